Context: an optimization exercise on an open-source flow, tuned for small area. The choices shown serve that exercise and are no tape-out recipe.
Function was checked by simulation only, so behaviour that the tests miss may differ from the original.
Runs are listed by start time; runs that overlapped did not see each other's results, and the first one shown may already differ from the original design.
The series may have gaps, and a smaller design here may also do less where the tests do not look.
No activity file was given, so power comes from the tool's default toggle rates.

<file path="design/flow/run.sh">
#!/bin/bash
# synth_recipe.tcl (not shown) runs the flow's synth.tcl, then flattens the netlist and writes it again
# the make line also repeats each setting of config.mk as NAME=value (left out here)
make -C /OpenROAD-flow-scripts/flow DESIGN_CONFIG=/design/flow/config.mk WORK_HOME=/design/flow/orfs CLKGATE_MAP_FILE= SYNTH_SCRIPT=/design/flow/synth_recipe.tcl finish
</file>
<file path="design/flow/config.mk">
export PLATFORM = sky130hd
export DESIGN_NAME = ex_top
export DESIGN_NICKNAME = ex_top
export VERILOG_FILES = /design/flow/design.v
export SDC_FILE = /design/flow/constraint.sdc
export NUM_CORES = 4
export LEC_CHECK = 0
export ABC_AREA = 1
export CAP_MARGIN = 20
export CORE_MARGIN = 2
export CORE_UTILIZATION = 40
export SLEW_MARGIN = 20
</file>
<file path="design/flow/constraint.sdc">
create_clock -name core_clock -period 8.0 [get_ports {clk}]
set_input_delay 1.6000 -clock core_clock [delete_from_list [all_inputs] [get_ports {clk}]]
set_output_delay 1.6000 -clock core_clock [all_outputs]
set_load 0.01 [all_outputs]
</file>
<file path="design/flow/design.v">
`default_nettype none
package riscv_pkg;
    localparam int XLEN           = 32;
    localparam int REG_ADDR_WIDTH = 5;
    localparam int FUNCT3_WIDTH   = 3;
    typedef logic [XLEN-1:0]           word_t;      
    typedef logic [REG_ADDR_WIDTH-1:0] reg_addr_t;  
    typedef logic [FUNCT3_WIDTH-1:0]   funct3_t;    
    typedef enum logic [3:0] {
        ADD    = 4'd0,
        SUB    = 4'd1,
        SLL    = 4'd2,
        SLT    = 4'd3,
        SLTU   = 4'd4,
        XOR    = 4'd5,
        SRL    = 4'd6,
        SRA    = 4'd7,
        OR     = 4'd8,
        AND    = 4'd9,
        PASS_B = 4'd10   
    } alu_op_e;
    typedef enum logic [1:0] {
        FWD_NONE = 2'd0,  
        FWD_MEM  = 2'd1,  
        FWD_WB   = 2'd2   
    } forward_src_e;
    typedef enum logic [6:0] {
        OP_IMM    = 7'b0010011,
        OP_REG    = 7'b0110011,
        OP_LUI    = 7'b0110111,
        OP_AUIPC  = 7'b0010111,
        OP_BRANCH = 7'b1100011,
        OP_JAL    = 7'b1101111,
        OP_JALR   = 7'b1100111,
        OP_LOAD   = 7'b0000011,
        OP_STORE  = 7'b0100011
    } opcode_e;
    typedef enum logic [FUNCT3_WIDTH-1:0] {
        BEQ  = 3'b000,
        BNE  = 3'b001,
        BLT  = 3'b100,
        BGE  = 3'b101,
        BLTU = 3'b110,
        BGEU = 3'b111
    } funct3_branch_e;
    typedef struct packed {
        opcode_e opcode;
        alu_op_e alu_op;
        logic    alu_src;    
        logic    reg_write;
        logic    mem_read;
        logic    mem_write;
        logic    is_branch;
        logic    is_jump;    
        logic    is_jalr;
    } ctrl_t;
    typedef struct packed {
        word_t     pc;
        word_t     rs1_data;
        word_t     rs2_data;
        word_t     immediate;
        reg_addr_t rs1_addr;
        reg_addr_t rs2_addr;
        reg_addr_t rd_addr;
        funct3_t   funct3_for_branch;
        ctrl_t     ctrl;
        logic      valid_id_ex;
    } id_ex_reg_t;
    typedef struct packed {
        word_t     alu_result;    
        word_t     rs2_data_str;  
        reg_addr_t rd_addr;
        ctrl_t     ctrl;
        logic      valid_ex_mem;
    } ex_mem_reg_t;
endpackage
`default_nettype wire
`default_nettype none
module forwarding_unit
(
    input  riscv_pkg::reg_addr_t    rs1_addr,
    input  riscv_pkg::reg_addr_t    rs2_addr,
    input  riscv_pkg::ex_mem_reg_t  ex_mem_fwd,    
    input  riscv_pkg::reg_addr_t    wb_rd_addr,
    input  logic         wb_reg_write,
    output riscv_pkg::forward_src_e forward_a,
    output riscv_pkg::forward_src_e forward_b
);
    logic mem_writes;  
    logic wb_writes;
    assign mem_writes = ex_mem_fwd.valid_ex_mem && ex_mem_fwd.ctrl.reg_write
                        && (ex_mem_fwd.rd_addr != '0);
    assign wb_writes  = wb_reg_write && (wb_rd_addr != '0);
    function automatic riscv_pkg::forward_src_e pick_src(input riscv_pkg::reg_addr_t src, input logic mem_ok,
                                              input riscv_pkg::reg_addr_t mem_rd, input logic wb_ok,
                                              input riscv_pkg::reg_addr_t wb_rd);
        riscv_pkg::forward_src_e sel;
        if (mem_ok && (mem_rd == src)) begin
            sel = riscv_pkg::FWD_MEM;
        end else if (wb_ok && (wb_rd == src)) begin
            sel = riscv_pkg::FWD_WB;
        end else begin
            sel = riscv_pkg::FWD_NONE;
        end
        pick_src = sel;
    endfunction
    assign forward_a = pick_src(rs1_addr, mem_writes, ex_mem_fwd.rd_addr,
                                wb_writes, wb_rd_addr);
    assign forward_b = pick_src(rs2_addr, mem_writes, ex_mem_fwd.rd_addr,
                                wb_writes, wb_rd_addr);
endmodule
`default_nettype wire
`default_nettype none
module alu
(
    input  riscv_pkg::word_t   a,
    input  riscv_pkg::word_t   b,
    input  riscv_pkg::alu_op_e op,
    output riscv_pkg::word_t   result,
    output logic    zero
);
    logic [4:0] shamt;  
    assign shamt = b[4:0];
    always_comb begin
        case (op)
            riscv_pkg::ADD:  result = a + b;
            riscv_pkg::SUB:  result = a - b;
            riscv_pkg::SLL:  result = a << shamt;
            riscv_pkg::SLT: begin
                result = ($signed(a) < $signed(b)) ? riscv_pkg::word_t'(1) : '0;
            end
            riscv_pkg::SLTU: begin
                result = (a < b) ? riscv_pkg::word_t'(1) : '0;
            end
            riscv_pkg::XOR:  result = a ^ b;
            riscv_pkg::SRL:  result = a >> shamt;
            riscv_pkg::SRA:  result = riscv_pkg::word_t'($signed(a) >>> shamt);  
            riscv_pkg::OR:   result = a | b;
            riscv_pkg::AND:  result = a & b;
            riscv_pkg::PASS_B: begin
                result = b;  
            end
            default: begin
                result = '0;
            end
        endcase
    end
    assign zero = (result == '0);
endmodule
`default_nettype wire
`default_nettype none
module branch_unit
(
    input  riscv_pkg::word_t          rs1_data,   
    input  riscv_pkg::word_t          rs2_data,   
    input  riscv_pkg::word_t          pc,
    input  riscv_pkg::word_t          imm,
    input  riscv_pkg::funct3_branch_e funct3,
    input  riscv_pkg::opcode_e        opcode,
    input  logic           valid,
    output logic           branch_taken,
    output riscv_pkg::word_t          branch_target,
    output riscv_pkg::word_t          link_addr
);
    logic  cond;        
    riscv_pkg::word_t target_sum;
    always_comb begin
        case (funct3)
            riscv_pkg::BEQ:  cond = (rs1_data == rs2_data);
            riscv_pkg::BNE:  cond = (rs1_data != rs2_data);
            riscv_pkg::BLT:  cond = ($signed(rs1_data) < $signed(rs2_data));
            riscv_pkg::BGE:  cond = ($signed(rs1_data) >= $signed(rs2_data));
            riscv_pkg::BLTU: cond = (rs1_data < rs2_data);
            riscv_pkg::BGEU: cond = (rs1_data >= rs2_data);
            default: begin
                cond = 1'b0;  
            end
        endcase
    end
    always_comb begin
        branch_taken = 1'b0;
        if (valid) begin
            case (opcode)
                riscv_pkg::OP_BRANCH: branch_taken = cond;
                riscv_pkg::OP_JAL:    branch_taken = 1'b1;
                riscv_pkg::OP_JALR:   branch_taken = 1'b1;
                default:   branch_taken = 1'b0;
            endcase
        end
    end
    assign target_sum    = ((opcode == riscv_pkg::OP_JALR) ? rs1_data : pc) + imm;
    assign branch_target = (opcode == riscv_pkg::OP_JALR) ? {target_sum[riscv_pkg::XLEN-1:1], 1'b0}
                                               : target_sum;
    assign link_addr = pc + riscv_pkg::word_t'(4);
endmodule
`default_nettype wire
`default_nettype none
module ex_stage
(
    input  riscv_pkg::id_ex_reg_t  id_ex_in,
    input  riscv_pkg::ex_mem_reg_t ex_mem_fwd,     
    input  riscv_pkg::word_t       wb_write_data,
    input  riscv_pkg::reg_addr_t   wb_rd_addr,
    input  logic        wb_reg_write,
    output logic        branch_taken,
    output riscv_pkg::word_t       branch_target,
    output riscv_pkg::ex_mem_reg_t ex_mem_next
);
    riscv_pkg::forward_src_e   forward_a;
    riscv_pkg::forward_src_e   forward_b;
    riscv_pkg::word_t          rs1_fwd;
    riscv_pkg::word_t          rs2_fwd;
    riscv_pkg::word_t          alu_a;
    riscv_pkg::word_t          alu_b;
    riscv_pkg::word_t          alu_result;
    riscv_pkg::word_t          link_addr;
    riscv_pkg::funct3_branch_e funct3_branch;
    logic           jump;
    function automatic riscv_pkg::word_t fwd_value(input riscv_pkg::forward_src_e sel, input riscv_pkg::word_t reg_val,
                                        input riscv_pkg::word_t mem_val, input riscv_pkg::word_t wb_val);
        riscv_pkg::word_t val;
        case (sel)
            riscv_pkg::FWD_MEM: val = mem_val;
            riscv_pkg::FWD_WB:  val = wb_val;
            default: val = reg_val;
        endcase
        fwd_value = val;
    endfunction
    forwarding_unit u_fwd (
        .rs1_addr    (id_ex_in.rs1_addr),
        .rs2_addr    (id_ex_in.rs2_addr),
        .ex_mem_fwd  (ex_mem_fwd),
        .wb_rd_addr  (wb_rd_addr),
        .wb_reg_write(wb_reg_write),
        .forward_a   (forward_a),
        .forward_b   (forward_b)
    );
    assign rs1_fwd = fwd_value(forward_a, id_ex_in.rs1_data, ex_mem_fwd.alu_result,
                               wb_write_data);
    assign rs2_fwd = fwd_value(forward_b, id_ex_in.rs2_data, ex_mem_fwd.alu_result,
                               wb_write_data);
    assign alu_a = (id_ex_in.ctrl.opcode == riscv_pkg::OP_AUIPC) ? id_ex_in.pc : rs1_fwd;
    assign alu_b = id_ex_in.ctrl.alu_src ? id_ex_in.immediate : rs2_fwd;
    alu u_alu (
        .a     (alu_a),
        .b     (alu_b),
        .op    (id_ex_in.ctrl.alu_op),
        .result(alu_result),
        .zero  ()             
    );
    assign funct3_branch = riscv_pkg::funct3_branch_e'(id_ex_in.funct3_for_branch);
    branch_unit u_branch (
        .rs1_data     (rs1_fwd),
        .rs2_data     (rs2_fwd),
        .pc           (id_ex_in.pc),
        .imm          (id_ex_in.immediate),
        .funct3       (funct3_branch),
        .opcode       (id_ex_in.ctrl.opcode),
        .valid        (id_ex_in.valid_id_ex),
        .branch_taken (branch_taken),
        .branch_target(branch_target),
        .link_addr    (link_addr)
    );
    assign jump = id_ex_in.ctrl.is_jump || id_ex_in.ctrl.is_jalr;
    always_comb begin
        ex_mem_next.alu_result   = jump ? link_addr : alu_result;
        ex_mem_next.rs2_data_str = rs2_fwd;  
        ex_mem_next.rd_addr      = id_ex_in.rd_addr;
        ex_mem_next.ctrl         = id_ex_in.ctrl;
        ex_mem_next.valid_ex_mem = id_ex_in.valid_id_ex;
    end
endmodule
`default_nettype wire
`default_nettype none
module ex_mem_reg
(
    input  logic        clk,
    input  logic        rst_n,
    input  logic        stall,   
    input  logic        flush,   
    input  riscv_pkg::ex_mem_reg_t d,
    output riscv_pkg::ex_mem_reg_t q
);
    localparam riscv_pkg::ex_mem_reg_t BUBBLE = '0;
    always_ff @(posedge clk or negedge rst_n) begin
        if (!rst_n) begin
            q <= BUBBLE;
        end else if (flush) begin
            q <= BUBBLE;
        end else if (!stall) begin
            q <= d;
        end
    end
endmodule
`default_nettype wire
`default_nettype none
module ex_top
(
    input  logic         clk,
    input  logic         rst_n,
    input  logic [164:0] id_ex_in,        
    input  riscv_pkg::word_t        wb_write_data,   
    input  riscv_pkg::reg_addr_t    wb_rd_addr,
    input  logic         wb_reg_write,
    input  logic         stall,
    input  logic         flush,
    output logic         branch_taken,    
    output riscv_pkg::word_t        branch_target,
    output logic [87:0]  ex_mem_out       
);
    riscv_pkg::id_ex_reg_t  id_ex;
    riscv_pkg::ex_mem_reg_t ex_mem_q;
    riscv_pkg::ex_mem_reg_t ex_mem_next;
    assign id_ex      = riscv_pkg::id_ex_reg_t'(id_ex_in);
    assign ex_mem_out = ex_mem_q;
    ex_stage u_ex_stage (
        .id_ex_in     (id_ex),
        .ex_mem_fwd   (ex_mem_q),        
        .wb_write_data(wb_write_data),
        .wb_rd_addr   (wb_rd_addr),
        .wb_reg_write (wb_reg_write),
        .branch_taken (branch_taken),
        .branch_target(branch_target),
        .ex_mem_next  (ex_mem_next)
    );
    ex_mem_reg u_ex_mem_reg (
        .clk  (clk),
        .rst_n(rst_n),
        .stall(stall),
        .flush(flush),
        .d    (ex_mem_next),
        .q    (ex_mem_q)
    );
endmodule
`default_nettype wire
</file>
==> results of run 1 <==
cells by family after synthesis:
logic type | count (synthesis) | synth area share [%]
buffers and inverters | 578 | 12.98
and+or+nand+nor | 1839 | 42.88
adders and majority gates | 164 | 10.83
xor gates and xnor gates | 55 | 2.514
DFF | 88 | 11.49
AOI/OAI and AO/OA | 627 | 19.30
critical path: cells and delay by family:
kind            cells  cell delay (ns)
simple gates       11             1.22
buf+inv             6             1.71
compound gates      7             1.06
xor+xnor            1             0.17
fa+ha+maj           1             0.35
what timing repair did:
action	in CTS	in global routing
setup endpoints to repair	6	16
cloned	0	0
setup buffers	0	2
pin swaps	0	4
resized for setup	3	36
cell usage after synthesis, types with 14 or more instances:
| library cell | number |
|---|---|
| o22ai_1 | 15 |
| o221ai_1 | 14 |
| dfrtp_1 | 88 |
| buf_2 | 42 |
| o211ai_1 | 23 |
| nand2_2 | 31 |
| a21oi_1 | 251 |
| nand2_1 | 916 |
| nor2_1 | 273 |
| inv_1 | 398 |
| ha_1 | 161 |
| buf_6 | 23 |
| o21ai_1 | 33 |
| or2_2 | 23 |
| nand3_1 | 427 |
| xor2_1 | 45 |
| a31oi_1 | 16 |
| nand3b_1 | 29 |
| clkbuf_1 | 68 |
| nand3_2 | 22 |
| o21ai_0 | 178 |
| buf_4 | 24 |
| nand4_1 | 52 |
| nor3_1 | 22 |
final timing paths:
| kind | from | end | depth (start not counted) |
|---|---|---|---|
| min reg2reg | u_ex_mem_reg.q[26]$_DFFE_PN0P_ | u_ex_mem_reg.q[26]$_DFFE_PN0P_ | 2 |
| max in group asynchronous | rst_n | u_ex_mem_reg.q[82]$_DFFE_PN0P_ | 2 |
| min | u_ex_mem_reg.q[26]$_DFFE_PN0P_ | u_ex_mem_reg.q[26]$_DFFE_PN0P_ | 2 |
| max reg2reg | u_ex_mem_reg.q[19]$_DFFE_PN0P_ | u_ex_mem_reg.q[79]$_DFFE_PN0P_ | 31 |
| min in group asynchronous | rst_n | u_ex_mem_reg.q[21]$_DFFE_PN0P_ | 1 |
| max | wb_rd_addr[1] | branch_target[25] | 26 |
power groups by stage:
stage / logic, mW / registers, mW / clock network, mW
6_report: 1.77 / 0.506 / 0.447
5_1_grt: 1.90 / 0.508 / 0.466
4_1_cts: 1.71 / 0.505 / 0.451
3_5_place_dp: 1.70 / 0.513 / 0
3_3_place_gp: 1.69 / 0.513 / 0
2_1_floorplan: 0.960 / 0.515 / 0
layer usage:
layer  up-vias  track usage, %  wire (um)
met5         -               0         24
met4         4           19.16       5588
met3       288           9.377      10500
met2      1587           62.39      44350
met1     11949           53.15      42770
li1      11778               -          -
layout make-up:
cell class	instances	share of cell area [%]
tap	615	3.211
antenna	6	0.06266
timing repair buffer	482	18.86
clock inverter	7	0.2924
multi-input combinational	2685	60.91
clock buffer	9	0.9398
sequential	88	9.190
inverter	415	6.527
==> flow_metrics.env, run 1 <==
export IMPL_status="finished clean"
export IMPL_hp_class="reg2reg"
export IMPL_placed_cells=4283
export IMPL_grt_total_usage_pct=40.40
export IMPL_pin_count=328
export IMPL_p_int_mw=1.332
export IMPL_ys_seq_area_share_pct=11.49
export IMPL_required_ns=6.40
export IMPL_synth_top_cell_by_area="nand2_1"
export IMPL_seqCellArea_um2=2202
export IMPL_start_kind="primary input"
export IMPL_drt_first_iter_violations=3092
export IMPL_max_vdd_ir_drop_mv=0.08228
export IMPL_clkPwrFrac_pct=16.4
export IMPL_max_freq_mhz=129.2
export IMPL_ys_async_sr_fraction_pct=100.0
export IMPL_postSynthAreaPerCell_um2=5.718
export IMPL_fin_nets=4052
export IMPL_setup_viol=0
export IMPL_synth_enable_flop_cells=0
export IMPL_cpMostUsedCell="nand2_1"
export IMPL_vias=25606
export IMPL_final_layout_size_suffix_gt1_share_pct=8.926
export IMPL_fin_crit_ns=7.742
export IMPL_grt_pass1_vias=23967
export IMPL_hold_viol=0
export IMPL_io_buffer_count=327
export IMPL_yosys_top_cells_area="nand2_1 18%, dfrtp_1 11%, nand3_1 11%, ha_1 11%, inv_1 7.8%"
export IMPL_utilization_pct=50.40
export IMPL_crit_type="in2out"
export IMPL_cp_slowest_stage_delay_ns=0.56
export IMPL_fin_cells=4307
export IMPL_cts_sinks=88
export IMPL_std_cell_rows=80
export IMPL_drt_pre_antenna_iters=6
export IMPL_place_ws_ns=-0.1252
export IMPL_drc_errors=0
export IMPL_gp_congestion=1.063
export IMPL_start_util_pct=40.30
export IMPL_antenna_found_initial=9
export IMPL_leakagePower_nw=11.84
export IMPL_final_max_slew_viol_count=0
export IMPL_timing_final_crit_share_pct=96.78
export IMPL_cts_buffer_depth=2
export IMPL_die_height_um=222.9
export IMPL_final_cell_mix="915 x nand2_1, 424 x nand3_1, 397 x inv_1"
export IMPL_multi_input_area_um2=14600
export IMPL_crit_path_end_kind="output port"
export IMPL_setup_ws_ns=0.2576
export IMPL_powerDensity_nw_per_um2=113.6
export IMPL_swShare_pct=51.07
export IMPL_htreeDepth=3
export IMPL_wl_per_cell_um=23.97
export IMPL_p_switching_mw=1.390
export IMPL_root_buffer="clkbuf_16"
export IMPL_final_common_cell="nand2_1"
export IMPL_final_area_um2=23960
export IMPL_coreArea_um2=47550
export IMPL_viasPerCell=5.945
export IMPL_ant_nets=0
export IMPL_grt_overflow=0
export IMPL_pwr_share_seq_pct=18.6
export IMPL_dieArea_um2=49670
export IMPL_ys_dominant_reg_cell="dfrtp_1"
export IMPL_fill_cells=5034
export IMPL_die_x_um=222.9
export IMPL_ys_ff_latch=88
export IMPL_reg2reg_setup_slack_ns=1.85
export IMPL_ys_types=68
export IMPL_netlist_instances=3351
export IMPL_area_growth_pct=25.06
export IMPL_cts_tree="done"
export IMPL_finalSetupTns_ns=0
export IMPL_grt_max_degree=79
export IMPL_top_register="u_ex_mem_reg.q"
export IMPL_crit_arrival_ns=6.14
export IMPL_wl_um=103200
export IMPL_p_total_mw=2.722
export IMPL_holdBufCountCts=0
export IMPL_clkLatencyLatePin_ns=0.39
export IMPL_whs_ns=0.4891
export IMPL_yosysWarnings=5
export IMPL_cap_violations=0
export IMPL_clk_pin_slew_ns=0.07
export IMPL_dpl_hpwl_um=84410
export IMPL_skew_ns=0.02083
export IMPL_worst_pin_slew_ns=1.160
export IMPL_crit_fanout=24
export IMPL_largest_reg_flops=88
export IMPL_post_dp_cell_area_um2=23500
export IMPL_combPwrFrac_pct=65.0
export IMPL_maxSlewHeadroom_pct=21.84
export IMPL_cts_inserted_buffers=9
export IMPL_syn_area_um2=19160
export IMPL_grt_pass1_wl_um=152200
export IMPL_synth_top_cell_area_share_pct=17.94
export IMPL_reg_top3="u_ex_mem_reg.q: 88 flops"
export IMPL_slowest_stage="clkdlybuf4s50_1"
==> inputs of run 2 (changes only) <==
==> design/flow/design.v (replaced) <==
`default_nettype none
package riscv_pkg;
    localparam int XLEN           = 32;
    localparam int REG_ADDR_WIDTH = 5;
    localparam int FUNCT3_WIDTH   = 3;
    typedef logic [XLEN-1:0]           word_t;      
    typedef logic [REG_ADDR_WIDTH-1:0] reg_addr_t;  
    typedef logic [FUNCT3_WIDTH-1:0]   funct3_t;    
    typedef enum logic [3:0] {
        ADD    = 4'd0,
        SUB    = 4'd1,
        SLL    = 4'd2,
        SLT    = 4'd3,
        SLTU   = 4'd4,
        XOR    = 4'd5,
        SRL    = 4'd6,
        SRA    = 4'd7,
        OR     = 4'd8,
        AND    = 4'd9,
        PASS_B = 4'd10   
    } alu_op_e;
    typedef enum logic [1:0] {
        FWD_NONE = 2'd0,  
        FWD_MEM  = 2'd1,  
        FWD_WB   = 2'd2   
    } forward_src_e;
    typedef enum logic [6:0] {
        OP_IMM    = 7'b0010011,
        OP_REG    = 7'b0110011,
        OP_LUI    = 7'b0110111,
        OP_AUIPC  = 7'b0010111,
        OP_BRANCH = 7'b1100011,
        OP_JAL    = 7'b1101111,
        OP_JALR   = 7'b1100111,
        OP_LOAD   = 7'b0000011,
        OP_STORE  = 7'b0100011
    } opcode_e;
    typedef enum logic [FUNCT3_WIDTH-1:0] {
        BEQ  = 3'b000,
        BNE  = 3'b001,
        BLT  = 3'b100,
        BGE  = 3'b101,
        BLTU = 3'b110,
        BGEU = 3'b111
    } funct3_branch_e;
    typedef struct packed {
        opcode_e opcode;
        alu_op_e alu_op;
        logic    alu_src;    
        logic    reg_write;
        logic    mem_read;
        logic    mem_write;
        logic    is_branch;
        logic    is_jump;    
        logic    is_jalr;
    } ctrl_t;
    typedef struct packed {
        word_t     pc;
        word_t     rs1_data;
        word_t     rs2_data;
        word_t     immediate;
        reg_addr_t rs1_addr;
        reg_addr_t rs2_addr;
        reg_addr_t rd_addr;
        funct3_t   funct3_for_branch;
        ctrl_t     ctrl;
        logic      valid_id_ex;
    } id_ex_reg_t;
    typedef struct packed {
        word_t     alu_result;    
        word_t     rs2_data_str;  
        reg_addr_t rd_addr;
        ctrl_t     ctrl;
        logic      valid_ex_mem;
    } ex_mem_reg_t;
endpackage
`default_nettype wire
`default_nettype none
module ex_pfx32
(
    input  logic [31:0] p,
    input  logic [31:0] g,
    output logic [31:0] co
);
    logic [31:0] G, P;
    integer l, j;
    always_comb begin
        G = g;
        P = p;
        for (l = 0; l < 5; l = l + 1)
            for (j = (2 << l) - 1; j < 32; j = j + (2 << l)) begin
                G[j] = G[j] | (P[j] & G[j - (1 << l)]);
                P[j] = P[j] & P[j - (1 << l)];
            end
        for (l = 3; l >= 0; l = l - 1)
            for (j = 3 * (1 << l) - 1; j < 32; j = j + (2 << l)) begin
                G[j] = G[j] | (P[j] & G[j - (1 << l)]);
                P[j] = P[j] & P[j - (1 << l)];
            end
        co = G;
    end
endmodule
module ex_top
(
    input  logic         clk,
    input  logic         rst_n,
    input  logic [164:0] id_ex_in,
    input  logic [31:0]  wb_write_data,
    input  logic [4:0]   wb_rd_addr,
    input  logic         wb_reg_write,
    input  logic         stall,
    input  logic         flush,
    output logic         branch_taken,
    output logic [31:0]  branch_target,
    output logic [87:0]  ex_mem_out
);
    logic [31:0] pc, rs1d, rs2d, imm;
    logic [4:0]  a1, a2;
    logic [2:0]  f3;
    logic [6:0]  opc;
    logic [3:0]  aop;
    logic        alu_src, is_jump, is_jalr, valid;
    assign pc      = id_ex_in[164:133];
    assign rs1d    = id_ex_in[132:101];
    assign rs2d    = id_ex_in[100:69];
    assign imm     = id_ex_in[68:37];
    assign a1      = id_ex_in[36:32];
    assign a2      = id_ex_in[31:27];
    assign f3      = id_ex_in[21:19];
    assign opc     = id_ex_in[18:12];
    assign aop     = id_ex_in[11:8];
    assign alu_src = id_ex_in[7];
    assign is_jump = id_ex_in[2];
    assign is_jalr = id_ex_in[1];
    assign valid   = id_ex_in[0];
    logic [87:0] q, d;
    logic [31:0] q_alu;
    logic [4:0]  q_rd;
    assign q_alu = q[87:56];
    assign q_rd  = q[23:19];
    assign ex_mem_out = q;
    logic mem_ok, wb_ok, m1, w1, n1, m2, w2, n2;
    logic [31:0] rs1f, rs2f;
    assign mem_ok = q[0] & q[6] & (|q_rd);
    assign wb_ok  = wb_reg_write & (|wb_rd_addr);
    assign m1 = mem_ok & (q_rd == a1);
    assign w1 = ~m1 & wb_ok & (wb_rd_addr == a1);
    assign n1 = ~m1 & ~w1;
    assign m2 = mem_ok & (q_rd == a2);
    assign w2 = ~m2 & wb_ok & (wb_rd_addr == a2);
    assign n2 = ~m2 & ~w2;
    assign rs1f = ({32{m1}} & q_alu) | ({32{w1}} & wb_write_data) | ({32{n1}} & rs1d);
    assign rs2f = ({32{m2}} & q_alu) | ({32{w2}} & wb_write_data) | ({32{n2}} & rs2d);
    logic op_jalr, op_jal, op_br, op_auipc;
    assign op_jalr  = (opc == 7'b1100111);
    assign op_jal   = (opc == 7'b1101111);
    assign op_br    = (opc == 7'b1100011);
    assign op_auipc = (opc == 7'b0010111);
    logic [31:0] tx, tsum, tco;
    assign tx = op_jalr ? rs1f : pc;
    ex_pfx32 u_tpfx (.p(tx ^ imm), .g(tx & imm), .co(tco));
    assign tsum = (tx ^ imm) ^ {tco[30:0], 1'b0};
    assign branch_target = {tsum[31:1], tsum[0] & ~op_jalr};
    logic [31:0] cco;
    logic eq, ltu, lts, cond;
    ex_pfx32 u_cpfx (.p(~(rs1f ^ rs2f)), .g(rs1f & ~rs2f), .co(cco));
    assign eq   = &(~(rs1f ^ rs2f));
    assign ltu  = ~(cco[31] | eq);
    assign lts  = ltu ^ rs1f[31] ^ rs2f[31];
    always_comb begin
        case (f3)
            3'b000:  cond = eq;
            3'b001:  cond = ~eq;
            3'b100:  cond = lts;
            3'b101:  cond = ~lts;
            3'b110:  cond = ltu;
            3'b111:  cond = ~ltu;
            default: cond = 1'b0;
        endcase
    end
    assign branch_taken = valid & ((op_br & cond) | op_jal | op_jalr);
    logic jump, sub, a_pc;
    logic [31:0] a, b, bx, ap, ag, aco, sum;
    assign jump = is_jump | is_jalr;
    assign a_pc = op_auipc | jump;
    assign a  = a_pc ? pc : rs1f;
    assign b  = jump ? 32'd4 : (alu_src ? imm : rs2f);
    assign sub = ~jump & ((aop == 4'd1) | (aop == 4'd3) | (aop == 4'd4));
    assign bx = b ^ {32{sub}};
    assign ap = a ^ bx;
    assign ag = a & bx;
    ex_pfx32 u_apfx (.p(ap), .g({ag[31:1], ag[0] | (ap[0] & sub)}), .co(aco));
    assign sum = ap ^ {aco[30:0], sub};
    logic c_ltu, c_lt;
    assign c_ltu = ~aco[31];
    assign c_lt  = c_ltu ^ a[31] ^ b[31];
    logic is_sll;
    logic [31:0] sx, sr, sl;
    logic fill;
    assign is_sll = (aop == 4'd2);
    assign fill   = (aop == 4'd7) & a[31];
    always_comb begin
        for (int i = 0; i < 32; i++) sx[i] = is_sll ? a[31 - i] : a[i];
    end
    logic signed [32:0] srw;
    assign srw = $signed({fill, sx}) >>> b[4:0];
    assign sr  = srw[31:0];
    always_comb begin
        for (int i = 0; i < 32; i++) sl[i] = sr[31 - i];
    end
    logic [31:0] res, alu_out;
    always_comb begin
        case (aop)
            4'd0, 4'd1: res = sum;
            4'd2:       res = sl;
            4'd3:       res = {31'd0, c_lt};
            4'd4:       res = {31'd0, c_ltu};
            4'd5:       res = a ^ b;
            4'd6, 4'd7: res = sr;
            4'd8:       res = a | b;
            4'd9:       res = a & b;
            4'd10:      res = b;
            default:    res = 32'd0;
        endcase
    end
    assign alu_out = jump ? sum : res;
    assign d = {alu_out, rs2f, id_ex_in[26:22], id_ex_in[18:1], valid};
    always_ff @(posedge clk or negedge rst_n) begin
        if (!rst_n)      q <= '0;
        else if (flush)  q <= '0;
        else if (!stall) q <= d;
    end
endmodule
`default_nettype wire
==> flow_metrics.env, run 2 <==
export IMPL_status="finished clean"
export IMPL_coreArea_um2=37840
export IMPL_start_util_pct=40.74
export IMPL_grt_pass1_vias=18517
export IMPL_pin_count=328
export IMPL_powerDensity_nw_per_um2=111.8
export IMPL_gp_congestion=1.000
export IMPL_syn_area_um2=15420
export IMPL_yosysMostFrequentCell="nand2_1"
export IMPL_crit_type="in2out"
export IMPL_largest_reg_flops=88
export IMPL_cts_tree="done"
export IMPL_yosysWarnings=2
export IMPL_postSynthAreaPerCell_um2=6.245
export IMPL_fin_crit_ns=7.834
export IMPL_drc_errors=0
export IMPL_wl_per_cell_um=22.78
export IMPL_final_common_cell="nand2_1"
export IMPL_top_register="q"
export IMPL_antenna_found_initial=3
export IMPL_viasPerCell=5.653
export IMPL_netlist_instances=2469
export IMPL_holdBufCountCts=0
export IMPL_start_kind="primary input"
export IMPL_io_buffer_count=327
export IMPL_ys_seq_area_share_pct=14.28
export IMPL_dpl_hpwl_um=61400
export IMPL_synth_top_cell_by_area="nand2_1"
export IMPL_die_height_um=200.3
export IMPL_maxSlewHeadroom_pct=25.90
export IMPL_leakagePower_nw=10.31
export IMPL_reg_top3="q: 88 flops"
export IMPL_ys_dominant_reg_cell="dfrtp_1"
export IMPL_drt_first_iter_violations=1731
export IMPL_synth_top_cell_area_share_pct=18.06
export IMPL_drt_pre_antenna_iters=5
export IMPL_yosys_top_cells_area="nand2_1 18%, nand3_1 15%, dfrtp_1 14%, ha_1 13%, inv_1 6.6%"
export IMPL_max_vdd_ir_drop_mv=0.1103
export IMPL_required_ns=6.40
export IMPL_cts_buffer_depth=2
export IMPL_yosys_top_cells_count="742 x nand2_1, 472 x nand3_1, 270 x inv_1"
export IMPL_crit_arrival_ns=6.23
export IMPL_die_x_um=200.3
export IMPL_ys_async_sr_fraction_pct=100.0
export IMPL_setup_viol=0
export IMPL_ys_ff_latch=88
export IMPL_hold_viol=0
export IMPL_max_freq_mhz=127.7
export IMPL_crit_path_end_kind="output port"
export IMPL_vias=18874
export IMPL_worst_pin_slew_ns=1.111
export IMPL_ant_nets=0
export IMPL_p_total_mw=2.269
export IMPL_cts_sinks=88
export IMPL_final_layout_size_suffix_gt1_share_pct=10.16
export IMPL_synth_enable_flop_cells=0
export IMPL_grt_pass1_wl_um=113800
export IMPL_wl_um=76050
export IMPL_clk_pin_slew_ns=0.07
export IMPL_whs_ns=0.4906
export IMPL_cts_inserted_buffers=9
export IMPL_htreeDepth=3
export IMPL_grt_overflow=0
export IMPL_final_max_slew_viol_count=0
export IMPL_std_cell_rows=71
export IMPL_skew_ns=0.01061
export IMPL_root_buffer="clkbuf_16"
export IMPL_crit_fanout=5
export IMPL_fin_nets=3214
export IMPL_final_cell_mix="741 x nand2_1, 468 x nand3_1, 308 x clkdlybuf4s50_1"
export IMPL_grt_total_usage_pct=37.24
export IMPL_clkLatencyLatePin_ns=0.38
export IMPL_grt_max_degree=88
export IMPL_timing_final_crit_share_pct=97.92
export IMPL_dieArea_um2=40130
export IMPL_ys_types=56
export IMPL_area_growth_pct=31.65
export IMPL_hp_class="reg2reg"
export IMPL_cap_violations=0
run 2: through the flow:
stage | setup WS, ns | utilization (%) | instance area, um2 | instances | setup TNS [ns]
final | 0.1664 | 53.64 | 20300 | 3339 | 0
after global routing | -0.01583 | 53.64 | 20300 | 3339 | -0.01719
after CTS | -0.002034 | 53.26 | 20160 | 3333 | -0.002034
after detailed placement | -0.8075 | 52.26 | 19780 | 3316 | -4.388
after global placement | -0.6847 | 52.26 | 19780 | 3316 | -3.176
after floorplan | 0.8073 | - | 15420 | 2469 | 0
run 2: path summary, 6_finish.rpt:
path / startpoint / endpoint / slack, ns / depth (start not counted)
max in group asynchronous: rst_n / q[74]$_DFFE_PN0P_ / 5.57 / 2
min in group asynchronous: rst_n / q[19]$_DFFE_PN0P_ / 1.18 / 1
worst min register to register: q[42]$_DFFE_PN0P_ / q[42]$_DFFE_PN0P_ / 0.49 / 2
worst max-delay path: id_ex_in[32] / branch_target[31] / 0.17 / 28
worst max register to register: q[19]$_DFFE_PN0P_ / q[86]$_DFFE_PN0P_ / 2.50 / 27
worst min-delay path: q[42]$_DFFE_PN0P_ / q[42]$_DFFE_PN0P_ / 0.49 / 2
run 2: per-layer routing:
layer	global-route usage (%)	up-vias	part of all wire, %
met5	0	-	0
met4	18.52	0	5.3
met3	5.190	183	7.1
met2	64.00	923	48
met1	45.59	8918	40
li1	-	8850	-
run 2: cell families after synthesis:
family | count (synthesis) | share of synthesized area, %
XOR/XNOR | 79 | 4.488
multiplexers | 1 | 0.06492
buffers and inverters | 415 | 11.52
AND/OR/NAND/NOR | 1436 | 41.77
flip-flops | 88 | 14.28
AO/OA/AOI/OAI | 263 | 11.14
adder cells (fa/ha/maj) | 187 | 16.73
run 2: cell type report:
type / count / area, um2
fill: 3969 / 17550
multi-input combinational: 1966 / 11690
timing repair buffer: 472 / 4365
sequential: 88 / 2202
inverter: 283 / 1077
tap: 511 / 639.4
clock buffer: 11 / 252.7
clock inverter: 5 / 63.81
antenna: 3 / 7.507
run 2: what timing repair did:
item | CTS | global route
gates resized for setup | 35 | 31
pin swaps | 9 | 13
setup buffers | 1 | 3
endpoints found under the setup margin | 11 | 14
run 2: worst max-delay path: stages:
cell           delay, ns
dlygate4sd2_1       0.27
xnor2_1             0.15
nand2_1             0.11
nor2_4              0.12
nand3_4             0.13
buf_4               0.18
nand3_1             0.11
nand3_2             0.11
nand2_1             0.06
o21ai_0             0.10
ha_1                0.36
nand2_1             0.08
nand2_1             0.07
a31oi_2             0.05
inv_1               0.10
a221o_1             0.26
a21oi_2             0.11
nand3b_1            0.23
o21ai_2             0.23
a21oi_4             0.10
o21ai_4             0.24
inv_2               0.07
o21bai_2            0.17
a21boi_2            0.09
fa_1                0.42
xnor2_1             0.18
xor2_1              0.32
buf_2               0.21
run 2: power breakdown:
group | switching (mW) | internal (mW)
sequential | 0.0572 | 0.478
clock | 0.222 | 0.262
combinational | 0.721 | 0.530
total | 1.00 | 1.27
==> inputs of run 3 (changes only) <==
--- a/design/flow/design.v
+++ b/design/flow/design.v
@@ -134,5 +134,5 @@
     assign is_jalr = id_ex_in[1];
     assign valid   = id_ex_in[0];
-    logic [87:0] q, d;
+    logic [87:0] q;
     logic [31:0] q_alu;
     logic [4:0]  q_rd;
@@ -180,9 +180,11 @@
     end
     assign branch_taken = valid & ((op_br & cond) | op_jal | op_jalr);
-    logic jump, sub, a_pc;
+    logic jump, sub, a_pc, a_rs, pass_b;
     logic [31:0] a, b, bx, ap, ag, aco, sum;
-    assign jump = is_jump | is_jalr;
-    assign a_pc = op_auipc | jump;
-    assign a  = a_pc ? pc : rs1f;
+    assign jump   = is_jump | is_jalr;
+    assign pass_b = (aop == 4'd10);
+    assign a_pc   = jump | (op_auipc & ~pass_b);
+    assign a_rs   = ~jump & ~op_auipc & ~pass_b;
+    assign a  = ({32{a_pc}} & pc) | ({32{a_rs}} & rs1f);
     assign b  = jump ? 32'd4 : (alu_src ? imm : rs2f);
     assign sub = ~jump & ((aop == 4'd1) | (aop == 4'd3) | (aop == 4'd4));
@@ -196,5 +198,6 @@
     assign c_lt  = c_ltu ^ a[31] ^ b[31];
     logic is_sll;
-    logic [31:0] sx, sr, sl;
+    logic [31:0] sx, sl;
+    logic [31:0] sh [0:5];
     logic fill;
     assign is_sll = (aop == 4'd2);
@@ -202,32 +205,30 @@
     always_comb begin
         for (int i = 0; i < 32; i++) sx[i] = is_sll ? a[31 - i] : a[i];
-    end
-    logic signed [32:0] srw;
-    assign srw = $signed({fill, sx}) >>> b[4:0];
-    assign sr  = srw[31:0];
-    always_comb begin
-        for (int i = 0; i < 32; i++) sl[i] = sr[31 - i];
-    end
-    logic [31:0] res, alu_out;
-    always_comb begin
-        case (aop)
-            4'd0, 4'd1: res = sum;
-            4'd2:       res = sl;
-            4'd3:       res = {31'd0, c_lt};
-            4'd4:       res = {31'd0, c_ltu};
-            4'd5:       res = a ^ b;
-            4'd6, 4'd7: res = sr;
-            4'd8:       res = a | b;
-            4'd9:       res = a & b;
-            4'd10:      res = b;
-            default:    res = 32'd0;
-        endcase
-    end
-    assign alu_out = jump ? sum : res;
-    assign d = {alu_out, rs2f, id_ex_in[26:22], id_ex_in[18:1], valid};
+        sh[0] = sx;
+        for (int k = 0; k < 5; k++)
+            for (int i = 0; i < 32; i++)
+                sh[k+1][i] = b[k] ? ((i + (1 << k) < 32) ? sh[k][i + (1 << k)] : fill) : sh[k][i];
+        for (int i = 0; i < 32; i++) sl[i] = sh[5][31 - i];
+    end
+    logic load, hold;
+    assign load = ~flush & ~stall;
+    assign hold = ~flush & stall;
+    logic s_sum, s_sr, s_sl, s_p, s_g, s_lt, s_ltu;
+    assign s_sum = load & (jump | (aop == 4'd0) | (aop == 4'd1) | pass_b);
+    assign s_sl  = load & ~jump & is_sll;
+    assign s_sr  = load & ~jump & ((aop == 4'd6) | (aop == 4'd7));
+    assign s_p   = load & ~jump & ((aop == 4'd5) | (aop == 4'd8));
+    assign s_g   = load & ~jump & ((aop == 4'd9) | (aop == 4'd8));
+    assign s_lt  = load & ~jump & (aop == 4'd3);
+    assign s_ltu = load & ~jump & (aop == 4'd4);
+    logic [31:0] alu_d;
+    assign alu_d = ({32{s_sum}} & sum) | ({32{s_sr}} & sh[5]) | ({32{s_sl}} & sl)
+                 | ({32{s_p}} & ap) | ({32{s_g}} & ag) | ({32{hold}} & q_alu)
+                 | {31'd0, (s_lt & c_lt) | (s_ltu & c_ltu)};
+    logic [55:0] lo_d;
+    assign lo_d = {rs2f, id_ex_in[26:22], id_ex_in[18:1], valid};
     always_ff @(posedge clk or negedge rst_n) begin
-        if (!rst_n)      q <= '0;
-        else if (flush)  q <= '0;
-        else if (!stall) q <= d;
+        if (!rst_n) q <= '0;
+        else        q <= {alu_d, ({56{load}} & lo_d) | ({56{hold}} & q[55:0])};
     end
 endmodule
==> design/flow/flow/run.sh (new file) <==
#!/bin/bash
export BUFFER_PORTS_ARGS="-buffer_cell sky130_fd_sc_hd__buf_1"
bash standard.sh > standard.log 2>&1
==> design/flow/standard.sh (new file) <==
#!/bin/bash
# synth_recipe.tcl (not shown) runs the flow's synth.tcl, then flattens the netlist and writes it again
# the make line also repeats each setting of config.mk as NAME=value (left out here)
make -C /OpenROAD-flow-scripts/flow DESIGN_CONFIG=/design/flow/config.mk WORK_HOME=/design/flow/orfs CLKGATE_MAP_FILE= SYNTH_SCRIPT=/design/flow/synth_recipe.tcl "${@:-finish}"
removed: design/flow/run.sh
==> flow_metrics.env, run 3 <==
export IMPL_final_area_um2=15340
export IMPL_reg2reg_from="q[21]$_DFF_PN0_"
export IMPL_cts_setup_buffers=0
export IMPL_startpoint="wb_rd_addr[0]"
export IMPL_ys_ff_latch=88
export IMPL_finalSetupTns_ns=0
export IMPL_ys_types=50
export IMPL_yosysWarnings=3
export IMPL_syn_area_um2=13250
export IMPL_vias=17520
export IMPL_max_freq_mhz=131.0
export IMPL_ys_dominant_reg_cell="dfrtp_1"
export IMPL_cp_slowest_stage_delay_ns=0.43
export IMPL_die_height_um=186.0
export IMPL_synth_top_cell_area_share_pct=19.76
export IMPL_rsz0062_at_grt="false"
export IMPL_hold_viol=0
export IMPL_hp_start="q[7]$_DFF_PN0_"
export IMPL_timing_final_crit_share_pct=95.43
export IMPL_final_layout_size_suffix_gt1_share_pct=5.470
export IMPL_drt_first_iter_violations=2287
export IMPL_hp_class="reg2reg"
export IMPL_utilization_pct=47.14
export IMPL_status="finished clean"
export IMPL_final_cell_mix="525 x nand2_1, 522 x nand3_1, 325 x buf_1"
export IMPL_root_buffer="clkbuf_16"
export IMPL_cts_buffer_depth=2
export IMPL_place_ws_ns=0.2858
export IMPL_grt_max_degree=62
export IMPL_die_x_um=186.0
export IMPL_start_util_pct=40.72
export IMPL_fin_nets=2795
export IMPL_start_kind="primary input"
export IMPL_ant_nets=0
export IMPL_std_cell_rows=66
export IMPL_area_growth_pct=15.76
export IMPL_fill_cells=3627
export IMPL_crit_fanout=6
export IMPL_dieArea_um2=34590
export IMPL_synth_top_cell_by_area="nand3_1"
export IMPL_clkLatencyLatePin_ns=0.42
export IMPL_grt_total_usage_pct=42.61
export IMPL_yosys_top_cells_area="nand3_1 20%, dfrtp_1 17%, nand2_1 15%, ha_1 8.8%, inv_1 6.5%"
export IMPL_crit_arrival_ns=6.03
export IMPL_grt_pass1_wl_um=105200
export IMPL_skew_ns=0.03234
export IMPL_crit_type="in2out"
export IMPL_top_register="q"
export IMPL_cpMostUsedCell="nand2_1"
export IMPL_crit_path_end_kind="output port"
export IMPL_antenna_found_initial=3
export IMPL_reg_top3="q: 88 flops"
export IMPL_clk_pin_slew_ns=0.07
export IMPL_cts_sinks=88
export IMPL_leakagePower_nw=7.438
export IMPL_drc_errors=0
export IMPL_ys_seq_area_share_pct=16.62
export IMPL_max_vdd_ir_drop_mv=0.1190
export IMPL_cts_tree="done"
export IMPL_drt_pre_antenna_iters=6
export IMPL_yosysMostFrequentCell="nand2_1"
export IMPL_synth_enable_flop_cells=0
export IMPL_ys_async_sr_fraction_pct=100.0
export IMPL_fin_crit_ns=7.634
export IMPL_cap_violations=0
export IMPL_postSynthAreaPerCell_um2=6.075
export IMPL_wl_um=74900
export IMPL_final_common_cell="nand2_1"
export IMPL_gp_congestion=1.062
export IMPL_final_max_slew_viol_count=0
export IMPL_dpl_hpwl_um=62340
export IMPL_setup_ws_ns=0.3655
export IMPL_largest_reg_flops=88
export IMPL_io_buffer_count=327
export IMPL_worst_pin_slew_ns=1.084
export IMPL_grt_pass1_vias=15852
export IMPL_slowest_stage="fa_1"
export IMPL_viasPerCell=6.014
export IMPL_p_total_mw=1.966
export IMPL_setup_viol=0
export IMPL_required_ns=6.40
export IMPL_coreArea_um2=32540
export IMPL_post_dp_cell_area_um2=15020
export IMPL_yosys_top_cells_count="525 x nand2_1, 523 x nand3_1, 230 x inv_1"
export IMPL_pin_count=328
export IMPL_netlist_instances=2181
export IMPL_maxSlewHeadroom_pct=27.33
export IMPL_wl_per_cell_um=25.71
export IMPL_grt_overflow=0
export IMPL_cts_inserted_buffers=9
export IMPL_htreeDepth=3
export IMPL_powerDensity_nw_per_um2=128.2
-- run 3: path summary, 6_finish.rpt --
path	to	slack [ns]	cells after the start
worst max-delay path	branch_target[31]	0.37	26
worst min-delay path	q[7]$_DFF_PN0_	0.51	2
worst max register to register	q[78]$_DFF_PN0_	1.88	23
worst min register to register	q[7]$_DFF_PN0_	0.51	2
max in group asynchronous	q[39]$_DFF_PN0_	5.64	2
min in group asynchronous	q[65]$_DFF_PN0_	1.14	1
-- run 3: layout make-up --
cell class,instances,area [um2],area share [%]
diodes,3,7.507,0.04895
clock buffers,9,225.2,1.468
clock inverters,7,72.57,0.4732
inverters,242,908.4,5.923
multi-input cells,1729,9624,62.75
flip-flops and latches,88,2202,14.36
well taps,442,553.0,3.606
repair buffers,393,1744,11.37
-- run 3: kinds of logic (layout without fill, tap and decap cells) --
| group | Yosys count | count (layout) | share of synthesized area (%) |
|---|---|---|---|
| other | 0 | 3 | 0 |
| buffers and inverters | 364 | 651 | 11.01 |
| flip-flops | 88 | 88 | 16.62 |
| AO/OA/AOI/OAI | 313 | 313 | 14.20 |
| AND/OR/NAND/NOR | 1248 | 1248 | 41.69 |
| adder cells (fa/ha/maj) | 125 | 125 | 13.62 |
| multiplexers | 1 | 1 | 0.07555 |
| XOR/XNOR | 42 | 42 | 2.776 |
-- run 3: power breakdown --
group | total [mW] | leakage (nW) | switching, mW | internal, mW
Combinational | 0.967 | 6.12 | 0.665 | 0.302
Sequential | 0.534 | 1.17 | 0.0550 | 0.479
Clock | 0.465 | 0.143 | 0.244 | 0.221
-- run 3: repair_timing --
item	4_1_cts	5_1_grt
setup endpoints to repair	0	2
endpoints found under the hold margin	0	0
hold buffers	0	0
gates resized for setup	0	4
-- run 3: through the flow --
stage               cells  hold slack (ns)
floorplan            2181           0.5431
global placement     2894           0.4932
detailed placement   2894           0.4986
CTS                  2910           0.5179
global route         2913           0.5413
finish               2913           0.5134
-- run 3: metal layers --
layer,global-route usage (%),vias up,wire length [um]
met5,0,-,0
met4,19.34,0,3542
met3,9.744,159,7985
met2,62.80,1052,31600
met1,58.86,8381,31770
li1,-,7928,-
-- run 3: critical path: cells and delay by family --
family | cells | cell delay [ns]
compound gates | 7 | 1.54
xor+xnor | 2 | 0.32
fa+ha+maj | 3 | 0.92
buf+inv | 3 | 0.49
simple gates | 11 | 1.17
==> inputs of run 4 (changes only) <==
==> design/flow/flow/run.sh (replaced) <==
#!/bin/bash
# The standard layout with two changes:
#  - synthesis maps the logic with ABC's area-oriented mapper (amap) instead of map;
#    everything else in synthesis (synth_recipe.tcl, ORFS synth.tcl) is unchanged
#  - the ports are buffered with buf_1 instead of the resizer's default buffer
set -euo pipefail
here=$(pwd)
sed "s#log_cmd abc {\*}\$abc_args#log_cmd abc {*}[lreplace \$abc_args 1 1 $here/flow/abc_area_amap.script]#" \
    "$FLOW_HOME/scripts/synth.tcl" > "$here/synth_amap.tcl"
grep -q abc_area_amap "$here/synth_amap.tcl"
sed "s#source \$::env(SCRIPTS_DIR)/synth.tcl#source $here/synth_amap.tcl#" synth_recipe.tcl > "$here/my_synth.tcl"
grep -q synth_amap "$here/my_synth.tcl"
export BUFFER_PORTS_ARGS="-buffer_cell sky130_fd_sc_hd__buf_1"
bash standard.sh SYNTH_SCRIPT="$here/my_synth.tcl" finish > standard.log 2>&1
==> design/flow/flow/abc_area_amap.script (new file) <==
strash
dch
amap
topo
stime -c
buffer -c
upsize -c
dnsize -c
==> flow_metrics.env, run 4 <==
export IMPL_reg2reg_from="q[19]$_DFF_PN0_"
export IMPL_p_total_mw=2.117
export IMPL_final_max_slew_viol_count=0
export IMPL_yosys_top_cells_count="239 x inv_1, 152 x nor2_1, 122 x o21ai_0"
export IMPL_worst_pin_slew_ns=1.183
export IMPL_final_layout_size_suffix_gt1_share_pct=24.75
export IMPL_max_freq_mhz=114.0
export IMPL_reg2regPathDepth=37
export IMPL_multi_input_area_um2=8805
export IMPL_wl_per_cell_um=23.86
export IMPL_yosys_top_cells_area="dfrtp_1 19%, ha_1 10%, inv_1 7.8%, o22a_1 6.1%, o22ai_1 6.0%"
export IMPL_required_ns=6.40
export IMPL_start_kind="primary input"
export IMPL_synth_xor_area_share_pct=0.1520
export IMPL_ys_seq_area_share_pct=19.11
export IMPL_hold_viol=0
export IMPL_synth_top_cell_area_share_pct=19.11
export IMPL_cts_tree="done"
export IMPL_rsz0062_at_grt="true"
export IMPL_grt_total_usage_pct=38.27
export IMPL_worstReg2RegEnd="q[82]$_DFF_PN0_"
export IMPL_synth_comb_area_leader="compound AO/OA/AOI/OAI gates"
export IMPL_coreArea_um2=28550
export IMPL_placed_cells=2434
export IMPL_synthAdderAreaFrac_pct=15.66
export IMPL_ant_nets=0
export IMPL_hp_class="reg2reg"
export IMPL_fin_crit_ns=8.774
export IMPL_max_vdd_ir_drop_mv=0.1261
export IMPL_failed_checks="setup timing"
export IMPL_setup_worst_path_end="branch_target[31]"
export IMPL_synthMuxAreaShare_pct=0
export IMPL_largest_reg_flops=88
export IMPL_netlist_instances=1568
export IMPL_start_util_pct=40.37
export IMPL_antenna_found_initial=6
export IMPL_synth_enable_flop_cells=0
export IMPL_cap_violations=0
export IMPL_powerDensity_nw_per_um2=127.7
export IMPL_die_x_um=173.7
export IMPL_ys_ff_latch=88
export IMPL_cp_slowest_stage_delay_ns=0.53
export IMPL_cts_sinks=88
export IMPL_grt_pass1_vias=14092
export IMPL_synth_top_cell_by_area="dfrtp_1"
export IMPL_fin_cells=2515
export IMPL_dieArea_um2=30190
export IMPL_pin_count=328
export IMPL_vias=15194
export IMPL_htreeDepth=3
export IMPL_top_register="q"
export IMPL_grt_max_degree=85
export IMPL_timing_final_crit_share_pct=109.7
export IMPL_ys_types=52
export IMPL_drt_first_iter_violations=1624
export IMPL_fill_cells=2843
export IMPL_die_height_um=173.7
export IMPL_setup_viol=23
export IMPL_crit_fanout=4
export IMPL_seqCellArea_um2=2202
export IMPL_cts_inserted_buffers=9
export IMPL_holdPathStages=2
export IMPL_slowest_stage="or4_4"
export IMPL_setup_ws_ns=-0.7739
export IMPL_maxSlewHeadroom_pct=21.13
export IMPL_yosysMostFrequentCell="inv_1"
export IMPL_final_cell_mix="306 x buf_1, 306 x buf_4, 222 x inv_1"
export IMPL_crit_type="in2out"
export IMPL_utilization_pct=58.08
export IMPL_clkLatencyLatePin_ns=0.38
export IMPL_drt_pre_antenna_iters=6
export IMPL_crit_arrival_ns=7.17
export IMPL_postSynthAreaPerCell_um2=7.350
export IMPL_viasPerCell=6.041
export IMPL_startpoint="id_ex_in[34]"
export IMPL_wl_um=60000
export IMPL_path_depth=35
export IMPL_ys_dominant_reg_cell="dfrtp_1"
export IMPL_synth_simple_area_share_pct=13.16
export IMPL_root_buffer="clkbuf_16"
export IMPL_area_growth_pct=43.87
export IMPL_synth_compound_gate_area_share_pct=40.14
export IMPL_leakagePower_nw=7.391
export IMPL_skew_ns=0.01774
export IMPL_grt_pass1_wl_um=87620
export IMPL_cts_buffer_depth=2
export IMPL_cpMostUsedCell="o21ai_2"
export IMPL_holdBufCountCts=0
export IMPL_ys_async_sr_fraction_pct=100.0
export IMPL_io_buffer_count=327
export IMPL_crit_path_end_kind="output port"
export IMPL_gp_congestion=0.9818
export IMPL_cpLargestDelayFamily="compound AO/OA/AOI/OAI gates"
export IMPL_fin_nets=2452
export IMPL_dpl_hpwl_um=47270
export IMPL_reg2reg_setup_slack_ns=0.53
export IMPL_drc_errors=0
export IMPL_syn_area_um2=11520
export IMPL_std_cell_rows=62
export IMPL_reg_top3="q: 88 flops"
export IMPL_status="finished with violations"
export IMPL_clk_pin_slew_ns=0.07
export IMPL_grt_overflow=0
export IMPL_critPathBufInv=8
export IMPL_yosysWarnings=3
## run 4: power breakdown
group / switching [mW] / internal [mW] / leakage, nW / total [mW]
clock: 0.220 / 0.221 / 0.135 / 0.441
combinational: 0.643 / 0.495 / 6.08 / 1.14
sequential: 0.0593 / 0.479 / 1.17 / 0.539
total: 0.922 / 1.20 / 7.39 / 2.12
## run 4: per-stage QoR
stage	setup TNS [ns]	cell area [um2]	hold slack [ns]	setup slack (ns)
finish	-7.312	16580	0.4800	-0.7739
global route	-17.14	16580	0.5044	-1.113
CTS	-7.502	16050	0.4847	-0.6950
detailed placement	-21.19	15000	0.4689	-1.452
global placement	-20.43	15000	0.4632	-1.345
floorplan	-1.255	11700	0.5162	-0.4609
## run 4: how the worst min path moves through the flow
| stage | from | to | slack [ns] |
|---|---|---|---|
| 2_1_floorplan | q[10]$_DFF_PN0_ | q[10]$_DFF_PN0_ | 0.52 |
| 3_5_place_dp | q[12]$_DFF_PN0_ | q[12]$_DFF_PN0_ | 0.47 |
| 5_1_grt | q[45]$_DFF_PN0_ | q[45]$_DFF_PN0_ | 0.50 |
| 6_report | q[8]$_DFF_PN0_ | q[8]$_DFF_PN0_ | 0.48 |
| 3_3_place_gp | q[3]$_DFF_PN0_ | q[3]$_DFF_PN0_ | 0.46 |
| 4_1_cts | q[12]$_DFF_PN0_ | q[12]$_DFF_PN0_ | 0.48 |
## run 4: cells by family after synthesis
logic type,after synthesis
adder cells (fa/ha/maj),125
AO/OA/AOI/OAI,656
XOR/XNOR,2
AND/OR/NAND/NOR,338
buffers and inverters,359
flip-flops,88
## run 4: worst register-to-register path: cells and delay by family, from the launching register on
family | cells | cell delay, ns
AO/OA/AOI/OAI | 15 | 3.20
adder cells (fa/ha/maj) | 2 | 0.79
buffers and inverters | 8 | 1.14
flip-flops | 1 | 0.42
AND/OR/NAND/NOR | 12 | 1.74
## run 4: cell type report
class	instances	share of cell area, %
well taps	384	2.898
clock inverters	6	0.2566
diodes	6	0.09055
flip-flops and latches	88	13.28
multi-input cells	1121	53.10
clock buffers	10	1.441
repair buffers	655	23.30
inverters	245	5.629
## run 4: what timing repair did
item	in CTS	in global routing
setup endpoints to repair	31	35
pin swaps	60	74
resized for setup	117	93
gates cloned	0	1
setup buffers	45	22
## run 4: routing by layer
layer  share of wire, %  track usage [%]  vias to the layer above
li1                   -                -                     6976
met1                 42            52.84                     7267
met2                 45            59.13                      827
met3                9.1            7.237                      120
met4                3.5            14.88                        4
met5              0.038                0                        -
==> inputs of run 5 (changes only) <==
--- a/design/flow/flow/run.sh
+++ b/design/flow/flow/run.sh
@@ -1,5 +1,5 @@
 #!/bin/bash
 # The standard layout with two changes:
-#  - synthesis maps the logic with ABC's area-oriented mapper (amap) instead of map;
+#  - synthesis maps the logic with the ABC script in flow/abc_area_amap.script;
 #    everything else in synthesis (synth_recipe.tcl, ORFS synth.tcl) is unchanged
 #  - the ports are buffered with buf_1 instead of the resizer's default buffer
==> design/flow/flow/abc_area_amap.script (replaced) <==
strash
dch
map -D 2000
topo
stime -c
buffer -c
upsize -c
dnsize -c
==> flow_metrics.env, run 5 <==
export IMPL_status="finished clean"
export IMPL_grt_use_met2_pct=53.55
export IMPL_fill_cells=3329
export IMPL_fin_nets=2494
export IMPL_grt_pass1_wl_um=88230
export IMPL_cts_inserted_buffers=9
export IMPL_start_util_pct=40.27
export IMPL_reg_top3="q: 88 flops"
export IMPL_dpl_hpwl_um=49310
export IMPL_synth_top_cell_area_share_pct=17.46
export IMPL_ys_types=63
export IMPL_crit_arrival_ns=6.12
export IMPL_synth_compound_gate_area_share_pct=31.80
export IMPL_use_met1_pct=51.63
export IMPL_netlist_instances=1817
export IMPL_io_buffer_count=327
export IMPL_grt_total_usage_pct=35.43
export IMPL_rsz0062_at_grt="true"
export IMPL_htreeDepth=3
export IMPL_hold_viol=0
export IMPL_multi_input_area_um2=9258
export IMPL_worst_pin_slew_ns=1.024
export IMPL_synth_enable_flop_cells=0
export IMPL_root_buffer="clkbuf_16"
export IMPL_place_ws_ns=-0.04413
export IMPL_grt_max_degree=64
export IMPL_max_vdd_ir_drop_mv=0.1144
export IMPL_required_ns=6.40
export IMPL_max_freq_mhz=129.5
export IMPL_final_max_slew_viol_count=0
export IMPL_vias=14942
export IMPL_drt_first_iter_violations=1604
export IMPL_cts_tree="done"
export IMPL_synth_top_cell_by_area="dfrtp_1"
export IMPL_synth_xor_area_share_pct=5.070
export IMPL_drt_pre_antenna_iters=6
export IMPL_p_total_mw=1.923
export IMPL_clkLatencyLatePin_ns=0.39
export IMPL_wl_um=58880
export IMPL_leakagePower_nw=6.700
export IMPL_grt_pass1_vias=14101
export IMPL_clk_pin_slew_ns=0.06
export IMPL_finalSetupTns_ns=0
export IMPL_synth_simple_area_share_pct=21.12
export IMPL_seqCellArea_um2=2202
export IMPL_synthMuxAreaShare_pct=0.4465
export IMPL_fin_crit_ns=7.720
export IMPL_start_kind="primary input"
export IMPL_antenna_found_initial=1
export IMPL_setup_ws_ns=0.2804
export IMPL_crit_type="in2out"
export IMPL_area_growth_pct=20.28
export IMPL_dieArea_um2=32960
export IMPL_yosysMostFrequentCell="nand2_1"
export IMPL_cpMostUsedCell="nor2_1"
export IMPL_cts_buffer_depth=2
export IMPL_cap_violations=0
export IMPL_crit_path_end_kind="output port"
export IMPL_top_register="q"
export IMPL_syn_area_um2=12610
export IMPL_synth_comb_area_leader="compound AO/OA/AOI/OAI gates"
export IMPL_final_layout_size_suffix_gt1_share_pct=11.58
export IMPL_pin_count=328
export IMPL_gp_congestion=1.026
export IMPL_hp_class="reg2reg"
export IMPL_cp_slowest_stage_delay_ns=0.28
export IMPL_yosys_top_cells_area="dfrtp_1 17%, nand2_1 11%, ha_1 9.2%, inv_1 5.7%, o21ai_0 5.6%"
export IMPL_skew_ns=0.01342
export IMPL_ys_seq_area_share_pct=17.46
export IMPL_final_cell_mix="361 x nand2_1, 323 x buf_1, 192 x inv_1"
export IMPL_crit_fanout=12
export IMPL_grt_busiest_layer="met2"
export IMPL_ys_dominant_reg_cell="dfrtp_1"
export IMPL_ys_ff_latch=88
export IMPL_viasPerCell=5.812
export IMPL_yosys_top_cells_count="361 x nand2_1, 193 x inv_1, 141 x o21ai_0"
export IMPL_holdBufCountCts=0
export IMPL_grt_overflow=0
export IMPL_slowest_stage="ha_1"
export IMPL_die_height_um=181.6
export IMPL_placed_cells=2553
export IMPL_ant_nets=0
export IMPL_reg2reg_setup_slack_ns=1.28
export IMPL_setup_viol=0
export IMPL_std_cell_rows=65
export IMPL_final_common_cell="nand2_1"
export IMPL_drc_errors=0
export IMPL_postSynthAreaPerCell_um2=6.940
export IMPL_cts_setup_buffers=0
export IMPL_synthAdderAreaFrac_pct=14.31
export IMPL_maxSlewHeadroom_pct=31.59
export IMPL_yosysWarnings=3
export IMPL_largest_reg_flops=88
export IMPL_die_x_um=181.6
export IMPL_coreArea_um2=31310
export IMPL_wl_per_cell_um=22.90
export IMPL_powerDensity_nw_per_um2=126.8
export IMPL_ys_async_sr_fraction_pct=100.0
export IMPL_timing_final_crit_share_pct=96.49
export IMPL_cts_sinks=88
export IMPL_fin_cells=2571
export IMPL_use_met3_pct=5.997
run 5: changes by cell type after synthesis, sizes merged, moves of 40 or more:
cell / delta
nand2: +272
o22ai: -101
o21ai: +96
o22a: -80
nand3: +67
a222oi: -64
o211ai: +51
a22oi: +43
inv: -41
o221ai: -40
run 5: where the power goes:
group          switching, mW  internal, mW  total (mW)
Combinational          0.616         0.337       0.953
Sequential            0.0464         0.479       0.526
Clock                  0.226         0.218       0.445
run 5: through the flow:
step / hold WS [ns] / utilization [%] / area (um2)
3_5_place_dp: 0.4763 / 47.28 / 14810
3_3_place_gp: 0.4645 / 47.28 / 14800
2_1_floorplan: 0.5187 / - / 12610
5_1_grt: 0.5113 / 48.43 / 15160
6_report: 0.4857 / 48.44 / 15170
4_1_cts: 0.4921 / 48.23 / 15100
run 5: critical path, delay by kind of cell:
| kind | cells | cell delay, ns |
|---|---|---|
| AND/OR/NAND/NOR | 10 | 1.17 |
| buffers and inverters | 5 | 0.63 |
| adder cells (fa/ha/maj) | 2 | 0.55 |
| AO/OA/AOI/OAI | 11 | 1.72 |
| XOR/XNOR | 3 | 0.46 |
run 5: kinds of logic after synthesis:
group	count (synthesis)
multiplexers	4
flip-flops	88
buffers and inverters	310
adder cells (fa/ha/maj)	125
AO/OA/AOI/OAI	588
AND/OR/NAND/NOR	629
XOR/XNOR	73
run 5: final timing paths:
path	to	start	depth (start not counted)
max in group asynchronous	q[76]$_DFF_PN0_	rst_n	2
setup reg to reg	q[87]$_DFF_PN0_	q[22]$_DFF_PN0_	34
setup / recovery	branch_target[31]	wb_rd_addr[0]	31
min in group asynchronous	q[55]$_DFF_PN0_	rst_n	1
hold reg to reg	q[49]$_DFF_PN0_	q[49]$_DFF_PN0_	2
hold / removal	q[49]$_DFF_PN0_	q[49]$_DFF_PN0_	2
run 5: timing repair:
action / 4_1_cts / 5_1_grt
pin swaps: 0 / 4
setup endpoints to repair: 1 / 10
resized for setup: 3 / 16
run 5: final cells by class:
cell class | instances | area share, %
clock inverters | 7 | 0.4207
repair buffers | 440 | 14.14
well taps | 402 | 3.316
diodes | 2 | 0.03300
inverters | 204 | 5.049
multi-input cells | 1419 | 61.04
flip-flops and latches | 88 | 14.52
clock buffers | 9 | 1.485
run 5: layer usage:
metal | vias up | part of all wire, %
li1 | 7053 | -
met1 | 7119 | 45
met2 | 697 | 43
met3 | 73 | 8.7
met4 | 0 | 2.6
met5 | - | 0
==> inputs of run 6 (changes only) <==
--- a/design/flow/design.v
+++ b/design/flow/design.v
@@ -101,4 +101,29 @@
     end
 endmodule
+module ex_skl32
+(
+    input  logic [31:0] p,
+    input  logic [31:0] g,
+    output logic [31:0] co
+);
+    logic [31:0] G, P, Gn, Pn;
+    integer l, j;
+    always_comb begin
+        G = g;
+        P = p;
+        for (l = 0; l < 5; l = l + 1) begin
+            Gn = G;
+            Pn = P;
+            for (j = 0; j < 32; j = j + 1)
+                if (j & (1 << l)) begin
+                    Gn[j] = G[j] | (P[j] & G[(j >> l << l) - 1]);
+                    Pn[j] = P[j] & P[(j >> l << l) - 1];
+                end
+            G = Gn;
+            P = Pn;
+        end
+        co = G;
+    end
+endmodule
 module ex_top
 (
@@ -159,5 +184,5 @@
     logic [31:0] tx, tsum, tco;
     assign tx = op_jalr ? rs1f : pc;
-    ex_pfx32 u_tpfx (.p(tx ^ imm), .g(tx & imm), .co(tco));
+    ex_skl32 u_tpfx (.p(tx ^ imm), .g(tx & imm), .co(tco));
     assign tsum = (tx ^ imm) ^ {tco[30:0], 1'b0};
     assign branch_target = {tsum[31:1], tsum[0] & ~op_jalr};
==> flow_metrics.env, run 6 <==
export IMPL_status="finished clean"
export IMPL_setup_viol=0
export IMPL_final_common_cell="nand2_1"
export IMPL_finalSetupTns_ns=0
export IMPL_use_met1_pct=50.94
export IMPL_cp_cell_sequence="buf_1 -> buf_4 -> xnor2_1 -> nand2_1 -> nor3_1 -> nand4_1 -> nor2_4 -> nor2_4 -> a221oi_1 -> ha_1 -> a21o_1 -> a221oi_1 -> o221ai_1 -> nand2_1 -> o2111ai_1 -> a31oi_1 -> nand2_1 -> xor2_1 -> o21ai_0 -> nand4_1 -> a211oi_1 -> buf_1"
export IMPL_holdBufCountCts=0
export IMPL_io_buffer_count=327
export IMPL_grt_max_degree=60
export IMPL_postSynthAreaPerCell_um2=6.792
export IMPL_drt_pre_antenna_iters=6
export IMPL_grt_overflow=0
export IMPL_drc_errors=0
export IMPL_netlist_instances=1822
export IMPL_leakagePower_nw=6.370
export IMPL_die_x_um=179.9
export IMPL_root_buffer="clkbuf_16"
export IMPL_cts_inserted_buffers=9
export IMPL_synth_top_cell_by_area="dfrtp_1"
export IMPL_cts_buffer_depth=2
export IMPL_clkLatencyLatePin_ns=0.37
export IMPL_cpMostUsedCell="nand2_1"
export IMPL_slowest_stage="a221oi_1"
export IMPL_cts_sinks=88
export IMPL_synth_enable_flop_cells=0
export IMPL_max_vdd_ir_drop_mv=0.1078
export IMPL_setup_ws_ns=0.3061
export IMPL_final_cell_mix="365 x nand2_1, 319 x buf_1, 169 x inv_1"
export IMPL_final_layout_size_suffix_gt1_share_pct=8.098
export IMPL_die_height_um=179.9
export IMPL_max_freq_mhz=130.0
export IMPL_final_max_slew_viol_count=0
export IMPL_ys_async_sr_fraction_pct=100.0
export IMPL_ys_types=61
export IMPL_start_kind="primary input"
export IMPL_whs_ns=0.4839
export IMPL_vias=14990
export IMPL_grt_pass1_vias=13921
export IMPL_worst_pin_slew_ns=1.034
export IMPL_area_growth_pct=17.26
export IMPL_antenna_found_initial=1
export IMPL_crit_arrival_ns=6.09
export IMPL_ant_nets=0
export IMPL_fin_cells=2521
export IMPL_final_area_um2=14510
export IMPL_fin_crit_ns=7.694
export IMPL_ys_dominant_reg_cell="dfrtp_1"
export IMPL_yosys_top_cells_area="dfrtp_1 18%, nand2_1 11%, ha_1 9.5%, o21ai_0 6.0%, inv_1 5.2%"
export IMPL_cp_slowest_stage_delay_ns=0.67
export IMPL_skew_ns=0.01180
export IMPL_placed_cells=2503
export IMPL_rsz0062_at_grt="false"
export IMPL_top_register="q"
export IMPL_fin_nets=2441
export IMPL_cts_tree="done"
export IMPL_post_dp_cell_area_um2=14140
export IMPL_std_cell_rows=64
export IMPL_synth_top_cell_area_share_pct=17.79
export IMPL_wl_per_cell_um=23.61
export IMPL_grt_use_met2_pct=53.49
export IMPL_hp_class="reg2reg"
export IMPL_critPathBufInv=3
export IMPL_yosysMostFrequentCell="nand2_1"
export IMPL_reg_top3="q: 88 flops"
export IMPL_ys_ff_latch=88
export IMPL_syn_area_um2=12380
export IMPL_clk_pin_slew_ns=0.06
export IMPL_crit_fanout=9
export IMPL_hold_viol=0
export IMPL_cpLargestDelayFamily="compound AO/OA/AOI/OAI gates"
export IMPL_utilization_pct=47.56
export IMPL_coreArea_um2=30510
export IMPL_crit_path_end_kind="output port"
export IMPL_pin_count=328
export IMPL_required_ns=6.40
export IMPL_grt_pass1_wl_um=88060
export IMPL_largest_reg_flops=88
export IMPL_drt_first_iter_violations=1804
export IMPL_yosys_top_cells_count="366 x nand2_1, 170 x inv_1, 152 x nor2_1"
export IMPL_grt_busiest_layer="met2"
export IMPL_use_met3_pct=7.942
export IMPL_place_ws_ns=0.03381
export IMPL_crit_type="in2out"
export IMPL_timing_final_crit_share_pct=96.17
export IMPL_p_total_mw=1.856
export IMPL_reg2reg_setup_slack_ns=1.26
export IMPL_wl_um=59520
export IMPL_powerDensity_nw_per_um2=127.9
export IMPL_htreeDepth=3
export IMPL_yosysWarnings=4
export IMPL_cap_violations=0
export IMPL_viasPerCell=5.946
export IMPL_dpl_hpwl_um=48250
export IMPL_ys_seq_area_share_pct=17.79
export IMPL_grt_total_usage_pct=35.64
export IMPL_maxSlewHeadroom_pct=30.85
export IMPL_gp_congestion=1.033
export IMPL_dieArea_um2=32360
export IMPL_start_util_pct=40.56
export IMPL_fill_cells=3244
[run 6: logic make-up after synthesis]
kind of cell	after synthesis	share of synthesized area (%)
flip-flops	88	17.79
adder cells (fa/ha/maj)	115	12.90
multiplexers	6	0.6875
XOR/XNOR	72	5.096
AO/OA/AOI/OAI	598	31.93
buffers and inverters	291	9.574
AND/OR/NAND/NOR	652	22.02
[run 6: area by class of cell]
class / count / area [um2] / area share (%)
Inverter: 184 / 690.7 / 4.759
Sequential cell: 88 / 2202 / 15.18
Multi-Input combinational cell: 1443 / 9106 / 62.75
Tap cell: 396 / 495.5 / 3.414
Clock inverter: 5 / 33.78 / 0.2328
Clock buffer: 11 / 232.7 / 1.604
Antenna cell: 1 / 2.502 / 0.01724
Timing Repair Buffer: 393 / 1748 / 12.05
[run 6: power by group]
part	internal [mW]	switching (mW)
logic	0.312	0.609
clock network	0.211	0.201
registers	0.479	0.0438
[run 6: timing repair]
item                       in CTS  in global routing
gates resized for setup         0                 27
setup buffers                   0                  1
setup endpoints to repair       0                 21
[run 6: tightest hold or removal path, delay by kind of cell, from the launching register on]
family,cells,cell delay [ns]
AND/OR/NAND/NOR,1,0.05
AO/OA/AOI/OAI,1,0.06
flip-flops,1,0.34
[run 6: worst paths after layout]
| path | from | to | cells past startpoint |
|---|---|---|---|
| setup / recovery | wb_rd_addr[1] | branch_taken | 22 |
| hold / removal | q[37]$_DFF_PN0_ | q[37]$_DFF_PN0_ | 2 |
| max in group asynchronous | rst_n | q[78]$_DFF_PN0_ | 2 |
| setup reg to reg | q[22]$_DFF_PN0_ | q[87]$_DFF_PN0_ | 34 |
| min in group asynchronous | rst_n | q[19]$_DFF_PN0_ | 1 |
| hold reg to reg | q[37]$_DFF_PN0_ | q[37]$_DFF_PN0_ | 2 |
[run 6: routing by layer]
layer	vias up	wire, um
met1	7132	26390
li1	6977	-
met2	781	25620
met4	0	1660
met5	-	0
met3	100	5843
==> inputs of run 7 (changes only) <==
--- a/design/flow/design.v
+++ b/design/flow/design.v
@@ -187,21 +187,14 @@
     assign tsum = (tx ^ imm) ^ {tco[30:0], 1'b0};
     assign branch_target = {tsum[31:1], tsum[0] & ~op_jalr};
-    logic [31:0] cco;
-    logic eq, ltu, lts, cond;
-    ex_pfx32 u_cpfx (.p(~(rs1f ^ rs2f)), .g(rs1f & ~rs2f), .co(cco));
-    assign eq   = &(~(rs1f ^ rs2f));
-    assign ltu  = ~(cco[31] | eq);
-    assign lts  = ltu ^ rs1f[31] ^ rs2f[31];
-    always_comb begin
-        case (f3)
-            3'b000:  cond = eq;
-            3'b001:  cond = ~eq;
-            3'b100:  cond = lts;
-            3'b101:  cond = ~lts;
-            3'b110:  cond = ltu;
-            3'b111:  cond = ~ltu;
-            default: cond = 1'b0;
-        endcase
-    end
+    logic [31:0] cx, cy, ceq, cco;
+    logic sgn, eq, lt, cond;
+    assign sgn = ~f3[1];
+    assign cx  = {rs1f[31] ^ sgn, rs1f[30:0]};
+    assign cy  = {rs2f[31] ^ sgn, rs2f[30:0]};
+    assign ceq = ~(cx ^ cy);
+    ex_pfx32 u_cpfx (.p(ceq), .g(~cx & cy), .co(cco));
+    assign eq   = &ceq;
+    assign lt   = cco[31];
+    assign cond = f3[2] ? (lt ^ f3[0]) : (~f3[1] & (eq ^ f3[0]));
     assign branch_taken = valid & ((op_br & cond) | op_jal | op_jalr);
     logic jump, sub, a_pc, a_rs, pass_b;
@@ -217,5 +210,5 @@
     assign ap = a ^ bx;
     assign ag = a & bx;
-    ex_pfx32 u_apfx (.p(ap), .g({ag[31:1], ag[0] | (ap[0] & sub)}), .co(aco));
+    ex_skl32 u_apfx (.p(ap), .g({ag[31:1], ag[0] | (ap[0] & sub)}), .co(aco));
     assign sum = ap ^ {aco[30:0], sub};
     logic c_ltu, c_lt;
==> design/flow/flow/abc_area_amap.script (replaced) <==
strash
amap
topo
stime -c
buffer -c
upsize -c
dnsize -c
==> flow_metrics.env, run 7 <==
export IMPL_grt_total_usage_pct=36.03
export IMPL_cap_violations=0
export IMPL_std_cell_rows=63
export IMPL_yosys_top_cells_count="287 x inv_1, 152 x o22a_1, 145 x nor2_1"
export IMPL_grt_pass1_wl_um=85510
export IMPL_ys_types=50
export IMPL_antenna_found_initial=2
export IMPL_final_common_cell="buf_1"
export IMPL_start_util_pct=40.56
export IMPL_leakagePower_nw=6.422
export IMPL_place_ws_ns=-0.2134
export IMPL_yosysMostFrequentCell="inv_1"
export IMPL_crit_arrival_ns=6.21
export IMPL_final_area_um2=14790
export IMPL_syn_area_um2=11990
export IMPL_ys_dominant_reg_cell="dfrtp_1"
export IMPL_die_height_um=177.1
export IMPL_yosys_top_cells_area="dfrtp_1 18%, o22a_1 11%, ha_1 9.8%, inv_1 9.0%, a222oi_1 8.0%"
export IMPL_ys_ff_latch=88
export IMPL_worst_pin_slew_ns=1.104
export IMPL_critPathBufInv=5
export IMPL_ant_nets=0
export IMPL_synth_enable_flop_cells=0
export IMPL_yosysWarnings=4
export IMPL_crit_fanout=32
export IMPL_io_buffer_count=327
export IMPL_gp_congestion=1.056
export IMPL_setup_ws_ns=0.1904
export IMPL_cts_buffer_depth=2
export IMPL_hold_viol=0
export IMPL_drt_pre_antenna_iters=11
export IMPL_grt_max_degree=89
export IMPL_synth_top_cell_by_area="dfrtp_1"
export IMPL_slowest_stage="or4_4"
export IMPL_start_kind="primary input"
export IMPL_viasPerCell=6.364
export IMPL_dieArea_um2=31370
export IMPL_htreeDepth=3
export IMPL_final_cell_mix="323 x buf_1, 287 x inv_1, 152 x o22a_1"
export IMPL_final_max_slew_viol_count=0
export IMPL_netlist_instances=1650
export IMPL_postSynthAreaPerCell_um2=7.266
export IMPL_grt_overflow=0
export IMPL_fin_crit_ns=7.810
export IMPL_fin_nets=2323
export IMPL_p_total_mw=2.031
export IMPL_status="finished clean"
export IMPL_rsz0062_at_grt="true"
export IMPL_cpLargestDelayFamily="simple AND/OR/NAND/NOR gates"
export IMPL_drt_met1_wl_um=25300
export IMPL_top_layer="met4"
export IMPL_cp_slowest_stage_delay_ns=0.55
export IMPL_final_layout_size_suffix_gt1_share_pct=10.36
export IMPL_wl_um=59150
export IMPL_fill_cells=3028
export IMPL_top_register="q"
export IMPL_synth_top_cell_area_share_pct=18.37
export IMPL_pin_count=328
export IMPL_skew_ns=0.01904
export IMPL_area_growth_pct=23.37
export IMPL_grt_pass1_vias=13761
export IMPL_clk_pin_slew_ns=0.07
export IMPL_wl_per_cell_um=24.55
export IMPL_ys_async_sr_fraction_pct=100.0
export IMPL_timing_final_crit_share_pct=97.62
export IMPL_reg_top3="q: 88 flops"
export IMPL_maxSlewHeadroom_pct=26.41
export IMPL_max_freq_mhz=128.0
export IMPL_powerDensity_nw_per_um2=137.3
export IMPL_max_vdd_ir_drop_mv=0.09529
export IMPL_crit_path_end_kind="output port"
export IMPL_crit_type="in2out"
export IMPL_post_dp_cell_area_um2=14260
export IMPL_required_ns=6.40
export IMPL_wl_met2_um=25360
export IMPL_coreArea_um2=29560
export IMPL_cp_cell_sequence="buf_1 -> o22ai_1 -> or4_4 -> nor3_4 -> nor4_4 -> buf_4 -> buf_4 -> buf_8 -> a222oi_1 -> a22oi_1 -> ha_1 -> nand4_1 -> or3_1 -> or4_4 -> nor4_4 -> o21ai_0 -> o21ai_0 -> nand2b_1 -> nand3b_1 -> o41ai_1 -> nor2_1 -> nor2_1 -> clkbuf_2"
export IMPL_clkLatencyLatePin_ns=0.36
export IMPL_root_buffer="clkbuf_16"
export IMPL_hp_class="reg2reg"
export IMPL_largest_reg_flops=88
export IMPL_dpl_hpwl_um=47340
export IMPL_vias=15332
export IMPL_drc_errors=0
export IMPL_setup_viol=0
export IMPL_die_x_um=177.1
export IMPL_holdBufCountCts=0
export IMPL_drt_first_iter_violations=2253
export IMPL_cts_sinks=88
export IMPL_cts_tree="done"
export IMPL_ys_seq_area_share_pct=18.37
export IMPL_cts_inserted_buffers=9
export IMPL_wl_met3_um=5929
-- run 7: worst reg2reg max path, delay by kind of cell (launching register included) --
family,cells,cell delay [ns]
and+or+nand+nor,7,1.65
DFF,1,0.43
adders and majority gates,1,0.29
buffers and inverters,8,1.12
AOI/OAI and AO/OA,12,2.93
-- run 7: final timing paths --
path / startpoint / to / slack [ns] / cells after the start
min: q[18]$_DFF_PN0_ / q[18]$_DFF_PN0_ / 0.54 / 2
min reg2reg: q[18]$_DFF_PN0_ / q[18]$_DFF_PN0_ / 0.54 / 2
max: id_ex_in[30] / branch_taken / 0.19 / 23
min in group asynchronous: rst_n / q[48]$_DFF_PN0_ / 1.30 / 1
max reg2reg: q[22]$_DFF_PN0_ / q[69]$_DFF_PN0_ / 1.41 / 28
max in group asynchronous: rst_n / q[84]$_DFF_PN0_ / 5.61 / 2
-- run 7: kinds of logic after synthesis --
group | Yosys count | synth area share [%]
xor+xnor | 8 | 0.5845
fa+ha+maj | 104 | 11.48
flops | 88 | 18.37
buf+inv | 417 | 13.10
compound gates | 765 | 46.62
simple gates | 268 | 9.852
-- run 7: routing by layer --
layer  vias up  track usage [%]
met5         -                0
met1      7212            50.90
met4         0            13.53
met2       919            54.75
met3       148            5.971
li1       7053                -
-- run 7: timing repair --
| item | CTS | global route |
|---|---|---|
| setup buffers | 0 | 17 |
| hold endpoints to repair | 0 | 0 |
| setup endpoints to repair | 1 | 15 |
| pin swaps | 0 | 20 |
| gates resized for setup | 1 | 18 |
| gates cloned | 0 | 1 |
-- run 7: area by class of cell --
class | count | area [um2] | area share (%)
sequential | 88 | 2202 | 14.89
clock buffer | 10 | 239.0 | 1.616
inverter | 303 | 1137 | 7.690
timing repair buffer | 464 | 2283 | 15.44
clock inverter | 6 | 65.06 | 0.4399
tap | 390 | 488.0 | 3.299
antenna | 2 | 5.005 | 0.03384
multi-input combinational | 1146 | 8371 | 56.59
-- run 7: power breakdown --
group | total (mW) | switching [mW] | internal, mW
Sequential | 0.526 | 0.0467 | 0.479
Combinational | 1.06 | 0.660 | 0.397
Clock | 0.447 | 0.195 | 0.252
-- run 7: per-stage QoR --
step / utilization [%] / hold slack, ns / cells / TNS, ns
finish: 50.04 / 0.5370 / 2409 / 0
global route: 50.04 / 0.5588 / 2409 / -0.08794
detailed placement: 48.24 / 0.5304 / 2373 / -0.2134
floorplan: - / 0.5701 / 1650 / 0
global placement: 48.24 / 0.5258 / 2373 / -0.1237
CTS: 49.29 / 0.5411 / 2389 / 0
==> inputs of run 8 (changes only) <==
==> design/flow/flow/abc_area_amap.script (replaced) <==
strash
dch
map -D 2000
topo
stime -c
buffer -c
upsize -c
dnsize -c
--- a/design/flow/config.mk
+++ b/design/flow/config.mk
@@ -10,3 +10,5 @@
 export CORE_MARGIN = 2
 export CORE_UTILIZATION = 40
+export CTS_CLUSTER_DIAMETER = 100
+export CTS_CLUSTER_SIZE = 30
 export SLEW_MARGIN = 20
==> flow_metrics.env, run 8 <==
export IMPL_whs_ns=0.4844
export IMPL_drc_errors=0
export IMPL_place_ws_ns=-0.01986
export IMPL_antenna_found_initial=3
export IMPL_wl_met2_um=26680
export IMPL_wl_met3_um=5914
export IMPL_ys_dominant_reg_cell="dfrtp_1"
export IMPL_startpoint="id_ex_in[32]"
export IMPL_pin_count=328
export IMPL_skew_ns=0.01190
export IMPL_path_depth=29
export IMPL_fin_crit_ns=7.640
export IMPL_cap_violations=0
export IMPL_grt_max_degree=77
export IMPL_io_buffer_count=327
export IMPL_finalSetupTns_ns=0
export IMPL_clkLatencyLatePin_ns=0.37
export IMPL_powerDensity_nw_per_um2=132.6
export IMPL_grt_pass1_wl_um=87160
export IMPL_cp_slowest_stage_delay_ns=0.24
export IMPL_reg2reg_setup_slack_ns=1.37
export IMPL_syn_area_um2=12260
export IMPL_std_cell_rows=64
export IMPL_die_height_um=179.1
export IMPL_ant_nets=0
export IMPL_timing_final_crit_share_pct=95.50
export IMPL_synth_top_cell_by_area="dfrtp_1"
export IMPL_drt_met1_wl_um=26780
export IMPL_synth_enable_flop_cells=0
export IMPL_status="finished clean"
export IMPL_final_common_cell="nand2_1"
export IMPL_final_layout_size_suffix_gt1_share_pct=4.901
export IMPL_top_register="q"
export IMPL_yosys_top_cells_area="dfrtp_1 18%, nand2_1 12%, ha_1 9.6%, o21ai_0 8.5%, inv_1 6.1%"
export IMPL_ys_types=55
export IMPL_dieArea_um2=32060
export IMPL_reg2reg_from="q[19]$_DFF_PN0_"
export IMPL_ys_async_sr_fraction_pct=100.0
export IMPL_crit_path_end_kind="output port"
export IMPL_max_freq_mhz=130.9
export IMPL_netlist_instances=1885
export IMPL_max_vdd_ir_drop_mv=0.09085
export IMPL_reg2regPathDepth=30
export IMPL_cts_tree="done"
export IMPL_cpMostUsedCell="nor2_4"
export IMPL_fin_nets=2469
export IMPL_utilization_pct=46.97
export IMPL_cts_sinks=88
export IMPL_coreArea_um2=30350
export IMPL_worst_pin_slew_ns=1.100
export IMPL_critPathBufInv=5
export IMPL_crit_arrival_ns=6.04
export IMPL_setup_ws_ns=0.3597
export IMPL_crit_type="in2out"
export IMPL_synth_top_cell_area_share_pct=17.97
export IMPL_cts_buffer_depth=2
export IMPL_gp_congestion=0.9643
export IMPL_seqCellArea_um2=2202
export IMPL_grt_pass1_vias=13906
export IMPL_vias=15278
export IMPL_start_kind="primary input"
export IMPL_viasPerCell=5.968
export IMPL_setup_viol=0
export IMPL_yosysWarnings=4
export IMPL_dpl_hpwl_um=49470
export IMPL_postSynthAreaPerCell_um2=6.502
export IMPL_setup_worst_path_end="branch_target[29]"
export IMPL_yosys_top_cells_count="381 x nand2_1, 207 x o21ai_0, 199 x inv_1"
export IMPL_hold_viol=0
export IMPL_fill_cells=3324
export IMPL_start_util_pct=40.39
export IMPL_yosysMostFrequentCell="nand2_1"
export IMPL_final_max_slew_viol_count=0
export IMPL_drt_first_iter_violations=1702
export IMPL_htreeDepth=3
export IMPL_drt_pre_antenna_iters=6
export IMPL_ys_seq_area_share_pct=17.97
export IMPL_crit_fanout=9
export IMPL_cpLargestDelayFamily="compound AO/OA/AOI/OAI gates"
export IMPL_area_growth_pct=16.30
export IMPL_hp_class="reg2reg"
export IMPL_largest_reg_flops=88
export IMPL_slowest_stage="a21o_2"
export IMPL_top_layer="met5"
export IMPL_required_ns=6.40
export IMPL_cts_inserted_buffers=9
export IMPL_grt_total_usage_pct=36.98
export IMPL_p_total_mw=1.890
export IMPL_clk_pin_slew_ns=0.07
export IMPL_reg_top3="q: 88 flops"
export IMPL_final_cell_mix="381 x nand2_1, 326 x buf_1, 203 x o21ai_0"
export IMPL_wl_per_cell_um=23.72
export IMPL_grt_overflow=0
export IMPL_die_x_um=179.1
export IMPL_wl_um=60710
export IMPL_leakagePower_nw=6.419
export IMPL_worstReg2RegEnd="q[56]$_DFF_PN0_"
export IMPL_root_buffer="clkbuf_16"
export IMPL_maxSlewHeadroom_pct=25.88
export IMPL_multi_input_area_um2=8869
export IMPL_ys_ff_latch=88
[run 8: worst min-delay path by stage]
stage	cells past startpoint	slack (ns)	start	to
final	2	0.48	q[40]$_DFF_PN0_	q[40]$_DFF_PN0_
after floorplan	2	0.52	q[26]$_DFF_PN0_	q[26]$_DFF_PN0_
after CTS	2	0.49	q[26]$_DFF_PN0_	q[26]$_DFF_PN0_
after global routing	2	0.50	q[49]$_DFF_PN0_	q[49]$_DFF_PN0_
after global placement	2	0.47	q[26]$_DFF_PN0_	q[26]$_DFF_PN0_
after detailed placement	2	0.47	q[26]$_DFF_PN0_	q[26]$_DFF_PN0_
[run 8: per-layer routing]
layer  up-vias  track usage (%)
met5         -                0
met4         4            9.383
met3        85            7.040
met2       775            57.12
met1      7272            52.63
li1       7142                -
[run 8: cell type report]
type,instances,area share [%]
multi-input combinational,1481,62.21
sequential,88,15.45
timing repair buffer,373,11.15
inverter,205,5.398
tap,396,3.476
clock buffer,9,1.580
clock inverter,7,0.7197
antenna,1,0.01755
[run 8: timing repair]
item                                    in CTS  in global routing
gates cloned                                 0                  0
endpoints found under the setup margin       4                 17
resized for setup                            1                  8
setup buffers                                0                  4
pin swaps                                    0                  2
hold buffers                                 0                  0
[run 8: per-stage QoR]
step | instance area [um2] | std cells
after floorplan | 12260 | 1885
after global placement | 13860 | 2539
after detailed placement | 13860 | 2539
after CTS | 14190 | 2555
after global routing | 14250 | 2560
final | 14250 | 2560
[run 8: where the power goes]
part / switching [mW] / internal [mW]
clock network: 0.223 / 0.278
logic: 0.583 / 0.281
registers: 0.0482 / 0.478
[run 8: worst min-delay path, delay by kind of cell (launching register included)]
kind | cells | cell delay [ns]
compound gates | 1 | 0.06
simple gates | 1 | 0.05
flops | 1 | 0.34
[run 8: cell families (layout without fill, tap and decap cells)]
logic type               after synthesis  count (layout)  share of synthesized area (%)
flip-flops                            88              88                          17.97
buffers and inverters                316             594                          10.03
other                                  0               1                              0
XOR/XNOR                              55              55                          3.930
AND/OR/NAND/NOR                      667             667                          23.15
multiplexers                           9               9                         0.7350
adder cells (fa/ha/maj)              104             104                          11.23
AO/OA/AOI/OAI                        646             646                          32.95
==> inputs of run 9 (changes only) <==
--- a/design/flow/flow/run.sh
+++ b/design/flow/flow/run.sh
@@ -4,4 +4,5 @@
 #    everything else in synthesis (synth_recipe.tcl, ORFS synth.tcl) is unchanged
 #  - the ports are buffered with buf_1 instead of the resizer's default buffer
+#  - clock tree: larger sink clusters and no dummy loads
 set -euo pipefail
 here=$(pwd)
@@ -11,4 +12,5 @@
 sed "s#source \$::env(SCRIPTS_DIR)/synth.tcl#source $here/synth_amap.tcl#" synth_recipe.tcl > "$here/my_synth.tcl"
 grep -q synth_amap "$here/my_synth.tcl"
+export CTS_ARGS="-sink_clustering_enable -repair_clock_nets -dont_use_dummy_load -sink_clustering_size 30 -sink_clustering_max_diameter 100"
 export BUFFER_PORTS_ARGS="-buffer_cell sky130_fd_sc_hd__buf_1"
 bash standard.sh SYNTH_SCRIPT="$here/my_synth.tcl" finish > standard.log 2>&1
--- a/design/flow/config.mk
+++ b/design/flow/config.mk
@@ -10,5 +10,3 @@
 export CORE_MARGIN = 2
 export CORE_UTILIZATION = 40
-export CTS_CLUSTER_DIAMETER = 100
-export CTS_CLUSTER_SIZE = 30
 export SLEW_MARGIN = 20
==> flow_metrics.env, run 9 <==
export IMPL_status="finished clean"
export IMPL_leakagePower_nw=6.380
export IMPL_postSynthAreaPerCell_um2=6.502
export IMPL_synth_enable_flop_cells=0
export IMPL_wl_um=60540
export IMPL_cts_tree="done"
export IMPL_drc_errors=0
export IMPL_yosys_top_cells_area="dfrtp_1 18%, nand2_1 12%, ha_1 9.6%, o21ai_0 8.5%, inv_1 6.1%"
export IMPL_cpLargestDelayFamily="compound AO/OA/AOI/OAI gates"
export IMPL_synth_comb_area_leader="compound AO/OA/AOI/OAI gates"
export IMPL_finalSetupTns_ns=0
export IMPL_grt_overflow=0
export IMPL_vias=15169
export IMPL_final_cell_mix="381 x nand2_1, 326 x buf_1, 203 x o21ai_0"
export IMPL_max_freq_mhz=131.1
export IMPL_cp_slowest_stage_delay_ns=0.24
export IMPL_hold_end="q[40]$_DFF_PN0_"
export IMPL_grt_pass1_vias=13879
export IMPL_yosysWarnings=4
export IMPL_fin_crit_ns=7.628
export IMPL_place_ws_ns=-0.01986
export IMPL_skew_ns=0.01818
export IMPL_reg2reg_setup_slack_ns=1.30
export IMPL_antenna_found_initial=3
export IMPL_crit_path_end_kind="output port"
export IMPL_cpMostUsedCell="nor2_4"
export IMPL_start_kind="primary input"
export IMPL_synth_simple_area_share_pct=23.15
export IMPL_ys_ff_latch=88
export IMPL_critPathBufInv=5
export IMPL_hold_viol=0
export IMPL_dieArea_um2=32060
export IMPL_worst_pin_slew_ns=1.126
export IMPL_crit_arrival_ns=6.03
export IMPL_grt_pass1_wl_um=86950
export IMPL_top_register="q"
export IMPL_reg2reg_from="q[19]$_DFF_PN0_"
export IMPL_final_common_cell="nand2_1"
export IMPL_die_x_um=179.1
export IMPL_root_buffer="clkbuf_16"
export IMPL_synth_compound_gate_area_share_pct=32.95
export IMPL_holdPathStages=2
export IMPL_syn_area_um2=12260
export IMPL_setup_ws_ns=0.3721
export IMPL_pin_count=328
export IMPL_htreeDepth=3
export IMPL_yosys_top_cells_count="381 x nand2_1, 207 x o21ai_0, 199 x inv_1"
export IMPL_ant_nets=0
export IMPL_setup_viol=0
export IMPL_synthAdderAreaFrac_pct=11.23
export IMPL_clkLatencyLatePin_ns=0.36
export IMPL_coreArea_um2=30350
export IMPL_fill_cells=3331
export IMPL_wl_per_cell_um=23.71
export IMPL_crit_fanout=9
export IMPL_ys_seq_area_share_pct=17.97
export IMPL_cap_violations=0
export IMPL_clk_pin_slew_ns=0.06
export IMPL_final_max_slew_viol_count=0
export IMPL_crit_type="in2out"
export IMPL_cts_sinks=88
export IMPL_required_ns=6.40
export IMPL_slowest_stage="a21o_2"
export IMPL_cts_inserted_buffers=9
export IMPL_drt_first_iter_violations=1691
export IMPL_maxSlewHeadroom_pct=24.14
export IMPL_netlist_instances=1885
export IMPL_worstReg2RegEnd="q[56]$_DFF_PN0_"
export IMPL_gp_congestion=0.9643
export IMPL_fin_nets=2469
export IMPL_start_util_pct=40.39
export IMPL_std_cell_rows=64
export IMPL_hp_start="q[40]$_DFF_PN0_"
export IMPL_drt_pre_antenna_iters=6
export IMPL_powerDensity_nw_per_um2=125.4
export IMPL_synth_top_cell_by_area="dfrtp_1"
export IMPL_ys_types=55
export IMPL_io_buffer_count=327
export IMPL_viasPerCell=5.942
export IMPL_hp_class="reg2reg"
export IMPL_reg_top3="q: 88 flops"
export IMPL_area_growth_pct=15.47
export IMPL_p_total_mw=1.775
export IMPL_largest_reg_flops=88
export IMPL_final_layout_size_suffix_gt1_share_pct=4.592
export IMPL_synthMuxAreaShare_pct=0.7350
export IMPL_grt_max_degree=77
export IMPL_max_vdd_ir_drop_mv=0.08873
export IMPL_synth_xor_area_share_pct=3.930
export IMPL_grt_total_usage_pct=36.86
export IMPL_ys_dominant_reg_cell="dfrtp_1"
export IMPL_dpl_hpwl_um=49470
export IMPL_synth_top_cell_area_share_pct=17.97
export IMPL_utilization_pct=46.63
export IMPL_timing_final_crit_share_pct=95.35
export IMPL_die_height_um=179.1
export IMPL_yosysMostFrequentCell="nand2_1"
export IMPL_ys_async_sr_fraction_pct=100.0
export IMPL_reg2regPathDepth=30
export IMPL_cts_buffer_depth=2
[run 9: how the worst max path moves through the flow]
stage / cells after the start / end / start / slack, ns
after floorplan: 26 / branch_target[26] / id_ex_in[13] / 0.50
after global placement: 30 / branch_target[29] / id_ex_in[32] / 0.06
after detailed placement: 30 / branch_target[29] / id_ex_in[32] / -0.02
after CTS: 30 / branch_target[29] / wb_rd_addr[0] / 0.07
after global routing: 30 / branch_target[29] / id_ex_in[32] / -0.0009
final: 29 / branch_target[29] / id_ex_in[32] / 0.37
[run 9: layer usage]
metal | up-vias | part of all wire [%] | GRT usage [%]
li1 | 7137 | - | -
met1 | 7227 | 44 | 52.70
met2 | 729 | 44 | 57.34
met3 | 72 | 9.8 | 6.616
met4 | 4 | 2.0 | 8.537
met5 | - | 0.045 | 0
[run 9: per-stage QoR]
stage / hold slack (ns) / cells / area [um2]
after detailed placement: 0.4682 / 2539 / 13860
after floorplan: 0.5156 / 1885 / 12260
after global routing: 0.4974 / 2553 / 14150
after CTS: 0.4842 / 2548 / 14090
after global placement: 0.4660 / 2539 / 13860
final: 0.4813 / 2553 / 14150
[run 9: kinds of logic after synthesis]
| kind of cell | count (synthesis) |
|---|---|
| and+or+nand+nor | 667 |
| xor gates and xnor gates | 55 |
| adders and majority gates | 104 |
| DFF | 88 |
| muxes | 9 |
| AOI/OAI and AO/OA | 646 |
| buffers and inverters | 316 |
[run 9: area by class of cell]
cell class,instances,area [um2],share of cell area (%)
sequential,88,2202,15.56
antenna,1,2.502,0.01768
clock buffer,9,225.2,1.591
timing repair buffer,373,1589,11.23
tap,396,495.5,3.501
multi-input combinational,1481,8869,62.66
inverter,205,769.5,5.437
[run 9: power breakdown]
part | total (mW) | internal, mW | switching [mW]
clock network | 0.385 | 0.199 | 0.186
registers | 0.526 | 0.479 | 0.0478
logic | 0.863 | 0.281 | 0.583
total | 1.77 | 0.958 | 0.817
[run 9: worst reg2reg max path: cells and delay by family, from the launching register on]
family / cells / cell delay [ns]
AOI/OAI and AO/OA: 8 / 2.31
adders and majority gates: 1 / 0.44
DFF: 1 / 0.50
buffers and inverters: 2 / 0.26
xor gates and xnor gates: 1 / 0.19
and+or+nand+nor: 18 / 2.87
[run 9: repair_timing]
| item | 4_1_cts | 5_1_grt |
|---|---|---|
| setup buffers | 0 | 4 |
| hold endpoints to repair | 0 | 0 |
| resized for setup | 1 | 8 |
| pin swaps | 0 | 2 |
| endpoints found under the setup margin | 2 | 17 |
| hold buffers | 0 | 0 |
==> inputs of run 10 (changes only) <==
--- a/design/flow/flow/run.sh
+++ b/design/flow/flow/run.sh
@@ -12,5 +12,5 @@
 sed "s#source \$::env(SCRIPTS_DIR)/synth.tcl#source $here/synth_amap.tcl#" synth_recipe.tcl > "$here/my_synth.tcl"
 grep -q synth_amap "$here/my_synth.tcl"
-export CTS_ARGS="-sink_clustering_enable -repair_clock_nets -dont_use_dummy_load -sink_clustering_size 30 -sink_clustering_max_diameter 100"
+export CTS_ARGS="-sink_clustering_enable -repair_clock_nets -dont_use_dummy_load -sink_clustering_size 30 -sink_clustering_max_diameter 100 -root_buf sky130_fd_sc_hd__clkbuf_16 -buf_list sky130_fd_sc_hd__clkbuf_8"
 export BUFFER_PORTS_ARGS="-buffer_cell sky130_fd_sc_hd__buf_1"
 bash standard.sh SYNTH_SCRIPT="$here/my_synth.tcl" finish > standard.log 2>&1
==> flow_metrics.env, run 10 <==
export IMPL_cts_tree="done"
export IMPL_reg2reg_from="q[19]$_DFF_PN0_"
export IMPL_cts_buffer_depth=2
export IMPL_ys_seq_area_share_pct=17.97
export IMPL_start_kind="primary input"
export IMPL_die_height_um=179.1
export IMPL_final_max_slew_viol_count=0
export IMPL_skew_ns=0.01818
export IMPL_dieArea_um2=32060
export IMPL_clkLatencyLatePin_ns=0.36
export IMPL_area_growth_pct=15.47
export IMPL_fin_crit_ns=7.628
export IMPL_root_buffer="clkbuf_16"
export IMPL_fin_cells=2553
export IMPL_reg2reg_setup_slack_ns=1.30
export IMPL_dpl_hpwl_um=49470
export IMPL_holdBufCountCts=0
export IMPL_viasPerCell=5.942
export IMPL_yosys_top_cells_area="dfrtp_1 18%, nand2_1 12%, ha_1 9.6%, o21ai_0 8.5%, inv_1 6.1%"
export IMPL_crit_arrival_ns=6.03
export IMPL_postSynthAreaPerCell_um2=6.502
export IMPL_reg2regPathDepth=30
export IMPL_drt_pre_antenna_iters=6
export IMPL_yosysWarnings=4
export IMPL_place_ws_ns=-0.01986
export IMPL_setup_ws_ns=0.3721
export IMPL_largest_reg_flops=88
export IMPL_post_dp_cell_area_um2=13860
export IMPL_reg_top3="q: 88 flops"
export IMPL_die_x_um=179.1
export IMPL_drt_first_iter_violations=1691
export IMPL_netlist_instances=1885
export IMPL_setup_viol=0
export IMPL_grt_pass1_vias=13879
export IMPL_leakagePower_nw=6.380
export IMPL_crit_path_end_kind="output port"
export IMPL_cts_sinks=88
export IMPL_syn_area_um2=12260
export IMPL_crit_fanout=9
export IMPL_pin_count=328
export IMPL_fill_cells=3331
export IMPL_yosys_top_cells_count="381 x nand2_1, 207 x o21ai_0, 199 x inv_1"
export IMPL_maxSlewHeadroom_pct=24.14
export IMPL_hold_viol=0
export IMPL_top_register="q"
export IMPL_clk_pin_slew_ns=0.06
export IMPL_startpoint="id_ex_in[32]"
export IMPL_cp_slowest_stage_delay_ns=0.24
export IMPL_required_ns=6.40
export IMPL_drc_errors=0
export IMPL_status="finished clean"
export IMPL_whs_ns=0.4813
export IMPL_final_cell_mix="381 x nand2_1, 326 x buf_1, 203 x o21ai_0"
export IMPL_vias=15169
export IMPL_wl_um=60540
export IMPL_cpMostUsedCell="nor2_4"
export IMPL_multi_input_area_um2=8869
export IMPL_yosysMostFrequentCell="nand2_1"
export IMPL_final_layout_size_suffix_gt1_share_pct=4.592
export IMPL_gp_congestion=0.9643
export IMPL_cts_inserted_buffers=9
export IMPL_seqCellArea_um2=2202
export IMPL_max_vdd_ir_drop_mv=0.08873
export IMPL_htreeDepth=3
export IMPL_grt_max_degree=77
export IMPL_std_cell_rows=64
export IMPL_wl_per_cell_um=23.71
export IMPL_synth_top_cell_area_share_pct=17.97
export IMPL_synth_enable_flop_cells=0
export IMPL_hp_start="q[40]$_DFF_PN0_"
export IMPL_hp_class="reg2reg"
export IMPL_slowest_stage="a21o_2"
export IMPL_placed_cells=2539
export IMPL_timing_final_crit_share_pct=95.35
export IMPL_cap_violations=0
export IMPL_io_buffer_count=327
export IMPL_ant_nets=0
export IMPL_holdPathStages=2
export IMPL_worst_pin_slew_ns=1.126
export IMPL_worstReg2RegEnd="q[56]$_DFF_PN0_"
export IMPL_ys_async_sr_fraction_pct=100.0
export IMPL_coreArea_um2=30350
export IMPL_grt_overflow=0
export IMPL_powerDensity_nw_per_um2=125.4
export IMPL_final_common_cell="nand2_1"
export IMPL_hold_end="q[40]$_DFF_PN0_"
export IMPL_ys_types=55
export IMPL_p_total_mw=1.775
export IMPL_ys_ff_latch=88
export IMPL_antenna_found_initial=3
export IMPL_ys_dominant_reg_cell="dfrtp_1"
export IMPL_fin_nets=2469
export IMPL_start_util_pct=40.39
export IMPL_synth_top_cell_by_area="dfrtp_1"
export IMPL_final_area_um2=14150
export IMPL_grt_total_usage_pct=36.86
export IMPL_max_freq_mhz=131.1
export IMPL_grt_pass1_wl_um=86950
export IMPL_crit_type="in2out"
==> run 10: cell counts after synthesis <==
No cell type changed its count.
==> run 10: cell type report <==
| cell class | instances | share of cell area, % |
|---|---|---|
| inverters | 205 | 5.437 |
| flip-flops and latches | 88 | 15.56 |
| diodes | 1 | 0.01768 |
| repair buffers | 373 | 11.23 |
| well taps | 396 | 3.501 |
| multi-input cells | 1481 | 62.66 |
| clock buffers | 9 | 1.591 |
==> run 10: metal layers <==
metal | up-vias | GRT usage [%] | routed length, um
met5 | - | 0 | 27
met4 | 4 | 8.537 | 1200
met3 | 72 | 6.616 | 5920
met2 | 729 | 57.34 | 26720
li1 | 7137 | - | -
met1 | 7227 | 52.70 | 26660
==> run 10: kinds of logic after synthesis <==
family	share of synthesized area [%]
flops	17.97
mux	0.7350
buf+inv	10.03
fa+ha+maj	11.23
xor+xnor	3.930
simple gates	23.15
compound gates	32.95
==> run 10: worst max-delay path: cells and delay by family <==
| kind | cells | cell delay (ns) |
|---|---|---|
| compound gates | 11 | 1.93 |
| simple gates | 10 | 1.19 |
| buf+inv | 5 | 0.77 |
| xor+xnor | 2 | 0.31 |
| fa+ha+maj | 1 | 0.23 |
==> run 10: timing repair <==
action,CTS,global route
gates resized for setup,1,8
pin swaps,0,2
endpoints found under the setup margin,2,17
setup buffers,0,4
==> run 10: worst max path at each step <==
stage | end | cells past startpoint
floorplan | branch_target[26] | 26
global placement | branch_target[29] | 30
detailed placement | branch_target[29] | 30
CTS | branch_target[29] | 30
global route | branch_target[29] | 30
finish | branch_target[29] | 29
==> run 10: through the flow <==
stage,util [%],setup TNS (ns)
floorplan,-,0
global placement,45.68,0
detailed placement,45.68,-0.01986
CTS,46.43,0
global route,46.63,-0.0008620
finish,46.63,0
==> run 10: power breakdown <==
| part | internal [mW] | switching (mW) | total, mW |
|---|---|---|---|
| logic | 0.281 | 0.583 | 0.863 |
| registers | 0.479 | 0.0478 | 0.526 |
| clock network | 0.199 | 0.186 | 0.385 |
| total | 0.958 | 0.817 | 1.77 |
==> inputs of run 11 (changes only) <==
--- a/design/flow/design.v
+++ b/design/flow/design.v
@@ -210,5 +210,7 @@
     assign ap = a ^ bx;
     assign ag = a & bx;
-    ex_skl32 u_apfx (.p(ap), .g({ag[31:1], ag[0] | (ap[0] & sub)}), .co(aco));
+    logic kill;
+    assign kill = ~jump & ((aop == 4'd5) | (aop == 4'd8));
+    ex_skl32 u_apfx (.p(ap), .g({ag[31:1] & {31{~kill}}, (ag[0] & ~kill) | (ap[0] & sub)}), .co(aco));
     assign sum = ap ^ {aco[30:0], sub};
     logic c_ltu, c_lt;
@@ -232,9 +234,8 @@
     assign load = ~flush & ~stall;
     assign hold = ~flush & stall;
-    logic s_sum, s_sr, s_sl, s_p, s_g, s_lt, s_ltu;
-    assign s_sum = load & (jump | (aop == 4'd0) | (aop == 4'd1) | pass_b);
+    logic s_sum, s_sr, s_sl, s_g, s_lt, s_ltu;
+    assign s_sum = load & (jump | (aop == 4'd0) | (aop == 4'd1) | pass_b | (aop == 4'd5) | (aop == 4'd8));
     assign s_sl  = load & ~jump & is_sll;
     assign s_sr  = load & ~jump & ((aop == 4'd6) | (aop == 4'd7));
-    assign s_p   = load & ~jump & ((aop == 4'd5) | (aop == 4'd8));
     assign s_g   = load & ~jump & ((aop == 4'd9) | (aop == 4'd8));
     assign s_lt  = load & ~jump & (aop == 4'd3);
@@ -242,5 +243,5 @@
     logic [31:0] alu_d;
     assign alu_d = ({32{s_sum}} & sum) | ({32{s_sr}} & sh[5]) | ({32{s_sl}} & sl)
-                 | ({32{s_p}} & ap) | ({32{s_g}} & ag) | ({32{hold}} & q_alu)
+                 | ({32{s_g}} & ag) | ({32{hold}} & q_alu)
                  | {31'd0, (s_lt & c_lt) | (s_ltu & c_ltu)};
     logic [55:0] lo_d;
--- a/design/flow/flow/run.sh
+++ b/design/flow/flow/run.sh
@@ -12,5 +12,5 @@
 sed "s#source \$::env(SCRIPTS_DIR)/synth.tcl#source $here/synth_amap.tcl#" synth_recipe.tcl > "$here/my_synth.tcl"
 grep -q synth_amap "$here/my_synth.tcl"
-export CTS_ARGS="-sink_clustering_enable -repair_clock_nets -dont_use_dummy_load -sink_clustering_size 30 -sink_clustering_max_diameter 100 -root_buf sky130_fd_sc_hd__clkbuf_16 -buf_list sky130_fd_sc_hd__clkbuf_8"
+export CTS_ARGS="-sink_clustering_enable -repair_clock_nets -dont_use_dummy_load -sink_clustering_size 30 -sink_clustering_max_diameter 100"
 export BUFFER_PORTS_ARGS="-buffer_cell sky130_fd_sc_hd__buf_1"
 bash standard.sh SYNTH_SCRIPT="$here/my_synth.tcl" finish > standard.log 2>&1
==> design/flow/flow/abc_area_amap.script (replaced) <==
strash
dch
map -D 2100
topo
stime -c
buffer -c
upsize -c
dnsize -c
==> flow_metrics.env, run 11 <==
export IMPL_final_max_slew_viol_count=0
export IMPL_final_common_cell="nand2_1"
export IMPL_fin_cells=2497
export IMPL_timing_final_crit_share_pct=98.40
export IMPL_syn_area_um2=12020
export IMPL_final_cell_mix="367 x nand2_1, 324 x buf_1, 204 x inv_1"
export IMPL_netlist_instances=1814
export IMPL_postSynthAreaPerCell_um2=6.627
export IMPL_synth_top_cell_area_share_pct=18.32
export IMPL_grt_overflow=0
export IMPL_holdBufCountCts=0
export IMPL_yosys_top_cells_area="dfrtp_1 18%, nand2_1 11%, ha_1 10%, inv_1 6.4%, o21ai_0 6.0%"
export IMPL_clkLatencyLatePin_ns=0.36
export IMPL_cp_slowest_stage_delay_ns=0.88
export IMPL_synth_top_cell_by_area="dfrtp_1"
export IMPL_cpLargestDelayFamily="compound AO/OA/AOI/OAI gates"
export IMPL_die_x_um=177.4
export IMPL_wl_per_cell_um=22.97
export IMPL_grt_total_usage_pct=35.57
export IMPL_hold_viol=0
export IMPL_crit_type="in2out"
export IMPL_area_growth_pct=16.94
export IMPL_synth_enable_flop_cells=0
export IMPL_drt_first_iter_violations=1509
export IMPL_ys_ff_latch=88
export IMPL_reg2reg_from="q[19]$_DFF_PN0_"
export IMPL_grt_pass1_vias=13577
export IMPL_htreeDepth=3
export IMPL_slowest_stage="a221oi_1"
export IMPL_setup_viol=0
export IMPL_reg2reg_setup_slack_ns=1.87
export IMPL_worst_pin_slew_ns=1.070
export IMPL_dieArea_um2=31460
export IMPL_maxSlewHeadroom_pct=27.88
export IMPL_crit_fanout=13
export IMPL_cts_buffer_depth=2
export IMPL_ys_dominant_reg_cell="dfrtp_1"
export IMPL_io_buffer_count=327
export IMPL_leakagePower_nw=6.440
export IMPL_drc_errors=0
export IMPL_yosys_top_cells_count="367 x nand2_1, 205 x inv_1, 145 x o21ai_0"
export IMPL_drt_pre_antenna_iters=6
export IMPL_path_depth=21
export IMPL_ys_types=57
export IMPL_vias=14631
export IMPL_placed_cells=2484
export IMPL_ys_async_sr_fraction_pct=100.0
export IMPL_die_height_um=177.4
export IMPL_status="finished clean"
export IMPL_critPathBufInv=6
export IMPL_top_register="q"
export IMPL_worstReg2RegEnd="q[56]$_DFF_PN0_"
export IMPL_ant_nets=0
export IMPL_final_layout_size_suffix_gt1_share_pct=5.896
export IMPL_cp_cell_sequence="buf_1 -> xor2_1 -> nor3_1 -> nand3_1 -> inv_2 -> nor2_2 -> buf_4 -> a221oi_1 -> inv_1 -> ha_1 -> nand4_1 -> a31oi_1 -> a2111oi_0 -> buf_4 -> nand2_1 -> a21oi_1 -> xor2_1 -> nand2_1 -> o2111ai_1 -> a211oi_1 -> buf_1"
export IMPL_cts_tree="done"
export IMPL_cts_setup_buffers=0
export IMPL_post_dp_cell_area_um2=13790
export IMPL_wl_um=57360
export IMPL_fin_crit_ns=7.872
export IMPL_crit_path_end_kind="output port"
export IMPL_gp_congestion=1.083
export IMPL_startpoint="id_ex_in[28]"
export IMPL_ys_seq_area_share_pct=18.32
export IMPL_cts_inserted_buffers=9
export IMPL_start_kind="primary input"
export IMPL_grt_max_degree=68
export IMPL_max_freq_mhz=127.0
export IMPL_reg_top3="q: 88 flops"
export IMPL_coreArea_um2=29640
export IMPL_fin_nets=2417
export IMPL_root_buffer="clkbuf_16"
export IMPL_yosysMostFrequentCell="nand2_1"
export IMPL_final_area_um2=14060
export IMPL_reg2regPathDepth=27
export IMPL_grt_pass1_wl_um=83350
export IMPL_hp_class="reg2reg"
export IMPL_pin_count=328
export IMPL_required_ns=6.40
export IMPL_viasPerCell=5.859
export IMPL_start_util_pct=40.56
export IMPL_yosysWarnings=4
export IMPL_skew_ns=0.009987
export IMPL_cts_sinks=88
export IMPL_largest_reg_flops=88
export IMPL_max_vdd_ir_drop_mv=0.1074
export IMPL_setup_worst_path_end="branch_taken"
export IMPL_std_cell_rows=63
export IMPL_clk_pin_slew_ns=0.06
export IMPL_cap_violations=0
export IMPL_powerDensity_nw_per_um2=127.1
export IMPL_crit_arrival_ns=6.27
export IMPL_antenna_found_initial=3
export IMPL_dpl_hpwl_um=46880
## run 11: report_power, final
group | leakage, nW | total [mW] | internal, mW | switching [mW]
Combinational | 5.16 | 0.886 | 0.298 | 0.587
Sequential | 1.17 | 0.528 | 0.479 | 0.0483
Clock | 0.111 | 0.374 | 0.198 | 0.176
## run 11: worst min path at each step
stage / start / end / slack, ns / depth (start not counted)
6_report: q[11]$_DFF_PN0_ / q[11]$_DFF_PN0_ / 0.48 / 2
5_1_grt: q[2]$_DFF_PN0_ / q[2]$_DFF_PN0_ / 0.51 / 2
4_1_cts: q[11]$_DFF_PN0_ / q[11]$_DFF_PN0_ / 0.48 / 2
3_5_place_dp: q[11]$_DFF_PN0_ / q[11]$_DFF_PN0_ / 0.46 / 2
3_3_place_gp: q[2]$_DFF_PN0_ / q[2]$_DFF_PN0_ / 0.46 / 2
2_1_floorplan: q[11]$_DFF_PN0_ / q[11]$_DFF_PN0_ / 0.51 / 2
## run 11: kinds of logic after synthesis
kind of cell    share of synthesized area [%]
fa+ha+maj                               11.24
xor+xnor                                6.557
mux                                     1.332
buf+inv                                 10.44
compound gates                          31.54
flops                                   18.32
simple gates                            20.58
## run 11: area by class of cell
cell class                 instances  area (um2)
antenna                            4       10.01
clock buffer                       9       225.2
fill                            3270       15580
inverter                         215       807.0
multi-input combinational       1408        8652
sequential                        88        2202
tap                              390       488.0
timing repair buffer             383        1674
## run 11: what timing repair did
item / in CTS / in global routing
endpoints found under the hold margin: 0 / 0
gates resized for setup: 0 / 10
endpoints found under the setup margin: 0 / 16
## run 11: worst reg2reg max path, cell delays in order, from the launching register on
cell and delay (ns):
dfrtp_1 0.48, nor3_1 0.26, a311oi_2 0.17, nand3_1 0.15
inv_2 0.17, nor2_2 0.60, a22oi_1 0.14, nand2_1 0.17
nor2_1 0.09, nor3_4 0.15, xor2_1 0.18, ha_1 0.25
ha_1 0.19, o21bai_1 0.15, ha_1 0.20, o21bai_1 0.17
a31oi_1 0.27, o21ai_1 0.18, nand3_1 0.10, o21ai_1 0.19
a31o_2 0.33, a21oi_1 0.30, o21ai_0 0.19, nand2_1 0.12
nand2_1 0.09, xor2_1 0.15, a21oi_1 0.31, nand4_1 0.20
## run 11: layer usage
| layer | vias up | GRT usage, % | part of all wire [%] |
|---|---|---|---|
| met3 | 119 | 8.012 | 10 |
| met1 | 6848 | 48.28 | 42 |
| li1 | 6885 | - | - |
| met5 | - | 0 | 0 |
| met2 | 779 | 54.83 | 44 |
| met4 | 0 | 13.73 | 3.5 |
## run 11: through the flow
stage	setup TNS (ns)	hold WS (ns)	setup WS [ns]	power [mW]	util (%)
floorplan	0	0.5086	0.4855	1.047	-
global placement	0	0.4575	0.06094	1.389	46.43
detailed placement	0	0.4593	0.08476	1.392	46.52
CTS	0	0.4762	0.06448	1.768	47.28
global route	-0.01627	0.5076	-0.006692	1.896	47.42
finish	0	0.4787	0.1283	1.787	47.43
==> inputs of run 12 (changes only) <==
--- a/design/flow/config.mk
+++ b/design/flow/config.mk
@@ -9,4 +9,4 @@
 export CAP_MARGIN = 20
 export CORE_MARGIN = 2
-export CORE_UTILIZATION = 40
+export CORE_UTILIZATION = 50
 export SLEW_MARGIN = 20
==> flow_metrics.env, run 12 <==
export IMPL_reg2reg_from="q[23]$_DFF_PN0_"
export IMPL_hold_viol=0
export IMPL_top_register="q"
export IMPL_finalSetupTns_ns=0
export IMPL_drt_first_iter_violations=1781
export IMPL_dieArea_um2=25300
export IMPL_setup_ws_ns=0.2359
export IMPL_cts_sinks=88
export IMPL_status="finished clean"
export IMPL_required_ns=6.40
export IMPL_reg2regPathDepth=27
export IMPL_antenna_found_initial=1
export IMPL_grt_use_met2_pct=62.51
export IMPL_coreArea_um2=23540
export IMPL_drt_pre_antenna_iters=9
export IMPL_fin_crit_ns=7.764
export IMPL_drc_errors=0
export IMPL_fill_cells=2442
export IMPL_vias=14804
export IMPL_clk_pin_slew_ns=0.08
export IMPL_hp_start="q[1]$_DFF_PN0_"
export IMPL_seqCellArea_um2=2202
export IMPL_area_growth_pct=16.61
export IMPL_final_cell_mix="367 x nand2_1, 319 x buf_1, 204 x inv_1"
export IMPL_final_layout_size_suffix_gt1_share_pct=6.511
export IMPL_maxSlewHeadroom_pct=24.42
export IMPL_start_util_pct=51.06
export IMPL_place_ws_ns=0.02869
export IMPL_cts_inserted_buffers=9
export IMPL_synth_top_cell_area_share_pct=18.32
export IMPL_holdPathStages=2
export IMPL_crit_arrival_ns=6.16
export IMPL_ys_dominant_reg_cell="dfrtp_1"
export IMPL_cts_tree="done"
export IMPL_pin_count=328
export IMPL_final_common_cell="nand2_1"
export IMPL_skew_ns=0.03030
export IMPL_wl_per_cell_um=21.68
export IMPL_use_met3_pct=9.195
export IMPL_io_buffer_count=327
export IMPL_largest_reg_flops=88
export IMPL_ys_types=57
export IMPL_grt_busiest_layer="met2"
export IMPL_reg2reg_setup_slack_ns=1.53
export IMPL_die_height_um=159.1
export IMPL_leakagePower_nw=6.470
export IMPL_grt_total_usage_pct=40.18
export IMPL_multi_input_area_um2=8687
export IMPL_start_kind="primary input"
export IMPL_fin_nets=2418
export IMPL_htreeDepth=3
export IMPL_hp_class="reg2reg"
export IMPL_crit_fanout=5
export IMPL_synth_top_cell_by_area="dfrtp_1"
export IMPL_netlist_instances=1814
export IMPL_cts_buffer_depth=2
export IMPL_worst_pin_slew_ns=1.132
export IMPL_hold_end="q[1]$_DFF_PN0_"
export IMPL_dpl_hpwl_um=42110
export IMPL_clkLatencyLatePin_ns=0.37
export IMPL_ant_nets=0
export IMPL_yosys_top_cells_area="dfrtp_1 18%, nand2_1 11%, ha_1 10%, inv_1 6.4%, o21ai_0 6.0%"
export IMPL_grt_overflow=0
export IMPL_viasPerCell=6.105
export IMPL_ys_ff_latch=88
export IMPL_grt_pass1_vias=13647
export IMPL_ys_seq_area_share_pct=18.32
export IMPL_std_cell_rows=56
export IMPL_timing_final_crit_share_pct=97.05
export IMPL_grt_max_degree=62
export IMPL_setup_viol=0
export IMPL_syn_area_um2=12020
export IMPL_synth_enable_flop_cells=0
export IMPL_crit_path_end_kind="output port"
export IMPL_die_x_um=159.1
export IMPL_yosysMostFrequentCell="nand2_1"
export IMPL_wl_um=52570
export IMPL_grt_pass1_wl_um=79720
export IMPL_rsz0062_at_grt="false"
export IMPL_crit_type="in2out"
export IMPL_worstReg2RegEnd="q[56]$_DFF_PN0_"
export IMPL_final_max_slew_viol_count=0
export IMPL_use_met1_pct=55.30
export IMPL_max_freq_mhz=128.8
export IMPL_postSynthAreaPerCell_um2=6.627
export IMPL_max_vdd_ir_drop_mv=0.09372
export IMPL_yosys_top_cells_count="367 x nand2_1, 205 x inv_1, 145 x o21ai_0"
export IMPL_root_buffer="clkbuf_16"
export IMPL_ys_async_sr_fraction_pct=100.0
export IMPL_yosysWarnings=4
export IMPL_powerDensity_nw_per_um2=126.5
export IMPL_gp_congestion=1.051
export IMPL_reg_top3="q: 88 flops"
export IMPL_cap_violations=0
run 12: power by group:
part	total [mW]	switching, mW	internal, mW
Combinational	0.873	0.571	0.302
Sequential	0.522	0.0428	0.479
Clock	0.379	0.180	0.199
run 12: kinds of logic (layout without fill, tap and decap cells):
family          Yosys count  after routing  share of synthesized area (%)
flops                    88             88                          18.32
compound gates          597            597                          31.54
fa+ha+maj               105            105                          11.24
simple gates            600            600                          20.58
buf+inv                 318            608                          10.44
other cells               0              2                              0
xor+xnor                 90             90                          6.557
mux                      16             16                          1.332
run 12: timing repair:
action | in CTS | in global routing
endpoints found under the setup margin | 0 | 15
setup buffers | 0 | 3
resized for setup | 0 | 22
hold buffers | 0 | 0
run 12: area by class of cell:
type,count,area share (%)
inverters,215,5.757
diodes,2,0.03570
clock buffers,9,1.607
repair buffers,384,12.08
multi-input cells,1408,61.97
flip-flops and latches,88,15.71
well taps,319,2.847
run 12: critical path: stages:
cell and delay, ns:
clkbuf_2 0.11, xnor2_1 0.17, nand4_2 0.16, nor2_4 0.25, nor2_4 0.09, a22oi_1 0.14
nand2_1 0.09, inv_1 0.08, o21ai_0 0.12, ha_1 0.23, fa_2 0.36, a21o_1 0.16
a21o_1 0.16, a31oi_1 0.18, buf_4 0.16, nor2_1 0.05, nor2_2 0.11, inv_1 0.07
a21o_4 0.23, a31oi_4 0.22, o21bai_2 0.11, a21oi_2 0.15, o21ai_1 0.10, a21oi_2 0.21
inv_2 0.11, fa_1 0.41, xor2_1 0.18, clkbuf_2 0.16
run 12: how the worst max path moves through the flow:
stage	start	end	slack [ns]	cells after the start
2_1_floorplan	id_ex_in[13]	branch_target[17]	0.49	26
3_3_place_gp	id_ex_in[32]	branch_target[17]	0.09	30
3_5_place_dp	id_ex_in[32]	branch_target[17]	0.03	30
4_1_cts	id_ex_in[32]	branch_target[17]	0.02	30
5_1_grt	id_ex_in[35]	branch_target[17]	0.009	28
6_report	id_ex_in[35]	branch_target[17]	0.24	28
run 12: routing by layer:
layer | routed length [um] | share of wire (%)
met1 | 21720 | 41
met2 | 22920 | 44
met3 | 6212 | 12
met4 | 1714 | 3.3
met5 | 0 | 0
run 12: stage by stage:
| step | instances | utilization [%] | instance area, um2 | hold WS [ns] | power [mW] |
|---|---|---|---|---|---|
| after global placement | 2411 | 58.09 | 13680 | 0.4518 | 1.355 |
| after global routing | 2423 | 59.52 | 14010 | 0.5167 | 1.872 |
| after CTS | 2420 | 59.05 | 13900 | 0.4777 | 1.735 |
| after detailed placement | 2411 | 58.09 | 13680 | 0.4576 | 1.364 |
| final | 2425 | 59.55 | 14020 | 0.4778 | 1.774 |
| after floorplan | 1814 | - | 12020 | 0.5086 | 1.047 |
==> inputs of run 13 (changes only) <==
==> design/flow/flow/abc_area_amap.script (replaced) <==
strash
dch
map -D 2000
topo
stime -c
buffer -c
upsize -c
dnsize -c
--- a/design/flow/config.mk
+++ b/design/flow/config.mk
@@ -9,4 +9,4 @@
 export CAP_MARGIN = 20
 export CORE_MARGIN = 2
-export CORE_UTILIZATION = 50
+export CORE_UTILIZATION = 40
 export SLEW_MARGIN = 20
==> flow_metrics.env, run 13 <==
export IMPL_cts_buffer_depth=2
export IMPL_final_area_um2=14350
export IMPL_syn_area_um2=12400
export IMPL_cts_inserted_buffers=9
export IMPL_cts_sinks=88
export IMPL_root_buffer="clkbuf_16"
export IMPL_drt_pre_antenna_iters=5
export IMPL_die_height_um=180.1
export IMPL_antenna_found_initial=4
export IMPL_post_dp_cell_area_um2=14090
export IMPL_final_cell_mix="363 x nand2_1, 325 x buf_1, 198 x inv_1"
export IMPL_crit_path_end_kind="output port"
export IMPL_max_freq_mhz=130.9
export IMPL_leakagePower_nw=6.475
export IMPL_synth_top_cell_by_area="dfrtp_1"
export IMPL_die_x_um=180.1
export IMPL_maxSlewHeadroom_pct=30.00
export IMPL_largest_reg_flops=88
export IMPL_vias=14998
export IMPL_grt_pass1_wl_um=87510
export IMPL_yosysWarnings=4
export IMPL_reg_top3="q: 88 flops"
export IMPL_clk_pin_slew_ns=0.06
export IMPL_area_growth_pct=15.75
export IMPL_grt_total_usage_pct=35.35
export IMPL_cts_tree="done"
export IMPL_dieArea_um2=32430
export IMPL_cap_violations=0
export IMPL_viasPerCell=5.942
export IMPL_grt_max_degree=74
export IMPL_wl_um=59590
export IMPL_std_cell_rows=64
export IMPL_required_ns=6.40
export IMPL_dpl_hpwl_um=48090
export IMPL_powerDensity_nw_per_um2=125.7
export IMPL_cts_setup_buffers=0
export IMPL_crit_arrival_ns=6.04
export IMPL_setup_viol=0
export IMPL_grt_pass1_vias=13907
export IMPL_finalSetupTns_ns=0
export IMPL_gp_congestion=1.043
export IMPL_fin_nets=2439
export IMPL_clkLatencyLatePin_ns=0.36
export IMPL_io_buffer_count=327
export IMPL_timing_final_crit_share_pct=95.49
export IMPL_ant_nets=0
export IMPL_drc_errors=0
export IMPL_hold_viol=0
export IMPL_start_kind="primary input"
export IMPL_yosysMostFrequentCell="nand2_1"
export IMPL_skew_ns=0.01548
export IMPL_netlist_instances=1845
export IMPL_status="finished clean"
export IMPL_top_register="q"
export IMPL_grt_overflow=0
export IMPL_worst_pin_slew_ns=1.044
export IMPL_yosys_top_cells_count="363 x nand2_1, 200 x inv_1, 155 x o21ai_0"
export IMPL_htreeDepth=3
export IMPL_hp_class="reg2reg"
export IMPL_final_common_cell="nand2_1"
export IMPL_coreArea_um2=30590
export IMPL_synth_top_cell_area_share_pct=17.76
export IMPL_ys_seq_area_share_pct=17.76
export IMPL_ys_ff_latch=88
export IMPL_start_util_pct=40.54
export IMPL_pin_count=328
export IMPL_yosys_top_cells_area="dfrtp_1 18%, nand2_1 11%, ha_1 10%, o21ai_0 6.3%, inv_1 6.1%"
export IMPL_fin_crit_ns=7.639
export IMPL_postSynthAreaPerCell_um2=6.721
export IMPL_wl_per_cell_um=23.61
export IMPL_ys_dominant_reg_cell="dfrtp_1"
export IMPL_synth_enable_flop_cells=0
export IMPL_final_layout_size_suffix_gt1_share_pct=7.059
export IMPL_ys_async_sr_fraction_pct=100.0
export IMPL_crit_type="in2out"
export IMPL_final_max_slew_viol_count=0
export IMPL_crit_fanout=15
export IMPL_rsz0062_at_grt="false"
export IMPL_whs_ns=0.4857
export IMPL_ys_types=67
export IMPL_max_vdd_ir_drop_mv=0.1031
export IMPL_drt_first_iter_violations=1680
run 13: cell types whose count changed in the layout (fill, tap and decap cells not counted), sizes merged, moves of 6 or more:
cell	change
a21oi	-9
a31oi	+8
clkbuf	-6
inv	-6
mux2i	-8
nand3	+58
nand4	+12
nor2	-15
o2111ai	-6
o211ai	+25
o21a	+8
o21ai	-34
run 13: repair_timing:
action	CTS	global route
resized for setup	0	10
setup endpoints to repair	0	16
hold buffers	0	0
run 13: worst paths after layout:
check                                      from              end  slack (ns)  depth (start not counted)
worst min-delay path            q[37]$_DFF_PN0_  q[37]$_DFF_PN0_        0.49                          2
worst max-delay path               id_ex_in[28]     branch_taken        0.36                         23
min in group asynchronous                 rst_n   q[1]$_DFF_PN0_        1.19                          1
worst min register to register  q[37]$_DFF_PN0_  q[37]$_DFF_PN0_        0.49                          2
max in group asynchronous                 rst_n  q[61]$_DFF_PN0_        5.52                          2
worst max register to register  q[23]$_DFF_PN0_  q[56]$_DFF_PN0_        2.24                         28
run 13: cell type report:
type / instances / area, um2
Fill cell: 3334 / 16240
Clock buffer: 9 / 225.2
Sequential cell: 88 / 2202
Multi-Input combinational cell: 1438 / 9005
Antenna cell: 3 / 7.507
Inverter: 210 / 788.3
Tap cell: 396 / 495.5
Timing Repair Buffer: 380 / 1630
run 13: critical path, stage by stage:
cell and delay (ns):
buf_1 0.10, xor2_1 0.16, nor3_1 0.23, nand3_1 0.16, inv_2 0.35, nor3_4 0.15
buf_4 0.24, a221oi_1 0.58, inv_1 0.11, ha_1 0.31, nand2_1 0.06, inv_1 0.06
nand3_1 0.06, a31oi_1 0.08, a2111oi_0 0.57, buf_4 0.22, nand2_1 0.06, a21oi_1 0.22
xor2_1 0.12, nand2_1 0.07, o2111ai_1 0.10, a211oi_1 0.23, buf_1 0.19
run 13: power breakdown:
group / internal (mW) / switching, mW / total [mW] / leakage [nW]
Combinational: 0.300 / 0.591 / 0.891 / 5.19
Sequential: 0.479 / 0.0507 / 0.530 / 1.17
Clock: 0.199 / 0.184 / 0.383 / 0.111
Total: 0.978 / 0.826 / 1.80 / 6.48
run 13: cell families after synthesis:
group                      after synthesis  synth area share (%)
DFF                                     88                 17.76
buffers and inverters                  319                 10.20
and+or+nand+nor                        652                 22.57
xor gates and xnor gates                88                 6.215
muxes                                    8                0.7467
adders and majority gates              105                 10.90
AOI/OAI and AO/OA                      585                 31.61
run 13: through the flow:
stage | total power, mW | utilization [%] | worst slack, ns | cells
final | 1.804 | 46.92 | 0.3610 | 2524
after global routing | 1.905 | 46.92 | 0.05609 | 2524
after CTS | 1.787 | 46.79 | 0.03131 | 2521
after detailed placement | 1.404 | 46.05 | 0.05811 | 2512
after global placement | 1.402 | 46.05 | 0.1109 | 2512
after floorplan | 1.061 | - | 0.5970 | 1845
run 13: metal layers:
metal	part of all wire, %	GRT usage [%]	vias to the layer above
met5	0.018	0	-
met4	2.3	9.355	2
met3	9.0	5.982	79
met2	45	55.63	795
met1	44	50.08	7090
li1	-	-	7032
==> inputs of run 14 (changes only) <==
==> design/flow/flow/abc_area_amap.script (replaced) <==
strash
dch
map -D 2100
topo
==> flow_metrics.env, run 14 <==
export IMPL_status="finished clean"
export IMPL_crit_path_end_kind="output port"
export IMPL_wl_um=52580
export IMPL_drt_first_iter_violations=1481
export IMPL_synth_top_cell_by_area="dfrtp_1"
export IMPL_fin_cells=2521
export IMPL_p_switching_uw=802.7
export IMPL_worst_pin_slew_ns=0.9825
export IMPL_swShare_pct=44.59
export IMPL_gp_congestion=1.009
export IMPL_antenna_found_initial=0
export IMPL_std_cell_rows=61
export IMPL_cts_sinks=88
export IMPL_final_cell_mix="369 x nand2_1, 317 x buf_1, 237 x o21ai_0"
export IMPL_synth_top_cell_area_share_pct=19.20
export IMPL_skew_ns=0.01845
export IMPL_timing_final_crit_share_pct=96.33
export IMPL_drt_pre_antenna_iters=5
export IMPL_clk_pin_slew_ns=0.07
export IMPL_postSynthAreaPerCell_um2=6.704
export IMPL_diodes=0
export IMPL_yosys_top_cells_area="dfrtp_1 19%, nand2_1 12%, ha_1 11%, o21ai_0 10%, clkinv_1 7.0%"
export IMPL_post_dp_cell_area_um2=13950
export IMPL_die_height_um=173.3
export IMPL_dieArea_um2=30050
export IMPL_largest_reg_flops=88
export IMPL_synth_enable_flop_cells=0
export IMPL_holdBufCountCts=0
export IMPL_hold_viol=0
export IMPL_vias=14609
export IMPL_grt_pass1_wl_um=80160
export IMPL_powerDensity_nw_per_um2=125.3
export IMPL_ant_nets=0
export IMPL_place_ws_ns=-0.3791
export IMPL_root_buffer="clkbuf_16"
export IMPL_reg_top3="q: 88 flops"
export IMPL_whs_ns=0.4752
export IMPL_cp_slowest_stage_delay_ns=0.36
export IMPL_p_int_uw=997.4
export IMPL_maxSlewHeadroom_pct=33.99
export IMPL_setup_viol=0
export IMPL_fin_crit_ns=7.707
export IMPL_combPwrFrac_pct=49.2
export IMPL_grt_total_usage_pct=34.02
export IMPL_yosysWarnings=4
export IMPL_ys_async_sr_fraction_pct=100.0
export IMPL_finalSetupTns_ns=0
export IMPL_critPathBufInv=9
export IMPL_htreeDepth=3
export IMPL_clkPwrFrac_pct=21.8
export IMPL_ys_seq_area_share_pct=19.20
export IMPL_yosys_top_cells_count="369 x nand2_1, 240 x o21ai_0, 215 x clkinv_1"
export IMPL_placed_cells=2505
export IMPL_cts_tree="done"
export IMPL_cpMostUsedCell="buf_4"
export IMPL_fill_cells=3009
export IMPL_crit_fanout=5
export IMPL_cts_inserted_buffers=9
export IMPL_ys_ff_latch=88
export IMPL_grt_max_degree=62
export IMPL_wl_per_cell_um=20.86
export IMPL_pin_count=328
export IMPL_pwr_share_seq_pct=29.0
export IMPL_crit_type="in2out"
export IMPL_die_x_um=173.3
export IMPL_start_kind="primary input"
export IMPL_clkLatencyLatePin_ns=0.36
export IMPL_io_buffer_count=327
export IMPL_final_area_um2=14370
export IMPL_ys_dominant_reg_cell="dfrtp_1"
export IMPL_cts_buffer_depth=2
export IMPL_dpl_hpwl_um=41520
export IMPL_rsz0062_at_grt="false"
export IMPL_coreArea_um2=28010
export IMPL_cap_violations=0
export IMPL_final_max_slew_viol_count=0
export IMPL_grt_pass1_vias=13811
export IMPL_yosysMostFrequentCell="nand2_1"
export IMPL_start_util_pct=40.95
export IMPL_required_ns=6.40
export IMPL_p_total_mw=1.800
export IMPL_max_vdd_ir_drop_mv=0.09281
export IMPL_grt_overflow=0
export IMPL_netlist_instances=1711
export IMPL_slowest_stage="fa_2"
export IMPL_drc_errors=0
export IMPL_leakagePower_nw=5.981
export IMPL_hp_class="reg2reg"
export IMPL_fin_nets=2457
export IMPL_area_growth_pct=25.29
export IMPL_cpLargestDelayFamily="compound AO/OA/AOI/OAI gates"
export IMPL_ys_types=36
export IMPL_final_common_cell="nand2_1"
export IMPL_crit_arrival_ns=6.11
export IMPL_viasPerCell=5.795
export IMPL_setup_ws_ns=0.2932
export IMPL_syn_area_um2=11470
export IMPL_final_layout_size_suffix_gt1_share_pct=9.193
export IMPL_max_freq_mhz=129.8
export IMPL_utilization_pct=51.30
export IMPL_top_register="q"
==> run 14: cell types whose count changed after synthesis, sizes merged, moves of 25 or more <==
cell	change
clkbuf	-73
inv	-209
o21ai	+34
nand3	-58
clkinv	+214
o211ai	-25
buf	-36
==> run 14: what timing repair did <==
item,CTS,global route
gates resized for setup,28,14
setup buffers,6,1
setup endpoints to repair,16,16
pin swaps,12,13
==> run 14: layout make-up <==
class / count / area (um2) / share of cell area (%)
clock buffers: 9 / 225.2 / 1.567
inverters: 215 / 809.5 / 5.633
multi-input cells: 1408 / 8673 / 60.36
flip-flops and latches: 88 / 2202 / 15.32
well taps: 378 / 473.0 / 3.291
repair buffers: 423 / 1987 / 13.83
==> run 14: tightest hold or removal path, cell delays in order (launching register included) <==
cell and delay, ns:
dfrtp_1 0.34, nand2_1 0.05, nand2_1 0.05
==> run 14: worst paths after layout <==
path	from	end	slack (ns)	cells past startpoint
setup / recovery	id_ex_in[33]	branch_target[22]	0.29	32
hold / removal	q[1]$_DFF_PN0_	q[1]$_DFF_PN0_	0.48	2
setup reg to reg	q[19]$_DFF_PN0_	q[56]$_DFF_PN0_	1.88	28
hold reg to reg	q[1]$_DFF_PN0_	q[1]$_DFF_PN0_	0.48	2
max in group asynchronous	rst_n	q[57]$_DFF_PN0_	5.50	2
min in group asynchronous	rst_n	q[24]$_DFF_PN0_	1.33	1
==> run 14: layer usage <==
metal / global-route usage, % / vias to the layer above / routed length, um
met5: 0 / - / 0
met4: 9.922 / 0 / 1293
met3: 4.868 / 72 / 4663
met2: 53.37 / 743 / 23240
met1: 48.39 / 6819 / 23390
li1: - / 6975 / -
==> run 14: kinds of logic after synthesis <==
logic type / count (synthesis) / synth area share [%]
AND/OR/NAND/NOR: 600 / 21.04
AO/OA/AOI/OAI: 597 / 32.67
buffers and inverters: 215 / 7.036
adder cells (fa/ha/maj): 105 / 11.78
XOR/XNOR: 90 / 6.872
flip-flops: 88 / 19.20
multiplexers: 16 / 1.396
==> run 14: power groups by stage <==
stage / clock [mW] / combinational [mW] / sequential, mW
3_3_place_gp: 0 / 0.844 / 0.528
3_5_place_dp: 0 / 0.849 / 0.528
6_report: 0.393 / 0.886 / 0.521
2_1_floorplan: 0 / 0.503 / 0.530
4_1_cts: 0.394 / 0.869 / 0.520
5_1_grt: 0.407 / 0.976 / 0.525
==> inputs of run 15 (changes only) <==
==> design/flow/flow/abc_area_amap.script (replaced) <==
strash
dch
map -D 2100
topo
stime -c
buffer -c
upsize -c
dnsize -c
--- a/design/flow/config.mk
+++ b/design/flow/config.mk
@@ -10,3 +10,4 @@
 export CORE_MARGIN = 2
 export CORE_UTILIZATION = 40
+export PLACE_DENSITY = 0.8
 export SLEW_MARGIN = 20
==> flow_metrics.env, run 15 <==
export IMPL_status="finished clean"
export IMPL_critPathBufInv=7
export IMPL_start_kind="primary input"
export IMPL_hold_viol=0
export IMPL_maxSlewHeadroom_pct=31.89
export IMPL_cp_slowest_stage_delay_ns=0.73
export IMPL_drt_pre_antenna_iters=6
export IMPL_clk_pin_slew_ns=0.07
export IMPL_p_total_mw=1.798
export IMPL_synth_enable_flop_cells=0
export IMPL_reg_top3="q: 88 flops"
export IMPL_rsz0062_at_grt="true"
export IMPL_fin_cells=2497
export IMPL_reg2reg_setup_slack_ns=1.72
export IMPL_pin_count=328
export IMPL_die_x_um=177.4
export IMPL_diodes=0
export IMPL_crit_fanout=13
export IMPL_final_max_slew_viol_count=0
export IMPL_final_common_cell="nand2_1"
export IMPL_crit_path_end_kind="output port"
export IMPL_synth_top_cell_area_share_pct=18.32
export IMPL_final_layout_size_suffix_gt1_share_pct=6.455
export IMPL_powerDensity_nw_per_um2=127.7
export IMPL_vias=15105
export IMPL_ys_seq_area_share_pct=18.32
export IMPL_setup_worst_path_end="branch_taken"
export IMPL_synth_top_cell_by_area="dfrtp_1"
export IMPL_worst_pin_slew_ns=1.021
export IMPL_dieArea_um2=31460
export IMPL_hp_class="reg2reg"
export IMPL_fin_crit_ns=7.816
export IMPL_gp_congestion=1.067
export IMPL_grt_max_degree=62
export IMPL_cts_buffer_depth=2
export IMPL_holdBufCountCts=0
export IMPL_postSynthAreaPerCell_um2=6.627
export IMPL_grt_overflow=0
export IMPL_max_freq_mhz=127.9
export IMPL_area_growth_pct=17.13
export IMPL_setup_viol=0
export IMPL_grt_pass1_wl_um=84730
export IMPL_required_ns=6.40
export IMPL_slowest_stage="a221oi_1"
export IMPL_yosys_top_cells_area="dfrtp_1 18%, nand2_1 11%, ha_1 10%, inv_1 6.4%, o21ai_0 6.0%"
export IMPL_ant_nets=0
export IMPL_worstReg2RegEnd="q[56]$_DFF_PN0_"
export IMPL_yosys_top_cells_count="367 x nand2_1, 205 x inv_1, 145 x o21ai_0"
export IMPL_finalSetupTns_ns=0
export IMPL_io_buffer_count=327
export IMPL_viasPerCell=6.049
export IMPL_placed_cells=2487
export IMPL_yosysMostFrequentCell="nand2_1"
export IMPL_drc_errors=0
export IMPL_netlist_instances=1814
export IMPL_antenna_found_initial=0
export IMPL_timing_final_crit_share_pct=97.70
export IMPL_grt_pass1_vias=14070
export IMPL_startpoint="id_ex_in[28]"
export IMPL_clkLatencyLatePin_ns=0.36
export IMPL_path_depth=19
export IMPL_cp_cell_sequence="buf_1 -> xor2_1 -> nor3_1 -> nand3_1 -> inv_2 -> nor3_4 -> buf_4 -> a221oi_1 -> inv_1 -> ha_1 -> nand3_1 -> nor4_1 -> buf_4 -> a31oi_1 -> nor3b_1 -> buf_4 -> o2111ai_1 -> a211oi_1 -> buf_1"
export IMPL_reg2regPathDepth=28
export IMPL_fin_nets=2421
export IMPL_start_util_pct=40.56
export IMPL_final_area_um2=14080
export IMPL_yosysWarnings=4
export IMPL_crit_type="in2out"
export IMPL_ys_async_sr_fraction_pct=100.0
export IMPL_std_cell_rows=63
export IMPL_skew_ns=0.01851
export IMPL_grt_total_usage_pct=35.17
export IMPL_cpMostUsedCell="buf_4"
export IMPL_whs_ns=0.4798
export IMPL_ys_dominant_reg_cell="dfrtp_1"
export IMPL_root_buffer="clkbuf_16"
export IMPL_reg2reg_from="q[23]$_DFF_PN0_"
export IMPL_drt_first_iter_violations=2037
export IMPL_post_dp_cell_area_um2=13790
export IMPL_die_height_um=177.4
export IMPL_max_vdd_ir_drop_mv=0.08864
export IMPL_final_cell_mix="367 x nand2_1, 321 x buf_1, 203 x inv_1"
export IMPL_dpl_hpwl_um=45850
export IMPL_top_register="q"
export IMPL_cpLargestDelayFamily="simple AND/OR/NAND/NOR gates"
export IMPL_cap_violations=0
export IMPL_wl_per_cell_um=22.73
export IMPL_largest_reg_flops=88
export IMPL_cts_sinks=88
export IMPL_ys_ff_latch=88
export IMPL_cts_inserted_buffers=9
export IMPL_crit_arrival_ns=6.22
export IMPL_coreArea_um2=29640
export IMPL_leakagePower_nw=6.463
export IMPL_ys_types=57
export IMPL_cts_tree="done"
export IMPL_htreeDepth=3
export IMPL_syn_area_um2=12020
export IMPL_wl_um=56760
-- run 15: changes by cell type after synthesis, moves of 16 or more --
| cell | delta |
|---|---|
| o21ai_1 | +93 |
| o21ai_0 | -95 |
| buf_2 | +16 |
| clkbuf_1 | +66 |
| a22o_1 | +27 |
| clkinv_1 | -213 |
| a22o_2 | -27 |
| inv_1 | +205 |
-- run 15: timing repair --
| item | 4_1_cts | 5_1_grt |
|---|---|---|
| endpoints found under the setup margin | 0 | 16 |
| setup buffers | 0 | 1 |
| resized for setup | 0 | 17 |
-- run 15: per-stage QoR --
step / utilization [%] / worst slack (ns)
floorplan: - / 0.4855
CTS: 47.29 / 0.06879
global route: 47.51 / -0.06858
detailed placement: 46.53 / 0.08787
global placement: 46.53 / 0.1153
finish: 47.51 / 0.1839
-- run 15: kinds of logic (layout without fill, tap and decap cells) --
kind of cell / Yosys count / in the layout / synth area share [%]
adder cells (fa/ha/maj): 105 / 105 / 11.24
multiplexers: 16 / 16 / 1.332
AND/OR/NAND/NOR: 600 / 600 / 20.58
AO/OA/AOI/OAI: 597 / 597 / 31.54
XOR/XNOR: 90 / 90 / 6.557
buffers and inverters: 318 / 611 / 10.44
flip-flops: 88 / 88 / 18.32
-- run 15: metal layers --
layer	vias up	global-route usage, %	share of wire, %
met5	-	0	0
met4	0	11.82	3.4
met3	137	6.362	12
met2	1010	53.84	44
met1	7077	49.66	41
li1	6881	-	-
-- run 15: power breakdown --
group / internal, mW / leakage (nW) / switching [mW] / total [mW]
Sequential: 0.479 / 1.17 / 0.0495 / 0.529
Combinational: 0.302 / 5.18 / 0.590 / 0.892
Clock: 0.199 / 0.111 / 0.179 / 0.378
-- run 15: worst min-delay path by stage --
stage                            to  cells after the start       startpoint  slack, ns
floorplan           q[11]$_DFF_PN0_                      2  q[11]$_DFF_PN0_       0.51
global placement     q[1]$_DFF_PN0_                      2   q[1]$_DFF_PN0_       0.45
detailed placement   q[2]$_DFF_PN0_                      2   q[2]$_DFF_PN0_       0.46
CTS                  q[2]$_DFF_PN0_                      2   q[2]$_DFF_PN0_       0.48
global route        q[38]$_DFF_PN0_                      2  q[38]$_DFF_PN0_       0.51
finish               q[2]$_DFF_PN0_                      2   q[2]$_DFF_PN0_       0.48
-- run 15: area by class of cell --
cell class / count / area [um2]
inverters: 215 / 807.0
repair buffers: 387 / 1688
clock buffers: 9 / 225.2
multi-input cells: 1408 / 8671
fillers: 3122 / 15560
flip-flops and latches: 88 / 2202
well taps: 390 / 488.0
-- run 15: tightest hold or removal path: cells and delay by family (launching register included) --
family	cells	cell delay (ns)
flops	1	0.35
simple gates	2	0.10
==> inputs of run 16 (changes only) <==
--- a/design/flow/config.mk
+++ b/design/flow/config.mk
@@ -7,7 +7,6 @@
 export LEC_CHECK = 0
 export ABC_AREA = 1
-export CAP_MARGIN = 20
+export CAP_MARGIN = 5
 export CORE_MARGIN = 2
 export CORE_UTILIZATION = 40
-export PLACE_DENSITY = 0.8
-export SLEW_MARGIN = 20
+export SLEW_MARGIN = 5
==> flow_metrics.env, run 16 <==
export IMPL_status="finished clean"
export IMPL_max_vdd_ir_drop_mv=0.1077
export IMPL_slowest_stage="a221oi_1"
export IMPL_final_max_slew_viol_count=0
export IMPL_holdBufCountCts=0
export IMPL_pin_count=328
export IMPL_grt_overflow=0
export IMPL_maxSlewHeadroom_pct=20.46
export IMPL_drt_first_iter_violations=1672
export IMPL_skew_ns=0.01347
export IMPL_crit_fanout=13
export IMPL_root_buffer="clkbuf_16"
export IMPL_fin_cells=2494
export IMPL_syn_area_um2=12020
export IMPL_hp_class="reg2reg"
export IMPL_final_cell_mix="367 x nand2_1, 321 x buf_1, 204 x inv_1"
export IMPL_final_layout_size_suffix_gt1_share_pct=6.185
export IMPL_placed_cells=2483
export IMPL_start_util_pct=40.56
export IMPL_ant_nets=0
export IMPL_synth_top_cell_by_area="dfrtp_1"
export IMPL_synth_top_cell_area_share_pct=18.32
export IMPL_postSynthAreaPerCell_um2=6.627
export IMPL_synth_enable_flop_cells=0
export IMPL_start_kind="primary input"
export IMPL_cts_setup_buffers=0
export IMPL_timing_final_crit_share_pct=97.98
export IMPL_htreeDepth=3
export IMPL_place_ws_ns=0.04116
export IMPL_std_cell_rows=63
export IMPL_yosysMostFrequentCell="nand2_1"
export IMPL_grt_pass1_wl_um=84320
export IMPL_antenna_found_initial=2
export IMPL_wl_per_cell_um=23.13
export IMPL_ys_dominant_reg_cell="dfrtp_1"
export IMPL_required_ns=6.40
export IMPL_drc_errors=0
export IMPL_finalSetupTns_ns=0
export IMPL_fin_nets=2416
export IMPL_crit_arrival_ns=6.24
export IMPL_die_height_um=177.4
export IMPL_netlist_instances=1814
export IMPL_dieArea_um2=31460
export IMPL_viasPerCell=5.895
export IMPL_grt_total_usage_pct=35.74
export IMPL_setup_viol=0
export IMPL_wl_um=57680
export IMPL_crit_type="in2out"
export IMPL_worst_pin_slew_ns=1.192
export IMPL_area_growth_pct=16.87
export IMPL_dpl_hpwl_um=46880
export IMPL_die_x_um=177.4
export IMPL_fill_cells=3241
export IMPL_final_common_cell="nand2_1"
export IMPL_top_register="q"
export IMPL_multi_input_area_um2=8672
export IMPL_cp_cell_sequence="buf_1 -> xor2_1 -> nor3_1 -> nand3_1 -> inv_2 -> nor2_2 -> buf_4 -> a221oi_1 -> inv_1 -> ha_1 -> a21oi_1 -> nor2_1 -> a2111oi_0 -> buf_4 -> nand2_1 -> a21oi_1 -> xor2_1 -> nand2_1 -> o2111ai_1 -> a211oi_1 -> buf_1"
export IMPL_largest_reg_flops=88
export IMPL_powerDensity_nw_per_um2=127.7
export IMPL_grt_pass1_vias=13573
export IMPL_whs_ns=0.4806
export IMPL_post_dp_cell_area_um2=13760
export IMPL_io_buffer_count=327
export IMPL_cts_tree="done"
export IMPL_critPathBufInv=6
export IMPL_clk_pin_slew_ns=0.07
export IMPL_grt_max_degree=68
export IMPL_seqCellArea_um2=2202
export IMPL_crit_path_end_kind="output port"
export IMPL_cp_slowest_stage_delay_ns=0.71
export IMPL_yosysWarnings=4
export IMPL_leakagePower_nw=6.436
export IMPL_max_freq_mhz=127.6
export IMPL_final_area_um2=14050
export IMPL_ys_types=57
export IMPL_fin_crit_ns=7.838
export IMPL_clkLatencyLatePin_ns=0.36
export IMPL_ys_seq_area_share_pct=18.32
export IMPL_gp_congestion=1.083
export IMPL_yosys_top_cells_count="367 x nand2_1, 205 x inv_1, 145 x o21ai_0"
export IMPL_vias=14702
export IMPL_cts_resized=0
export IMPL_cap_violations=0
export IMPL_setup_ws_ns=0.1617
export IMPL_cpLargestDelayFamily="compound AO/OA/AOI/OAI gates"
export IMPL_yosys_top_cells_area="dfrtp_1 18%, nand2_1 11%, ha_1 10%, inv_1 6.4%, o21ai_0 6.0%"
export IMPL_reg_top3="q: 88 flops"
export IMPL_cts_inserted_buffers=9
export IMPL_ys_async_sr_fraction_pct=100.0
export IMPL_drt_pre_antenna_iters=6
export IMPL_cts_sinks=88
export IMPL_hold_viol=0
export IMPL_rsz0062_at_grt="true"
export IMPL_cts_buffer_depth=2
export IMPL_ys_ff_latch=88
export IMPL_coreArea_um2=29640
[run 16: cell count changes in the layout (fill, tap and decap cells not counted), sizes merged]
cell and change:
buf -5, diode +2
[run 16: logic make-up after synthesis]
kind of cell | Yosys count | share of synthesized area, %
AOI/OAI and AO/OA | 597 | 31.54
xor gates and xnor gates | 90 | 6.557
adders and majority gates | 105 | 11.24
buffers and inverters | 318 | 10.44
DFF | 88 | 18.32
muxes | 16 | 1.332
and+or+nand+nor | 600 | 20.58
[run 16: worst paths after layout]
| check | cells after the start | endpoint | startpoint | slack [ns] |
|---|---|---|---|---|
| max reg2reg | 25 | q[56]$_DFF_PN0_ | q[22]$_DFF_PN0_ | 1.97 |
| max in group asynchronous | 2 | q[73]$_DFF_PN0_ | rst_n | 5.56 |
| min in group asynchronous | 1 | q[2]$_DFF_PN0_ | rst_n | 1.24 |
| min reg2reg | 2 | q[16]$_DFF_PN0_ | q[16]$_DFF_PN0_ | 0.48 |
| min | 2 | q[16]$_DFF_PN0_ | q[16]$_DFF_PN0_ | 0.48 |
| max | 21 | branch_taken | id_ex_in[28] | 0.16 |
[run 16: power by group]
part           switching [mW]  total (mW)  internal, mW
clock network           0.180       0.378         0.198
registers              0.0484       0.528         0.479
logic                   0.590       0.888         0.298
total                   0.818        1.79         0.976
[run 16: per-layer routing]
| metal | vias to the layer above | routed length [um] | track usage, % | share of wire (%) |
|---|---|---|---|---|
| li1 | 6869 | - | - | - |
| met2 | 804 | 25780 | 56.39 | 45 |
| met1 | 6919 | 24810 | 49.78 | 43 |
| met4 | 0 | 1604 | 10.31 | 2.8 |
| met3 | 110 | 5489 | 6.448 | 9.5 |
| met5 | - | 0 | 0 | 0 |
[run 16: final cells by class]
class | instances | area share, %
Clock buffer | 9 | 1.603
Timing Repair Buffer | 382 | 11.75
Antenna cell | 2 | 0.03562
Inverter | 215 | 5.744
Tap cell | 390 | 3.473
Multi-Input combinational cell | 1408 | 61.72
Sequential cell | 88 | 15.67
[run 16: metrics by stage]
step	utilization (%)	power [mW]
after floorplan	-	1.047
after global placement	46.43	1.389
after detailed placement	46.43	1.392
after CTS	47.19	1.771
after global routing	47.40	1.901
final	47.40	1.794
[run 16: worst min-delay path: stages (launching register included)]
cell and delay (ns):
dfrtp_1 0.34, nand2_1 0.05, o21ai_0 0.06
==> inputs of run 17 (changes only) <==
--- a/design/flow/flow/run.sh
+++ b/design/flow/flow/run.sh
@@ -5,4 +5,5 @@
 #  - the ports are buffered with buf_1 instead of the resizer's default buffer
 #  - clock tree: larger sink clusters and no dummy loads
+#  - floorplan only removes synthesis buffers (no pre-placement upsizing)
 set -euo pipefail
 here=$(pwd)
@@ -13,4 +14,5 @@
 grep -q synth_amap "$here/my_synth.tcl"
 export CTS_ARGS="-sink_clustering_enable -repair_clock_nets -dont_use_dummy_load -sink_clustering_size 30 -sink_clustering_max_diameter 100"
+export REMOVE_ABC_BUFFERS=1
 export BUFFER_PORTS_ARGS="-buffer_cell sky130_fd_sc_hd__buf_1"
 bash standard.sh SYNTH_SCRIPT="$here/my_synth.tcl" finish > standard.log 2>&1
--- a/design/flow/config.mk
+++ b/design/flow/config.mk
@@ -7,6 +7,6 @@
 export LEC_CHECK = 0
 export ABC_AREA = 1
-export CAP_MARGIN = 5
+export CAP_MARGIN = 20
 export CORE_MARGIN = 2
 export CORE_UTILIZATION = 40
-export SLEW_MARGIN = 5
+export SLEW_MARGIN = 20
==> flow_metrics.env, run 17 <==
export IMPL_yosysMostFrequentCell="nand2_1"
export IMPL_reg2reg_from="q[22]$_DFF_PN0_"
export IMPL_p_total_mw=1.781
export IMPL_post_dp_cell_area_um2=13830
export IMPL_synth_top_cell_area_share_pct=18.32
export IMPL_final_max_slew_viol_count=0
export IMPL_grt_pass1_wl_um=78510
export IMPL_coreArea_um2=29640
export IMPL_start_kind="primary input"
export IMPL_dpl_hpwl_um=41150
export IMPL_drt_first_iter_violations=1482
export IMPL_wl_um=52310
export IMPL_diodes=0
export IMPL_pin_count=328
export IMPL_yosys_top_cells_area="dfrtp_1 18%, nand2_1 11%, ha_1 10%, inv_1 6.4%, o21ai_0 6.0%"
export IMPL_root_buffer="clkbuf_16"
export IMPL_synth_top_cell_by_area="dfrtp_1"
export IMPL_yosys_top_cells_count="367 x nand2_1, 205 x inv_1, 145 x o21ai_0"
export IMPL_final_layout_size_suffix_gt1_share_pct=7.092
export IMPL_ys_seq_area_share_pct=18.32
export IMPL_seqCellArea_um2=2202
export IMPL_skew_ns=0.01723
export IMPL_ys_ff_latch=88
export IMPL_hold_end="q[1]$_DFF_PN0_"
export IMPL_fin_nets=2429
export IMPL_cts_inserted_buffers=9
export IMPL_io_buffer_count=327
export IMPL_ant_nets=0
export IMPL_final_area_um2=14170
export IMPL_cp_slowest_stage_delay_ns=0.41
export IMPL_gp_congestion=0.9838
export IMPL_crit_arrival_ns=6.15
export IMPL_syn_area_um2=12020
export IMPL_cpLargestDelayFamily="compound AO/OA/AOI/OAI gates"
export IMPL_antenna_found_initial=0
export IMPL_rsz0062_at_grt="true"
export IMPL_clk_pin_slew_ns=0.08
export IMPL_worst_pin_slew_ns=0.9774
export IMPL_cts_buffer_depth=2
export IMPL_area_growth_pct=17.85
export IMPL_std_cell_rows=63
export IMPL_crit_fanout=5
export IMPL_grt_overflow=0
export IMPL_ys_dominant_reg_cell="dfrtp_1"
export IMPL_hp_class="reg2reg"
export IMPL_postSynthAreaPerCell_um2=6.627
export IMPL_setup_ws_ns=0.2476
export IMPL_utilization_pct=47.80
export IMPL_die_x_um=177.4
export IMPL_finalSetupTns_ns=0
export IMPL_final_common_cell="nand2_1"
export IMPL_fin_crit_ns=7.752
export IMPL_maxSlewHeadroom_pct=34.77
export IMPL_holdPathStages=2
export IMPL_drc_errors=0
export IMPL_wl_per_cell_um=20.88
export IMPL_viasPerCell=5.804
export IMPL_fin_cells=2505
export IMPL_synth_enable_flop_cells=0
export IMPL_required_ns=6.40
export IMPL_timing_final_crit_share_pct=96.91
export IMPL_critPathBufInv=6
export IMPL_cts_sinks=88
export IMPL_grt_total_usage_pct=32.45
export IMPL_grt_max_degree=67
export IMPL_reg2regPathDepth=28
export IMPL_crit_path_end_kind="output port"
export IMPL_ys_async_sr_fraction_pct=100.0
export IMPL_netlist_instances=1814
export IMPL_crit_type="in2out"
export IMPL_max_vdd_ir_drop_mv=0.1063
export IMPL_reg2reg_setup_slack_ns=2.04
export IMPL_vias=14539
export IMPL_setup_viol=0
export IMPL_yosysWarnings=4
export IMPL_place_ws_ns=-0.1145
export IMPL_fill_cells=3238
export IMPL_drt_pre_antenna_iters=5
export IMPL_htreeDepth=3
export IMPL_placed_cells=2492
export IMPL_max_freq_mhz=129.0
export IMPL_ys_types=57
export IMPL_whs_ns=0.4760
export IMPL_leakagePower_nw=6.509
export IMPL_dieArea_um2=31460
export IMPL_hold_viol=0
export IMPL_die_height_um=177.4
export IMPL_final_cell_mix="367 x nand2_1, 320 x buf_1, 203 x inv_1"
export IMPL_slowest_stage="fa_1"
export IMPL_multi_input_area_um2=8693
export IMPL_hp_start="q[1]$_DFF_PN0_"
export IMPL_cts_tree="done"
export IMPL_worstReg2RegEnd="q[56]$_DFF_PN0_"
export IMPL_reg_top3="q: 88 flops"
export IMPL_status="finished clean"
export IMPL_grt_pass1_vias=13471
export IMPL_start_util_pct=40.56
export IMPL_largest_reg_flops=88
export IMPL_top_register="q"
export IMPL_clkLatencyLatePin_ns=0.36
export IMPL_cap_violations=0
export IMPL_powerDensity_nw_per_um2=125.7
run 17: cells by family (layout without fill, tap and decap cells):
logic type,count (synthesis),count (layout),synth area share (%)
buffers and inverters,318,619,10.44
adder cells (fa/ha/maj),105,105,11.24
flip-flops,88,88,18.32
multiplexers,16,16,1.332
XOR/XNOR,90,90,6.557
AO/OA/AOI/OAI,597,597,31.54
AND/OR/NAND/NOR,600,600,20.58
run 17: worst max path at each step:
stage,startpoint,cells past startpoint,slack [ns],endpoint
final,id_ex_in[32],28,0.25,branch_target[17]
after global routing,id_ex_in[33],30,-0.04,branch_target[30]
after CTS,wb_rd_addr[1],29,0.002,branch_target[17]
after floorplan,id_ex_in[28],28,0.05,q[83]$_DFF_PN0_
after global placement,wb_rd_addr[1],29,0.006,branch_target[17]
after detailed placement,wb_rd_addr[1],29,-0.11,branch_target[17]
run 17: cell type report:
| type | count | area share [%] |
|---|---|---|
| clock buffers | 9 | 1.590 |
| inverters | 215 | 5.714 |
| multi-input cells | 1408 | 61.36 |
| flip-flops and latches | 88 | 15.54 |
| well taps | 390 | 3.444 |
| repair buffers | 395 | 12.35 |
run 17: report_power, final:
part           switching, mW  internal, mW
Clock                  0.191         0.199
Sequential            0.0411         0.479
Combinational          0.565         0.305
Total                  0.798         0.984
run 17: timing repair:
item                                    4_1_cts  5_1_grt
pin swaps                                     0       14
hold buffers                                  0        0
endpoints found under the setup margin       12       16
resized for setup                             2       27
cloned                                        0        0
setup buffers                                 0        4
run 17: layer usage:
metal,GRT usage [%],vias up,part of all wire [%]
li1,-,6886,-
met1,45.57,6928,45
met2,50.55,656,44
met3,5.720,69,8.5
met4,9.973,0,2.8
met5,0,-,0
run 17: worst register-to-register path: cells and delay by family, from the launching register on:
kind | cells | cell delay [ns]
xor gates and xnor gates | 2 | 0.32
DFF | 1 | 0.51
AOI/OAI and AO/OA | 11 | 2.56
adders and majority gates | 3 | 0.73
buffers and inverters | 3 | 0.56
and+or+nand+nor | 9 | 1.16
==> inputs of run 18 (changes only) <==
==> design/flow/flow/abc_area_amap.script (replaced) <==
strash
dch
map -D 2100
topo
==> flow_metrics.env, run 18 <==
export IMPL_clk_pin_slew_ns=0.07
export IMPL_netlist_instances=1711
export IMPL_grt_max_degree=81
export IMPL_reg2regPathDepth=27
export IMPL_max_vdd_ir_drop_mv=0.09330
export IMPL_post_dp_cell_area_um2=13810
export IMPL_die_x_um=173.3
export IMPL_viasPerCell=5.804
export IMPL_cts_tree="done"
export IMPL_cpMostUsedCell="buf_6"
export IMPL_antenna_found_initial=0
export IMPL_synth_top_cell_area_share_pct=19.20
export IMPL_crit_type="in2out"
export IMPL_reg_top3="q: 88 flops"
export IMPL_leakagePower_nw=5.924
export IMPL_ys_dominant_reg_cell="dfrtp_1"
export IMPL_gp_congestion=1.043
export IMPL_required_ns=6.40
export IMPL_pin_count=328
export IMPL_hp_start="q[1]$_DFF_PN0_"
export IMPL_start_util_pct=40.95
export IMPL_synth_top_cell_by_area="dfrtp_1"
export IMPL_yosys_top_cells_area="dfrtp_1 19%, nand2_1 12%, ha_1 11%, o21ai_0 10%, clkinv_1 7.0%"
export IMPL_grt_total_usage_pct=33.38
export IMPL_place_ws_ns=-0.3134
export IMPL_grt_overflow=0
export IMPL_final_layout_size_suffix_gt1_share_pct=8.657
export IMPL_slowest_stage="fa_2"
export IMPL_max_freq_mhz=127.4
export IMPL_timing_final_crit_share_pct=98.15
export IMPL_ant_nets=0
export IMPL_htreeDepth=3
export IMPL_finalSetupTns_ns=0
export IMPL_fin_crit_ns=7.852
export IMPL_ys_seq_area_share_pct=19.20
export IMPL_cts_buffer_depth=2
export IMPL_dieArea_um2=30050
export IMPL_cts_inserted_buffers=9
export IMPL_clkLatencyLatePin_ns=0.37
export IMPL_final_max_slew_viol_count=0
export IMPL_fill_cells=3018
export IMPL_ys_types=36
export IMPL_largest_reg_flops=88
export IMPL_grt_pass1_wl_um=78780
export IMPL_setup_ws_ns=0.1480
export IMPL_root_buffer="clkbuf_16"
export IMPL_cts_sinks=88
export IMPL_hold_end="q[1]$_DFF_PN0_"
export IMPL_cap_violations=0
export IMPL_worstReg2RegEnd="q[56]$_DFF_PN0_"
export IMPL_holdBufCountCts=0
export IMPL_reg2reg_setup_slack_ns=1.66
export IMPL_fin_nets=2451
export IMPL_ys_ff_latch=88
export IMPL_vias=14596
export IMPL_start_kind="primary input"
export IMPL_skew_ns=0.02307
export IMPL_worst_pin_slew_ns=1.071
export IMPL_reg2reg_from="q[19]$_DFF_PN0_"
export IMPL_rsz0062_at_grt="true"
export IMPL_io_buffer_count=327
export IMPL_die_height_um=173.3
export IMPL_maxSlewHeadroom_pct=28.03
export IMPL_wl_per_cell_um=20.58
export IMPL_drt_pre_antenna_iters=6
export IMPL_crit_path_end_kind="output port"
export IMPL_diodes=0
export IMPL_synth_enable_flop_cells=0
export IMPL_area_growth_pct=24.68
export IMPL_std_cell_rows=61
export IMPL_syn_area_um2=11470
export IMPL_placed_cells=2492
export IMPL_postSynthAreaPerCell_um2=6.704
export IMPL_holdPathStages=2
export IMPL_yosys_top_cells_count="369 x nand2_1, 240 x o21ai_0, 215 x clkinv_1"
export IMPL_crit_arrival_ns=6.25
export IMPL_whs_ns=0.4742
export IMPL_setup_viol=0
export IMPL_grt_pass1_vias=13729
export IMPL_hold_viol=0
export IMPL_wl_um=51750
export IMPL_top_register="q"
export IMPL_drt_first_iter_violations=1460
export IMPL_ys_async_sr_fraction_pct=100.0
export IMPL_crit_fanout=7
export IMPL_final_cell_mix="369 x nand2_1, 320 x buf_1, 233 x o21ai_0"
export IMPL_dpl_hpwl_um=40330
export IMPL_coreArea_um2=28010
export IMPL_startpoint="id_ex_in[32]"
export IMPL_final_area_um2=14300
export IMPL_status="finished clean"
export IMPL_fin_cells=2515
export IMPL_yosysMostFrequentCell="nand2_1"
export IMPL_powerDensity_nw_per_um2=125.8
export IMPL_drc_errors=0
export IMPL_cp_slowest_stage_delay_ns=0.52
export IMPL_hp_class="reg2reg"
export IMPL_yosysWarnings=4
export IMPL_final_common_cell="nand2_1"
[run 18: logic make-up after synthesis]
family                   count (synthesis)  synth area share (%)
AND/OR/NAND/NOR                        600                 21.04
AO/OA/AOI/OAI                          597                 32.67
buffers and inverters                  215                 7.036
adder cells (fa/ha/maj)                105                 11.78
XOR/XNOR                                90                 6.872
flip-flops                              88                 19.20
multiplexers                            16                 1.396
[run 18: cell type report]
cell class / count / area (um2) / share of cell area, %
flip-flops and latches: 88 / 2202 / 15.40
repair buffers: 417 / 1933 / 13.52
multi-input cells: 1408 / 8658 / 60.55
clock buffers: 9 / 225.2 / 1.575
well taps: 378 / 473.0 / 3.307
inverters: 215 / 808.3 / 5.652
[run 18: timing repair]
action	4_1_cts	5_1_grt
setup buffers	10	4
resized for setup	15	39
pin swaps	5	20
cloned	0	0
setup endpoints to repair	15	16
[run 18: through the flow]
step	utilization, %	total power, mW
floorplan	-	1.030
global placement	49.30	1.358
detailed placement	49.30	1.363
CTS	50.58	1.772
global route	51.05	1.913
finish	51.05	1.799
[run 18: worst max path at each step]
stage                     cells after the start                end
after floorplan                              26  branch_target[26]
after global routing                         32  branch_target[19]
after global placement                       32  branch_target[26]
after detailed placement                     32  branch_target[26]
final                                        29  branch_target[16]
after CTS                                    32  branch_target[26]
[run 18: critical path, delay by kind of cell]
| family | cells | cell delay [ns] |
|---|---|---|
| AOI/OAI and AO/OA | 11 | 1.83 |
| adders and majority gates | 3 | 1.09 |
| buffers and inverters | 9 | 1.04 |
| and+or+nand+nor | 5 | 0.56 |
| xor gates and xnor gates | 1 | 0.12 |
[run 18: per-layer routing]
metal	vias to the layer above	global-route usage (%)	routed length [um]
met5	-	0	0
met4	0	9.852	1179
met3	73	4.671	4734
met2	728	53.67	23240
met1	6846	46.45	22590
li1	6949	-	-
[run 18: power by group]
group / internal, mW / leakage, nW / total (mW) / switching, mW
clock: 0.199 / 0.111 / 0.393 / 0.194
sequential: 0.479 / 1.17 / 0.521 / 0.0416
combinational: 0.323 / 4.64 / 0.885 / 0.562
==> inputs of run 19 (changes only) <==
--- a/design/flow/flow/run.sh
+++ b/design/flow/flow/run.sh
@@ -5,5 +5,4 @@
 #  - the ports are buffered with buf_1 instead of the resizer's default buffer
 #  - clock tree: larger sink clusters and no dummy loads
-#  - floorplan only removes synthesis buffers (no pre-placement upsizing)
 set -euo pipefail
 here=$(pwd)
@@ -14,5 +13,4 @@
 grep -q synth_amap "$here/my_synth.tcl"
 export CTS_ARGS="-sink_clustering_enable -repair_clock_nets -dont_use_dummy_load -sink_clustering_size 30 -sink_clustering_max_diameter 100"
-export REMOVE_ABC_BUFFERS=1
 export BUFFER_PORTS_ARGS="-buffer_cell sky130_fd_sc_hd__buf_1"
 bash standard.sh SYNTH_SCRIPT="$here/my_synth.tcl" finish > standard.log 2>&1
==> design/flow/flow/abc_area_amap.script (replaced) <==
strash
dch
map -D 2100
topo
stime -c
buffer -c
upsize -c
dnsize -c
--- a/design/flow/config.mk
+++ b/design/flow/config.mk
@@ -10,3 +10,4 @@
 export CORE_MARGIN = 2
 export CORE_UTILIZATION = 40
+export SETUP_SLACK_MARGIN = 0.05
 export SLEW_MARGIN = 20
==> flow_metrics.env, run 19 <==
export IMPL_finalSetupTns_ns=0
export IMPL_fin_nets=2420
export IMPL_coreArea_um2=29640
export IMPL_synth_top_cell_by_area="dfrtp_1"
export IMPL_die_x_um=177.4
export IMPL_crit_path_end_kind="output port"
export IMPL_std_cell_rows=63
export IMPL_required_ns=6.40
export IMPL_yosys_top_cells_count="367 x nand2_1, 205 x inv_1, 145 x o21ai_0"
export IMPL_reg2reg_setup_slack_ns=1.88
export IMPL_dieArea_um2=31460
export IMPL_final_layout_size_suffix_gt1_share_pct=6.363
export IMPL_grt_total_usage_pct=35.57
export IMPL_max_vdd_ir_drop_mv=0.1068
export IMPL_utilization_pct=47.63
export IMPL_ys_async_sr_fraction_pct=100.0
export IMPL_drc_errors=0
export IMPL_final_common_cell="nand2_1"
export IMPL_fill_cells=3265
export IMPL_crit_type="in2out"
export IMPL_skew_ns=0.009445
export IMPL_cap_violations=0
export IMPL_fin_cells=2500
export IMPL_leakagePower_nw=6.466
export IMPL_final_max_slew_viol_count=0
export IMPL_setup_worst_path_end="branch_taken"
export IMPL_grt_pass1_wl_um=83350
export IMPL_crit_fanout=13
export IMPL_postSynthAreaPerCell_um2=6.627
export IMPL_start_util_pct=40.56
export IMPL_largest_reg_flops=88
export IMPL_cts_inserted_buffers=9
export IMPL_rsz0062_at_grt="false"
export IMPL_powerDensity_nw_per_um2=127.0
export IMPL_reg2reg_from="q[19]$_DFF_PN0_"
export IMPL_setup_viol=0
export IMPL_grt_overflow=0
export IMPL_gp_congestion=1.083
export IMPL_yosys_top_cells_area="dfrtp_1 18%, nand2_1 11%, ha_1 10%, inv_1 6.4%, o21ai_0 6.0%"
export IMPL_max_freq_mhz=128.1
export IMPL_clkLatencyLatePin_ns=0.36
export IMPL_final_cell_mix="367 x nand2_1, 322 x buf_1, 204 x inv_1"
export IMPL_reg_top3="q: 88 flops"
export IMPL_dpl_hpwl_um=46880
export IMPL_maxSlewHeadroom_pct=22.82
export IMPL_ys_ff_latch=88
export IMPL_synth_top_cell_area_share_pct=18.32
export IMPL_drt_pre_antenna_iters=6
export IMPL_io_buffer_count=327
export IMPL_htreeDepth=3
export IMPL_fin_crit_ns=7.804
export IMPL_worstReg2RegEnd="q[56]$_DFF_PN0_"
export IMPL_top_register="q"
export IMPL_start_kind="primary input"
export IMPL_grt_pass1_vias=13577
export IMPL_placed_cells=2484
export IMPL_antenna_found_initial=3
export IMPL_reg2regPathDepth=27
export IMPL_place_ws_ns=0.08476
export IMPL_grt_max_degree=68
export IMPL_pin_count=328
export IMPL_status="finished clean"
export IMPL_cts_buffer_depth=2
export IMPL_die_height_um=177.4
export IMPL_hold_viol=0
export IMPL_vias=14689
export IMPL_drt_first_iter_violations=1597
export IMPL_cts_tree="done"
export IMPL_ys_dominant_reg_cell="dfrtp_1"
export IMPL_yosysWarnings=4
export IMPL_ys_types=57
export IMPL_startpoint="id_ex_in[28]"
export IMPL_holdBufCountCts=0
export IMPL_root_buffer="clkbuf_16"
export IMPL_ys_seq_area_share_pct=18.32
export IMPL_synth_enable_flop_cells=0
export IMPL_netlist_instances=1814
export IMPL_wl_per_cell_um=22.91
export IMPL_worst_pin_slew_ns=1.146
export IMPL_viasPerCell=5.876
export IMPL_hp_class="reg2reg"
export IMPL_setup_ws_ns=0.1960
export IMPL_yosysMostFrequentCell="nand2_1"
export IMPL_clk_pin_slew_ns=0.06
export IMPL_syn_area_um2=12020
export IMPL_timing_final_crit_share_pct=97.55
export IMPL_ant_nets=0
export IMPL_wl_um=57290
export IMPL_crit_arrival_ns=6.20
export IMPL_whs_ns=0.4782
export IMPL_cts_sinks=88
export IMPL_area_growth_pct=17.42
## run 19: power by group
group	internal, mW	switching (mW)	total [mW]
combinational	0.301	0.588	0.890
sequential	0.479	0.0485	0.528
clock	0.198	0.177	0.375
total	0.979	0.814	1.79
## run 19: what timing repair did
item                       4_1_cts  5_1_grt
resized for setup                0       18
setup endpoints to repair        0       17
setup buffers                    0        3
## run 19: worst max-delay path, stage by stage
cell	delay (ns)
buf_1	0.10
xor2_1	0.17
nor3_1	0.22
nand3_1	0.13
inv_2	0.31
nor2_2	0.24
buf_4	0.25
a221oi_1	0.72
inv_1	0.12
ha_1	0.35
a21oi_1	0.18
nor2_1	0.06
a2111oi_0	0.57
buf_4	0.21
nand2_1	0.06
a21oi_1	0.15
xor2_1	0.14
nand2_1	0.08
o2111ai_1	0.11
a211oi_1	0.22
buf_1	0.20
## run 19: through the flow
| step | cell area [um2] | power, mW |
|---|---|---|
| 2_1_floorplan | 12020 | 1.047 |
| 3_3_place_gp | 13760 | 1.389 |
| 6_report | 14120 | 1.793 |
| 3_5_place_dp | 13790 | 1.392 |
| 4_1_cts | 14010 | 1.768 |
| 5_1_grt | 14110 | 1.901 |
## run 19: final cells by class
type / count / area (um2) / area share [%]
Antenna cell: 4 / 10.01 / 0.07091
Clock buffer: 9 / 225.2 / 1.595
Inverter: 215 / 807.0 / 5.717
Multi-Input combinational cell: 1408 / 8685 / 61.52
Sequential cell: 88 / 2202 / 15.60
Tap cell: 390 / 488.0 / 3.457
Timing Repair Buffer: 386 / 1699 / 12.04
## run 19: per-layer routing
layer | GRT usage (%) | part of all wire [%]
met3 | 8.012 | 9.5
met4 | 13.73 | 3.4
met5 | 0 | 0
met2 | 54.83 | 44
met1 | 48.28 | 43
## run 19: logic make-up (layout without fill, tap and decap cells)
family          Yosys count  after routing  share of synthesized area, %
buf+inv                 318            610                         10.44
fa+ha+maj               105            105                         11.24
flops                    88             88                         18.32
mux                      16             16                         1.332
simple gates            600            600                         20.58
compound gates          597            597                         31.54
other cells               0              4                             0
xor+xnor                 90             90                         6.557
## run 19: worst min-delay path by stage
stage	from	to	slack, ns	depth (start not counted)
2_1_floorplan	q[11]$_DFF_PN0_	q[11]$_DFF_PN0_	0.51	2
3_3_place_gp	q[2]$_DFF_PN0_	q[2]$_DFF_PN0_	0.46	2
3_5_place_dp	q[11]$_DFF_PN0_	q[11]$_DFF_PN0_	0.46	2
4_1_cts	q[11]$_DFF_PN0_	q[11]$_DFF_PN0_	0.48	2
5_1_grt	q[2]$_DFF_PN0_	q[2]$_DFF_PN0_	0.51	2
6_report	q[11]$_DFF_PN0_	q[11]$_DFF_PN0_	0.48	2
==> inputs of run 20 (changes only) <==
--- a/design/flow/config.mk
+++ b/design/flow/config.mk
@@ -10,4 +10,4 @@
 export CORE_MARGIN = 2
 export CORE_UTILIZATION = 40
-export SETUP_SLACK_MARGIN = 0.05
+export SETUP_SLACK_MARGIN = 0.1
 export SLEW_MARGIN = 20
==> flow_metrics.env, run 20 <==
export IMPL_status="finished clean"
export IMPL_vias=14619
export IMPL_grt_overflow=0
export IMPL_pin_count=328
export IMPL_start_util_pct=40.56
export IMPL_startpoint="id_ex_in[28]"
export IMPL_p_int_uw=980.7
export IMPL_reg_top3="q: 88 flops"
export IMPL_timing_final_crit_share_pct=95.65
export IMPL_io_buffer_count=327
export IMPL_grt_max_degree=68
export IMPL_seqCellArea_um2=2202
export IMPL_grt_pass1_wl_um=83350
export IMPL_syn_area_um2=12020
export IMPL_ys_dominant_reg_cell="dfrtp_1"
export IMPL_ant_nets=0
export IMPL_wl_um=57280
export IMPL_hp_class="reg2reg"
export IMPL_cts_sinks=88
export IMPL_drc_errors=0
export IMPL_cts_inserted_buffers=9
export IMPL_synth_top_cell_by_area="dfrtp_1"
export IMPL_hold_viol=0
export IMPL_dieArea_um2=31460
export IMPL_place_ws_ns=0.08476
export IMPL_crit_type="in2out"
export IMPL_fin_crit_ns=7.652
export IMPL_drt_pre_antenna_iters=5
export IMPL_clkLatencyLatePin_ns=0.36
export IMPL_skew_ns=0.01005
export IMPL_root_buffer="clkbuf_16"
export IMPL_yosysWarnings=4
export IMPL_gp_congestion=1.083
export IMPL_yosys_top_cells_area="dfrtp_1 18%, nand2_1 11%, ha_1 10%, inv_1 6.4%, o21ai_0 6.0%"
export IMPL_worst_pin_slew_ns=1.053
export IMPL_top_register="q"
export IMPL_coreArea_um2=29640
export IMPL_synth_top_cell_area_share_pct=18.32
export IMPL_ys_async_sr_fraction_pct=100.0
export IMPL_fin_nets=2420
export IMPL_crit_path_end_kind="output port"
export IMPL_setup_viol=0
export IMPL_setup_ws_ns=0.3482
export IMPL_area_growth_pct=17.83
export IMPL_hp_start="q[11]$_DFF_PN0_"
export IMPL_htreeDepth=3
export IMPL_max_vdd_ir_drop_mv=0.1068
export IMPL_std_cell_rows=63
export IMPL_ys_seq_area_share_pct=18.32
export IMPL_final_cell_mix="367 x nand2_1, 320 x buf_1, 204 x inv_1"
export IMPL_die_height_um=177.4
export IMPL_grt_total_usage_pct=35.57
export IMPL_ys_ff_latch=88
export IMPL_viasPerCell=5.848
export IMPL_die_x_um=177.4
export IMPL_start_kind="primary input"
export IMPL_drt_first_iter_violations=1668
export IMPL_cts_tree="done"
export IMPL_p_total_mw=1.794
export IMPL_required_ns=6.40
export IMPL_final_common_cell="nand2_1"
export IMPL_postSynthAreaPerCell_um2=6.627
export IMPL_antenna_found_initial=3
export IMPL_crit_fanout=13
export IMPL_final_layout_size_suffix_gt1_share_pct=6.885
export IMPL_cts_buffer_depth=2
export IMPL_reg2reg_from="q[23]$_DFF_PN0_"
export IMPL_powerDensity_nw_per_um2=126.6
export IMPL_largest_reg_flops=88
export IMPL_swShare_pct=45.32
export IMPL_crit_arrival_ns=6.05
export IMPL_multi_input_area_um2=8731
export IMPL_cap_violations=0
export IMPL_p_switching_uw=812.9
export IMPL_combPwrFrac_pct=49.8
export IMPL_netlist_instances=1814
export IMPL_whs_ns=0.4786
export IMPL_holdBufCountCts=0
export IMPL_rsz0062_at_grt="false"
export IMPL_post_dp_cell_area_um2=13790
export IMPL_ys_types=57
export IMPL_max_freq_mhz=130.7
export IMPL_pwr_share_seq_pct=29.4
export IMPL_fill_cells=3263
export IMPL_yosys_top_cells_count="367 x nand2_1, 205 x inv_1, 145 x o21ai_0"
export IMPL_yosysMostFrequentCell="nand2_1"
export IMPL_final_area_um2=14160
export IMPL_dpl_hpwl_um=46880
export IMPL_leakagePower_nw=6.481
export IMPL_final_max_slew_viol_count=0
export IMPL_grt_pass1_vias=13577
export IMPL_clk_pin_slew_ns=0.06
export IMPL_reg2reg_setup_slack_ns=1.93
export IMPL_synth_enable_flop_cells=0
export IMPL_finalSetupTns_ns=0
export IMPL_clkPwrFrac_pct=20.8
export IMPL_wl_per_cell_um=22.91
export IMPL_maxSlewHeadroom_pct=29.79
==> run 20: power by group through the flow <==
stage	sequential [mW]	clock, mW	combinational (mW)
2_1_floorplan	0.529	0	0.518
3_3_place_gp	0.534	0	0.856
3_5_place_dp	0.534	0	0.859
4_1_cts	0.525	0.379	0.865
5_1_grt	0.530	0.397	0.978
6_report	0.527	0.373	0.894
==> run 20: per-stage QoR <==
step	instances	utilization (%)
5_1_grt	2498	47.78
4_1_cts	2493	47.30
6_report	2500	47.79
3_3_place_gp	2483	46.43
3_5_place_dp	2484	46.52
2_1_floorplan	1814	-
==> run 20: critical path: stages <==
cell and delay (ns):
buf_1 0.10, xor2_1 0.17, nor3_1 0.23, nand3_1 0.13
inv_2 0.32, nor2_2 0.24, buf_4 0.26, a221oi_1 0.72
inv_1 0.10, ha_1 0.22, a21oi_1 0.15, nor2_1 0.06
a2111oi_0 0.57, buf_4 0.21, nand2_1 0.06, a21oi_1 0.15
xor2_1 0.14, nand2_1 0.08, o2111ai_1 0.11, a211oi_1 0.22
buf_1 0.20
==> run 20: metal layers <==
| layer | global-route usage (%) | part of all wire [%] |
|---|---|---|
| met4 | 13.73 | 3.3 |
| met3 | 8.012 | 9.6 |
| met5 | 0 | 0 |
| met1 | 48.28 | 43 |
| met2 | 54.83 | 44 |
==> run 20: final timing paths <==
kind | cells after the start | endpoint
setup / recovery | 21 | branch_taken
hold / removal | 2 | q[11]$_DFF_PN0_
setup reg to reg | 27 | q[56]$_DFF_PN0_
hold reg to reg | 2 | q[11]$_DFF_PN0_
max in group asynchronous | 2 | q[65]$_DFF_PN0_
min in group asynchronous | 1 | q[2]$_DFF_PN0_
==> run 20: area by class of cell <==
| type | count | share of cell area [%] |
|---|---|---|
| inverters | 215 | 5.697 |
| repair buffers | 386 | 12.01 |
| multi-input cells | 1408 | 61.64 |
| flip-flops and latches | 88 | 15.55 |
| diodes | 4 | 0.07067 |
| well taps | 390 | 3.445 |
| clock buffers | 9 | 1.590 |
==> run 20: timing repair <==
action,4_1_cts,5_1_grt
setup buffers,0,3
resized for setup,1,30
pin swaps,0,11
endpoints found under the setup margin,4,17
==> run 20: cells by family (layout without fill, tap and decap cells) <==
logic type                 Yosys count  in the layout  share of synthesized area, %
AOI/OAI and AO/OA                  597            597                         31.54
xor gates and xnor gates            90             90                         6.557
adders and majority gates          105            105                         11.24
buffers and inverters              318            610                         10.44
DFF                                 88             88                         18.32
muxes                               16             16                         1.332
other                                0              4                             0
and+or+nand+nor                    600            600                         20.58

-- afterwards: timing with drivers on the ports --
The results above use ideal ports. As a check the final layouts listed here were re-extracted and re-timed, cells and wires unchanged. Step 1 assumes that a clkbuf_16 drives the clock port and a buf_2 every other input. Step 2 adds t to the input delays and takes it off the output delays; t is the mean of the earliest and latest rising clock arrival at the registers after step 1. Input paths then give back, and output paths get back, about the clock's delay inside the block. Three values: ideal, step 1, step 2; two values: the first two.
run	t, ns	slack for setup (ns)	worst slew at a driven data input, ns	cell pins on the clock port's net
run 1	0.426	0.258 / 0.221 / 0.197	0.13	1
run 2	0.434	0.166 / 0.147 / 0.147	0.08	1
run 3	0.445	0.366 / 0.344 / 0.344	0.09	1
run 4	0.421	-0.774 / -0.811 / -0.811	0.12	1
run 5	0.431	0.280 / 0.257 / 0.145	0.08	1
run 6	0.409	0.306 / 0.282 / 0.164	0.08	1
run 7	0.404	0.190 / 0.167 / 0.140	0.09	1
run 8	0.415	0.360 / 0.338 / 0.338	0.08	1
run 9	0.403	0.372 / 0.350 / 0.338	0.08	1
run 10	0.403	0.372 / 0.350 / 0.338	0.08	1
run 11	0.401	0.128 / 0.093 / 0.093	0.08	1
run 12	0.403	0.236 / 0.212 / 0.212	0.08	1
run 13	0.410	0.361 / 0.323 / 0.323	0.09	1
run 14	0.395	0.293 / 0.271 / 0.271	0.06	1
run 15	0.398	0.184 / 0.156 / 0.156	0.10	1
run 16	0.405	0.162 / 0.121 / 0.121	0.09	1
run 17	0.406	0.248 / 0.227 / 0.227	0.07	1
run 18	0.402	0.148 / 0.124 / 0.124	0.07	1
run 19	0.402	0.196 / 0.160 / 0.160	0.09	1
run 20	0.400	0.348 / 0.311 / 0.311	0.09	1
The setup slack of run 6, which loses most, moves by -0.024 ns with the drivers and by -0.142 ns with both steps.
